Context: an optimization exercise on an open-source flow, tuned for small area and a short achievable clock period. The choices shown serve that exercise and are no tape-out recipe.
Where RTL was checked, it was by simulation tests only, not by an equivalence proof against the original.
The runs stand in the order in which they began. Some may have run side by side, so a run need not build on the results above it, and the first need not be the original design.
The series may have gaps, and a smaller design here may also do less where the tests do not look.
Function not checked in runs 2 to 6 and 14: the RTL went through the layout flow alone.

### constraint.sdc
create_clock -name core_clock -period 4.0 [get_ports {clk}]
set_input_delay 0.8000 -clock core_clock [delete_from_list [all_inputs] [get_ports {clk}]]
set_output_delay 0.8000 -clock core_clock [all_outputs]
set_load 0.01 [all_outputs]
### config.mk
export PLATFORM = sky130hd
export DESIGN_NAME = result_serializer
export DESIGN_NICKNAME = result_serializer
export VERILOG_FILES = /design/flow/design.v
export SDC_FILE = /design/flow/constraint.sdc
export NUM_CORES = 4
export LEC_CHECK = 0
export CAP_MARGIN = 20
export CORE_MARGIN = 2
export CORE_UTILIZATION = 40
export SLEW_MARGIN = 20
### run.sh
#!/bin/bash
# synth_recipe.tcl (not shown) runs the flow's synth.tcl, then flattens the netlist and writes it again
# the make line also repeats each setting of config.mk as NAME=value (left out here)
make -C /OpenROAD-flow-scripts/flow DESIGN_CONFIG=/design/flow/config.mk WORK_HOME=/design/flow/orfs CLKGATE_MAP_FILE= SYNTH_SCRIPT=/design/flow/synth_recipe.tcl finish
### design.v
module result_fifo #(
  parameter int DATA_W = 40,
  parameter int ADDR_W = 6
) (
  input  logic              clk,
  input  logic              rst,
  input  logic              wr_en,
  input  logic [DATA_W-1:0] din,
  input  logic              rd_en,
  output logic [DATA_W-1:0] dout,
  output logic [ADDR_W:0]   count
);
  localparam int                DEPTH      = 1 << ADDR_W;
  localparam logic [ADDR_W:0]   DEPTH_C    = {1'b1, {ADDR_W{1'b0}}};
  localparam logic [ADDR_W:0]   CNT_ZERO_C = {(ADDR_W+1){1'b0}};
  localparam logic [ADDR_W:0]   CNT_ONE_C  = {{ADDR_W{1'b0}}, 1'b1};
  localparam logic [ADDR_W-1:0] PTR_ONE_C  = {{(ADDR_W-1){1'b0}}, 1'b1};
  logic [DATA_W-1:0] mem_r [DEPTH];
  logic [ADDR_W-1:0] wr_ptr_r;
  logic [ADDR_W-1:0] rd_ptr_r;
  logic [ADDR_W:0]   count_r;
  logic [DATA_W-1:0] dout_r;
  logic              wr_ok_s;
  logic              rd_ok_s;
  assign wr_ok_s = wr_en && (count_r != DEPTH_C);
  assign rd_ok_s = rd_en && (count_r != CNT_ZERO_C);
  always_ff @(posedge clk) begin
    if (wr_ok_s) begin
      mem_r[wr_ptr_r] <= din;
    end
  end
  always_ff @(posedge clk) begin
    if (rst) begin
      dout_r <= {DATA_W{1'b0}};
    end else begin
      dout_r <= mem_r[rd_ptr_r];
    end
  end
  always_ff @(posedge clk) begin
    if (rst) begin
      wr_ptr_r <= {ADDR_W{1'b0}};
      rd_ptr_r <= {ADDR_W{1'b0}};
      count_r  <= CNT_ZERO_C;
    end else begin
      if (wr_ok_s) begin
        wr_ptr_r <= wr_ptr_r + PTR_ONE_C;
      end
      if (rd_ok_s) begin
        rd_ptr_r <= rd_ptr_r + PTR_ONE_C;
      end
      case ({wr_ok_s, rd_ok_s})
        2'b10:   count_r <= count_r + CNT_ONE_C;
        2'b01:   count_r <= count_r - CNT_ONE_C;
        default: count_r <= count_r;
      endcase
    end
  end
  assign dout  = dout_r;
  assign count = count_r;
endmodule
module result_serializer #(
  parameter int DATA_W = 40,
  parameter int ADDR_W = 6,
  parameter int SLACK  = 4
) (
  input  logic                 clk,
  input  logic                 rst,
  input  logic                 fifo_wr_en,
  input  logic [DATA_W-1:0]    dut_dout,
  output logic                 fifo_full,
  output logic [7:0]           byte_dout,
  output logic                 byte_valid,
  input  logic                 byte_ready,
  output logic [15:0]          word_count,
  output logic                 overflow
);
  localparam logic [7:0] SYNC_BYTE = 8'hA5;
  localparam logic [1:0] ST_IDLE   = 2'd0;
  localparam logic [1:0] ST_LOAD   = 2'd1;
  localparam logic [1:0] ST_SEND   = 2'd2;
  localparam int NB_L = DATA_W / 8;
  localparam int FRAME_B = NB_L;
  localparam logic [ADDR_W:0] DEPTH_C    = {1'b1, {ADDR_W{1'b0}}};
  localparam logic [ADDR_W:0] FULL_THR_C = (ADDR_W+1)'((1 << ADDR_W) - SLACK);
  localparam logic [ADDR_W:0] CNT_ZERO_C = {(ADDR_W+1){1'b0}};
  localparam logic [ADDR_W:0] CNT_ONE_C  = {{ADDR_W{1'b0}}, 1'b1};
  localparam logic [3:0]      LAST_IDX_C = 4'(FRAME_B - 1);
  logic [1:0]        state_r;
  logic [DATA_W-1:0] shift_r;
  logic [7:0]        byte_dout_r;
  logic              byte_valid_r;
  logic [3:0]        idx_r;
  logic [15:0]       word_count_r;
  logic              fifo_full_r;
  logic              overflow_r;
  logic [DATA_W-1:0] fifo_dout_s;
  logic [ADDR_W:0]   count_s;
  logic [ADDR_W:0]   count_next_s;
  logic              wr_accept_s;
  logic              pop_s;
  assign wr_accept_s = fifo_wr_en && (count_s != DEPTH_C);
  assign pop_s       = (state_r == ST_LOAD);
  result_fifo #(
    .DATA_W (DATA_W),
    .ADDR_W (ADDR_W)
  ) u_fifo (
    .clk   (clk),
    .rst   (rst),
    .wr_en (wr_accept_s),
    .din   (dut_dout),
    .rd_en (pop_s),
    .dout  (fifo_dout_s),
    .count (count_s)
  );
  always_comb begin
    count_next_s = count_s;
    case ({wr_accept_s, pop_s})
      2'b10:   count_next_s = count_s + CNT_ONE_C;
      2'b01:   count_next_s = count_s - CNT_ONE_C;
      default: count_next_s = count_s;
    endcase
  end
  always_ff @(posedge clk) begin
    if (rst) begin
      fifo_full_r <= 1'b0;
      overflow_r  <= 1'b0;
    end else begin
      fifo_full_r <= (count_next_s >= FULL_THR_C);
      if (fifo_wr_en && (count_s == DEPTH_C)) begin
        overflow_r <= 1'b1;
      end
    end
  end
  always_ff @(posedge clk) begin
    if (rst) begin
      state_r      <= ST_IDLE;
      shift_r      <= {DATA_W{1'b0}};
      byte_dout_r  <= 8'h00;
      byte_valid_r <= 1'b0;
      idx_r        <= 4'd0;
      word_count_r <= 16'h0000;
    end else begin
      case (state_r)
        ST_IDLE: begin
          byte_valid_r <= 1'b0;
          if (count_s != CNT_ZERO_C) begin
            state_r <= ST_LOAD;
          end
        end
        ST_LOAD: begin
          byte_dout_r <= fifo_dout_s[DATA_W-1 -: 8];
          shift_r     <= {fifo_dout_s[DATA_W-9:0], 8'h00};
          idx_r        <= 4'd0;
          byte_valid_r <= 1'b1;
          state_r      <= ST_SEND;
        end
        ST_SEND: begin
          if (byte_valid_r && byte_ready) begin
            if (idx_r == LAST_IDX_C) begin
              byte_valid_r <= 1'b0;
              if (word_count_r != 16'hFFFF) begin
                word_count_r <= word_count_r + 16'd1;
              end
              state_r <= (count_s != CNT_ZERO_C) ? ST_LOAD : ST_IDLE;
            end else begin
              byte_dout_r <= shift_r[DATA_W-1 -: 8];
              shift_r     <= {shift_r[DATA_W-9:0], 8'h00};
              idx_r       <= idx_r + 4'd1;
            end
          end
        end
        default: begin
          state_r      <= ST_IDLE;
          byte_valid_r <= 1'b0;
        end
      endcase
    end
  end
  assign fifo_full      = fifo_full_r;
  assign byte_dout      = byte_dout_r;
  assign byte_valid     = byte_valid_r;
  assign word_count     = word_count_r;
  assign overflow       = overflow_r;
endmodule
==> qor.txt, run 1 <==
Outcome - finished clean
Worst Path Required - 4.82 ns
Final Routed Wirelength - 281700 um
CTS root buffer - clkbuf_16
Via Count - 51756
Die H - 510.1 um
Number of synthesized flops with an enable pin - 2560
Syn Nets - 4889
Post-DP HPWL - 172400 um
Top_reg_cell synth - edfxtp_1
Final WS setup - 0.3443 ns
Antenna violations before repair - 17
Die X - 510.1 um
Die area - 0.2602 sq mm
Most common cell on crit path - buf_4
Endpoint type of the worst setup path - flip-flop
#FFs+latches synth - 2684
WL met2 - 136700 um
CP Launch Type - flip-flop
Vias in the first global route - 51489
Post-synth ARST share - 0%
GRT overflow - 0
Register area share after synthesis - 77.46%
# resized after CTS - 0
Final setup violating endpoints - 0
YS warnings - 2
Area of the multi-input gates - 0.02199 sq mm
Max H-tree Level - 5
Reg area - 0.07937 sq mm
Io pins - 71
Mean post-synth cell area - 21.19 sq um
Top-area cell type share of the netlist area - 75.03%
F_max - 273.5 MHz
Fin nets - 5318
Clock skew - 0.06919 ns
Cell area after synthesis - 0.1025 sq mm
Hold buffers post-CTS - 0
Synth cell types - 63
Global-route wire length before repair - 395800 um
Fill cells - 20829
Synthesized instance count - 4834
DRC - 0
Tightest Pin Transition - 1.186 ns
Starting density of the core - 40.27%
Largest net degree at the start of global routing - 75
Post-DRT Antenna Nets - 0
Num CTS Buffers - 287
Area of the core - 0.2544 sq mm
Vias per inst - 5.859
Placer Congestion - 0.8480
Worst Path Arrival - 4.47 ns
Clock Sinks - 2684
DR WL/cell - 31.88 um
Met1 Wirelength - 116800 um
Cell taking the most area after synthesis - edfxtp_1
Ratio of cells with drive above 1 in the final layout - 26.01%
Tcrit/Tclk final - 91.39%
Min Tclk post-route - 3.656 ns
Max incr delay on CP - 0.86 ns
Worst-path fanout max - 20
Worst Hold Class - input port to flip-flop
Area delta synth->final - 15.88%
RSZ-0062 raised after global routing - no
Clk slew on worst S/H paths - 0.06 ns
Gr usage total - 21.53%
Setup CP Type - flip-flop to flip-flop
Pins Over Slew Limit - 0
CTS tree - built
CP cell instances - buf_4 -> mux4_2 -> a22o_1 -> a2111oi_0 -> buf_4 -> a21oi_1 -> buf_4 -> a22o_1
Port Buf Inserts - 70
Max-cap viol count - 0
Hold Violations, Final - 0
Pre-Repair DR Iteration Count - 6
Slowest library cell on the worst path - a2111oi_0
Top Layer Used - met5
Clock Tree Buf Depth - 4
Site Rows - 185
Clock Latency Late Sink - 0.95 ns
1st-iter DRT viols - 6298
Routed wl met3 - 19770 um
Postcts setup bufs - 0
Pre-CTS setup slack - 0.3838 ns
Max_slew headroom - 20.62%
Top cells by area, synth - edfxtp_1, mux4_2, mux2i_1, dfxtp_1, o221ai_1
[metrics by stage]
step | utilization [%] | TNS [ns] | hold WS [ns] | area (sq um) | cells
floorplan | - | 0 | 0.4439 | 102500 | 4834
global placement | 43.14 | -0.4603 | 0.4497 | 109700 | 8336
detailed placement | 43.15 | 0 | 0.4549 | 109800 | 8338
CTS | 46.64 | 0 | 0.2699 | 118700 | 8824
global route | 46.66 | 0 | 0.2857 | 118700 | 8826
finish | 46.67 | 0 | 0.3069 | 118700 | 8834
[routing by layer]
metal	vias up	track usage (%)
li1	21183	-
met1	27957	30.02
met2	2218	34.75
met3	386	3.628
met4	12	6.668
met5	-	0
[worst max-delay path, delay by kind of cell (launching register included)]
kind | cells | cell delay, ns
AO/OA/AOI/OAI | 4 | 1.37
multiplexers | 1 | 0.59
buffers and inverters | 3 | 0.88
flip-flops | 1 | 0.65
[cells by family (layout without fill, tap and decap cells)]
logic type | count (synthesis) | in the layout | synth area share [%]
flops | 2684 | 2684 | 77.46
simple gates | 373 | 373 | 1.655
fa+ha+maj | 11 | 11 | 0.1343
mux | 856 | 856 | 14.87
buf+inv | 305 | 931 | 1.630
other cells | 0 | 8 | 0
xor+xnor | 24 | 24 | 0.2052
compound gates | 581 | 581 | 4.051
[registers in the layout, summed over array words and instances (netlist names)]
name / flops
u_fifo.mem_r: 2560
u_fifo.dout_r: 40
shift_r: 32
word_count_r: 16
byte_dout_r: 8
u_fifo.count_r: 7
u_fifo.rd_ptr_r: 6
u_fifo.wr_ptr_r: 6
idx_r: 4
state_r: 2
byte_valid_r: 1
fifo_full_r: 1
overflow_r: 1
[final cells by class]
class | instances | share of cell area [%]
Inverter | 15 | 0.04743
Tap cell | 3366 | 3.548
Multi-Input combinational cell | 1845 | 18.53
Clock buffer | 362 | 6.508
Timing Repair Buffer | 430 | 3.514
Antenna cell | 8 | 0.01686
Clock inverter | 124 | 0.9791
Sequential cell | 2684 | 66.86
[final timing paths]
| kind | startpoint | endpoint | slack [ns] | depth (start not counted) |
|---|---|---|---|---|
| hold reg to reg | u_fifo.dout_r[23]$_SDFF_PP0_ | shift_r[31]$_SDFFE_PP0P_ | 0.46 | 2 |
| setup reg to reg | u_fifo.rd_ptr_r[0]$_SDFFE_PP0P_ | u_fifo.dout_r[8]$_SDFF_PP0_ | 0.34 | 8 |
| setup / recovery | u_fifo.rd_ptr_r[0]$_SDFFE_PP0P_ | u_fifo.dout_r[8]$_SDFF_PP0_ | 0.34 | 8 |
| hold / removal | dut_dout[24] | u_fifo.mem_r[52][24]$_DFFE_PP_ | 0.31 | 1 |
[layout by cell type, fill, tap and decap left out, types with 27 or more instances in the layout]
| cell type | n |
|---|---|
| a21oi_1 | 111 |
| nor2_4 | 65 |
| clkbuf_16 | 294 |
| a22oi_1 | 50 |
| buf_12 | 75 |
| clkinv_2 | 33 |
| nand2_1 | 99 |
| o221ai_1 | 80 |
| dfxtp_1 | 119 |
| edfxtp_1 | 2560 |
| o22ai_1 | 72 |
| a22o_1 | 49 |
| mux2i_1 | 318 |
| nor2_1 | 94 |
| buf_4 | 299 |
| clkinv_1 | 47 |
| a211oi_1 | 53 |
| mux4_2 | 532 |
| buf_2 | 27 |
| a311oi_1 | 32 |
| clkdlybuf4s50_1 | 29 |
| clkbuf_1 | 54 |
| o21ai_0 | 50 |
[cell usage after synthesis, drive strengths merged, types with 5 or more instances]
| cell | instances |
|---|---|
| clkbuf | 94 |
| a22oi | 50 |
| edfxtp | 2560 |
| or3 | 12 |
| nand2b | 8 |
| nand4 | 10 |
| a211o | 11 |
| inv | 15 |
| xnor2 | 12 |
| a221oi | 14 |
| o21ai | 55 |
| mux2 | 6 |
| a2111oi | 26 |
| a21oi | 112 |
| nor2b | 20 |
| nand2 | 99 |
| nor3 | 5 |
| xor2 | 12 |
| ha | 11 |
| o221ai | 80 |
| a22o | 49 |
| mux4 | 532 |
| a211oi | 53 |
| a311oi | 32 |
| a31oi | 7 |
| nand3b | 6 |
| buf | 196 |
| nand3 | 23 |
| and2 | 5 |
| mux2i | 318 |
| dfxtp | 124 |
| o22ai | 72 |
| nor2 | 160 |
Power of run 1 is not shown: the default activity estimate is doubtful for this run.
==> run 2, diff against run 1 <==
==> design.v (replaced) <==
module result_fifo #(
  parameter int DATA_W = 40,
  parameter int ADDR_W = 6
) (
  input  logic              clk,
  input  logic              wr_en,
  input  logic [ADDR_W-1:0] wr_ptr,
  input  logic [DATA_W-1:0] din,
  input  logic [ADDR_W-1:0] rd_ptr,
  output logic [DATA_W-1:0] dout
);
  localparam int DEPTH = 1 << ADDR_W;
  logic [DATA_W-1:0] mem_r [DEPTH];
  logic [DEPTH-1:0]  rd_sel_s;
  always_ff @(posedge clk) begin
    if (wr_en) begin
      mem_r[wr_ptr] <= din;
    end
  end
  assign rd_sel_s = {{(DEPTH-1){1'b0}}, 1'b1} << rd_ptr;
  always_comb begin
    dout = '0;
    for (int i = 0; i < DEPTH; i++) begin
      dout = dout | (mem_r[i] & {DATA_W{rd_sel_s[i]}});
    end
  end
endmodule
module result_serializer #(
  parameter int DATA_W = 40,
  parameter int ADDR_W = 6,
  parameter int SLACK  = 4
) (
  input  logic                 clk,
  input  logic                 rst,
  input  logic                 fifo_wr_en,
  input  logic [DATA_W-1:0]    dut_dout,
  output logic                 fifo_full,
  output logic [7:0]           byte_dout,
  output logic                 byte_valid,
  input  logic                 byte_ready,
  output logic [15:0]          word_count,
  output logic                 overflow
);
  localparam logic [ADDR_W:0] FULL_THR_C = (ADDR_W+1)'((1 << ADDR_W) - SLACK);
  logic [ADDR_W-1:0] wr_ptr_r;
  logic [ADDR_W-1:0] rd_ptr_r;
  logic [ADDR_W:0]   count_r;
  logic              fifo_full_r;
  logic              overflow_r;
  logic              load_r;
  logic              valid_r;
  logic [2:0]        idx_r;
  logic [7:0]        byte_dout_r;
  logic [DATA_W-9:0] shift_r;
  logic [15:0]       word_count_r;
  logic [DATA_W-1:0] head_s;
  logic              at_cap_s;
  logic              nonempty_s;
  logic              wr_ok_s;
  logic              accept_s;
  logic              last_s;
  logic [ADDR_W:0]   count_next_s;
  assign at_cap_s   = count_r[ADDR_W];
  assign nonempty_s = (count_r != '0);
  assign wr_ok_s    = fifo_wr_en && !at_cap_s;
  assign accept_s   = valid_r && byte_ready;
  assign last_s     = (idx_r == 3'd4);
  result_fifo #(
    .DATA_W (DATA_W),
    .ADDR_W (ADDR_W)
  ) u_fifo (
    .clk    (clk),
    .wr_en  (wr_ok_s),
    .wr_ptr (wr_ptr_r),
    .din    (dut_dout),
    .rd_ptr (rd_ptr_r),
    .dout   (head_s)
  );
  always_comb begin
    case ({wr_ok_s, load_r})
      2'b10:   count_next_s = count_r + 1'b1;
      2'b01:   count_next_s = count_r - 1'b1;
      default: count_next_s = count_r;
    endcase
  end
  always_ff @(posedge clk) begin
    if (rst) begin
      wr_ptr_r    <= '0;
      rd_ptr_r    <= '0;
      count_r     <= '0;
      fifo_full_r <= 1'b0;
      overflow_r  <= 1'b0;
    end else begin
      if (wr_ok_s) wr_ptr_r <= wr_ptr_r + 1'b1;
      if (load_r)  rd_ptr_r <= rd_ptr_r + 1'b1;
      count_r     <= count_next_s;
      fifo_full_r <= (count_next_s >= FULL_THR_C);
      if (fifo_wr_en && at_cap_s) overflow_r <= 1'b1;
    end
  end
  always_ff @(posedge clk) begin
    if (rst) begin
      load_r       <= 1'b0;
      valid_r      <= 1'b0;
      word_count_r <= '0;
    end else begin
      if (load_r) begin
        load_r  <= 1'b0;
        valid_r <= 1'b1;
      end else if (!valid_r) begin
        load_r  <= nonempty_s;
      end else if (accept_s && last_s) begin
        valid_r <= 1'b0;
        load_r  <= nonempty_s;
        if (word_count_r != 16'hFFFF) word_count_r <= word_count_r + 1'b1;
      end
    end
  end
  always_ff @(posedge clk) begin
    if (load_r) begin
      byte_dout_r <= head_s[DATA_W-1 -: 8];
      shift_r     <= head_s[DATA_W-9:0];
      idx_r       <= 3'd0;
    end else if (accept_s && !last_s) begin
      byte_dout_r <= shift_r[DATA_W-9 -: 8];
      shift_r     <= {shift_r[DATA_W-17:0], 8'h00};
      idx_r       <= idx_r + 3'd1;
    end
  end
  assign fifo_full  = fifo_full_r;
  assign byte_dout  = byte_dout_r;
  assign byte_valid = valid_r;
  assign word_count = word_count_r;
  assign overflow   = overflow_r;
endmodule
--- a/config.mk
+++ b/config.mk
@@ -7,5 +7,6 @@
 export LEC_CHECK = 0
 export CAP_MARGIN = 20
 export CORE_MARGIN = 2
-export CORE_UTILIZATION = 40
+export CORE_UTILIZATION = 60
+export SETUP_SLACK_MARGIN = 1.7
 export SLEW_MARGIN = 20
==> qor.txt, run 2 <==
Setup CP Type - flip-flop to flip-flop
Syn Nets - 5469
Commonest non-fill, non-tap cell in the layout - edfxtp_1
Synthesized instance count - 5408
Placer Congestion - 0.9512
Most numerous cell in the Yosys netlist - edfxtp_1
Commonest cells after routing, fill and taps aside - edfxtp_1, a22oi_1, buf_4, clkbuf_16, buf_12
Hold buffers post-CTS - 0
CTS root buffer - clkbuf_16
Fill cells - 9461
Final Routed Wirelength - 431400 um
Max_slew headroom - 11.27%
Clk slew on worst S/H paths - 0.06 ns
Final setup TNS - 0 ns
Io pins - 71
Register area share after synthesis - 81.09%
Clock Tree Buf Depth - 4
Final Cell Area - 0.1209 sq mm
Tightest Pin Transition - 1.331 ns
Placed inst area - 0.1059 sq mm
Max-cap viol count - 0
Worst Hold Class - input port to flip-flop
Post-DP HPWL - 247100 um
Worst-path fanout max - 6
Vias per inst - 7.859
RSZ-0062 raised after global routing - yes
Synth cell types - 81
Gr usage total - 51.23%
Largest net degree at the start of global routing - 65
Hold Slack - 0.2054 ns
Tcrit/Tclk final - 86.13%
Port Buf Inserts - 70
Global-route wire length before repair - 551700 um
Hold Violations, Final - 0
Clock Sinks - 2642
YS warnings - 2
Area delta synth->final - 24.26%
Ratio of cells with drive above 1 in the final layout - 26.44%
Post-DRT Antenna Nets - 0
Worst Path Required - 4.69 ns
DRC - 0
1st-iter DRT viols - 16718
Mean post-synth cell area - 18.00 sq um
Final setup violating endpoints - 0
CTS tree - built
Cell area after synthesis - 0.09732 sq mm
DR WL/cell - 49.69 um
Vias in the first global route - 60969
#FFs+latches synth - 2642
Flop-to-flop setup slack - 0.55 ns
Die area - 0.1654 sq mm
Cell taking the most area after synthesis - edfxtp_1
Min Tclk post-route - 3.445 ns
Top post-synthesis cells by count - edfxtp_1, a22oi_1, nor2_1
Die H - 406.7 um
Antenna violations before repair - 29
Endpoint type of the worst setup path - flip-flop
Biggest regs - u_fifo.mem_r x2560, shift_r x32, word_count_r x16
Die X - 406.7 um
Top-area cell type share of the netlist area - 80.23%
Number of synthesized flops with an enable pin - 2600
Site Rows - 147
Max reg flops - 2560
Top cells by area, synth - edfxtp_1, a22oi_1, mux2i_1, nand4_1, nor2_1
Num CTS Buffers - 280
Most flop-heavy register - u_fifo.mem_r
Top_reg_cell synth - edfxtp_1
Area of the core - 0.1608 sq mm
Pre-Repair DR Iteration Count - 9
Via Count - 68238
Clock Latency Late Sink - 0.95 ns
Fin nets - 6376
Outcome - finished clean
Post-route insts no fill - 8683
Post-synth ARST share - 0%
GRT overflow - 0
Cells after DPL - 7858
CP Launch Type - flip-flop
Pins Over Slew Limit - 0
Starting density of the core - 60.54%
Max H-tree Level - 5
Clock skew - 0.04902 ns
F_max - 290.3 MHz
Worst Path Arrival - 4.14 ns
[run 2: cell count changes after synthesis, sizes merged, moves of 63 or more]
cell,delta
nand2,+72
nand4,+129
mux4,-528
nor2,+69
o221ai,-73
dfxtp,-82
a22oi,+783
and3,+112
a21oi,-63
mux2i,-191
[run 2: metal layers]
metal | track usage, % | wire, um
met1 | 66.36 | 134900
met2 | 69.88 | 173000
met3 | 23.01 | 84710
met4 | 33.63 | 38640
met5 | 0.8029 | 263
[run 2: final cells by class]
cell class,count,area [sq um],share of cell area (%)
multi-input cells,2444,19930,16.48
well taps,2160,2703,2.235
repair buffers,931,10770,8.909
flip-flops and latches,2642,78960,65.29
clock inverters,106,885.9,0.7325
inverters,16,73.82,0.06104
clock buffers,366,7564,6.254
diodes,18,45.04,0.03725
[run 2: timing repair]
action	CTS	global route
gates resized for setup	329	304
endpoints found under the setup margin	1443	1860
pin swaps	102	136
setup buffers	197	110
cloned	14	14
[run 2: cell families (layout without fill, tap and decap cells)]
family	Yosys count	after routing	synth area share (%)
flip-flops	2642	2642	81.09
AO/OA/AOI/OAI	1310	1310	10.37
AND/OR/NAND/NOR	944	944	5.072
buffers and inverters	322	1419	1.428
multiplexers	144	144	1.549
XOR/XNOR	29	29	0.2610
adder cells (fa/ha/maj)	17	17	0.2263
other	0	18	0
[run 2: path summary, 6_finish.rpt]
path / startpoint / end / cells after the start
min reg2reg: overflow_r$_SDFFE_PP0P_ / overflow_r$_SDFFE_PP0P_ / 2
min: dut_dout[19] / u_fifo.mem_r[3][19]$_DFFE_PP_ / 1
max: rd_ptr_r[0]$_SDFFE_PP0P_ / byte_dout_r[1]$_DFFE_PP_ / 9
max reg2reg: rd_ptr_r[0]$_SDFFE_PP0P_ / byte_dout_r[1]$_DFFE_PP_ / 9
[run 2: stage by stage]
step | util, % | worst slack, ns
finish | 75.23 | 0.5547
global route | 75.21 | 0.7073
CTS | 73.48 | 0.7785
detailed placement | 65.90 | -0.01110
global placement | 65.87 | -0.3546
floorplan | - | 0.9793
[run 2: critical path, stage by stage (launching register included)]
cell and delay (ns):
dfxtp_4 0.40, inv_4 0.07, ha_4 0.19, nand3b_1 0.16, buf_6 0.13, nor2_4 0.06
buf_12 0.15, a222oi_1 1.12, or4b_4 0.61, o32a_1 0.29
Power of run 2 is not shown: the default activity estimate is doubtful for this run.
==> run 3, diff against run 2 <==
--- a/design.v
+++ b/design.v
@@ -6,22 +6,21 @@
   input  logic              wr_en,
   input  logic [ADDR_W-1:0] wr_ptr,
   input  logic [DATA_W-1:0] din,
-  input  logic [ADDR_W-1:0] rd_ptr,
+  input  logic [7:0]        rd_hi,
+  input  logic [7:0]        rd_lo,
   output logic [DATA_W-1:0] dout
 );
   localparam int DEPTH = 1 << ADDR_W;
   logic [DATA_W-1:0] mem_r [DEPTH];
-  logic [DEPTH-1:0]  rd_sel_s;
   always_ff @(posedge clk) begin
     if (wr_en) begin
       mem_r[wr_ptr] <= din;
     end
   end
-  assign rd_sel_s = {{(DEPTH-1){1'b0}}, 1'b1} << rd_ptr;
   always_comb begin
     dout = '0;
     for (int i = 0; i < DEPTH; i++) begin
-      dout = dout | (mem_r[i] & {DATA_W{rd_sel_s[i]}});
+      dout = dout | (mem_r[i] & {DATA_W{rd_hi[i / 8] & rd_lo[i % 8]}});
     end
   end
 endmodule
@@ -43,7 +42,8 @@
 );
   localparam logic [ADDR_W:0] FULL_THR_C = (ADDR_W+1)'((1 << ADDR_W) - SLACK);
   logic [ADDR_W-1:0] wr_ptr_r;
-  logic [ADDR_W-1:0] rd_ptr_r;
+  logic [7:0]        rd_hi_r;
+  logic [7:0]        rd_lo_r;
   logic [ADDR_W:0]   count_r;
   logic              fifo_full_r;
   logic              overflow_r;
@@ -73,7 +73,8 @@
     .wr_en  (wr_ok_s),
     .wr_ptr (wr_ptr_r),
     .din    (dut_dout),
-    .rd_ptr (rd_ptr_r),
+    .rd_hi  (rd_hi_r),
+    .rd_lo  (rd_lo_r),
     .dout   (head_s)
   );
   always_comb begin
@@ -86,13 +87,17 @@
   always_ff @(posedge clk) begin
     if (rst) begin
       wr_ptr_r    <= '0;
-      rd_ptr_r    <= '0;
+      rd_hi_r     <= 8'd1;
+      rd_lo_r     <= 8'd1;
       count_r     <= '0;
       fifo_full_r <= 1'b0;
       overflow_r  <= 1'b0;
     end else begin
       if (wr_ok_s) wr_ptr_r <= wr_ptr_r + 1'b1;
-      if (load_r)  rd_ptr_r <= rd_ptr_r + 1'b1;
+      if (load_r) begin
+        rd_lo_r <= {rd_lo_r[6:0], rd_lo_r[7]};
+        if (rd_lo_r[7]) rd_hi_r <= {rd_hi_r[6:0], rd_hi_r[7]};
+      end
       count_r     <= count_next_s;
       fifo_full_r <= (count_next_s >= FULL_THR_C);
       if (fifo_wr_en && at_cap_s) overflow_r <= 1'b1;
--- a/config.mk
+++ b/config.mk
@@ -8,5 +8,6 @@
 export CAP_MARGIN = 20
 export CORE_MARGIN = 2
 export CORE_UTILIZATION = 60
+export CTS_BUF_LIST = sky130_fd_sc_hd__clkbuf_8
 export SETUP_SLACK_MARGIN = 1.7
 export SLEW_MARGIN = 20
==> qor.txt, run 3 <==
Outcome - finished clean
Worst Hold Class - input port to flip-flop
Max_slew headroom - 21.13%
Met1 Wirelength - 135300 um
Register-to-Register Path Depth - 6
Commonest non-fill, non-tap cell in the layout - edfxtp_1
Pre-Repair DR Iteration Count - 14
Hold Slack - 0.08456 ns
Tcrit/Tclk final - 65.95%
Ratio of cells with drive above 1 in the final layout - 25.05%
Io pins - 71
Commonest cells after routing, fill and taps aside - edfxtp_1, a22oi_1, clkbuf_8, buf_4, a21oi_1
Top cells by area, synth - edfxtp_1, a22oi_1, a222oi_1, a21oi_1, o22ai_1
Vias in the first global route - 62353
Cell area after synthesis - 0.09739 sq mm
Setup CP Type - flip-flop to flip-flop
Max H-tree Level - 5
Post-DRT Antenna Nets - 0
RR Startpoint - rd_hi_r[7]$_SDFFE_PP0P_
Fill cells - 9912
Number of synthesized flops with an enable pin - 2600
#FFs+latches synth - 2652
RSZ-0062 raised after global routing - yes
Area of the core - 0.1609 sq mm
Gr usage total - 50.30%
YS warnings - 2
Die area - 0.1656 sq mm
CTS tree - built
Most numerous cell in the Yosys netlist - edfxtp_1
Synthesized instance count - 5481
Worst-path fanout max - 65
Tightest Pin Transition - 1.183 ns
Hold Violations, Final - 0
Worst setup path startpoint - rd_hi_r[7]$_SDFFE_PP0P_
Min Tclk post-route - 2.638 ns
Final setup TNS - 0 ns
Post-DP HPWL - 212800 um
Endpoint type of the worst setup path - flip-flop
DRC - 0
Worst Path Required - 4.88 ns
Flop-to-flop setup slack - 1.36 ns
Clock Tree Buf Depth - 4
Top-area cell type share of the netlist area - 80.16%
Post-synth ARST share - 0%
Final setup violating endpoints - 0
Biggest regs - u_fifo.mem_r x2560, shift_r x32, word_count_r x16
Syn Nets - 5536
Top Layer Used - met5
Largest net degree at the start of global routing - 66
R2r endpoint - shift_r[22]$_DFFE_PP_
Port Buf Inserts - 70
CP Launch Type - flip-flop
Die X - 406.9 um
1st-iter DRT viols - 17051
Clock Sinks - 2652
Register area share after synthesis - 81.23%
WL met2 - 175600 um
GRT overflow - 0
Max-cap viol count - 0
Top_reg_cell synth - edfxtp_1
Vias per inst - 7.908
Site Rows - 147
Starting density of the core - 60.52%
Critical Path End - shift_r[22]$_DFFE_PP_
Top post-synthesis cells by count - edfxtp_1, a22oi_1, a21oi_1
Most flop-heavy register - u_fifo.mem_r
Placer Congestion - 0.8993
Pins Over Slew Limit - 0
Die H - 406.9 um
Hold buffers post-CTS - 0
Worst Path Arrival - 3.52 ns
Clock skew - 0.06378 ns
Clock Latency Late Sink - 1.15 ns
F_max - 379.1 MHz
CTS root buffer - clkbuf_8
Mean post-synth cell area - 17.77 sq um
Via Count - 69224
Max reg flops - 2560
Final Routed Wirelength - 429000 um
Clk slew on worst S/H paths - 0.07 ns
Antenna violations before repair - 25
Routed wl met3 - 80340 um
Synth cell types - 70
Cell taking the most area after synthesis - edfxtp_1
DR WL/cell - 49.01 um
Global-route wire length before repair - 547400 um
Area delta synth->final - 21.33%
Fin nets - 6312
Num CTS Buffers - 421
==> run 3: cell type report <==
| class | instances | area [sq um] | share of cell area [%] |
|---|---|---|---|
| sequential | 2652 | 79230 | 67.04 |
| multi-input combinational | 2394 | 18700 | 15.83 |
| timing repair buffer | 764 | 9962 | 8.430 |
| clock buffer | 426 | 5863 | 4.961 |
| tap | 2160 | 2703 | 2.287 |
| clock inverter | 312 | 1488 | 1.259 |
| inverter | 24 | 173.9 | 0.1472 |
| antenna | 22 | 55.05 | 0.04659 |
==> run 3: cells by family (layout without fill, tap and decap cells) <==
logic type                 Yosys count  count (layout)  synth area share, %
DFF                               2652            2652                81.23
AOI/OAI and AO/OA                 1715            1715                13.20
and+or+nand+nor                    635             635                3.336
buffers and inverters              435            1526                1.774
xor gates and xnor gates            23              23               0.2068
adders and majority gates           11              11               0.1490
muxes                               10              10               0.1041
other                                0              22                    0
==> run 3: worst min-delay path by stage <==
| stage | startpoint | cells after the start | slack (ns) | to |
|---|---|---|---|---|
| after floorplan | idx_r[1]$_SDFFE_PP0P_ | 2 | 0.49 | idx_r[1]$_SDFFE_PP0P_ |
| after global placement | overflow_r$_SDFFE_PP0P_ | 2 | 0.48 | overflow_r$_SDFFE_PP0P_ |
| after detailed placement | overflow_r$_SDFFE_PP0P_ | 2 | 0.47 | overflow_r$_SDFFE_PP0P_ |
| after CTS | dut_dout[27] | 1 | 0.06 | u_fifo.mem_r[31][27]$_DFFE_PP_ |
| after global routing | dut_dout[27] | 1 | 0.08 | u_fifo.mem_r[31][27]$_DFFE_PP_ |
| final | dut_dout[15] | 1 | 0.08 | u_fifo.mem_r[28][15]$_DFFE_PP_ |
==> run 3: metal layers <==
metal | up-vias | global-route usage [%]
li1 | 24859 | -
met1 | 34075 | 66.37
met2 | 8418 | 69.17
met3 | 1854 | 19.76
met4 | 18 | 33.85
met5 | - | 0
==> run 3: through the flow <==
step	setup slack, ns	instance area [sq um]	instances	util (%)
5_1_grt	1.410	118100	8736	73.40
4_1_cts	1.276	115400	8607	71.72
6_report	1.362	118200	8754	73.43
3_3_place_gp	0.3438	103500	7649	64.30
2_1_floorplan	0.9912	97730	5481	-
3_5_place_dp	0.3310	103500	7650	64.32
==> run 3: what timing repair did <==
action / in CTS / in global routing
endpoints found under the setup margin: 1349 / 479
endpoints found under the hold margin: 0 / 0
setup buffers: 194 / 99
gates cloned: 25 / 25
pin swaps: 162 / 169
gates resized for setup: 540 / 254
==> run 3: worst max-delay path, cell delays in order (launching register included) <==
cell      delay, ns
dfxtp_4        0.39
buf_12         0.20
a222oi_1       0.69
o22ai_1        0.20
nor3_2         0.20
nand4b_1       0.18
o22a_1         0.27
Power of run 3 is not shown: the default activity estimate is doubtful for this run.
==> run 4, diff against run 3 <==
--- a/design.v
+++ b/design.v
@@ -4,7 +4,8 @@
 ) (
   input  logic              clk,
   input  logic              wr_en,
-  input  logic [ADDR_W-1:0] wr_ptr,
+  input  logic [7:0]        wr_hi,
+  input  logic [7:0]        wr_lo,
   input  logic [DATA_W-1:0] din,
   input  logic [7:0]        rd_hi,
   input  logic [7:0]        rd_lo,
@@ -13,8 +14,10 @@
   localparam int DEPTH = 1 << ADDR_W;
   logic [DATA_W-1:0] mem_r [DEPTH];
   always_ff @(posedge clk) begin
-    if (wr_en) begin
-      mem_r[wr_ptr] <= din;
+    for (int i = 0; i < DEPTH; i++) begin
+      if (wr_en && wr_hi[i / 8] && wr_lo[i % 8]) begin
+        mem_r[i] <= din;
+      end
     end
   end
   always_comb begin
@@ -41,7 +44,9 @@
   output logic                 overflow
 );
   localparam logic [ADDR_W:0] FULL_THR_C = (ADDR_W+1)'((1 << ADDR_W) - SLACK);
-  logic [ADDR_W-1:0] wr_ptr_r;
+  localparam int              NB_L       = DATA_W / 8;
+  logic [7:0]        wr_hi_r;
+  logic [7:0]        wr_lo_r;
   logic [7:0]        rd_hi_r;
   logic [7:0]        rd_lo_r;
   logic [ADDR_W:0]   count_r;
@@ -49,9 +54,9 @@
   logic              overflow_r;
   logic              load_r;
   logic              valid_r;
-  logic [2:0]        idx_r;
+  logic [NB_L-1:0]   cur_r;         
   logic [7:0]        byte_dout_r;
-  logic [DATA_W-9:0] shift_r;
+  logic [DATA_W-1:0] head_r;        
   logic [15:0]       word_count_r;
   logic [DATA_W-1:0] head_s;
   logic              at_cap_s;
@@ -59,19 +64,24 @@
   logic              wr_ok_s;
   logic              accept_s;
   logic              last_s;
+  logic              wc_inc_s;
   logic [ADDR_W:0]   count_next_s;
+  logic [NB_L-1:0]   cur_next_s;
+  logic [7:0]        byte_next_s;
+  logic [15:0]       wc_carry_s;
   assign at_cap_s   = count_r[ADDR_W];
   assign nonempty_s = (count_r != '0);
   assign wr_ok_s    = fifo_wr_en && !at_cap_s;
   assign accept_s   = valid_r && byte_ready;
-  assign last_s     = (idx_r == 3'd4);
+  assign last_s     = cur_r[NB_L-1];
   result_fifo #(
     .DATA_W (DATA_W),
     .ADDR_W (ADDR_W)
   ) u_fifo (
     .clk    (clk),
-    .wr_en  (wr_ok_s),
-    .wr_ptr (wr_ptr_r),
+    .wr_en  (fifo_wr_en),
+    .wr_hi  (wr_hi_r & {8{!at_cap_s}}),
+    .wr_lo  (wr_lo_r),
     .din    (dut_dout),
     .rd_hi  (rd_hi_r),
     .rd_lo  (rd_lo_r),
@@ -86,14 +96,18 @@
   end
   always_ff @(posedge clk) begin
     if (rst) begin
-      wr_ptr_r    <= '0;
+      wr_hi_r     <= 8'd1;
+      wr_lo_r     <= 8'd1;
       rd_hi_r     <= 8'd1;
       rd_lo_r     <= 8'd1;
       count_r     <= '0;
       fifo_full_r <= 1'b0;
       overflow_r  <= 1'b0;
     end else begin
-      if (wr_ok_s) wr_ptr_r <= wr_ptr_r + 1'b1;
+      if (wr_ok_s) begin
+        wr_lo_r <= {wr_lo_r[6:0], wr_lo_r[7]};
+        if (wr_lo_r[7]) wr_hi_r <= {wr_hi_r[6:0], wr_hi_r[7]};
+      end
       if (load_r) begin
         rd_lo_r <= {rd_lo_r[6:0], rd_lo_r[7]};
         if (rd_lo_r[7]) rd_hi_r <= {rd_hi_r[6:0], rd_hi_r[7]};
@@ -103,12 +117,20 @@
       if (fifo_wr_en && at_cap_s) overflow_r <= 1'b1;
     end
   end
+  assign wc_inc_s = accept_s && last_s && !(&word_count_r);
+  always_comb begin
+    wc_carry_s[0] = wc_inc_s;
+    for (int i = 1; i < 16; i++) begin
+      wc_carry_s[i] = wc_carry_s[i-1] && word_count_r[i-1];
+    end
+  end
   always_ff @(posedge clk) begin
     if (rst) begin
       load_r       <= 1'b0;
       valid_r      <= 1'b0;
       word_count_r <= '0;
     end else begin
+      word_count_r <= word_count_r ^ wc_carry_s;
       if (load_r) begin
         load_r  <= 1'b0;
         valid_r <= 1'b1;
@@ -117,20 +139,28 @@
       end else if (accept_s && last_s) begin
         valid_r <= 1'b0;
         load_r  <= nonempty_s;
-        if (word_count_r != 16'hFFFF) word_count_r <= word_count_r + 1'b1;
       end
     end
   end
   always_ff @(posedge clk) begin
-    if (load_r) begin
-      byte_dout_r <= head_s[DATA_W-1 -: 8];
-      shift_r     <= head_s[DATA_W-9:0];
-      idx_r       <= 3'd0;
-    end else if (accept_s && !last_s) begin
-      byte_dout_r <= shift_r[DATA_W-9 -: 8];
-      shift_r     <= {shift_r[DATA_W-17:0], 8'h00};
-      idx_r       <= idx_r + 3'd1;
+    if (!load_r && !(valid_r && !(byte_ready && last_s))) begin
+      head_r <= head_s;
     end
+  end
+  always_comb begin
+    if (load_r)        cur_next_s = {{(NB_L-1){1'b0}}, 1'b1};
+    else if (accept_s) cur_next_s = {cur_r[NB_L-2:0], 1'b0};
+    else               cur_next_s = cur_r;
+  end
+  always_comb begin
+    byte_next_s = '0;
+    for (int k = 0; k < NB_L; k++) begin
+      byte_next_s = byte_next_s | (head_r[DATA_W-1-8*k -: 8] & {8{cur_next_s[k]}});
+    end
+  end
+  always_ff @(posedge clk) begin
+    cur_r       <= cur_next_s;
+    byte_dout_r <= byte_next_s;
   end
   assign fifo_full  = fifo_full_r;
   assign byte_dout  = byte_dout_r;
==> flow/run.sh (new file) <==
#!/bin/bash
# Standard ORFS layout (standard.sh, unchanged synthesis script and registers),
# with sky130_fd_sc_hd__a222oi_1 added to the don't-use list: it comes in one
# weak drive strength only, and the FIFO read tree maps onto it on long wires.
set -euo pipefail
DU=" sky130_fd_sc_hd__probe_p_8 sky130_fd_sc_hd__probec_p_8 sky130_fd_sc_hd__lpflow_bleeder_1 sky130_fd_sc_hd__lpflow_clkbufkapwr_1 sky130_fd_sc_hd__lpflow_clkbufkapwr_16 sky130_fd_sc_hd__lpflow_clkbufkapwr_2 sky130_fd_sc_hd__lpflow_clkbufkapwr_4 sky130_fd_sc_hd__lpflow_clkbufkapwr_8 sky130_fd_sc_hd__lpflow_clkinvkapwr_1 sky130_fd_sc_hd__lpflow_clkinvkapwr_16 sky130_fd_sc_hd__lpflow_clkinvkapwr_2 sky130_fd_sc_hd__lpflow_clkinvkapwr_4 sky130_fd_sc_hd__lpflow_clkinvkapwr_8 sky130_fd_sc_hd__lpflow_decapkapwr_12 sky130_fd_sc_hd__lpflow_decapkapwr_3 sky130_fd_sc_hd__lpflow_decapkapwr_4 sky130_fd_sc_hd__lpflow_decapkapwr_6 sky130_fd_sc_hd__lpflow_decapkapwr_8 sky130_fd_sc_hd__lpflow_inputiso0n_1 sky130_fd_sc_hd__lpflow_inputiso0p_1 sky130_fd_sc_hd__lpflow_inputiso1n_1 sky130_fd_sc_hd__lpflow_inputiso1p_1 sky130_fd_sc_hd__lpflow_inputisolatch_1 sky130_fd_sc_hd__lpflow_isobufsrc_1 sky130_fd_sc_hd__lpflow_isobufsrc_16 sky130_fd_sc_hd__lpflow_isobufsrc_2 sky130_fd_sc_hd__lpflow_isobufsrc_4 sky130_fd_sc_hd__lpflow_isobufsrc_8 sky130_fd_sc_hd__lpflow_isobufsrckapwr_16 sky130_fd_sc_hd__lpflow_lsbuf_lh_hl_isowell_tap_1 sky130_fd_sc_hd__lpflow_lsbuf_lh_hl_isowell_tap_2 sky130_fd_sc_hd__lpflow_lsbuf_lh_hl_isowell_tap_4 sky130_fd_sc_hd__lpflow_lsbuf_lh_isowell_4 sky130_fd_sc_hd__lpflow_lsbuf_lh_isowell_tap_1 sky130_fd_sc_hd__lpflow_lsbuf_lh_isowell_tap_2 sky130_fd_sc_hd__lpflow_lsbuf_lh_isowell_tap_4  sky130_fd_sc_hd__a222oi_1"
bash standard.sh "DONT_USE_CELLS=$DU" finish > flow_make.log 2>&1
==> standard.sh (new file) <==
#!/bin/bash
# synth_recipe.tcl (not shown) runs the flow's synth.tcl, then flattens the netlist and writes it again
# the make line also repeats each setting of config.mk as NAME=value (left out here)
make -C /OpenROAD-flow-scripts/flow DESIGN_CONFIG=/design/flow/config.mk WORK_HOME=/design/flow/orfs CLKGATE_MAP_FILE= SYNTH_SCRIPT=/design/flow/synth_recipe.tcl "${@:-finish}"
--- a/config.mk
+++ b/config.mk
@@ -8,6 +8,7 @@
 export CAP_MARGIN = 20
 export CORE_MARGIN = 2
 export CORE_UTILIZATION = 60
-export CTS_BUF_LIST = sky130_fd_sc_hd__clkbuf_8
+export CTS_CLUSTER_DIAMETER = 80
+export CTS_CLUSTER_SIZE = 20
 export SETUP_SLACK_MARGIN = 1.7
 export SLEW_MARGIN = 20
removed: run.sh
==> qor.txt, run 4 <==
Gr usage total - 47.48%
Top_reg_cell synth - edfxtp_1
Die H - 410.6 um
Site Rows - 149
Flop-to-flop setup slack - 0.39 ns
Worst-path fanout max - 3
RR Startpoint - word_count_r[15]$_SDFF_PP0_
DRC - 0
Endpoint type of the worst setup path - flip-flop
XOR/XNOR Fraction of Synth Area - 0.04414%
Main combinational cell family by area after synthesis - compound AO/OA/AOI/OAI gates
Area of the core - 0.1646 sq mm
RSZ-0062 raised after global routing - yes
Mux contribution to synthesized area - 0.1022%
Fin nets - 6321
Max_slew headroom - 22.36%
Pins Over Slew Limit - 0
Final Routed Wirelength - 410800 um
Worst Path Required - 4.68 ns
Top-area cell type share of the netlist area - 78.69%
F_max - 277.0 MHz
CP Launch Type - flip-flop
Port Buf Inserts - 70
Antenna violations before repair - 23
Worst Path Arrival - 4.29 ns
Max-cap viol count - 0
DR WL/cell - 48.32 um
Register area share after synthesis - 80.15%
Clock skew - 0.03047 ns
Clk slew on worst S/H paths - 0.08 ns
Min-Delay Path Depth - 2
Tightest Pin Transition - 1.165 ns
Worst Hold Class - input port to flip-flop
Post-DP HPWL - 220400 um
GRT overflow - 0
Vias per inst - 7.847
Die area - 0.1686 sq mm
Top cells by area, synth - edfxtp_1, a22oi_1, a22o_1, nand2_1, dfxtp_1
Pre-CTS setup slack - -0.2143 ns
Adder-cell share of the synthesized area - 0.2850%
Most numerous cell in the Yosys netlist - edfxtp_1
Max reg flops - 2560
Cell area after synthesis - 0.09921 sq mm
Synth cell types - 61
Min Tclk post-route - 3.610 ns
Most flop-heavy register - u_fifo.mem_r
Final Cell Area - 0.1179 sq mm
Die X - 410.6 um
Final setup violating endpoints - 0
CTS tree - built
Final WS setup - 0.3900 ns
Simple-gate share of the synthesized area - 4.415%
Synthesized instance count - 5679
Syn Nets - 5745
Commonest non-fill, non-tap cell in the layout - edfxtp_1
Hold Slack - 0.3589 ns
Placer Congestion - 0.9228
Num CTS Buffers - 153
Tcrit/Tclk final - 90.25%
Io pins - 71
Biggest regs - u_fifo.mem_r x2560, head_r x40, word_count_r x16
Clock Tree Buf Depth - 3
Starting density of the core - 60.27%
CTS root buffer - clkbuf_16
Hold Violations, Final - 0
Compound-Gate Fraction of Synth Area - 13.13%
Register-to-Register Path Depth - 19
Outcome - finished clean
#FFs+latches synth - 2672
Mean post-synth cell area - 17.47 sq um
Clock Latency Late Sink - 0.83 ns
Largest net degree at the start of global routing - 68
Hold Crit Start - rst
Vias in the first global route - 60049
Post-DRT Antenna Nets - 0
Commonest cells after routing, fill and taps aside - edfxtp_1, a22oi_1, nand2_1, a22o_1, buf_4
1st-iter DRT viols - 14376
Ratio of cells with drive above 1 in the final layout - 23.02%
Setup CP Type - flip-flop to flip-flop
Hold path endpoint - rd_lo_r[5]$_SDFFE_PP0P_
Top post-synthesis cells by count - edfxtp_1, a22oi_1, nand2_1
Pre-Repair DR Iteration Count - 8
Placed inst area - 0.1059 sq mm
YS warnings - 3
R2r endpoint - word_count_r[14]$_SDFF_PP0_
Post-synth ARST share - 0%
Clock Sinks - 2672
Global-route wire length before repair - 532600 um
Number of synthesized flops with an enable pin - 2600
Core Util, Final - 71.62%
Max H-tree Level - 4
Area delta synth->final - 18.84%
Via Count - 66718
Cell taking the most area after synthesis - edfxtp_1
-- run 4: changes by cell type after synthesis, sizes merged, moves of 33 or more --
cell | before | now
a221oi | 43 | 106
nor3 | 41 | 8
o22ai | 168 | 2
nand4 | 44 | 103
a21oi | 229 | 49
a22o | 67 | 500
a31oi | 36 | 0
nand2 | 69 | 555
a222oi | 163 | 0
clkbuf | 200 | 100
and3 | 14 | 68
nor4 | 53 | 12
nor2 | 203 | 22
buf | 211 | 291
-- run 4: how the worst max path moves through the flow --
stage / from / endpoint
after floorplan: byte_ready / word_count_r[14]$_SDFF_PP0_
after detailed placement: byte_ready / word_count_r[15]$_SDFF_PP0_
after global placement: byte_ready / word_count_r[15]$_SDFF_PP0_
after CTS: word_count_r[8]$_SDFF_PP0_ / word_count_r[15]$_SDFF_PP0_
after global routing: word_count_r[15]$_SDFF_PP0_ / word_count_r[15]$_SDFF_PP0_
final: word_count_r[15]$_SDFF_PP0_ / word_count_r[14]$_SDFF_PP0_
-- run 4: cell type report --
type                       count  area, sq um
clock buffer                 188         4109
antenna                       10        25.02
sequential                  2672        79610
inverter                      12        83.83
multi-input combinational   2604        20380
timing repair buffer         812        10790
fill                       10372        46710
tap                         2189         2739
clock inverter                15        166.4
-- run 4: cells by family after synthesis --
group	count (synthesis)
flip-flops	2672
AO/OA/AOI/OAI	1627
AND/OR/NAND/NOR	940
buffers and inverters	403
adder cells (fa/ha/maj)	22
multiplexers	10
XOR/XNOR	5
-- run 4: per-layer routing --
metal  GRT usage [%]  part of all wire, %
met5               0                0.059
met1           65.15                   33
met2           66.61                   42
met4           26.53                  7.1
met3           16.83                   18
-- run 4: worst max-delay path, cell delays in order (launching register included) --
cell and delay (ns):
dfxtp_4 0.36, nand4_1 0.12, nor4_2 0.36, nor3b_2 0.08, ha_2 0.19, ha_4 0.16, ha_4 0.15, ha_4 0.16
ha_4 0.16, ha_4 0.16, ha_4 0.16, ha_4 0.16, ha_4 0.16, ha_4 0.16, ha_4 0.16, ha_4 0.15
ha_4 0.15, ha_4 0.15, ha_4 0.19, nor2b_2 0.15
-- run 4: metrics by stage --
step | cells | TNS [ns]
6_report | 8502 | 0
5_1_grt | 8493 | 0
4_1_cts | 8396 | 0
3_5_place_dp | 7923 | -0.3893
3_3_place_gp | 7923 | -0.3888
2_1_floorplan | 5679 | 0
-- run 4: timing repair --
action | 4_1_cts | 5_1_grt
pin swaps | 152 | 161
gates cloned | 26 | 16
setup buffers | 244 | 79
gates resized for setup | 633 | 221
hold buffers | 0 | 0
setup endpoints to repair | 2365 | 239
Power of run 4 is not shown: the default activity estimate is doubtful for this run.
==> run 5, diff against run 4 <==
==> run.sh (new file) <==
#!/bin/bash
# synth_recipe.tcl (not shown) runs the flow's synth.tcl, then flattens the netlist and writes it again
# the make line also repeats each setting of config.mk as NAME=value (left out here)
make -C /OpenROAD-flow-scripts/flow DESIGN_CONFIG=/design/flow/config.mk WORK_HOME=/design/flow/orfs CLKGATE_MAP_FILE= SYNTH_SCRIPT=/design/flow/synth_recipe.tcl finish
removed: flow/run.sh
removed: standard.sh
==> qor.txt, run 5 <==
Placer Congestion - 0.9248
Hold Crit Start - fifo_wr_en
#FFs+latches synth - 2672
Global-route wire length before repair - 551400 um
Top-area cell type share of the netlist area - 80.23%
Hold Slack - 0.3190 ns
Final setup violating endpoints - 0
Antenna violations before repair - 29
Pre-Repair DR Iteration Count - 10
Vias in the first global route - 60671
Clock Tree Buf Depth - 3
Via Count - 68061
Setup CP Type - flip-flop to flip-flop
Top_reg_cell synth - edfxtp_1
RSZ-0062 raised after global routing - yes
Max H-tree Level - 4
F_max - 270.9 MHz
Tcrit/Tclk final - 92.28%
Commonest non-fill, non-tap cell in the layout - edfxtp_1
1st-iter DRT viols - 17834
Die area - 0.1654 sq mm
Num CTS Buffers - 154
Post-DRT Antenna Nets - 0
RR Startpoint - word_count_r[8]$_SDFF_PP0_
DR WL/cell - 52.33 um
Ratio of cells with drive above 1 in the final layout - 23.92%
Final Routed Wirelength - 430000 um
Number of synthesized flops with an enable pin - 2600
Worst Path Required - 4.73 ns
Worst Path Arrival - 4.42 ns
YS warnings - 3
Clock Latency Late Sink - 0.87 ns
Mean post-synth cell area - 18.21 sq um
DRC - 0
GRT overflow - 0
Biggest regs - u_fifo.mem_r x2560, head_r x40, word_count_r x16
Max_slew headroom - 25.29%
Port Buf Inserts - 70
Cell area after synthesis - 0.09732 sq mm
Largest net degree at the start of global routing - 65
Top post-synthesis cells by count - edfxtp_1, a22oi_1, a222oi_1, clkbuf_1, a21oi_1
Tightest Pin Transition - 1.121 ns
Syn Nets - 5410
Site Rows - 147
Min Tclk post-route - 3.691 ns
Io pins - 71
Synth cell types - 63
Die X - 406.7 um
Die H - 406.7 um
Most flop-heavy register - u_fifo.mem_r
Most numerous cell in the Yosys netlist - edfxtp_1
Final setup TNS - 0 ns
Clock skew - 0.03505 ns
Area delta synth->final - 20.14%
CTS tree - built
Fill cells - 9823
Post-route insts no fill - 8216
Top cells by area, synth - edfxtp_1, a22oi_1, a222oi_1, dfxtp_1, a22o_1
Post-DP HPWL - 228700 um
Worst Hold Class - input port to flip-flop
Synthesized instance count - 5344
Register area share after synthesis - 81.71%
Clock Sinks - 2672
Vias per inst - 8.284
Worst setup path startpoint - word_count_r[8]$_SDFF_PP0_
Post-synth ARST share - 0%
CP Launch Type - flip-flop
Core Util, Final - 72.73%
Max reg flops - 2560
Fin nets - 6035
CTS root buffer - clkbuf_16
Cells after DPL - 7577
Hold Violations, Final - 0
Gr usage total - 51.01%
Endpoint type of the worst setup path - flip-flop
Cell taking the most area after synthesis - edfxtp_1
Area of the core - 0.1608 sq mm
Max-cap viol count - 0
Pins Over Slew Limit - 0
Starting density of the core - 60.54%
Outcome - finished clean
Clk slew on worst S/H paths - 0.09 ns
Worst-path fanout max - 2
Commonest cells after routing, fill and taps aside - edfxtp_1, a22oi_1, buf_4, buf_12, a222oi_1
Hold buffers post-CTS - 0
-- run 5: final cells by class --
| class | instances | area [sq um] | share of cell area (%) |
|---|---|---|---|
| clock buffers | 206 | 4113 | 3.518 |
| inverters | 26 | 250.2 | 0.2140 |
| flip-flops and latches | 2672 | 79610 | 68.09 |
| clock inverters | 21 | 269.0 | 0.2301 |
| multi-input cells | 2260 | 18330 | 15.68 |
| diodes | 16 | 40.04 | 0.03425 |
| well taps | 2160 | 2703 | 2.312 |
| repair buffers | 855 | 11600 | 9.923 |
-- run 5: final timing paths --
check	slack [ns]	cells after the start	endpoint
setup / recovery	0.31	20	word_count_r[15]$_SDFF_PP0_
hold / removal	0.32	3	overflow_r$_SDFFE_PP0P_
setup reg to reg	0.31	20	word_count_r[15]$_SDFF_PP0_
hold reg to reg	0.47	2	byte_dout_r[6]$_DFF_P_
-- run 5: repair_timing --
action | in CTS | in global routing
setup buffers | 245 | 104
cloned | 33 | 13
pin swaps | 214 | 160
gates resized for setup | 671 | 149
endpoints found under the setup margin | 2024 | 333
-- run 5: kinds of logic (layout without fill, tap and decap cells) --
kind of cell	count (synthesis)	count (layout)	synth area share, %
other cells	0	16	0
simple gates	561	561	3.155
fa+ha+maj	22	22	0.2906
buf+inv	412	1108	1.683
mux	10	10	0.1041
compound gates	1662	1662	13.01
xor+xnor	5	5	0.04501
flops	2672	2672	81.71
-- run 5: per-layer routing --
| metal | part of all wire [%] | up-vias | track usage, % |
|---|---|---|---|
| met4 | 8.5 | 36 | 33.20 |
| met1 | 31 | 33886 | 67.30 |
| met3 | 20 | 1865 | 21.51 |
| met2 | 41 | 8359 | 69.55 |
| met5 | 0.068 | - | 0.2676 |
| li1 | - | 23915 | - |
-- run 5: stage by stage --
step / worst slack [ns] / cell area, sq um
global placement: -0.2659 / 104400
floorplan: 0.4959 / 97960
finish: 0.3087 / 116900
detailed placement: -0.3029 / 104500
global route: 0.2141 / 116900
CTS: 0.2879 / 114700
-- run 5: critical path, stage by stage (launching register included) --
cell	delay, ns
dfxtp_2	0.34
nand4_1	0.18
nor4_4	0.39
nor3b_2	0.09
ha_2	0.19
ha_4	0.16
ha_4	0.16
ha_4	0.15
ha_4	0.16
ha_4	0.16
ha_4	0.15
ha_4	0.15
ha_4	0.16
ha_4	0.16
ha_4	0.16
ha_4	0.15
ha_4	0.15
ha_4	0.16
ha_4	0.16
xnor2_2	0.12
nor2_1	0.06
Power of run 5 is not shown: the default activity estimate is doubtful for this run.
==> run 6, diff against run 5 <==
==> design.v (replaced) <==
module result_fifo #(
  parameter int DATA_W = 40,
  parameter int ADDR_W = 6
) (
  input  logic                   clk,
  input  logic                   wr_en,
  input  logic [7:0]             wr_hi,
  input  logic [7:0]             wr_lo,
  input  logic [DATA_W-1:0]      din,
  input  logic [(1<<ADDR_W)-1:0] rd_sel,
  output logic [DATA_W-1:0]      dout
);
  localparam int DEPTH = 1 << ADDR_W;
  logic [DATA_W-1:0] mem_r [DEPTH];
  always_ff @(posedge clk) begin
    for (int i = 0; i < DEPTH; i++) begin
      if (wr_en && wr_hi[i / 8] && wr_lo[i % 8]) begin
        mem_r[i] <= din;
      end
    end
  end
  always_comb begin
    dout = '0;
    for (int i = 0; i < DEPTH; i++) begin
      dout = dout | (mem_r[i] & {DATA_W{rd_sel[i]}});
    end
  end
endmodule
module result_serializer #(
  parameter int DATA_W = 40,
  parameter int ADDR_W = 6,
  parameter int SLACK  = 4
) (
  input  logic                 clk,
  input  logic                 rst,
  input  logic                 fifo_wr_en,
  input  logic [DATA_W-1:0]    dut_dout,
  output logic                 fifo_full,
  output logic [7:0]           byte_dout,
  output logic                 byte_valid,
  input  logic                 byte_ready,
  output logic [15:0]          word_count,
  output logic                 overflow
);
  localparam int              DEPTH      = 1 << ADDR_W;
  localparam logic [ADDR_W:0] FULL_THR_C = (ADDR_W+1)'(DEPTH - SLACK);
  localparam int              NB_L       = DATA_W / 8;
  logic [7:0]        wr_hi_r;
  logic [7:0]        wr_lo_r;
  logic [DEPTH-1:0]  rd_sel_r;
  logic [ADDR_W:0]   count_r;
  logic              fifo_full_r;
  logic              overflow_r;
  logic              load_r;
  logic              valid_r;
  logic [NB_L-1:0]   cur_r;         
  logic [7:0]        byte_dout_r;
  logic [DATA_W-1:0] rd_data_r;     
  logic [DATA_W-1:0] word_r;        
  logic [15:0]       word_count_r;
  logic [DATA_W-1:0] rd_data_s;
  logic              at_cap_s;
  logic              nonempty_s;
  logic              wr_ok_s;
  logic              accept_s;
  logic              last_s;
  logic              inc_s;
  logic              dec_s;
  logic [ADDR_W:0]   count_up_s;
  logic [ADDR_W:0]   count_dn_s;
  logic              full_up_s;
  logic              full_dn_s;
  logic              full_eq_s;
  logic [NB_L-1:0]   cur_next_s;
  logic [7:0]        byte_next_s;
  logic [15:0]       wc_low_ones_s;
  logic [15:0]       wc_plus1_s;
  assign at_cap_s   = count_r[ADDR_W];
  assign nonempty_s = (count_r != '0);
  assign wr_ok_s    = fifo_wr_en && !at_cap_s;
  assign accept_s   = valid_r && byte_ready;
  assign last_s     = cur_r[NB_L-1];
  result_fifo #(
    .DATA_W (DATA_W),
    .ADDR_W (ADDR_W)
  ) u_fifo (
    .clk    (clk),
    .wr_en  (fifo_wr_en),
    .wr_hi  (wr_hi_r & {8{!at_cap_s}}),
    .wr_lo  (wr_lo_r),
    .din    (dut_dout),
    .rd_sel (rd_sel_r),
    .dout   (rd_data_s)
  );
  assign inc_s      = wr_ok_s && !load_r;
  assign dec_s      = load_r && !wr_ok_s;
  assign count_up_s = count_r + 1'b1;
  assign count_dn_s = count_r - 1'b1;
  assign full_up_s  = (count_r >= FULL_THR_C - 1'b1);
  assign full_dn_s  = (count_r >= FULL_THR_C + 1'b1);
  assign full_eq_s  = (count_r >= FULL_THR_C);
  always_ff @(posedge clk) begin
    if (rst) begin
      wr_hi_r     <= 8'd1;
      wr_lo_r     <= 8'd1;
      rd_sel_r    <= {{(DEPTH-1){1'b0}}, 1'b1};
      count_r     <= '0;
      fifo_full_r <= 1'b0;
      overflow_r  <= 1'b0;
    end else begin
      if (wr_ok_s) begin
        wr_lo_r <= {wr_lo_r[6:0], wr_lo_r[7]};
        if (wr_lo_r[7]) wr_hi_r <= {wr_hi_r[6:0], wr_hi_r[7]};
      end
      if (load_r) rd_sel_r <= {rd_sel_r[DEPTH-2:0], rd_sel_r[DEPTH-1]};
      if (inc_s) begin
        count_r     <= count_up_s;
        fifo_full_r <= full_up_s;
      end else if (dec_s) begin
        count_r     <= count_dn_s;
        fifo_full_r <= full_dn_s;
      end else begin
        fifo_full_r <= full_eq_s;
      end
      if (fifo_wr_en && at_cap_s) overflow_r <= 1'b1;
    end
  end
  always_comb begin
    for (int i = 0; i < 16; i++) begin
      wc_low_ones_s[i] = &(word_count_r | ~((16'd1 << i) - 16'd1));
    end
  end
  assign wc_plus1_s = word_count_r ^ wc_low_ones_s;
  always_ff @(posedge clk) begin
    if (rst) begin
      load_r       <= 1'b0;
      valid_r      <= 1'b0;
      word_count_r <= '0;
    end else begin
      if (load_r) begin
        load_r  <= 1'b0;
        valid_r <= 1'b1;
      end else if (!valid_r) begin
        load_r  <= nonempty_s;
      end else if (accept_s && last_s) begin
        valid_r <= 1'b0;
        load_r  <= nonempty_s;
        if (!(&word_count_r)) word_count_r <= wc_plus1_s;
      end
    end
  end
  always_ff @(posedge clk) begin
    rd_data_r <= rd_data_s;
    if (load_r) word_r <= rd_data_r;
  end
  always_comb begin
    if (load_r)        cur_next_s = {{(NB_L-1){1'b0}}, 1'b1};
    else if (accept_s) cur_next_s = {cur_r[NB_L-2:0], 1'b0};
    else               cur_next_s = cur_r;
  end
  always_comb begin
    if (load_r) begin
      byte_next_s = rd_data_r[DATA_W-1 -: 8];
    end else begin
      byte_next_s = '0;
      for (int k = 0; k < NB_L; k++) begin
        byte_next_s = byte_next_s | (word_r[DATA_W-1-8*k -: 8] & {8{cur_next_s[k]}});
      end
    end
  end
  always_ff @(posedge clk) begin
    cur_r       <= cur_next_s;
    byte_dout_r <= byte_next_s;
  end
  assign fifo_full  = fifo_full_r;
  assign byte_dout  = byte_dout_r;
  assign byte_valid = valid_r;
  assign word_count = word_count_r;
  assign overflow   = overflow_r;
endmodule
==> flow/run.sh (new file) <==
#!/bin/bash
# Standard ORFS layout (standard.sh, unchanged synthesis script and registers),
# with sky130_fd_sc_hd__a222oi_1 added to the don't-use list: it comes in one
# weak drive strength only, and the FIFO read tree maps onto it on long wires.
set -euo pipefail
DU=" sky130_fd_sc_hd__probe_p_8 sky130_fd_sc_hd__probec_p_8 sky130_fd_sc_hd__lpflow_bleeder_1 sky130_fd_sc_hd__lpflow_clkbufkapwr_1 sky130_fd_sc_hd__lpflow_clkbufkapwr_16 sky130_fd_sc_hd__lpflow_clkbufkapwr_2 sky130_fd_sc_hd__lpflow_clkbufkapwr_4 sky130_fd_sc_hd__lpflow_clkbufkapwr_8 sky130_fd_sc_hd__lpflow_clkinvkapwr_1 sky130_fd_sc_hd__lpflow_clkinvkapwr_16 sky130_fd_sc_hd__lpflow_clkinvkapwr_2 sky130_fd_sc_hd__lpflow_clkinvkapwr_4 sky130_fd_sc_hd__lpflow_clkinvkapwr_8 sky130_fd_sc_hd__lpflow_decapkapwr_12 sky130_fd_sc_hd__lpflow_decapkapwr_3 sky130_fd_sc_hd__lpflow_decapkapwr_4 sky130_fd_sc_hd__lpflow_decapkapwr_6 sky130_fd_sc_hd__lpflow_decapkapwr_8 sky130_fd_sc_hd__lpflow_inputiso0n_1 sky130_fd_sc_hd__lpflow_inputiso0p_1 sky130_fd_sc_hd__lpflow_inputiso1n_1 sky130_fd_sc_hd__lpflow_inputiso1p_1 sky130_fd_sc_hd__lpflow_inputisolatch_1 sky130_fd_sc_hd__lpflow_isobufsrc_1 sky130_fd_sc_hd__lpflow_isobufsrc_16 sky130_fd_sc_hd__lpflow_isobufsrc_2 sky130_fd_sc_hd__lpflow_isobufsrc_4 sky130_fd_sc_hd__lpflow_isobufsrc_8 sky130_fd_sc_hd__lpflow_isobufsrckapwr_16 sky130_fd_sc_hd__lpflow_lsbuf_lh_hl_isowell_tap_1 sky130_fd_sc_hd__lpflow_lsbuf_lh_hl_isowell_tap_2 sky130_fd_sc_hd__lpflow_lsbuf_lh_hl_isowell_tap_4 sky130_fd_sc_hd__lpflow_lsbuf_lh_isowell_4 sky130_fd_sc_hd__lpflow_lsbuf_lh_isowell_tap_1 sky130_fd_sc_hd__lpflow_lsbuf_lh_isowell_tap_2 sky130_fd_sc_hd__lpflow_lsbuf_lh_isowell_tap_4  sky130_fd_sc_hd__a222oi_1"
bash standard.sh "DONT_USE_CELLS=$DU" finish > flow_make.log 2>&1
==> standard.sh (new file) <==
#!/bin/bash
# synth_recipe.tcl (not shown) runs the flow's synth.tcl, then flattens the netlist and writes it again
# the make line also repeats each setting of config.mk as NAME=value (left out here)
make -C /OpenROAD-flow-scripts/flow DESIGN_CONFIG=/design/flow/config.mk WORK_HOME=/design/flow/orfs CLKGATE_MAP_FILE= SYNTH_SCRIPT=/design/flow/synth_recipe.tcl "${@:-finish}"
--- a/config.mk
+++ b/config.mk
@@ -10,5 +10,6 @@
 export CORE_UTILIZATION = 60
 export CTS_CLUSTER_DIAMETER = 80
 export CTS_CLUSTER_SIZE = 20
-export SETUP_SLACK_MARGIN = 1.7
+export SETUP_SLACK_MARGIN = 1.8
 export SLEW_MARGIN = 20
+export TNS_END_PERCENT = 5
removed: run.sh
==> qor.txt, run 6 <==
GRT busiest layer - met2
DR WL/cell - 58.24 um
Via Count - 68081
Final setup violating endpoints - 0
Ratio of cells with drive above 1 in the final layout - 25.29%
CP Launch Type - flip-flop
Largest net degree at the start of global routing - 70
Final Routed Wirelength - 466400 um
Max H-tree Level - 4
Post-route insts no fill - 8008
Area of the multi-input gates - 0.01821 sq mm
Max-cap viol count - 0
Vias in the first global route - 58646
Cells after DPL - 7307
Synthesized instance count - 5048
Site Rows - 148
Final setup TNS - 0 ns
Die H - 409.6 um
Tightest Pin Transition - 1.118 ns
Max reg flops - 2560
Top cells by area, synth - edfxtp_1, a221oi_1, a22o_1, dfxtp_1, nand4_1
YS warnings - 3
Most flop-heavy register - u_fifo.mem_r
Fill cells - 9875
F_max - 384.3 MHz
Clk slew on worst S/H paths - 0.09 ns
Max_slew headroom - 25.45%
Commonest non-fill, non-tap cell in the layout - edfxtp_1
Routing usage on met3 - 30.61%
Top-area cell type share of the netlist area - 79.12%
1st-iter DRT viols - 16921
Endpoint type of the worst setup path - flip-flop
Min Tclk post-route - 2.602 ns
Register-to-Register Path Depth - 5
Most numerous cell in the Yosys netlist - edfxtp_1
Placer Congestion - 0.9625
CP cell instances - buf_6 -> a22o_1 -> a221oi_2 -> nand4_1 -> or4_4
Top post-synthesis cells by count - edfxtp_1, a221oi_1, a22o_1
Slowest library cell on the worst path - or4_4
Tcrit/Tclk final - 65.06%
Mean post-synth cell area - 19.55 sq um
Hold Violations, Final - 0
Outcome - finished clean
Cell taking the most area after synthesis - edfxtp_1
Post-synth ARST share - 0%
Clock Tree Buf Depth - 3
#FFs+latches synth - 2760
Register area share after synthesis - 82.36%
Clock Sinks - 2760
Min-Delay Path Depth - 0
Commonest cells after routing, fill and taps aside - edfxtp_1, a22o_1, buf_4, a221oi_1, buf_12
Global-route wire length before repair - 589700 um
Area delta synth->final - 18.92%
Port Buf Inserts - 70
RSZ-0062 raised after global routing - yes
Antenna violations before repair - 57
Synth cell types - 54
Met2 Usage GRT - 72.43%
Fin nets - 5729
Worst Path Required - 4.67 ns
Clock skew - 0.04414 ns
CTS tree - built
Die X - 409.6 um
Cell area after synthesis - 0.09868 sq mm
Number of synthesized flops with an enable pin - 2600
M1 GR Usage - 67.16%
Worst-path fanout max - 13
Setup CP Type - flip-flop to flip-flop
Io pins - 71
Top_reg_cell synth - edfxtp_1
DRC - 0
Pins Over Slew Limit - 0
Starting density of the core - 60.56%
Post-DRT Antenna Nets - 0
Gr usage total - 55.08%
Die area - 0.1677 sq mm
Reg area - 0.08156 sq mm
Post-DP HPWL - 248900 um
Area of the core - 0.1630 sq mm
Clock Latency Late Sink - 0.85 ns
Worst Hold Class - flip-flop to flip-flop
GRT overflow - 0
Hold Slack - 0.4082 ns
Biggest regs - u_fifo.mem_r x2560, rd_sel_r x64
Worst Path Arrival - 3.27 ns
Max incr delay on CP - 0.78 ns
Vias per inst - 8.502
Syn Nets - 5104
Pre-Repair DR Iteration Count - 11
Num CTS Buffers - 156
CTS root buffer - clkbuf_16
Core Util, Final - 72.01%
run 6: path summary, 6_finish.rpt:
kind,start,end,slack (ns)
max reg2reg,rd_sel_r[11]$_SDFFE_PP0P_,rd_data_r[9]$_DFF_P_,1.40
min,rd_data_r[27]$_DFF_P_,word_r[27]$_DFFE_PP_,0.41
min reg2reg,rd_data_r[27]$_DFF_P_,word_r[27]$_DFFE_PP_,0.41
max,rd_sel_r[11]$_SDFFE_PP0P_,rd_data_r[9]$_DFF_P_,1.40
run 6: through the flow:
stage / area [sq um] / setup slack, ns
floorplan: 98790 / 1.275
global placement: 104500 / 0.6869
detailed placement: 104500 / 0.7338
CTS: 115900 / 1.651
global route: 117200 / 1.525
finish: 117400 / 1.398
run 6: cell type report:
cell class                 instances  area share, %
timing repair buffer             823          8.594
sequential                      2760          69.50
antenna                           59         0.1258
multi-input combinational       1902          15.52
inverter                          30         0.1237
tap                             2175          2.319
clock buffer                     244          3.662
clock inverter                    15         0.1621
run 6: logic make-up after synthesis:
logic type / Yosys count / synth area share (%)
AOI/OAI and AO/OA: 1377 / 12.02
adders and majority gates: 12 / 0.1598
muxes: 71 / 0.7278
xor gates and xnor gates: 3 / 0.02663
and+or+nand+nor: 439 / 2.537
buffers and inverters: 386 / 2.172
DFF: 2760 / 82.36
run 6: repair_timing:
item,CTS,global route
hold buffers,0,0
gates cloned,5,2
setup buffers,327,49
pin swaps,95,44
endpoints found under the setup margin,1542,360
gates resized for setup,507,113
run 6: layer usage:
metal  part of all wire (%)  routed length [um]
met5                   0.20                 928
met4                    9.9               46390
met3                     20               94680
met2                     39              183600
met1                     30              140800
run 6: worst max-delay path, delay by kind of cell (launching register included):
family / cells / cell delay (ns)
AO/OA/AOI/OAI: 2 / 0.49
flip-flops: 1 / 0.41
AND/OR/NAND/NOR: 2 / 1.30
buffers and inverters: 1 / 0.21
Power of run 6 is not shown: the default activity estimate is doubtful for this run.
==> run 7, diff against run 6 <==
--- a/design.v
+++ b/design.v
@@ -7,7 +7,7 @@
   input  logic [7:0]             wr_hi,
   input  logic [7:0]             wr_lo,
   input  logic [DATA_W-1:0]      din,
-  input  logic [(1<<ADDR_W)-1:0] rd_sel,
+  input  logic [(1<<ADDR_W)-1:0] rd_sel_n,
   output logic [DATA_W-1:0]      dout
 );
   localparam int DEPTH = 1 << ADDR_W;
@@ -20,9 +20,9 @@
     end
   end
   always_comb begin
-    dout = '0;
+    dout = '1;
     for (int i = 0; i < DEPTH; i++) begin
-      dout = dout | (mem_r[i] & {DATA_W{rd_sel[i]}});
+      dout = dout & (mem_r[i] | {DATA_W{rd_sel_n[i]}});
     end
   end
 endmodule
@@ -47,7 +47,7 @@
   localparam int              NB_L       = DATA_W / 8;
   logic [7:0]        wr_hi_r;
   logic [7:0]        wr_lo_r;
-  logic [DEPTH-1:0]  rd_sel_r;
+  logic [DEPTH-1:0]  rd_sel_n_r;
   logic [ADDR_W:0]   count_r;
   logic              fifo_full_r;
   logic              overflow_r;
@@ -89,7 +89,7 @@
     .wr_hi  (wr_hi_r & {8{!at_cap_s}}),
     .wr_lo  (wr_lo_r),
     .din    (dut_dout),
-    .rd_sel (rd_sel_r),
+    .rd_sel_n (rd_sel_n_r),
     .dout   (rd_data_s)
   );
   assign inc_s      = wr_ok_s && !load_r;
@@ -103,7 +103,7 @@
     if (rst) begin
       wr_hi_r     <= 8'd1;
       wr_lo_r     <= 8'd1;
-      rd_sel_r    <= {{(DEPTH-1){1'b0}}, 1'b1};
+      rd_sel_n_r  <= {{(DEPTH-1){1'b1}}, 1'b0};
       count_r     <= '0;
       fifo_full_r <= 1'b0;
       overflow_r  <= 1'b0;
@@ -112,7 +112,7 @@
         wr_lo_r <= {wr_lo_r[6:0], wr_lo_r[7]};
         if (wr_lo_r[7]) wr_hi_r <= {wr_hi_r[6:0], wr_hi_r[7]};
       end
-      if (load_r) rd_sel_r <= {rd_sel_r[DEPTH-2:0], rd_sel_r[DEPTH-1]};
+      if (load_r) rd_sel_n_r <= {rd_sel_n_r[DEPTH-2:0], rd_sel_n_r[DEPTH-1]};
       if (inc_s) begin
         count_r     <= count_up_s;
         fifo_full_r <= full_up_s;
==> run.sh (new file) <==
#!/bin/bash
# synth_recipe.tcl (not shown) runs the flow's synth.tcl, then flattens the netlist and writes it again
# the make line also repeats each setting of config.mk as NAME=value (left out here)
make -C /OpenROAD-flow-scripts/flow DESIGN_CONFIG=/design/flow/config.mk WORK_HOME=/design/flow/orfs CLKGATE_MAP_FILE= SYNTH_SCRIPT=/design/flow/synth_recipe.tcl finish
removed: flow/run.sh
removed: standard.sh
==> qor.txt, run 7 <==
Max incr delay on CP - 0.72 ns
Synthesized instance count - 5637
Pins Over Slew Limit - 0
Via Count - 68699
Fill cells - 10275
Die area - 0.1649 sq mm
Register area share after synthesis - 83.81%
Most flop-heavy register - u_fifo.mem_r
CP Launch Type - flip-flop
Post-synth ARST share - 0%
1st-iter DRT viols - 16446
Die X - 406.0 um
DRC - 0
Worst Path Required - 4.75 ns
Mean post-synth cell area - 17.20 sq um
Endpoint type of the worst setup path - flip-flop
Final Routed Wirelength - 451300 um
Worst Path Arrival - 3.20 ns
Most numerous cell in the Yosys netlist - edfxtp_1
Top cells by area, synth - edfxtp_1, o22ai_1, dfxtp_1, nor2_1, clkbuf_1
Worst-path fanout max - 16
Ratio of cells with drive above 1 in the final layout - 18.55%
Synth cell types - 51
Clock Latency Late Sink - 0.84 ns
Port Buf Inserts - 70
CTS tree - built
Site Rows - 147
Tcrit/Tclk final - 61.27%
Syn Nets - 5693
Final setup TNS - 0 ns
Top_reg_cell synth - edfxtp_1
Tightest Pin Transition - 1.198 ns
Slowest library cell on the worst path - dfxtp_4
Clock Sinks - 2760
F_max - 408.0 MHz
YS warnings - 3
Post-DP HPWL - 249100 um
Io pins - 71
Clock skew - 0.03861 ns
Worst Hold Class - input port to flip-flop
Setup CP Type - flip-flop to flip-flop
Max_slew headroom - 20.13%
Cell area after synthesis - 0.09698 sq mm
CP cell instances - buf_12 -> o22ai_1 -> nor2_1 -> nand4_1 -> nor4_2 -> buf_4
CTS root buffer - clkbuf_16
Die H - 406.0 um
Largest net degree at the start of global routing - 80
Core Util, Final - 70.53%
Placer Congestion - 0.9833
Clk slew on worst S/H paths - 0.09 ns
Max H-tree Level - 4
Biggest regs - u_fifo.mem_r x2560, rd_sel_n_r x64
Reg area - 0.08157 sq mm
Number of synthesized flops with an enable pin - 2600
Commonest non-fill, non-tap cell in the layout - edfxtp_1
Max reg flops - 2560
Gr usage total - 54.26%
Clock Tree Buf Depth - 3
Starting density of the core - 60.40%
Top-area cell type share of the netlist area - 80.51%
Min Tclk post-route - 2.451 ns
Global-route wire length before repair - 572000 um
Pre-Repair DR Iteration Count - 12
Area of the core - 0.1606 sq mm
Post-DRT Antenna Nets - 0
DR WL/cell - 52.64 um
Hold Slack - 0.2234 ns
Fin nets - 6272
Max-cap viol count - 0
Final setup violating endpoints - 0
GRT overflow - 0
#FFs+latches synth - 2760
Cells after DPL - 7911
Vias per inst - 8.013
Outcome - finished clean
Area of the multi-input gates - 0.01493 sq mm
Commonest cells after routing, fill and taps aside - edfxtp_1, o22ai_1, nor2_1, buf_4, buf_12
Hold Violations, Final - 0
Cell taking the most area after synthesis - edfxtp_1
Area delta synth->final - 16.79%
Hold buffers post-CTS - 0
Top post-synthesis cells by count - edfxtp_1, o22ai_1, nor2_1
Num CTS Buffers - 157
Post-route insts no fill - 8573
Antenna violations before repair - 56
RSZ-0062 raised after global routing - yes
Vias in the first global route - 59419
## run 7: area by class of cell
| class | instances | area share (%) |
|---|---|---|
| well taps | 2160 | 2.386 |
| clock inverters | 18 | 0.2176 |
| diodes | 91 | 0.2011 |
| flip-flops and latches | 2760 | 72.02 |
| clock buffers | 247 | 3.869 |
| multi-input cells | 2495 | 13.19 |
| repair buffers | 780 | 7.997 |
| inverters | 22 | 0.1193 |
## run 7: final timing paths
kind / startpoint / cells past startpoint / slack, ns / endpoint
min reg2reg: rd_data_r[20]$_DFF_P_ / 0 / 0.41 / word_r[20]$_DFFE_PP_
max reg2reg: rd_sel_n_r[34]$_SDFFE_PP1P_ / 6 / 1.55 / rd_data_r[31]$_DFF_P_
min: dut_dout[0] / 1 / 0.22 / u_fifo.mem_r[52][0]$_DFFE_PP_
max: rd_sel_n_r[34]$_SDFFE_PP1P_ / 6 / 1.55 / rd_data_r[31]$_DFF_P_
## run 7: through the flow
step	cell area, sq um	worst slack, ns
final	113300	1.549
after global routing	113100	1.687
after CTS	112600	1.715
after global placement	104100	0.5928
after floorplan	97090	1.275
after detailed placement	104100	0.6496
## run 7: kinds of logic (layout without fill, tap and decap cells)
logic type               count (synthesis)  after routing  synth area share [%]
flip-flops                            2760           2760                 83.81
AO/OA/AOI/OAI                         1369           1369                 8.873
XOR/XNOR                                 3              3               0.02710
AND/OR/NAND/NOR                       1040           1040                 4.895
adder cells (fa/ha/maj)                 12             12                0.1626
other                                    0             91                     0
buffers and inverters                  382           1067                 1.491
multiplexers                            71             71                0.7406
## run 7: timing repair
item,CTS,global route
setup buffers,285,17
pin swaps,16,16
setup endpoints to repair,1104,294
resized for setup,175,35
cloned,0,4
## run 7: metal layers
metal,GRT usage [%],up-vias,part of all wire [%]
li1,-,24064,-
met1,68.20,33745,31
met2,71.57,8854,40
met3,28.42,1984,20
met4,39.05,52,9.0
met5,1.487,-,0.11
## run 7: worst max-delay path, delay by kind of cell, from the launching register on
family	cells	cell delay, ns
compound gates	1	0.12
simple gates	3	0.91
flops	1	0.72
buf+inv	2	0.56
Power of run 7 is not shown: the default activity estimate is doubtful for this run.
==> run 8, diff against run 7 <==
==> flow/run.sh (new file) <==
#!/bin/bash
# The standard layout (standard.sh: unchanged synthesis script, so the
# same registers), with two placement/sizing settings changed:
#  - ports are buffered with buf_4 instead of the default delay-type buffer;
#  - the resizer may swap a cell for one with a different footprint.
# make's full output goes to flow_make.log; each ORFS step keeps its own log
# under orfs/logs.
set -euo pipefail
bash standard.sh \
  "BUFFER_PORTS_ARGS=-buffer_cell sky130_fd_sc_hd__buf_4" \
  "MATCH_CELL_FOOTPRINT=0" \
  finish > flow_make.log 2>&1
==> standard.sh (new file) <==
#!/bin/bash
# synth_recipe.tcl (not shown) runs the flow's synth.tcl, then flattens the netlist and writes it again
# the make line also repeats each setting of config.mk as NAME=value (left out here)
make -C /OpenROAD-flow-scripts/flow DESIGN_CONFIG=/design/flow/config.mk WORK_HOME=/design/flow/orfs CLKGATE_MAP_FILE= SYNTH_SCRIPT=/design/flow/synth_recipe.tcl "${@:-finish}"
--- a/config.mk
+++ b/config.mk
@@ -10,6 +10,6 @@
 export CORE_UTILIZATION = 60
 export CTS_CLUSTER_DIAMETER = 80
 export CTS_CLUSTER_SIZE = 20
-export SETUP_SLACK_MARGIN = 1.8
+export SETUP_SLACK_MARGIN = 1.9
 export SLEW_MARGIN = 20
 export TNS_END_PERCENT = 5
removed: run.sh
==> qor.txt, run 8 <==
Cell area after synthesis - 0.09698 sq mm
Max-cap viol count - 0
Bufs and invs on worst path - 2
Worst-path fanout max - 6
Tcrit/Tclk final - 61.72%
Hold Crit Start - fifo_wr_en
Pre-Repair DR Iteration Count - 9
Register area share after synthesis - 83.81%
Register-to-Register Path Depth - 6
Post-synth ARST share - 0%
CTS root buffer - clkbuf_16
GRT overflow - 0
Area delta synth->final - 16.28%
Top_reg_cell synth - edfxtp_1
Most flop-heavy register - u_fifo.mem_r
Port Buf Inserts - 70
Worst Hold Class - input port to flip-flop
Pins Over Slew Limit - 0
Max_slew headroom - 24.53%
Biggest regs - u_fifo.mem_r x2560, rd_sel_n_r x64
Die H - 406.0 um
CP cell instances - buf_4 -> o22ai_1 -> nor2_2 -> nand4_1 -> nor4_1 -> buf_4
Worst Path Required - 4.78 ns
Hold Slack - 0.2849 ns
YS warnings - 3
Clk slew on worst S/H paths - 0.08 ns
Endpoint type of the worst setup path - flip-flop
Mean post-synth cell area - 17.20 sq um
Fin nets - 6219
Vias in the first global route - 59102
F_max - 405.1 MHz
DRC - 0
R2r endpoint - rd_data_r[38]$_DFF_P_
Post-DP HPWL - 244200 um
Starting density of the core - 60.40%
Setup CP Type - flip-flop to flip-flop
Die area - 0.1649 sq mm
Area of the core - 0.1606 sq mm
Largest net degree at the start of global routing - 65
CTS tree - built
Most common cell on crit path - buf_4
Post-DRT Antenna Nets - 0
Final setup TNS - 0 ns
Outcome - finished clean
Top-area cell type share of the netlist area - 80.51%
Flop-to-flop setup slack - 1.53 ns
Delay-heaviest family, CP - simple AND/OR/NAND/NOR gates
RSZ-0062 raised after global routing - yes
Core Util, Final - 70.23%
Site Rows - 147
Commonest cells after routing, fill and taps aside - edfxtp_1, o22ai_1, nor2_1, buf_4, buf_12
Slowest library cell on the worst path - dfxtp_4
Most numerous cell in the Yosys netlist - edfxtp_1
Synth cell types - 51
DR WL/cell - 53.63 um
Max reg flops - 2560
Clock skew - 0.03170 ns
Final setup violating endpoints - 0
#FFs+latches synth - 2760
Clock Sinks - 2760
Tightest Pin Transition - 1.132 ns
Clock Tree Buf Depth - 3
Final Routed Wirelength - 454400 um
Hold path endpoint - overflow_r$_SDFFE_PP0P_
Clock Latency Late Sink - 0.84 ns
Io pins - 71
Die X - 406.0 um
Placer Congestion - 0.9708
Min-Delay Path Depth - 3
Worst Path Arrival - 3.25 ns
Num CTS Buffers - 157
Synthesized instance count - 5637
Cell taking the most area after synthesis - edfxtp_1
Worst setup path startpoint - rd_sel_n_r[42]$_SDFFE_PP1P_
Via Count - 68390
Top cells by area, synth - edfxtp_1, o22ai_1, dfxtp_1, nor2_1, clkbuf_1
Vias per inst - 8.072
CP Launch Type - flip-flop
Hold buffers post-CTS - 0
Antenna violations before repair - 48
Global-route wire length before repair - 573400 um
Gr usage total - 54.62%
Number of synthesized flops with an enable pin - 2600
Ratio of cells with drive above 1 in the final layout - 18.36%
Min Tclk post-route - 2.469 ns
1st-iter DRT viols - 16710
Max H-tree Level - 4
RR Startpoint - rd_sel_n_r[42]$_SDFFE_PP1P_
Max incr delay on CP - 0.57 ns
Top post-synthesis cells by count - edfxtp_1, o22ai_1, nor2_1
Hold Violations, Final - 0
Syn Nets - 5693
Commonest non-fill, non-tap cell in the layout - edfxtp_1
-- run 8: through the flow --
step	instance area (sq um)	instances	setup WS [ns]
2_1_floorplan	97150	5637	1.322
3_3_place_gp	102700	7799	0.7382
3_5_place_dp	102700	7799	0.7617
4_1_cts	111400	8351	1.594
5_1_grt	112700	8430	1.703
6_report	112800	8473	1.531
-- run 8: routing by layer --
metal / wire length (um) / GRT usage, %
met5: 366 / 0.8921
met4: 45480 / 40.38
met3: 92730 / 29.18
met2: 178300 / 71.77
met1: 137500 / 68.05
-- run 8: area by class of cell --
type                    instances  area (sq um)
diodes                         55         137.6
clock buffers                 236          4247
clock inverters                18         247.7
fillers                     10492         47800
inverters                      22         131.4
multi-input cells            2501         15230
flip-flops and latches       2760         81540
well taps                    2160          2703
repair buffers                720          8516
repair inverters                1         11.26
-- run 8: what timing repair did --
action | in CTS | in global routing
endpoints found under the hold margin | 0 | 0
setup buffers | 290 | 64
setup endpoints to repair | 2337 | 1094
gates resized for setup | 113 | 118
pin swaps | 27 | 37
gates cloned | 8 | 3
-- run 8: worst max-delay path by stage --
stage / slack, ns / cells after the start / to
after global placement: 0.74 / 4 / rd_data_r[2]$_DFF_P_
after CTS: 1.59 / 1 / byte_dout[3]
after floorplan: 1.32 / 12 / count_r[6]$_SDFFE_PP0P_
after global routing: 1.70 / 1 / byte_dout[3]
final: 1.53 / 6 / rd_data_r[38]$_DFF_P_
after detailed placement: 0.76 / 4 / rd_data_r[2]$_DFF_P_
-- run 8: logic make-up (layout without fill, tap and decap cells) --
group                      after synthesis  after routing  synth area share, %
xor gates and xnor gates                 3              3              0.02710
and+or+nand+nor                       1040           1046                4.895
AOI/OAI and AO/OA                     1369           1369                8.873
adders and majority gates               12             12               0.1626
muxes                                   71             71               0.7406
buffers and inverters                  382            997                1.491
DFF                                   2760           2760                83.81
other                                    0             55                    0
-- run 8: worst min-delay path, delay by kind of cell --
family | cells | cell delay [ns]
simple gates | 1 | 0.07
buf+inv | 1 | 0.14
compound gates | 1 | 0.07
Power of run 8 is not shown: the default activity estimate is doubtful for this run.
==> run 9, diff against run 8 <==
--- a/design.v
+++ b/design.v
@@ -8,7 +8,8 @@
   input  logic [7:0]             wr_lo,
   input  logic [DATA_W-1:0]      din,
   input  logic [(1<<ADDR_W)-1:0] rd_sel_n,
-  output logic [DATA_W-1:0]      dout
+  output logic [DATA_W-1:0]      dout_lo,
+  output logic [DATA_W-1:0]      dout_hi
 );
   localparam int DEPTH = 1 << ADDR_W;
   logic [DATA_W-1:0] mem_r [DEPTH];
@@ -20,9 +21,11 @@
     end
   end
   always_comb begin
-    dout = '1;
-    for (int i = 0; i < DEPTH; i++) begin
-      dout = dout & (mem_r[i] | {DATA_W{rd_sel_n[i]}});
+    dout_lo = '1;
+    dout_hi = '1;
+    for (int i = 0; i < DEPTH / 2; i++) begin
+      dout_lo = dout_lo & (mem_r[i] | {DATA_W{rd_sel_n[i]}});
+      dout_hi = dout_hi & (mem_r[i + DEPTH / 2] | {DATA_W{rd_sel_n[i + DEPTH / 2]}});
     end
   end
 endmodule
@@ -55,9 +58,12 @@
   logic              valid_r;
   logic [NB_L-1:0]   cur_r;         
   logic [7:0]        byte_dout_r;
-  logic [DATA_W-1:0] rd_data_r;     
+  logic [DATA_W-1:0] rd_lo_r;       
+  logic [DATA_W-1:0] rd_hi_r;
   logic [DATA_W-1:0] word_r;        
   logic [15:0]       word_count_r;
+  logic [DATA_W-1:0] rd_lo_s;
+  logic [DATA_W-1:0] rd_hi_s;
   logic [DATA_W-1:0] rd_data_s;
   logic              at_cap_s;
   logic              nonempty_s;
@@ -90,7 +96,8 @@
     .wr_lo  (wr_lo_r),
     .din    (dut_dout),
     .rd_sel_n (rd_sel_n_r),
-    .dout   (rd_data_s)
+    .dout_lo (rd_lo_s),
+    .dout_hi (rd_hi_s)
   );
   assign inc_s      = wr_ok_s && !load_r;
   assign dec_s      = load_r && !wr_ok_s;
@@ -149,9 +156,11 @@
       end
     end
   end
+  assign rd_data_s = rd_lo_r & rd_hi_r;
   always_ff @(posedge clk) begin
-    rd_data_r <= rd_data_s;
-    if (load_r) word_r <= rd_data_r;
+    rd_lo_r <= rd_lo_s;
+    rd_hi_r <= rd_hi_s;
+    if (load_r) word_r <= rd_data_s;
   end
   always_comb begin
     if (load_r)        cur_next_s = {{(NB_L-1){1'b0}}, 1'b1};
@@ -160,7 +169,7 @@
   end
   always_comb begin
     if (load_r) begin
-      byte_next_s = rd_data_r[DATA_W-1 -: 8];
+      byte_next_s = rd_data_s[DATA_W-1 -: 8];
     end else begin
       byte_next_s = '0;
       for (int k = 0; k < NB_L; k++) begin
==> run.sh (new file) <==
#!/bin/bash
# synth_recipe.tcl (not shown) runs the flow's synth.tcl, then flattens the netlist and writes it again
# the make line also repeats each setting of config.mk as NAME=value (left out here)
make -C /OpenROAD-flow-scripts/flow DESIGN_CONFIG=/design/flow/config.mk WORK_HOME=/design/flow/orfs CLKGATE_MAP_FILE= SYNTH_SCRIPT=/design/flow/synth_recipe.tcl finish
--- a/config.mk
+++ b/config.mk
@@ -10,6 +10,6 @@
 export CORE_UTILIZATION = 60
 export CTS_CLUSTER_DIAMETER = 80
 export CTS_CLUSTER_SIZE = 20
-export SETUP_SLACK_MARGIN = 1.9
+export SETUP_SLACK_MARGIN = 1.8
 export SLEW_MARGIN = 20
 export TNS_END_PERCENT = 5
removed: flow/run.sh
removed: standard.sh
==> qor.txt, run 9 <==
Clock Sinks - 2800
YS warnings - 3
Post-synth ARST share - 0%
Starting density of the core - 60.35%
Final Routed Wirelength - 334400 um
Max H-tree Level - 4
Number of synthesized flops with an enable pin - 2600
#FFs+latches synth - 2800
Mean post-synth cell area - 16.98 sq um
Outcome - finished clean
Most common cell on crit path - nor2_1
Tightest Pin Transition - 1.196 ns
Delay-heaviest family, CP - simple AND/OR/NAND/NOR gates
Die X - 408.4 um
Cell taking the most area after synthesis - edfxtp_1
Area of the core - 0.1626 sq mm
Most numerous cell in the Yosys netlist - edfxtp_1
Port Buf Inserts - 70
Global-route wire length before repair - 451600 um
Cells after DPL - 7974
DRC - 0
F_max - 428.1 MHz
Die H - 408.4 um
Top cells by area, synth - edfxtp_1, o22ai_1, dfxtp_1, nor2_1, clkbuf_1
Pre-CTS setup slack - 0.6099 ns
Min Tclk post-route - 2.336 ns
Max incr delay on CP - 0.71 ns
Gr usage total - 39.74%
Top-area cell type share of the netlist area - 79.57%
Area delta synth->final - 10.96%
Pins Over Slew Limit - 0
Final WS setup - 1.664 ns
Endpoint type of the worst setup path - flip-flop
Pre-Repair DR Iteration Count - 6
Clk slew on worst S/H paths - 0.09 ns
Post-DRT Antenna Nets - 0
Fin nets - 6048
Register area share after synthesis - 83.65%
CTS tree - built
Largest net degree at the start of global routing - 81
Diode count - 0
Commonest non-fill, non-tap cell in the layout - edfxtp_1
Synthesized instance count - 5777
CP Launch Type - flip-flop
Post-DP HPWL - 199300 um
Setup CP Type - flip-flop to flip-flop
Top post-synthesis cells by count - edfxtp_1, o22ai_1, nor2_1
Clock Tree Buf Depth - 3
1st-iter DRT viols - 11365
Antenna violations before repair - 7
Final setup violating endpoints - 0
Worst Hold Class - input port to flip-flop
Worst Path Arrival - 3.01 ns
Clock Latency Late Sink - 0.84 ns
Top_reg_cell synth - edfxtp_1
Bufs and invs on worst path - 1
CP cell instances - buf_4 -> o22ai_1 -> nor2_1 -> nand4_1 -> nor2_1
Tcrit/Tclk final - 58.39%
Fill cells - 11208
Final setup TNS - 0 ns
Biggest regs - u_fifo.mem_r x2560, rd_sel_n_r x64
Worst-path fanout max - 14
Syn Nets - 5833
Via Count - 59859
Site Rows - 148
Vias in the first global route - 55150
Placer Congestion - 0.9096
Max_slew headroom - 20.26%
Worst Path Required - 4.68 ns
Hold Violations, Final - 0
Vias per inst - 7.237
Ratio of cells with drive above 1 in the final layout - 12.48%
Slowest library cell on the worst path - dfxtp_2
Io pins - 71
Clock skew - 0.03114 ns
Commonest cells after routing, fill and taps aside - edfxtp_1, o22ai_1, nor2_1, buf_4, clkbuf_16
Most flop-heavy register - u_fifo.mem_r
Max reg flops - 2560
Max-cap viol count - 0
Post-route insts no fill - 8271
GRT overflow - 0
Cell area after synthesis - 0.09812 sq mm
RSZ-0062 raised after global routing - yes
Synth cell types - 54
Die area - 0.1668 sq mm
Num CTS Buffers - 158
CTS root buffer - clkbuf_16
DR WL/cell - 40.43 um
==> run 9: cell count changes after synthesis, sizes merged, moves of 6 or more <==
cell	before	now
nor2	580	713
nor4	85	16
nand3	54	10
dfxtp	160	200
and2	2	36
nand4	125	156
nand2	110	128
o21ai	18	2
a221oi	0	8
a222oi	8	0
a22oi	0	8
clkbuf	350	344
==> run 9: metrics by stage <==
step	util, %	instance area, sq um	hold slack [ns]
5_1_grt	66.96	108900	0.3646
3_5_place_dp	63.94	104000	0.4627
2_1_floorplan	-	98280	0.4336
6_report	66.96	108900	0.3711
4_1_cts	66.85	108700	0.3220
3_3_place_gp	63.94	104000	0.4528
==> run 9: logic make-up after synthesis <==
kind of cell / after synthesis / synth area share (%)
adders and majority gates: 12 / 0.1607
xor gates and xnor gates: 3 / 0.02678
buffers and inverters: 380 / 1.463
muxes: 75 / 0.7727
AOI/OAI and AO/OA: 1364 / 8.756
and+or+nand+nor: 1143 / 5.171
DFF: 2800 / 83.65
==> run 9: layout make-up <==
class	count	area [sq um]	area share, %
clock buffer	255	4456	4.092
clock inverter	9	83.83	0.07700
inverter	22	97.59	0.08964
multi-input combinational	2598	14960	13.74
sequential	2800	82290	75.58
tap	2175	2721	2.500
timing repair buffer	412	4265	3.918
==> run 9: metal layers <==
metal  vias up  global-route usage [%]  routed length [um]
met5         -                       0                  13
met1     30486                   60.30              126300
li1      23484                       -                   -
met3       625                   10.86               51720
met2      5262                   56.48              144100
met4         2                   12.94               12250
==> run 9: timing repair <==
action	CTS	global route
setup endpoints to repair	1662	291
hold buffers	0	0
resized for setup	159	26
pin swaps	3	1
setup buffers	26	3
cloned	1	0
==> run 9: worst paths after layout <==
path,start,endpoint,slack [ns],depth (start not counted)
setup / recovery,rd_sel_n_r[26]$_SDFFE_PP1P_,rd_lo_r[18]$_DFF_P_,1.66,5
hold / removal,dut_dout[5],u_fifo.mem_r[30][5]$_DFFE_PP_,0.37,1
setup reg to reg,rd_sel_n_r[26]$_SDFFE_PP1P_,rd_lo_r[18]$_DFF_P_,1.66,5
hold reg to reg,overflow_r$_SDFFE_PP0P_,overflow_r$_SDFFE_PP0P_,0.46,2
Power of run 9 is not shown: the default activity estimate is doubtful for this run.
==> run 10, diff against run 9 <==
--- a/config.mk
+++ b/config.mk
@@ -5,11 +5,11 @@
 export SDC_FILE = /design/flow/constraint.sdc
 export NUM_CORES = 4
 export LEC_CHECK = 0
-export CAP_MARGIN = 20
+export CAP_MARGIN = 5
 export CORE_MARGIN = 2
 export CORE_UTILIZATION = 60
 export CTS_CLUSTER_DIAMETER = 80
 export CTS_CLUSTER_SIZE = 20
-export SETUP_SLACK_MARGIN = 1.8
-export SLEW_MARGIN = 20
+export SETUP_SLACK_MARGIN = 2.0
+export SLEW_MARGIN = 5
 export TNS_END_PERCENT = 5
==> qor.txt, run 10 <==
GRT overflow - 0
Global-route wire length before repair - 455300 um
Syn Nets - 5833
Ratio of cells with drive above 1 in the final layout - 13.02%
Final WS setup - 1.678 ns
Post-DP HPWL - 199400 um
Pre-CTS setup slack - 0.6279 ns
Met2 Usage GRT - 58.45%
M1 GR Usage - 58.91%
Top cells by area, synth - edfxtp_1, o22ai_1, dfxtp_1, nor2_1, clkbuf_1
Most flop-heavy register - u_fifo.mem_r
DRC - 0
Clock Tree Buf Depth - 3
Most numerous cell in the Yosys netlist - edfxtp_1
Setup CP Type - flip-flop to flip-flop
DR WL/cell - 41.23 um
Placer Congestion - 0.9024
Flop-to-flop setup slack - 1.68 ns
#FFs+latches synth - 2800
Max reg flops - 2560
CP Launch Type - flip-flop
Vias per inst - 7.303
CP cell instances - and3_2
Pins Over Slew Limit - 0
Clk slew on worst S/H paths - 0.08 ns
Largest net degree at the start of global routing - 85
YS warnings - 3
Biggest regs - u_fifo.mem_r x2560, rd_sel_n_r x64
Top_reg_cell synth - edfxtp_1
Worst Path Required - 4.44 ns
Synthesized instance count - 5777
Endpoint type of the worst setup path - flip-flop
Max H-tree Level - 4
Commonest cells after routing, fill and taps aside - edfxtp_1, o22ai_1, nor2_1, buf_4, clkbuf_16
Bufs and invs on worst path - 0
Worst Path Arrival - 2.76 ns
Die area - 0.1668 sq mm
Area delta synth->final - 11.12%
GRT busiest layer - met1
Final Routed Wirelength - 340600 um
Hold Violations, Final - 0
Mean post-synth cell area - 16.98 sq um
Delay-heaviest family, CP - simple AND/OR/NAND/NOR gates
1st-iter DRT viols - 11600
Worst Hold Class - input port to flip-flop
Die H - 408.4 um
Number of synthesized flops with an enable pin - 2600
Outcome - finished clean
Port Buf Inserts - 70
Pre-Repair DR Iteration Count - 7
Starting density of the core - 60.35%
Area of the core - 0.1626 sq mm
Clock skew - 0.02796 ns
Gr usage total - 40.15%
Max_slew headroom - 18.70%
Max-cap viol count - 0
Io pins - 71
Final setup violating endpoints - 0
RSZ-0062 raised after global routing - yes
Slowest library cell on the worst path - and3_2
Min Tclk post-route - 2.322 ns
Synth cell types - 54
Die X - 408.4 um
Top post-synthesis cells by count - edfxtp_1, o22ai_1, nor2_1
F_max - 430.7 MHz
Max incr delay on CP - 1.08 ns
Register area share after synthesis - 83.65%
Final setup TNS - 0 ns
Cells after DPL - 7947
Commonest non-fill, non-tap cell in the layout - edfxtp_1
Routing usage on met3 - 11.00%
Worst-path fanout max - 20
Clock Latency Late Sink - 0.84 ns
Fin nets - 6058
Tcrit/Tclk final - 58.05%
Vias in the first global route - 55081
Site Rows - 148
Clock Sinks - 2800
Post-DRT Antenna Nets - 0
Antenna violations before repair - 10
Cell taking the most area after synthesis - edfxtp_1
Num CTS Buffers - 158
Hold Slack - 0.3179 ns
CTS tree - built
Fill cells - 11199
CTS root buffer - clkbuf_16
Via Count - 60323
Post-route insts no fill - 8260
Top-area cell type share of the netlist area - 79.57%
Post-synth ARST share - 0%
Tightest Pin Transition - 1.220 ns
Cell area after synthesis - 0.09812 sq mm
## run 10: cell counts after synthesis
No cell type changed its count.
## run 10: metrics by stage
step / utilization, % / area (sq um)
3_5_place_dp: 63.69 / 103500
5_1_grt: 67.06 / 109000
6_report: 67.06 / 109000
2_1_floorplan: - / 98280
3_3_place_gp: 63.69 / 103500
4_1_cts: 66.94 / 108800
## run 10: kinds of logic after synthesis
family / after synthesis / synth area share [%]
xor gates and xnor gates: 3 / 0.02678
and+or+nand+nor: 1143 / 5.171
buffers and inverters: 380 / 1.463
DFF: 2800 / 83.65
adders and majority gates: 12 / 0.1607
AOI/OAI and AO/OA: 1364 / 8.756
muxes: 75 / 0.7727
## run 10: final timing paths
check | start | end | cells after the start
worst max-delay path | wr_lo_r[4]$_SDFFE_PP0P_ | u_fifo.mem_r[60][2]$_DFFE_PP_ | 1
worst min-delay path | dut_dout[3] | u_fifo.mem_r[43][3]$_DFFE_PP_ | 1
worst max register to register | wr_lo_r[4]$_SDFFE_PP0P_ | u_fifo.mem_r[60][2]$_DFFE_PP_ | 1
worst min register to register | overflow_r$_SDFFE_PP0P_ | overflow_r$_SDFFE_PP0P_ | 2
## run 10: timing repair
action / in CTS / in global routing
gates resized for setup: 242 / 21
pin swaps: 6 / 2
setup buffers: 52 / 10
hold buffers: 0 / 0
cloned: 3 / 5
hold endpoints to repair: 0 / 0
endpoints found under the setup margin: 2332 / 1566
## run 10: layer usage
metal  share of wire [%]  up-vias
met5               0.012        -
met3                  16      708
li1                    -    23495
met4                 4.3        6
met2                  44     5343
met1                  36    30771
## run 10: final cells by class
class | instances | area [sq um] | area share, %
inverter | 22 | 102.6 | 0.09409
clock buffer | 225 | 4290 | 3.935
antenna | 3 | 7.507 | 0.006885
tap | 2175 | 2721 | 2.496
clock inverter | 15 | 203.9 | 0.1870
sequential | 2800 | 82350 | 75.52
multi-input combinational | 2605 | 15040 | 13.80
timing repair buffer | 415 | 4320 | 3.962
Power of run 10 is not shown: the default activity estimate is doubtful for this run.
==> run 11, diff against run 10 <==
--- a/config.mk
+++ b/config.mk
@@ -7,7 +7,7 @@
 export LEC_CHECK = 0
 export CAP_MARGIN = 5
 export CORE_MARGIN = 2
-export CORE_UTILIZATION = 60
+export CORE_UTILIZATION = 70
 export CTS_CLUSTER_DIAMETER = 80
 export CTS_CLUSTER_SIZE = 20
 export SETUP_SLACK_MARGIN = 2.0
==> qor.txt, run 11 <==
#FFs+latches synth - 2800
Post-DP HPWL - 181200 um
Tightest Pin Transition - 1.290 ns
Die area - 0.1432 sq mm
Starting density of the core - 70.41%
GRT overflow - 0
Tcrit/Tclk final - 56.33%
Via Count - 60904
Commonest non-fill, non-tap cell in the layout - edfxtp_1
Final setup TNS - 0 ns
Clock skew - 0.02127 ns
Port Buf Inserts - 70
Worst setup path startpoint - rd_sel_n_r[46]$_SDFFE_PP1P_
DRC - 0
Clock Latency Late Sink - 0.82 ns
DR WL/cell - 40.20 um
Setup CP Type - flip-flop to flip-flop
YS warnings - 3
Outcome - finished clean
Worst-path fanout max - 13
Die H - 378.4 um
Clock Sinks - 2800
Most flop-heavy register - u_fifo.mem_r
Worst Path Required - 4.67 ns
Placed inst area - 0.1032 sq mm
RR Startpoint - rd_sel_n_r[46]$_SDFFE_PP1P_
Final setup violating endpoints - 0
Largest net degree at the start of global routing - 129
Top cells by area, synth - edfxtp_1, o22ai_1, dfxtp_1, nor2_1, clkbuf_1
Vias in the first global route - 56485
Worst Path Arrival - 2.93 ns
Gr usage total - 44.16%
Vias per inst - 7.680
Final Cell Area - 0.1083 sq mm
Number of synthesized flops with an enable pin - 2600
Max H-tree Level - 4
Area of the core - 0.1394 sq mm
Most numerous cell in the Yosys netlist - edfxtp_1
Synth cell types - 54
Synthesized instance count - 5777
Placer Congestion - 0.9346
Io pins - 71
Cell area after synthesis - 0.09812 sq mm
Biggest regs - u_fifo.mem_r x2560, rd_sel_n_r x64
Max-cap viol count - 0
Commonest cells after routing, fill and taps aside - edfxtp_1, o22ai_1, nor2_1, buf_4, clkbuf_16
Endpoint type of the worst setup path - flip-flop
Clock Tree Buf Depth - 3
Pre-Repair DR Iteration Count - 14
CTS root buffer - clkbuf_16
Register area share after synthesis - 83.65%
Top post-synthesis cells by count - edfxtp_1, o22ai_1, nor2_1
Clk slew on worst S/H paths - 0.08 ns
Post-synth ARST share - 0%
Final Routed Wirelength - 318800 um
Top_reg_cell synth - edfxtp_1
Mean post-synth cell area - 16.98 sq um
Die X - 378.4 um
Num CTS Buffers - 158
Syn Nets - 5833
Hold Violations, Final - 0
RSZ-0062 raised after global routing - yes
Top-area cell type share of the netlist area - 79.57%
Cell taking the most area after synthesis - edfxtp_1
Fin nets - 6033
Site Rows - 137
Antenna violations before repair - 10
Min Tclk post-route - 2.253 ns
F_max - 443.9 MHz
Post-DRT Antenna Nets - 0
Area delta synth->final - 10.42%
Max reg flops - 2560
Pins Over Slew Limit - 0
Max_slew headroom - 14.03%
Worst Hold Class - input port to flip-flop
Global-route wire length before repair - 429000 um
Ratio of cells with drive above 1 in the final layout - 12.54%
CP Launch Type - flip-flop
Hold Crit Start - dut_dout[28]
CTS tree - built
1st-iter DRT viols - 12486
-- run 11: changes by cell type in the layout (fill, tap and decap cells not counted), moves of 4 or more --
cell,change
buf_4,-43
and3_4,-31
and3_2,+24
buf_6,-19
buf_2,+18
buf_12,+11
clkdlybuf4s15_2,+10
dfxtp_2,+8
nor2_1,+7
clkbuf_1,-6
dfxtp_4,-6
diode_2,+5
nor2_2,-5
clkbuf_16,+4
-- run 11: final timing paths --
path	end	slack (ns)	depth (start not counted)
worst max-delay path	rd_hi_r[3]$_DFF_P_	1.75	5
worst min-delay path	u_fifo.mem_r[25][28]$_DFFE_PP_	0.41	1
worst max register to register	rd_hi_r[3]$_DFF_P_	1.75	5
worst min register to register	byte_dout_r[5]$_DFF_P_	0.46	2
-- run 11: through the flow --
step           hold WS (ns)  util (%)  worst slack, ns  instances
2_1_floorplan        0.4336         -            1.295       5777
3_3_place_gp         0.4571     74.02           0.4306       7643
3_5_place_dp         0.4652     74.02           0.4152       7643
4_1_cts              0.3867     77.40            1.787       7893
5_1_grt              0.4089     77.73            1.773       7922
6_report             0.4103     77.74            1.747       7930
-- run 11: worst max-delay path, stage by stage, from the launching register on --
cell and delay, ns:
dfxtp_2 0.69, buf_4 0.39, o22ai_1 0.14, nor2_1 0.13, nand4_1 0.30, nor2_1 0.43
-- run 11: area by class of cell --
cell class	count	area [sq um]
Sequential cell	2800	82340
Fill cell	7688	31020
Multi-Input combinational cell	2599	14860
Clock buffer	220	4293
Timing Repair Buffer	395	4274
Tap cell	1876	2347
Inverter	22	106.4
Clock inverter	9	96.34
Antenna cell	8	20.02
Timing Repair inverter	1	8.758
-- run 11: logic make-up after synthesis --
| logic type | Yosys count | share of synthesized area, % |
|---|---|---|
| adder cells (fa/ha/maj) | 12 | 0.1607 |
| AND/OR/NAND/NOR | 1143 | 5.171 |
| multiplexers | 75 | 0.7727 |
| buffers and inverters | 380 | 1.463 |
| AO/OA/AOI/OAI | 1364 | 8.756 |
| flip-flops | 2800 | 83.65 |
| XOR/XNOR | 3 | 0.02678 |
-- run 11: repair_timing --
action / CTS / global route
gates resized for setup: 173 / 60
setup buffers: 20 / 24
hold buffers: 0 / 0
endpoints found under the setup margin: 2326 / 1025
gates cloned: 1 / 5
pin swaps: 4 / 8
-- run 11: per-layer routing --
layer  vias to the layer above  GRT usage (%)  routed length (um)
met1                     30009          64.26              107100
li1                      23437              -                   -
met5                         -              0                 105
met3                       975          14.45               59070
met2                      6471          62.23              136000
met4                        12          19.23               16490
Power of run 11 is not shown: the default activity estimate is doubtful for this run.
==> run 12, diff against run 11 <==
--- a/config.mk
+++ b/config.mk
@@ -7,9 +7,9 @@
 export LEC_CHECK = 0
 export CAP_MARGIN = 5
 export CORE_MARGIN = 2
-export CORE_UTILIZATION = 70
+export CORE_UTILIZATION = 60
 export CTS_CLUSTER_DIAMETER = 80
-export CTS_CLUSTER_SIZE = 20
+export CTS_CLUSTER_SIZE = 28
 export SETUP_SLACK_MARGIN = 2.0
 export SLEW_MARGIN = 5
 export TNS_END_PERCENT = 5
==> qor.txt, run 12 <==
Ratio of cells with drive above 1 in the final layout - 13.63%
Outcome - finished clean
Delay-heaviest family, CP - simple AND/OR/NAND/NOR gates
Pre-Repair DR Iteration Count - 6
Most flop-heavy register - u_fifo.mem_r
Final Routed Wirelength - 340300 um
Fin nets - 6042
Area of the multi-input gates - 0.01506 sq mm
Top post-synthesis cells by count - edfxtp_1, o22ai_1, nor2_1
Cell taking the most area after synthesis - edfxtp_1
Die X - 408.4 um
Post-DRT Antenna Nets - 0
Tightest Pin Transition - 1.236 ns
Max-cap viol count - 0
Cells after DPL - 7947
RSZ-0062 raised after global routing - yes
Bufs and invs on worst path - 0
CTS root buffer - clkbuf_16
Post-route insts no fill - 8258
Placed inst area - 0.1035 sq mm
Core Util, Final - 67.08%
Starting density of the core - 60.35%
Clock Sinks - 2800
Vias in the first global route - 54723
CTS tree - built
Antenna violations before repair - 4
#FFs+latches synth - 2800
DR WL/cell - 41.21 um
Via Count - 60188
YS warnings - 3
Most numerous cell in the Yosys netlist - edfxtp_1
Global-route wire length before repair - 452800 um
Synth cell types - 54
DRC - 0
Site Rows - 148
Post-DP HPWL - 199400 um
Mean post-synth cell area - 16.98 sq um
Hold Violations, Final - 0
Port Buf Inserts - 70
GRT overflow - 0
Clock Tree Buf Depth - 3
Worst Hold Class - input port to flip-flop
Pins Over Slew Limit - 0
Clk slew on worst S/H paths - 0.11 ns
Die area - 0.1668 sq mm
Top-area cell type share of the netlist area - 79.57%
Area of the core - 0.1626 sq mm
Max H-tree Level - 4
Commonest cells after routing, fill and taps aside - edfxtp_1, o22ai_1, nor2_1, buf_4, nand4_1
Largest net degree at the start of global routing - 85
Final setup violating endpoints - 0
Number of synthesized flops with an enable pin - 2600
Num CTS Buffers - 131
Top cells by area, synth - edfxtp_1, o22ai_1, dfxtp_1, nor2_1, clkbuf_1
Fill cells - 11151
Area delta synth->final - 11.16%
Worst Path Required - 4.43 ns
Worst-path fanout max - 20
Placer Congestion - 0.9024
Biggest regs - u_fifo.mem_r x2560, rd_sel_n_r x64
Synthesized instance count - 5777
Endpoint type of the worst setup path - flip-flop
Min Tclk post-route - 2.271 ns
Syn Nets - 5833
1st-iter DRT viols - 11397
Worst Path Arrival - 2.70 ns
Clock Latency Late Sink - 0.82 ns
Final setup TNS - 0 ns
F_max - 440.3 MHz
Setup CP Type - flip-flop to flip-flop
Slowest library cell on the worst path - and3_2
Cell area after synthesis - 0.09812 sq mm
Commonest non-fill, non-tap cell in the layout - edfxtp_1
Register area share after synthesis - 83.65%
Clock skew - 0.03738 ns
Gr usage total - 39.89%
Reg area - 0.08235 sq mm
Max_slew headroom - 17.62%
Post-synth ARST share - 0%
Vias per inst - 7.288
Flop-to-flop setup slack - 1.73 ns
Io pins - 71
Max incr delay on CP - 1.05 ns
Final Cell Area - 0.1091 sq mm
Max reg flops - 2560
Top_reg_cell synth - edfxtp_1
CP Launch Type - flip-flop
Tcrit/Tclk final - 56.78%
CP cell instances - and3_2
Die H - 408.4 um
-- run 12: final cells by class --
class,instances,area share (%)
antenna,6,0.01377
clock buffer,164,3.362
clock inverter,60,0.6126
inverter,22,0.09407
multi-input combinational,2603,13.81
sequential,2800,75.50
tap,2175,2.495
timing repair buffer,428,4.107
-- run 12: logic make-up (layout without fill, tap and decap cells) --
| kind of cell | Yosys count | in the layout | synth area share [%] |
|---|---|---|---|
| adders and majority gates | 12 | 12 | 0.1607 |
| buffers and inverters | 380 | 674 | 1.463 |
| xor gates and xnor gates | 3 | 3 | 0.02678 |
| DFF | 2800 | 2800 | 83.65 |
| other | 0 | 6 | 0 |
| and+or+nand+nor | 1143 | 1149 | 5.171 |
| muxes | 75 | 75 | 0.7727 |
| AOI/OAI and AO/OA | 1364 | 1364 | 8.756 |
-- run 12: through the flow --
stage / hold WS (ns) / setup WS (ns)
CTS: 0.3173 / 1.710
detailed placement: 0.4553 / 0.6279
floorplan: 0.4336 / 1.295
global route: 0.3308 / 1.746
finish: 0.3445 / 1.729
global placement: 0.4523 / 0.5983
-- run 12: final timing paths --
check / depth (start not counted) / endpoint / from
worst max-delay path: 1 / u_fifo.mem_r[60][14]$_DFFE_PP_ / wr_lo_r[4]$_SDFFE_PP0P_
worst min-delay path: 1 / u_fifo.mem_r[56][3]$_DFFE_PP_ / dut_dout[3]
worst max register to register: 1 / u_fifo.mem_r[60][14]$_DFFE_PP_ / wr_lo_r[4]$_SDFFE_PP0P_
worst min register to register: 2 / byte_dout_r[7]$_DFF_P_ / rd_hi_r[39]$_DFF_P_
-- run 12: repair_timing --
| action | 4_1_cts | 5_1_grt |
|---|---|---|
| resized for setup | 231 | 42 |
| endpoints found under the setup margin | 2422 | 1424 |
| hold buffers | 0 | 0 |
| setup buffers | 42 | 31 |
| pin swaps | 4 | 10 |
| cloned | 3 | 5 |
-- run 12: layer usage --
| metal | wire, um | track usage (%) | vias up |
|---|---|---|---|
| met4 | 14390 | 14.03 | 0 |
| li1 | - | - | 23479 |
| met5 | 0 | 0 | - |
| met3 | 52490 | 10.76 | 709 |
| met2 | 149300 | 58.47 | 5197 |
| met1 | 124200 | 58.48 | 30803 |
Power of run 12 is not shown: the default activity estimate is doubtful for this run.
==> run 13, diff against run 12 <==
--- a/config.mk
+++ b/config.mk
@@ -7,9 +7,9 @@
 export LEC_CHECK = 0
 export CAP_MARGIN = 5
 export CORE_MARGIN = 2
-export CORE_UTILIZATION = 60
+export CORE_UTILIZATION = 70
 export CTS_CLUSTER_DIAMETER = 80
 export CTS_CLUSTER_SIZE = 28
 export SETUP_SLACK_MARGIN = 2.0
 export SLEW_MARGIN = 5
-export TNS_END_PERCENT = 5
+export TNS_END_PERCENT = 20
==> qor.txt, run 13 <==
Outcome - finished clean
XOR/XNOR Fraction of Synth Area - 0.02678%
Top-area cell type share of the netlist area - 79.57%
Die X - 378.4 um
Placed inst area - 0.1030 sq mm
RSZ-0062 raised after global routing - yes
Hold Violations, Final - 0
1st-iter DRT viols - 13040
Worst Path Required - 4.46 ns
Synthesized instance count - 5777
Site Rows - 137
Routed wl met3 - 58260 um
Setup CP Type - flip-flop to flip-flop
Register area share after synthesis - 83.65%
Num CTS Buffers - 114
Commonest cells after routing, fill and taps aside - edfxtp_1, o22ai_1, nor2_1, buf_4, nand4_1
Vias in the first global route - 56070
Fin nets - 6078
Compound-Gate Fraction of Synth Area - 8.756%
Max_slew headroom - 9.394%
Main combinational cell family by area after synthesis - compound AO/OA/AOI/OAI gates
Port Buf Inserts - 70
#FFs+latches synth - 2800
DR WL/cell - 41.30 um
F_max - 397.8 MHz
Starting density of the core - 70.41%
Hold buffers post-CTS - 0
Largest net degree at the start of global routing - 125
Area delta synth->final - 10.87%
Simple-gate share of the synthesized area - 5.171%
Io pins - 71
Biggest regs - u_fifo.mem_r x2560, rd_sel_n_r x64
Syn Nets - 5833
Worst Path Arrival - 2.98 ns
Flop-to-flop setup slack - 1.49 ns
Fill cells - 7658
Ratio of cells with drive above 1 in the final layout - 13.47%
RR Startpoint - wr_hi_r[1]$_SDFFE_PP0P_
Top Layer Used - met5
Synth cell types - 54
DRC - 0
Placer Congestion - 0.9133
Max reg flops - 2560
Top_reg_cell synth - edfxtp_1
R2r endpoint - u_fifo.mem_r[9][3]$_DFFE_PP_
Final setup TNS - 0 ns
Clock skew - 0.03207 ns
Met1 Wirelength - 102400 um
Antenna violations before repair - 21
Mux contribution to synthesized area - 0.7727%
Clock Sinks - 2800
Tcrit/Tclk final - 62.85%
Gr usage total - 44.95%
Pre-Repair DR Iteration Count - 12
Hold path endpoint - rd_sel_n_r[6]$_SDFFE_PP1P_
Clock Tree Buf Depth - 3
Worst-path fanout max - 21
Die area - 0.1432 sq mm
CTS tree - built
Top cells by area, synth - edfxtp_1, o22ai_1, dfxtp_1, nor2_1, clkbuf_1
Clk slew on worst S/H paths - 0.10 ns
Vias per inst - 7.697
Worst Hold Class - input port to flip-flop
Top post-synthesis cells by count - edfxtp_1, o22ai_1, nor2_1
Max-cap viol count - 0
Hold Crit Start - rst
Cell area after synthesis - 0.09812 sq mm
Area of the core - 0.1394 sq mm
Adder-cell share of the synthesized area - 0.1607%
GRT overflow - 0
Post-synth ARST share - 0%
Post-DP HPWL - 182200 um
Commonest non-fill, non-tap cell in the layout - edfxtp_1
Endpoint type of the worst setup path - flip-flop
Final setup violating endpoints - 0
Mean post-synth cell area - 16.98 sq um
Most numerous cell in the Yosys netlist - edfxtp_1
Max H-tree Level - 3
Min Tclk post-route - 2.514 ns
Pins Over Slew Limit - 0
Core Util, Final - 78.06%
Final Cell Area - 0.1088 sq mm
Most flop-heavy register - u_fifo.mem_r
Clock Latency Late Sink - 0.80 ns
Min-Delay Path Depth - 3
Register-to-Register Path Depth - 2
Final Routed Wirelength - 330700 um
Post-DRT Antenna Nets - 0
YS warnings - 3
WL met2 - 148100 um
Tightest Pin Transition - 1.359 ns
Die H - 378.4 um
CTS root buffer - clkbuf_16
Via Count - 61629
Cell taking the most area after synthesis - edfxtp_1
Number of synthesized flops with an enable pin - 2600
Global-route wire length before repair - 434500 um
CP Launch Type - flip-flop
-- run 13: cell counts after synthesis --
Identical to the previous run, type by type.
-- run 13: cells by family after synthesis --
family | after synthesis
flip-flops | 2800
AO/OA/AOI/OAI | 1364
AND/OR/NAND/NOR | 1143
buffers and inverters | 380
multiplexers | 75
adder cells (fa/ha/maj) | 12
XOR/XNOR | 3
-- run 13: worst max path at each step --
stage	startpoint	endpoint	depth (start not counted)
final	wr_hi_r[1]$_SDFFE_PP0P_	u_fifo.mem_r[9][3]$_DFFE_PP_	2
after global routing	count_r[6]$_SDFFE_PP0P_	count_r[6]$_SDFFE_PP0P_	11
after CTS	count_r[6]$_SDFFE_PP0P_	count_r[6]$_SDFFE_PP0P_	11
after detailed placement	fifo_wr_en	count_r[6]$_SDFFE_PP0P_	10
after global placement	fifo_wr_en	count_r[6]$_SDFFE_PP0P_	10
after floorplan	fifo_wr_en	count_r[6]$_SDFFE_PP0P_	10
-- run 13: metrics by stage --
step                setup slack (ns)  std cells  hold WS [ns]
finish                         1.486       8007        0.4170
CTS                            1.640       7927        0.4075
global route                   1.602       8002        0.4489
detailed placement            0.4934       7646        0.4520
floorplan                      1.295       5777        0.4336
global placement              0.4649       7646        0.4671
-- run 13: timing repair --
action | CTS | global route
endpoints found under the setup margin | 2650 | 2394
pin swaps | 5 | 7
setup buffers | 39 | 58
endpoints found under the hold margin | 0 | 0
gates cloned | 25 | 14
gates resized for setup | 184 | 123
-- run 13: per-layer routing --
| layer | GRT usage (%) | up-vias |
|---|---|---|
| met5 | 0 | - |
| met4 | 23.20 | 20 |
| met3 | 13.23 | 1226 |
| met2 | 67.56 | 6721 |
| met1 | 60.72 | 30090 |
| li1 | - | 23572 |
-- run 13: critical path, stage by stage, from the launching register on --
cell and delay, ns:
dfxtp_1 1.01, and3_4 0.79, buf_4 0.38
-- run 13: cell type report --
type / instances / area (sq um) / area share (%)
Antenna cell: 8 / 20.02 / 0.01840
Clock buffer: 194 / 3386 / 3.112
Clock inverter: 23 / 166.4 / 0.1530
Inverter: 22 / 161.4 / 0.1484
Multi-Input combinational cell: 2623 / 15260 / 14.03
Sequential cell: 2800 / 82360 / 75.71
Tap cell: 1876 / 2347 / 2.158
Timing Repair Buffer: 461 / 5075 / 4.665
Power of run 13 is not shown: the default activity estimate is doubtful for this run.
==> run 14, diff against run 13 <==
--- a/design.v
+++ b/design.v
@@ -4,8 +4,7 @@
 ) (
   input  logic                   clk,
   input  logic                   wr_en,
-  input  logic [7:0]             wr_hi,
-  input  logic [7:0]             wr_lo,
+  input  logic [(1<<ADDR_W)-1:0] wr_sel,
   input  logic [DATA_W-1:0]      din,
   input  logic [(1<<ADDR_W)-1:0] rd_sel_n,
   output logic [DATA_W-1:0]      dout_lo,
@@ -15,7 +14,7 @@
   logic [DATA_W-1:0] mem_r [DEPTH];
   always_ff @(posedge clk) begin
     for (int i = 0; i < DEPTH; i++) begin
-      if (wr_en && wr_hi[i / 8] && wr_lo[i % 8]) begin
+      if (wr_en && wr_sel[i]) begin
         mem_r[i] <= din;
       end
     end
@@ -48,8 +47,7 @@
   localparam int              DEPTH      = 1 << ADDR_W;
   localparam logic [ADDR_W:0] FULL_THR_C = (ADDR_W+1)'(DEPTH - SLACK);
   localparam int              NB_L       = DATA_W / 8;
-  logic [7:0]        wr_hi_r;
-  logic [7:0]        wr_lo_r;
+  logic [DEPTH-1:0]  wr_sel_r;
   logic [DEPTH-1:0]  rd_sel_n_r;
   logic [ADDR_W:0]   count_r;
   logic              fifo_full_r;
@@ -91,9 +89,8 @@
     .ADDR_W (ADDR_W)
   ) u_fifo (
     .clk    (clk),
-    .wr_en  (fifo_wr_en),
-    .wr_hi  (wr_hi_r & {8{!at_cap_s}}),
-    .wr_lo  (wr_lo_r),
+    .wr_en  (wr_ok_s),
+    .wr_sel (wr_sel_r),
     .din    (dut_dout),
     .rd_sel_n (rd_sel_n_r),
     .dout_lo (rd_lo_s),
@@ -101,24 +98,24 @@
   );
   assign inc_s      = wr_ok_s && !load_r;
   assign dec_s      = load_r && !wr_ok_s;
-  assign count_up_s = count_r + 1'b1;
-  assign count_dn_s = count_r - 1'b1;
+  always_comb begin
+    for (int i = 0; i <= ADDR_W; i++) begin
+      count_up_s[i] = count_r[i] ^ (&(count_r | ~((8'd1 << i) - 8'd1)));
+      count_dn_s[i] = count_r[i] ^ !(|(count_r & ((8'd1 << i) - 8'd1)));
+    end
+  end
   assign full_up_s  = (count_r >= FULL_THR_C - 1'b1);
   assign full_dn_s  = (count_r >= FULL_THR_C + 1'b1);
   assign full_eq_s  = (count_r >= FULL_THR_C);
   always_ff @(posedge clk) begin
     if (rst) begin
-      wr_hi_r     <= 8'd1;
-      wr_lo_r     <= 8'd1;
+      wr_sel_r    <= {{(DEPTH-1){1'b0}}, 1'b1};
       rd_sel_n_r  <= {{(DEPTH-1){1'b1}}, 1'b0};
       count_r     <= '0;
       fifo_full_r <= 1'b0;
       overflow_r  <= 1'b0;
     end else begin
-      if (wr_ok_s) begin
-        wr_lo_r <= {wr_lo_r[6:0], wr_lo_r[7]};
-        if (wr_lo_r[7]) wr_hi_r <= {wr_hi_r[6:0], wr_hi_r[7]};
-      end
+      if (wr_ok_s) wr_sel_r <= {wr_sel_r[DEPTH-2:0], wr_sel_r[DEPTH-1]};
       if (load_r) rd_sel_n_r <= {rd_sel_n_r[DEPTH-2:0], rd_sel_n_r[DEPTH-1]};
       if (inc_s) begin
         count_r     <= count_up_s;
--- a/config.mk
+++ b/config.mk
@@ -7,9 +7,9 @@
 export LEC_CHECK = 0
 export CAP_MARGIN = 5
 export CORE_MARGIN = 2
-export CORE_UTILIZATION = 70
+export CORE_UTILIZATION = 60
 export CTS_CLUSTER_DIAMETER = 80
 export CTS_CLUSTER_SIZE = 28
 export SETUP_SLACK_MARGIN = 2.0
 export SLEW_MARGIN = 5
-export TNS_END_PERCENT = 20
+export TNS_END_PERCENT = 5
==> qor.txt, run 14 <==
Outcome - finished clean
RSZ-0062 raised after global routing - yes
#FFs+latches synth - 2848
Cell taking the most area after synthesis - edfxtp_1
Most flop-heavy register - u_fifo.mem_r
Final setup violating endpoints - 0
Clock Sinks - 2848
Tcrit/Tclk final - 58.88%
Final WS setup - 1.645 ns
CTS tree - built
Pre-CTS setup slack - 0.5313 ns
CTS root buffer - clkbuf_16
Synthesized instance count - 5974
DR WL/cell - 39.89 um
Global-route wire length before repair - 451700 um
CP cell instances - buf_12 -> o22ai_1 -> nor2_1 -> nand4_1 -> nor2_1
Biggest regs - u_fifo.mem_r x2560, rd_sel_n_r x64, wr_sel_r x64
F_max - 424.6 MHz
Most numerous cell in the Yosys netlist - edfxtp_1
Worst-path fanout max - 24
Area of the core - 0.1650 sq mm
Fill cells - 11171
Most common cell on crit path - nor2_1
Min-Delay Path Depth - 2
Register-to-Register Path Depth - 5
Post-DP HPWL - 193400 um
Delay-heaviest family, CP - flip-flops
Syn Nets - 6024
Worst Hold Class - flip-flop to flip-flop
DRC - 0
Max incr delay on CP - 0.94 ns
Final setup TNS - 0 ns
Ratio of cells with drive above 1 in the final layout - 13.63%
Max_slew headroom - 13.05%
Starting density of the core - 60.44%
Die area - 0.1695 sq mm
1st-iter DRT viols - 11888
R2r endpoint - rd_lo_r[34]$_DFF_P_
Num CTS Buffers - 132
Placer Congestion - 0.8842
Clk slew on worst S/H paths - 0.10 ns
Clock skew - 0.02284 ns
Min Tclk post-route - 2.355 ns
Commonest cells after routing, fill and taps aside - edfxtp_1, o22ai_1, nor2_1, buf_4, dfxtp_1
Die X - 411.7 um
Vias in the first global route - 56139
Fin nets - 6226
Area delta synth->final - 11.18%
Die H - 411.7 um
Mean post-synth cell area - 16.69 sq um
Vias per inst - 7.221
Pins Over Slew Limit - 0
Io pins - 71
Synth cell types - 52
Via Count - 61106
Worst Path Required - 4.67 ns
Hold buffers post-CTS - 0
CP Launch Type - flip-flop
Top post-synthesis cells by count - edfxtp_1, o22ai_1, nor2_1
Final Routed Wirelength - 337600 um
Final Cell Area - 0.1109 sq mm
GRT overflow - 0
Bufs and invs on worst path - 1
Post-synth ARST share - 0%
Port Buf Inserts - 70
Top-area cell type share of the netlist area - 78.30%
YS warnings - 3
Clock Tree Buf Depth - 3
Largest net degree at the start of global routing - 101
Tightest Pin Transition - 1.304 ns
Gr usage total - 39.13%
Max reg flops - 2560
Endpoint type of the worst setup path - flip-flop
Flop-to-flop setup slack - 1.64 ns
Clock Latency Late Sink - 0.82 ns
RR Startpoint - rd_sel_n_r[18]$_SDFFE_PP1P_
Slowest library cell on the worst path - dfxtp_2
Pre-Repair DR Iteration Count - 6
Hold path endpoint - wr_sel_r[1]$_SDFFE_PP0P_
Number of synthesized flops with an enable pin - 2600
Top_reg_cell synth - edfxtp_1
Cell area after synthesis - 0.09971 sq mm
Max H-tree Level - 4
Top cells by area, synth - edfxtp_1, o22ai_1, dfxtp_1, nor2_1, clkbuf_1
Hold Crit Start - wr_sel_r[1]$_SDFFE_PP0P_
Site Rows - 149
Setup CP Type - flip-flop to flip-flop
Register area share after synthesis - 83.28%
Max-cap viol count - 0
Commonest non-fill, non-tap cell in the layout - edfxtp_1
Antenna violations before repair - 14
Post-DRT Antenna Nets - 0
Worst Path Arrival - 3.02 ns
Placed inst area - 0.1053 sq mm
Hold Violations, Final - 0
-- run 14: how the worst max path moves through the flow --
| stage | slack, ns | to | cells after the start | startpoint |
|---|---|---|---|---|
| after global placement | 0.54 | u_fifo.mem_r[37][21]$_DFFE_PP_ | 7 | fifo_wr_en |
| after CTS | 1.68 | byte_valid | 1 | valid_r$_SDFF_PP0_ |
| after detailed placement | 0.53 | u_fifo.mem_r[37][26]$_DFFE_PP_ | 7 | fifo_wr_en |
| after global routing | 1.74 | rd_lo_r[22]$_DFF_P_ | 5 | rd_sel_n_r[18]$_SDFFE_PP1P_ |
| final | 1.64 | rd_lo_r[34]$_DFF_P_ | 5 | rd_sel_n_r[18]$_SDFFE_PP1P_ |
| after floorplan | 1.70 | count_r[5]$_SDFFE_PP0P_ | 10 | fifo_wr_en |
-- run 14: per-layer routing --
layer  GRT usage (%)  share of wire (%)  up-vias  wire length, um
met5               0              0.012        -               41
met4           14.18                4.1        8            13950
met3           7.989                 14      671            48920
met2           57.43                 44     5311           148500
met1           58.90                 37    31094           126200
li1                -                  -    24022                -
-- run 14: area by class of cell --
type | instances | area (sq um) | area share [%]
flip-flops and latches | 2848 | 83300 | 75.14
multi-input cells | 2679 | 15120 | 13.64
repair buffers | 447 | 4841 | 4.367
clock buffers | 172 | 3812 | 3.439
well taps | 2189 | 2739 | 2.471
clock inverters | 57 | 535.5 | 0.4831
inverters | 68 | 499.2 | 0.4503
diodes | 2 | 5.005 | 0.004515
-- run 14: worst reg2reg max path, delay by kind of cell (launching register included) --
family          cells  cell delay [ns]
simple gates        3             0.76
buf+inv             1             0.33
compound gates      1             0.18
flops               1             0.94
-- run 14: cell families (layout without fill, tap and decap cells) --
group / Yosys count / in the layout / synth area share, %
AOI/OAI and AO/OA: 1460 / 1460 / 9.312
xor gates and xnor gates: 4 / 4 / 0.03514
adders and majority gates: 6 / 6 / 0.07529
and+or+nand+nor: 1191 / 1191 / 5.407
DFF: 2848 / 2848 / 83.28
muxes: 18 / 18 / 0.2008
other: 0 / 2 / 0
buffers and inverters: 447 / 744 / 1.690
-- run 14: metrics by stage --
| step | instances | util [%] | hold WS [ns] |
|---|---|---|---|
| 2_1_floorplan | 5974 | - | 0.4317 |
| 3_3_place_gp | 8147 | 63.80 | 0.4469 |
| 3_5_place_dp | 8147 | 63.80 | 0.4513 |
| 4_1_cts | 8423 | 66.89 | 0.4438 |
| 5_1_grt | 8460 | 67.19 | 0.4825 |
| 6_report | 8462 | 67.19 | 0.4657 |
-- run 14: repair_timing --
item                                     CTS  global route
cloned                                     0             2
endpoints found under the setup margin  2703          1758
setup buffers                             47            35
resized for setup                        217            26
pin swaps                                  0             1
Power of run 14 is not shown: the default activity estimate is doubtful for this run.
==> run 15, diff against run 14 <==
--- a/design.v
+++ b/design.v
@@ -98,12 +98,8 @@
   );
   assign inc_s      = wr_ok_s && !load_r;
   assign dec_s      = load_r && !wr_ok_s;
-  always_comb begin
-    for (int i = 0; i <= ADDR_W; i++) begin
-      count_up_s[i] = count_r[i] ^ (&(count_r | ~((8'd1 << i) - 8'd1)));
-      count_dn_s[i] = count_r[i] ^ !(|(count_r & ((8'd1 << i) - 8'd1)));
-    end
-  end
+  assign count_up_s = count_r + 1'b1;
+  assign count_dn_s = count_r - 1'b1;
   assign full_up_s  = (count_r >= FULL_THR_C - 1'b1);
   assign full_dn_s  = (count_r >= FULL_THR_C + 1'b1);
   assign full_eq_s  = (count_r >= FULL_THR_C);
==> qor.txt, run 15 <==
Max-cap viol count - 0
Via Count - 61392
Mean post-synth cell area - 16.63 sq um
DR WL/cell - 40.20 um
GRT overflow - 0
DRC - 0
Cell area after synthesis - 0.09964 sq mm
Tcrit/Tclk final - 53.92%
Hold Slack - 0.3744 ns
Post-synth ARST share - 0%
Most numerous cell in the Yosys netlist - edfxtp_1
Synthesized instance count - 5991
Largest net degree at the start of global routing - 74
CTS tree - built
Clk slew on worst S/H paths - 0.10 ns
Top-area cell type share of the netlist area - 78.36%
Setup CP Type - flip-flop to flip-flop
Register-to-Register Path Depth - 7
Area of the core - 0.1650 sq mm
Hold Crit Start - dut_dout[4]
Vias per inst - 7.223
Final setup violating endpoints - 0
Synth cell types - 54
Gr usage total - 40.12%
Top cells by area, synth - edfxtp_1, o22ai_1, dfxtp_1, nor2_1, clkbuf_1
Outcome - finished clean
Io pins - 71
Site Rows - 149
Pre-Repair DR Iteration Count - 26
Clock Sinks - 2848
Num CTS Buffers - 132
Post-DP HPWL - 204000 um
Pre-CTS setup slack - 0.8153 ns
YS warnings - 3
Post-DRT Antenna Nets - 0
Pins Over Slew Limit - 0
Area delta synth->final - 10.78%
CP Launch Type - flip-flop
Clock Latency Late Sink - 0.83 ns
Worst Hold Class - input port to flip-flop
#FFs+latches synth - 2848
Endpoint type of the worst setup path - flip-flop
RSZ-0062 raised after global routing - yes
Commonest cells after routing, fill and taps aside - edfxtp_1, o22ai_1, nor2_1, buf_4, nand2_1
Vias in the first global route - 55581
Global-route wire length before repair - 459600 um
Min Tclk post-route - 2.157 ns
R2r endpoint - u_fifo.mem_r[11][23]$_DFFE_PP_
Final WS setup - 1.843 ns
Die area - 0.1693 sq mm
Starting density of the core - 60.39%
Most flop-heavy register - u_fifo.mem_r
Tightest Pin Transition - 1.008 ns
Commonest non-fill, non-tap cell in the layout - edfxtp_1
RR Startpoint - count_r[6]$_SDFFE_PP0P_
Final Routed Wirelength - 341700 um
Min-Delay Path Depth - 1
CTS root buffer - clkbuf_16
Die H - 411.5 um
Biggest regs - u_fifo.mem_r x2560, rd_sel_n_r x64, wr_sel_r x64
Die X - 411.5 um
Max_slew headroom - 32.83%
Syn Nets - 6047
Max H-tree Level - 4
Hold path endpoint - u_fifo.mem_r[39][4]$_DFFE_PP_
Register area share after synthesis - 83.34%
Clock Tree Buf Depth - 3
Worst Path Required - 4.45 ns
Final setup TNS - 0 ns
Worst Path Arrival - 2.61 ns
Hold Violations, Final - 0
Port Buf Inserts - 70
Max reg flops - 2560
F_max - 463.6 MHz
Antenna violations before repair - 10
Number of synthesized flops with an enable pin - 2600
Top_reg_cell synth - edfxtp_1
Clock skew - 0.02827 ns
Fin nets - 6268
Flop-to-flop setup slack - 1.84 ns
Worst-path fanout max - 64
Top post-synthesis cells by count - edfxtp_1, o22ai_1, nor2_1
1st-iter DRT viols - 11560
Ratio of cells with drive above 1 in the final layout - 13.65%
Cell taking the most area after synthesis - edfxtp_1
Placer Congestion - 0.9031
[run 15: area by class of cell]
type,count,area (sq um)
antenna,10,25.02
multi-input combinational,2693,15070
fill,11189,54610
tap,2189,2739
timing repair buffer,455,4633
inverter,82,352.8
clock buffer,162,3573
sequential,2848,83320
clock inverter,60,669.4
[run 15: logic make-up (layout without fill, tap and decap cells)]
| logic type | Yosys count | after routing | synth area share (%) |
|---|---|---|---|
| xor+xnor | 3 | 3 | 0.02637 |
| mux | 76 | 76 | 0.7723 |
| buf+inv | 450 | 759 | 1.719 |
| flops | 2848 | 2848 | 83.34 |
| simple gates | 1191 | 1191 | 5.111 |
| fa+ha+maj | 12 | 12 | 0.1582 |
| other cells | 0 | 10 | 0 |
| compound gates | 1411 | 1411 | 8.874 |
[run 15: critical path: stages (launching register included)]
cell	delay [ns]
dfxtp_4	0.37
inv_4	0.06
nand2_4	0.05
inv_4	0.07
buf_12	0.24
nand2_1	0.19
inv_2	0.09
buf_4	0.51
[run 15: how the worst max path moves through the flow]
stage                                      to                     from  depth (start not counted)
2_1_floorplan         count_r[6]$_SDFFE_PP0P_               fifo_wr_en                         11
3_3_place_gp          count_r[6]$_SDFFE_PP0P_               fifo_wr_en                         10
3_5_place_dp          count_r[6]$_SDFFE_PP0P_               fifo_wr_en                         10
4_1_cts                          byte_dout[3]   byte_dout_r[3]$_DFF_P_                          1
5_1_grt               count_r[6]$_SDFFE_PP0P_  count_r[6]$_SDFFE_PP0P_                         10
6_report       u_fifo.mem_r[11][23]$_DFFE_PP_  count_r[6]$_SDFFE_PP0P_                          7
[run 15: metrics by stage]
step | utilization (%) | std cells | area, sq um
floorplan | - | 5991 | 99760
global placement | 63.67 | 8200 | 105100
detailed placement | 63.67 | 8200 | 105100
CTS | 66.76 | 8473 | 110200
global route | 66.89 | 8489 | 110400
finish | 66.90 | 8499 | 110400
[run 15: timing repair]
item | 4_1_cts | 5_1_grt
hold buffers | 0 | 0
pin swaps | 4 | 5
endpoints found under the setup margin | 1442 | 684
gates cloned | 0 | 1
resized for setup | 264 | 19
setup buffers | 51 | 15
[run 15: layer usage]
metal  track usage [%]  part of all wire (%)  up-vias
met5                 0                 0.010        -
met4             12.68                   3.6        6
met3             11.45                    16      605
met2             57.04                    43     5281
met1             60.69                    38    31454
li1                  -                     -    24046
Power of run 15 is not shown: the default activity estimate is doubtful for this run.
==> run 16, diff against run 15 <==
--- a/config.mk
+++ b/config.mk
@@ -10,6 +10,6 @@
 export CORE_UTILIZATION = 60
 export CTS_CLUSTER_DIAMETER = 80
 export CTS_CLUSTER_SIZE = 28
-export SETUP_SLACK_MARGIN = 2.0
+export SETUP_SLACK_MARGIN = 2.2
 export SLEW_MARGIN = 5
 export TNS_END_PERCENT = 5
==> qor.txt, run 16 <==
Outcome - finished clean
Most flop-heavy register - u_fifo.mem_r
Gr usage total - 41.40%
Vias in the first global route - 56947
Pre-Repair DR Iteration Count - 23
Die X - 411.5 um
Bufs and invs on worst path - 1
Register area share after synthesis - 83.34%
F_max - 470.5 MHz
Die area - 0.1693 sq mm
Final WS setup - 1.874 ns
Io pins - 71
Placed inst area - 0.1052 sq mm
Max incr delay on CP - 0.38 ns
Commonest non-fill, non-tap cell in the layout - edfxtp_1
Syn Nets - 6047
Post-DP HPWL - 203500 um
Clock Sinks - 2848
Final Routed Wirelength - 352900 um
Max reg flops - 2560
RR Startpoint - count_r[6]$_SDFFE_PP0P_
Top cells by area, synth - edfxtp_1, o22ai_1, dfxtp_1, nor2_1, clkbuf_1
Tcrit/Tclk final - 53.14%
Top_reg_cell synth - edfxtp_1
Max-cap viol count - 0
Top-area cell type share of the netlist area - 78.36%
Final setup TNS - 0 ns
Clock Tree Buf Depth - 3
Endpoint type of the worst setup path - primary output
Final Cell Area - 0.1125 sq mm
Worst-path fanout max - 1
CP cell instances - buf_6
Max_slew headroom - 25.97%
R2r endpoint - count_r[6]$_SDFFE_PP0P_
Fin nets - 6425
Commonest cells after routing, fill and taps aside - edfxtp_1, o22ai_1, nor2_1, buf_4, nand2_1
Cell taking the most area after synthesis - edfxtp_1
CTS root buffer - clkbuf_16
Synth cell types - 54
Port Buf Inserts - 70
Placer Congestion - 0.8884
Pre-CTS setup slack - 0.7722 ns
Biggest regs - u_fifo.mem_r x2560, rd_sel_n_r x64, wr_sel_r x64
Flop-to-flop setup slack - 1.89 ns
Number of synthesized flops with an enable pin - 2600
Post-synth ARST share - 0%
Compound-Gate Fraction of Synth Area - 8.874%
GRT overflow - 0
Num CTS Buffers - 132
Tightest Pin Transition - 1.110 ns
Min Tclk post-route - 2.126 ns
Top post-synthesis cells by count - edfxtp_1, o22ai_1, nor2_1
Via Count - 62602
Global-route wire length before repair - 472600 um
Delay-heaviest family, CP - flip-flops
Register-to-Register Path Depth - 11
Worst Path Required - 3.20 ns
Simple-gate share of the synthesized area - 5.111%
Synthesized instance count - 5991
Slowest library cell on the worst path - dfxtp_4
Setup CP Type - flip-flop to primary output
Ratio of cells with drive above 1 in the final layout - 16.33%
Clk slew on worst S/H paths - 0.11 ns
Critical Path End - byte_dout[3]
Site Rows - 149
Largest net degree at the start of global routing - 66
XOR/XNOR Fraction of Synth Area - 0.02637%
Max H-tree Level - 4
Adder-cell share of the synthesized area - 0.1582%
Most numerous cell in the Yosys netlist - edfxtp_1
CTS tree - built
Cell area after synthesis - 0.09964 sq mm
Mux contribution to synthesized area - 0.7723%
Worst Hold Class - input port to flip-flop
Starting density of the core - 60.39%
CP Launch Type - flip-flop
Worst Path Arrival - 1.33 ns
DR WL/cell - 40.75 um
#FFs+latches synth - 2848
Post-DRT Antenna Nets - 0
RSZ-0062 raised after global routing - yes
Vias per inst - 7.229
Clock skew - 0.02186 ns
Mean post-synth cell area - 16.63 sq um
Final setup violating endpoints - 0
Pins Over Slew Limit - 0
Area of the core - 0.1650 sq mm
Antenna violations before repair - 20
Die H - 411.5 um
YS warnings - 3
Main combinational cell family by area after synthesis - compound AO/OA/AOI/OAI gates
1st-iter DRT viols - 12712
Worst setup path startpoint - byte_dout_r[3]$_DFF_P_
DRC - 0
Clock Latency Late Sink - 0.82 ns
WP depth - 1
Hold Violations, Final - 0
Area delta synth->final - 12.94%
[run 16: routing by layer]
metal | global-route usage [%] | wire (um)
met1 | 61.58 | 130200
met5 | 0 | 130
met4 | 14.89 | 15540
met3 | 12.20 | 56500
met2 | 58.79 | 150500
[run 16: layout make-up]
class / count / area (sq um)
Antenna cell: 9 / 22.52
Clock buffer: 163 / 3641
Clock inverter: 64 / 699.4
Fill cell: 11027 / 52450
Inverter: 82 / 365.4
Multi-Input combinational cell: 2693 / 15220
Sequential cell: 2848 / 83330
Tap cell: 2189 / 2739
Timing Repair Buffer: 612 / 6529
[run 16: how the worst min path moves through the flow]
stage,from,endpoint,slack (ns),cells past startpoint
after detailed placement,wr_sel_r[35]$_SDFFE_PP0P_,wr_sel_r[35]$_SDFFE_PP0P_,0.45,2
after global placement,wr_sel_r[35]$_SDFFE_PP0P_,wr_sel_r[35]$_SDFFE_PP0P_,0.45,2
after global routing,dut_dout[20],u_fifo.mem_r[19][20]$_DFFE_PP_,0.35,1
after CTS,rst,load_r$_SDFF_PP0_,0.34,2
after floorplan,wr_sel_r[63]$_SDFFE_PP0P_,wr_sel_r[63]$_SDFFE_PP0P_,0.43,2
final,rst,load_r$_SDFF_PP0_,0.39,2
[run 16: timing repair]
action | CTS | global route
pin swaps | 12 | 10
setup endpoints to repair | 2745 | 1892
resized for setup | 322 | 47
cloned | 0 | 2
setup buffers | 191 | 20
hold buffers | 0 | 0
[run 16: cell families after synthesis]
family	Yosys count
buffers and inverters	450
AO/OA/AOI/OAI	1411
adder cells (fa/ha/maj)	12
flip-flops	2848
AND/OR/NAND/NOR	1191
multiplexers	76
XOR/XNOR	3
[run 16: stage by stage]
step / utilization [%] / cells / hold slack (ns)
floorplan: - / 5991 / 0.4317
CTS: 67.97 / 8629 / 0.3449
global placement: 63.74 / 8211 / 0.4458
detailed placement: 63.74 / 8211 / 0.4465
finish: 68.21 / 8660 / 0.3854
global route: 68.20 / 8652 / 0.3506
Power of run 16 is not shown: the default activity estimate is doubtful for this run.
==> run 17, diff against run 16 <==
--- a/config.mk
+++ b/config.mk
@@ -10,6 +10,6 @@
 export CORE_UTILIZATION = 60
 export CTS_CLUSTER_DIAMETER = 80
 export CTS_CLUSTER_SIZE = 28
-export SETUP_SLACK_MARGIN = 2.2
+export SETUP_SLACK_MARGIN = 2.0
 export SLEW_MARGIN = 5
-export TNS_END_PERCENT = 5
+export TNS_END_PERCENT = 30
==> qor.txt, run 17 <==
Starting density of the core - 60.39%
Gr usage total - 40.15%
Tcrit/Tclk final - 54.05%
Max H-tree Level - 4
Num CTS Buffers - 138
Clock Latency Late Sink - 0.81 ns
Commonest cells after routing, fill and taps aside - edfxtp_1, o22ai_1, nor2_1, buf_4, nand2_1
Placer Congestion - 0.9083
Largest net degree at the start of global routing - 113
Synthesized instance count - 5991
Die area - 0.1693 sq mm
Post-DRT Antenna Nets - 0
CP Launch Type - flip-flop
Clk slew on worst S/H paths - 0.10 ns
CTS root buffer - clkbuf_16
Worst-path fanout max - 1
DR WL/cell - 40.20 um
Hold buffers post-CTS - 0
Syn Nets - 6047
Most flop-heavy register - u_fifo.mem_r
Most numerous cell in the Yosys netlist - edfxtp_1
F_max - 462.5 MHz
Top-area cell type share of the netlist area - 78.36%
Worst Path Required - 3.20 ns
DRC - 0
Number of synthesized flops with an enable pin - 2600
Max-cap viol count - 0
Vias per inst - 7.179
Synth cell types - 54
Cell taking the most area after synthesis - edfxtp_1
Clock Sinks - 2848
Min-Delay Path Depth - 1
Top_reg_cell synth - edfxtp_1
Hold path endpoint - u_fifo.mem_r[23][2]$_DFFE_PP_
Ratio of cells with drive above 1 in the final layout - 14.30%
Register-to-Register Path Depth - 5
Post-synth ARST share - 0%
Port Buf Inserts - 70
Hold Crit Start - dut_dout[2]
Cells after DPL - 8200
Vias in the first global route - 56398
Cell area after synthesis - 0.09964 sq mm
Tightest Pin Transition - 1.129 ns
Setup CP Type - flip-flop to primary output
Endpoint type of the worst setup path - primary output
CTS tree - built
RSZ-0062 raised after global routing - yes
Bufs and invs on worst path - 1
RR Startpoint - rd_sel_n_r[53]$_SDFFE_PP1P_
CP cell instances - buf_6
Hold Violations, Final - 0
Area of the core - 0.1650 sq mm
Die X - 411.5 um
Final setup violating endpoints - 0
Io pins - 71
YS warnings - 3
Worst Path Arrival - 1.36 ns
Post-DP HPWL - 203300 um
Final setup TNS - 0 ns
Clock Tree Buf Depth - 3
Top cells by area, synth - edfxtp_1, o22ai_1, dfxtp_1, nor2_1, clkbuf_1
Antenna violations before repair - 13
Worst setup path startpoint - byte_dout_r[5]$_DFF_P_
Outcome - finished clean
Biggest regs - u_fifo.mem_r x2560, rd_sel_n_r x64, wr_sel_r x64
Delay-heaviest family, CP - flip-flops
Die H - 411.5 um
1st-iter DRT viols - 11339
Fin nets - 6278
Mean post-synth cell area - 16.63 sq um
Min Tclk post-route - 2.162 ns
R2r endpoint - rd_hi_r[10]$_DFF_P_
Slowest library cell on the worst path - dfxtp_4
Area delta synth->final - 11.10%
Max reg flops - 2560
#FFs+latches synth - 2848
Commonest non-fill, non-tap cell in the layout - edfxtp_1
Max_slew headroom - 24.71%
Register area share after synthesis - 83.34%
Flop-to-flop setup slack - 1.85 ns
GRT overflow - 0
Top post-synthesis cells by count - edfxtp_1, o22ai_1, nor2_1
Worst Hold Class - input port to flip-flop
Pre-Repair DR Iteration Count - 28
Global-route wire length before repair - 462300 um
Clock skew - 0.04183 ns
Site Rows - 149
Final Routed Wirelength - 342100 um
Post-route insts no fill - 8510
Pins Over Slew Limit - 0
Max incr delay on CP - 0.43 ns
Via Count - 61091
-- run 17: cell counts after synthesis --
No cell type changed its count.
-- run 17: stage by stage --
| step | setup WS (ns) | util [%] | area (sq um) | hold slack [ns] |
|---|---|---|---|---|
| after global routing | 1.799 | 67.08 | 110700 | 0.3084 |
| after floorplan | 1.323 | - | 99850 | 0.4317 |
| after detailed placement | 0.6582 | 63.66 | 105000 | 0.4481 |
| final | 1.838 | 67.09 | 110700 | 0.2934 |
| after global placement | 0.7466 | 63.66 | 105000 | 0.4436 |
| after CTS | 1.772 | 66.90 | 110400 | 0.2741 |
-- run 17: worst max path at each step --
stage                                     to  slack, ns  depth (start not counted)
4_1_cts                           byte_valid       1.77                          1
2_1_floorplan        count_r[6]$_SDFFE_PP0P_       1.32                         11
3_5_place_dp   word_count_r[12]$_SDFFE_PP0P_       0.66                          5
5_1_grt                         byte_dout[1]       1.80                          1
3_3_place_gp   word_count_r[12]$_SDFFE_PP0P_       0.75                          5
6_report                        byte_dout[5]       1.84                          1
-- run 17: cell families (layout without fill, tap and decap cells) --
group | count (synthesis) | in the layout | share of synthesized area, %
DFF | 2848 | 2848 | 83.34
muxes | 76 | 76 | 0.7723
AOI/OAI and AO/OA | 1411 | 1411 | 8.874
xor gates and xnor gates | 3 | 3 | 0.02637
other | 0 | 6 | 0
and+or+nand+nor | 1191 | 1191 | 5.111
adders and majority gates | 12 | 12 | 0.1582
buffers and inverters | 450 | 774 | 1.719
-- run 17: per-layer routing --
metal | track usage, % | up-vias | share of wire (%)
met5 | 0 | - | 0.014
met4 | 13.22 | 8 | 4.0
li1 | - | 24068 | -
met2 | 63.14 | 5151 | 47
met1 | 56.42 | 31165 | 35
met3 | 9.066 | 699 | 14
-- run 17: final cells by class --
cell class	count	area, sq um
Sequential cell	2848	83330
Fill cell	11257	54290
Multi-Input combinational cell	2693	15130
Timing Repair Buffer	459	4673
Clock buffer	159	3606
Tap cell	2189	2739
Clock inverter	74	779.5
Inverter	82	419.2
Antenna cell	6	15.01
-- run 17: timing repair --
action | in CTS | in global routing
pin swaps | 7 | 3
hold endpoints to repair | 0 | 0
gates cloned | 0 | 0
setup endpoints to repair | 2088 | 548
resized for setup | 267 | 43
setup buffers | 57 | 14
-- run 17: worst reg2reg max path, delay by kind of cell (launching register included) --
kind                   cells  cell delay (ns)
AOI/OAI and AO/OA          1             0.18
buffers and inverters      1             0.38
DFF                        1             0.40
and+or+nand+nor            3             1.02
Power of run 17 is not shown: the default activity estimate is doubtful for this run.
==> run 18, diff against run 17 <==
--- a/config.mk
+++ b/config.mk
@@ -7,7 +7,7 @@
 export LEC_CHECK = 0
 export CAP_MARGIN = 5
 export CORE_MARGIN = 2
-export CORE_UTILIZATION = 60
+export CORE_UTILIZATION = 65
 export CTS_CLUSTER_DIAMETER = 80
 export CTS_CLUSTER_SIZE = 28
 export SETUP_SLACK_MARGIN = 2.0
==> qor.txt, run 18 <==
Clock Sinks - 2848
YS warnings - 3
Tcrit/Tclk final - 55.01%
Core Util, Final - 72.57%
DR WL/cell - 40.19 um
Post-DP HPWL - 200100 um
Final setup violating endpoints - 0
Post-synth ARST share - 0%
Outcome - finished clean
Register area share after synthesis - 83.34%
Die area - 0.1564 sq mm
Hold buffers post-CTS - 0
F_max - 454.5 MHz
Top cells by area, synth - edfxtp_1, o22ai_1, dfxtp_1, nor2_1, clkbuf_1
Max H-tree Level - 3
Vias per inst - 7.413
Synthesized instance count - 5991
Area of the multi-input gates - 0.01509 sq mm
Setup CP Type - flip-flop to flip-flop
Synth cell types - 54
Area of the core - 0.1521 sq mm
Worst Path Arrival - 2.74 ns
Pre-Repair DR Iteration Count - 7
Top post-synthesis cells by count - edfxtp_1, o22ai_1, nor2_1
Clock Latency Late Sink - 0.81 ns
Worst-path fanout max - 32
Worst Path Required - 4.54 ns
Reg area - 0.08332 sq mm
Top_reg_cell synth - edfxtp_1
Syn Nets - 6047
Cell taking the most area after synthesis - edfxtp_1
CP Launch Type - flip-flop
Max-cap viol count - 0
#FFs+latches synth - 2848
Clock skew - 0.04727 ns
Die X - 395.5 um
Gr usage total - 42.68%
Min Tclk post-route - 2.200 ns
CTS tree - built
Fill cells - 9484
Worst Hold Class - input port to flip-flop
Mean post-synth cell area - 16.63 sq um
Die H - 395.5 um
Max reg flops - 2560
Most numerous cell in the Yosys netlist - edfxtp_1
Io pins - 71
Final Routed Wirelength - 336300 um
Final setup TNS - 0 ns
Placed inst area - 0.1051 sq mm
Ratio of cells with drive above 1 in the final layout - 13.80%
Tightest Pin Transition - 1.119 ns
Post-DRT Antenna Nets - 0
Num CTS Buffers - 121
DRC - 0
Max_slew headroom - 25.37%
Clock Tree Buf Depth - 3
Global-route wire length before repair - 455900 um
Post-route insts no fill - 8368
1st-iter DRT viols - 12953
Area delta synth->final - 10.77%
Port Buf Inserts - 70
Commonest non-fill, non-tap cell in the layout - edfxtp_1
Vias in the first global route - 56920
Cell area after synthesis - 0.09964 sq mm
Top-area cell type share of the netlist area - 78.36%
Most flop-heavy register - u_fifo.mem_r
Endpoint type of the worst setup path - flip-flop
RSZ-0062 raised after global routing - yes
CTS root buffer - clkbuf_16
GRT overflow - 0
Placer Congestion - 0.9307
Cells after DPL - 8043
Site Rows - 143
Clk slew on worst S/H paths - 0.11 ns
Via Count - 62030
Starting density of the core - 65.52%
Final Cell Area - 0.1104 sq mm
Commonest cells after routing, fill and taps aside - edfxtp_1, o22ai_1, nor2_1, buf_4, nand2_1
Fin nets - 6271
Pins Over Slew Limit - 0
Hold Violations, Final - 0
Antenna violations before repair - 10
Biggest regs - u_fifo.mem_r x2560, rd_sel_n_r x64, wr_sel_r x64
Number of synthesized flops with an enable pin - 2600
Largest net degree at the start of global routing - 70
## run 18: cell counts after synthesis
Identical to the previous run, type by type.
## run 18: timing repair
action / in CTS / in global routing
setup endpoints to repair: 1726 / 186
pin swaps: 7 / 5
setup buffers: 63 / 13
resized for setup: 271 / 27
gates cloned: 3 / 0
## run 18: final timing paths
path	depth (start not counted)	to	from	slack, ns
worst max-delay path	8	u_fifo.mem_r[13][21]$_DFFE_PP_	count_r[6]$_SDFFE_PP0P_	1.80
worst min register to register	2	wr_sel_r[34]$_SDFFE_PP0P_	wr_sel_r[34]$_SDFFE_PP0P_	0.47
worst min-delay path	1	u_fifo.mem_r[47][22]$_DFFE_PP_	dut_dout[22]	0.38
worst max register to register	8	u_fifo.mem_r[13][21]$_DFFE_PP_	count_r[6]$_SDFFE_PP0P_	1.80
## run 18: layout make-up
| cell class | count | area share, % |
|---|---|---|
| Inverter | 82 | 0.3854 |
| Multi-Input combinational cell | 2693 | 13.67 |
| Tap cell | 2030 | 2.301 |
| Antenna cell | 21 | 0.04761 |
| Sequential cell | 2848 | 75.49 |
| Clock inverter | 51 | 0.5385 |
| Timing Repair Buffer | 469 | 4.498 |
| Clock buffer | 174 | 3.066 |
## run 18: layer usage
metal / GRT usage, % / wire length, um / vias up / share of wire, %
li1: - / - / 24079 / -
met1: 63.90 / 118500 / 30932 / 35
met2: 58.92 / 141100 / 6256 / 42
met3: 14.72 / 62780 / 759 / 19
met4: 15.33 / 13930 / 4 / 4.1
met5: 0 / 32 / - / 0.0095
## run 18: kinds of logic after synthesis
logic type               count (synthesis)  synth area share (%)
XOR/XNOR                                 3               0.02637
multiplexers                            76                0.7723
flip-flops                            2848                 83.34
AND/OR/NAND/NOR                       1191                 5.111
adder cells (fa/ha/maj)                 12                0.1582
buffers and inverters                  450                 1.719
AO/OA/AOI/OAI                         1411                 8.874
## run 18: critical path, cell delays in order (launching register included)
cell        delay [ns]
dfxtp_2           0.35
inv_2             0.05
nand2_4           0.08
inv_8             0.03
buf_4             0.16
buf_16            0.19
nand2_2           0.14
clkinvlp_4        0.49
buf_12            0.38
## run 18: stage by stage
step                      hold slack [ns]  setup WS, ns
after global routing               0.3823         1.805
after detailed placement           0.4468        0.8244
after global placement             0.4452        0.8035
after CTS                          0.3505         1.796
after floorplan                    0.4317         1.323
final                              0.3779         1.800
Power of run 18 is not shown: the default activity estimate is doubtful for this run.

[afterwards: timing with drivers on the ports]
In the flow no input, the clock included, has a driving cell. The finished layouts below were timed again as built, in two steps. Step 1 sets driving cells, clkbuf_16 on the clock port and buf_2 on the other inputs (assumed; they add their load-dependent delay and slew). Step 2 adds t to the input delays and takes it off the output delays; t is the mean of the earliest and latest rising clock arrival at the registers after step 1. Input paths then give back, and output paths get back, about the clock's delay inside the block. Slacks: ideal ports / drivers / drivers and shift; pairs: ideal ports / drivers.
| run | t, ns | slack for setup (ns) | hold WS [ns] | latest minus earliest clock arrival (ns) |
|---|---|---|---|---|
| run 1 | 1.012 | 0.344 / 0.344 / 0.344 | 0.307 / 0.230 / 0.462 | 0.071 / 0.072 |
| run 2 | 1.016 | 0.555 / 0.555 / 0.555 | 0.205 / 0.135 / 0.489 | 0.049 / 0.049 |
| run 3 | 1.211 | 1.362 / 1.336 / 0.607 | 0.085 / 0.031 / 0.479 | 0.080 / 0.080 |
| run 4 | 0.905 | 0.390 / 0.390 / -0.190 | 0.359 / 0.288 / 0.475 | 0.037 / 0.036 |
| run 5 | 0.947 | 0.309 / 0.309 / 0.127 | 0.319 / 0.250 / 0.467 | 0.036 / 0.036 |
| run 6 | 0.924 | 1.398 / 1.398 / 0.940 | 0.408 / 0.354 / 0.408 | 0.046 / 0.046 |
| run 7 | 0.917 | 1.549 / 1.549 / 0.917 | 0.223 / 0.159 / 0.412 | 0.041 / 0.040 |
| run 8 | 0.921 | 1.531 / 1.531 / 1.111 | 0.285 / 0.219 / 0.407 | 0.047 / 0.047 |
| run 9 | 0.917 | 1.664 / 1.653 / 1.002 | 0.371 / 0.298 / 0.461 | 0.038 / 0.038 |
| run 10 | 0.915 | 1.678 / 1.668 / 0.998 | 0.318 / 0.250 / 0.485 | 0.035 / 0.035 |
| run 11 | 0.901 | 1.747 / 1.728 / 1.046 | 0.410 / 0.341 / 0.462 | 0.025 / 0.025 |
| run 12 | 0.893 | 1.729 / 1.692 / 1.005 | 0.344 / 0.266 / 0.492 | 0.038 / 0.039 |
| run 13 | 0.871 | 1.486 / 1.486 / 0.966 | 0.417 / 0.349 / 0.478 | 0.035 / 0.035 |
| run 14 | 0.897 | 1.645 / 1.645 / 0.967 | 0.466 / 0.416 / 0.466 | 0.028 / 0.028 |
| run 15 | 0.903 | 1.843 / 1.801 / 1.159 | 0.374 / 0.323 / 0.463 | 0.033 / 0.033 |
| run 16 | 0.892 | 1.874 / 1.795 / 1.186 | 0.385 / 0.329 / 0.460 | 0.031 / 0.030 |
| run 17 | 0.881 | 1.838 / 1.747 / 1.199 | 0.293 / 0.222 / 0.461 | 0.043 / 0.043 |
| run 18 | 0.874 | 1.800 / 1.800 / 1.074 | 0.378 / 0.302 / 0.465 | 0.050 / 0.050 |
Met with ideal ports but missed after step 2: setup timing in run 4. For run 3, which loses most, drivers alone change the setup slack by -0.026 ns; drivers and shift together by -0.755 ns.
